What follows belongs to an exercise in optimizing a design on an open flow for small area and a short achievable clock period; a production flow would make more cautious choices.
Where RTL was checked, it was by simulation tests only, not by an equivalence proof against the original.
Order is by start time. A run may have started before the one above it ended, and the first run may already hold edits.
Not every run is shown, and edits may drop behaviour that the tests do not exercise.
The RTL of runs 2 to 6 and 9 was laid out without a check of its function.

==> design/flow/design.v <==
module mul_div_unit #(
    parameter int WIDTH   = 32,
    parameter int MUL_LAT = 5,
    parameter int DIV_LAT = 10
) (
    input  logic             clk,
    input  logic             reset,
    input  logic             start,
    input  logic [2:0]       op,
    input  logic [WIDTH-1:0] a,
    input  logic [WIDTH-1:0] b,
    input  logic             flush,
    output logic             busy,
    output logic             done,
    output logic [WIDTH-1:0] hi,
    output logic [WIDTH-1:0] lo
);
    localparam int MAX_LAT = (MUL_LAT > DIV_LAT) ? MUL_LAT : DIV_LAT;
    localparam int CW      = $clog2(MAX_LAT + 1);
    typedef enum logic { IDLE, RUN } state_e;
    typedef enum logic [2:0] {
        OP_MULT  = 3'b000,
        OP_MULTU = 3'b001,
        OP_DIV   = 3'b010,
        OP_DIVU  = 3'b011,
        OP_MTHI  = 3'b100,
        OP_MTLO  = 3'b101
    } op_e;
    state_e           state;
    logic [CW-1:0]    cnt;
    logic [WIDTH-1:0] ra, rb;
    logic             div_q;    
    logic             uns_q;    
    logic [2*WIDTH-1:0] a_ext, b_ext, prod;
    logic               neg_a, neg_b;
    logic [WIDTH-1:0]   mag_a, mag_b, divisor, quo_mag, rem_mag;
    logic [WIDTH-1:0]   res_hi, res_lo;
    always_comb begin
        a_ext = uns_q ? {{WIDTH{1'b0}}, ra} : {{WIDTH{ra[WIDTH-1]}}, ra};
        b_ext = uns_q ? {{WIDTH{1'b0}}, rb} : {{WIDTH{rb[WIDTH-1]}}, rb};
        prod  = a_ext * b_ext;
    end
    always_comb begin
        neg_a   = !uns_q && ra[WIDTH-1];
        neg_b   = !uns_q && rb[WIDTH-1];
        mag_a   = neg_a ? -ra : ra;
        mag_b   = neg_b ? -rb : rb;
        divisor = (rb == '0) ? WIDTH'(1) : mag_b;
        quo_mag = mag_a / divisor;
        rem_mag = mag_a % divisor;
    end
    always_comb begin
        res_hi = prod[2*WIDTH-1:WIDTH];
        res_lo = prod[WIDTH-1:0];
        if (div_q) begin
            if (rb == '0) begin
                res_lo = '1;
                res_hi = ra;
            end else begin
                res_lo = (neg_a ^ neg_b) ? -quo_mag : quo_mag;
                res_hi = neg_a ? -rem_mag : rem_mag;
            end
        end
    end
    always_ff @(posedge clk or posedge reset) begin
        if (reset) begin
            state <= IDLE;
            cnt   <= '0;
            busy  <= 1'b0;
            done  <= 1'b0;
            hi    <= '0;
            lo    <= '0;
            ra    <= '0;
            rb    <= '0;
            div_q <= 1'b0;
            uns_q <= 1'b0;
        end else begin
            done <= 1'b0;
            case (state)
                IDLE: begin
                    if (start && !flush) begin
                        case (op)
                            OP_MULT, OP_MULTU, OP_DIV, OP_DIVU: begin
                                ra    <= a;
                                rb    <= b;
                                div_q <= op[1];
                                uns_q <= op[0];
                                cnt   <= op[1] ? CW'(DIV_LAT) : CW'(MUL_LAT);
                                busy  <= 1'b1;
                                state <= RUN;
                            end
                            OP_MTHI: hi <= a;
                            OP_MTLO: lo <= a;
                            default: ;
                        endcase
                    end
                end
                RUN: begin
                    if (flush) begin
                        cnt   <= '0;
                        busy  <= 1'b0;
                        state <= IDLE;
                    end else if (cnt == CW'(1)) begin
                        hi    <= res_hi;
                        lo    <= res_lo;
                        cnt   <= '0;
                        done  <= 1'b1;
                        busy  <= 1'b0;
                        state <= IDLE;
                    end else begin
                        cnt <= cnt - CW'(1);
                    end
                end
                default: state <= IDLE;
            endcase
        end
    end
endmodule
==> design/flow/run.sh <==
#!/bin/bash
# synth_recipe.tcl (not shown) runs the flow's synth.tcl, then flattens the netlist and writes it again
# the make line also repeats each setting of config.mk as NAME=value (left out here)
make -C /OpenROAD-flow-scripts/flow DESIGN_CONFIG=/design/flow/config.mk WORK_HOME=/design/flow/orfs CLKGATE_MAP_FILE= SYNTH_SCRIPT=/design/flow/synth_recipe.tcl finish
==> design/flow/config.mk <==
export PLATFORM = sky130hd
export DESIGN_NAME = mul_div_unit
export DESIGN_NICKNAME = mul_div_unit
export VERILOG_FILES = /design/flow/design.v
export SDC_FILE = /design/flow/constraint.sdc
export NUM_CORES = 4
export LEC_CHECK = 0
export CAP_MARGIN = 20
export CORE_MARGIN = 2
export CORE_UTILIZATION = 40
export SLEW_MARGIN = 20
==> design/flow/constraint.sdc <==
create_clock -name core_clock -period 90.0 [get_ports {clk}]
set_input_delay 18.0000 -clock core_clock [delete_from_list [all_inputs] [get_ports {clk}]]
set_output_delay 18.0000 -clock core_clock [all_outputs]
set_load 0.01 [all_outputs]
==> metrics.yaml, run 1 <==
floorplanning:
  fp.dieW_um: 470.5
  rows: 171
  die_height_um: 470.5
  ioPinCount: 137
  start_util_pct: 40.17
  core_area_sq_um: 216700
  dieArea_sq_um: 221400
worst_setup_path:
  critPathArrivalTime_ns: 86.06
  cpMaxStageDelayCell: "a21oi_1"
  cp_common_cell: "a21oi_1"
  required_ns: 90.42
  path_max_fanout: 31
  critPathLaunchType: "register"
  cp-end-kind: "register"
  critPathMaxStageDelay_ns: 0.73
  path_class: "register to register"
synthesis:
  synth_top_cells_by_count: "1500 x inv_1, 1442 x fa_1, 1408 x nand2_1, 830 x ha_1, 767 x nor2_1"
  synth_edf_count: 0
  synth_area_per_cell_sq_um: 8.084
  synth_area_leaders: "fa_1 33%, ha_1 12%, inv_1 6.5%"
  synth_top_area_cell: "fa_1"
  synth_area_sq_um: 87050
  ys_ff_latch: 137
  syn_nets: 13111
  ys_warn_count: 1
  synth.most_common_cell: "inv_1"
  synth.distinct_cells: 96
  synthCells: 10768
  postSynth.asyncResetShare_pct: 100.0
  yosysTopAreaCellShare_pct: 33.16
  ys.flop_type: "dfrtp_1"
  yosysSeqAreaShare_pct: 3.938
run:
  maxCapViolCount: 0
clock_tree:
  cts_tree: "built"
  hold_buffers: 0
  cts_buffers: 17
  clock-sinks: 137
  root_buffer: "clkbuf_16"
  clkTransAtPathRegs_ns: 0.09
  clockBufferDepth: 2
  clock_latency_ns: 0.52
  htree_levels: 4
cells_and_area:
  n_fill_cell: 21535
  nNetsFinal: 14064
  fin_util_pct: 46.71
  drive_above_1_share_pct: 14.05
  area_delta_synth_final_pct: 16.28
routing:
  drc: 0
  first_pass_iters: 7
  wl_per_cell_um: 29.32
  antenna_left: 0
  vias: 85980
  wirelength_um: 428100
  vias_per_cell: 5.889
  drt_iter0_drc: 8159
placement:
  gp_congestion: 1.076
  dp_hpwl_um: 351800
  place_ws_ns: -0.6499
  io_buffers: 136
global_routing:
  grt_max_degree: 60
  grt_pass1_vias: 88367
  grt_usage_pct: 38.27
  grt_overflow: 0
  grt_pass1_wl_um: 620300
  antenna_found_initial: 28
sta:
  final_hold_viol_count: 0
  relSlewSlack_pct: 16.19
  drv_slew: 0
  finalClockSkew_ns: 0.03815
  fin_setup_tns_ns: 0
  finalSetupViolations: 0
  worst_slew_pin_slew_ns: 1.248
  timing.final.ws_setup_ns: 4.365
  period_share_pct: 95.15
  holdWs_ns: 0.5046
  fin_crit_ns: 85.64
  clock.fmax_mhz: 11.68
worst_hold_path:
  hp-class: "register to register"
status:
  status: "complete, no violations"
[final timing paths]
| path | endpoint | from | slack [ns] | depth (start not counted) |
|---|---|---|---|---|
| setup / recovery | lo[29] | rb[0] | 4.36 | 360 |
| hold / removal | hi[7] | hi[7] | 0.50 | 2 |
| setup reg to reg | lo[29] | rb[0] | 4.36 | 360 |
| hold reg to reg | hi[7] | hi[7] | 0.50 | 2 |
| max in group asynchronous | ra[8] | reset | 70.12 | 4 |
| min in group asynchronous | lo[27] | reset | 17.85 | 2 |
[state kept, by name, summed over array words and instances, names as in the netlist]
signal / count
state: 1
hi: 32
uns_q: 1
ra: 32
lo: 32
rb: 32
div_q: 1
cnt: 4
done: 1
busy: 1
[cells by family (layout without fill, tap and decap cells)]
group,count (synthesis),after routing,share of synthesized area [%]
and+or+nand+nor,3566,3567,19.22
DFF,137,137,3.938
muxes,125,125,1.581
buffers and inverters,1983,2948,8.595
other,0,13,0
xor gates and xnor gates,599,599,6.042
AOI/OAI and AO/OA,2086,2086,15.53
adders and majority gates,2272,2272,45.09
[area by class of cell]
class                   instances  area, sq um  share of cell area (%)
inverters                    1502         5643                   5.574
well taps                    2854         3571                   3.528
repair buffers               1414        11120                   10.99
clock buffers                  17        425.4                  0.4202
clock inverters                15        219.0                  0.2163
multi-input cells            8649        76750                   75.82
diodes                         13        32.53                 0.03214
flip-flops and latches        137         3466                   3.424
[what timing repair did]
action | 4_1_cts | 5_1_grt
gates resized for setup | 6 | 54
setup endpoints to repair | 34 | 64
setup buffers | 0 | 11
pin swaps | 1 | 4
cloned | 0 | 1
[cell usage in the layout (no fill, tap or decap), drive strengths merged, types with 137 or more instances in the layout]
master / instances
fa: 1442
a31oi: 141
xnor2: 391
nor3: 214
o21ai: 412
nand3: 184
dfrtp: 137
buf: 1278
a21oi: 598
ha: 830
and2: 364
inv: 1509
nand2: 1408
a21o: 173
nor2: 768
xor2: 207
[through the flow]
stage	cells	cell area, sq um
floorplan	10768	87050
global placement	14542	100100
detailed placement	14544	100200
CTS	14576	100900
global route	14590	101200
finish	14601	101200
[per-layer routing]
metal / global-route usage [%] / wire length, um / up-vias / part of all wire (%)
met3: 6.601 / 32370 / 1074 / 7.6
li1: - / - / 37541 / -
met4: 23.63 / 32000 / 18 / 7.5
met2: 61.26 / 193700 / 4130 / 45
met5: 0 / 108 / - / 0.025
met1: 48.05 / 170000 / 43217 / 40
[critical path, delay by kind of cell, from the launching register on]
kind | cells | cell delay [ns]
buffers and inverters | 44 | 8.26
AO/OA/AOI/OAI | 168 | 40.05
XOR/XNOR | 2 | 0.30
AND/OR/NAND/NOR | 111 | 25.11
adder cells (fa/ha/maj) | 32 | 10.15
flip-flops | 1 | 0.36
multiplexers | 3 | 1.00
Power of run 1 is left out: the tool's default activity adds up to more than one toggle a clock period on the data nets, which glitch-free logic cannot reach.
==> inputs of run 2 (changes only) <==
==> design/flow/design.v (replaced) <==
module mul_div_unit #(
    parameter int WIDTH   = 32,
    parameter int MUL_LAT = 5,
    parameter int DIV_LAT = 10
) (
    input  logic             clk,
    input  logic             reset,
    input  logic             start,
    input  logic [2:0]       op,
    input  logic [WIDTH-1:0] a,
    input  logic [WIDTH-1:0] b,
    input  logic             flush,
    output logic             busy,
    output logic             done,
    output logic [WIDTH-1:0] hi,
    output logic [WIDTH-1:0] lo
);
    logic [31:0] x;
    logic [33:0] ph;
    logic [33:0] pl;
    logic        pb;
    logic        f_div, f_sgn, neg_a;
    logic [3:0]  cnt;
    logic [34:0] xs;              
    logic        d_neg;           
    assign d_neg = f_sgn & x[31];
    assign xs    = {{3{d_neg}}, x};
    logic [34:0] ain [0:4];
    logic [34:0] pp  [0:3];
    logic [34:0] sum [0:3];
    logic [3:0]  qb, pneg;
    logic [2:0]  bd  [0:3];
    assign bd[0]  = {pl[1:0], pb};
    assign bd[1]  = pl[3:1];
    assign bd[2]  = pl[5:3];
    assign bd[3]  = pl[7:5];
    assign ain[0] = f_div ? {2'b00, ph[31:0], pl[31]} : {ph[33], ph};
    for (genvar k = 0; k < 4; k++) begin : g_row
        logic one, two;
        always_comb begin
            if (f_div) begin
                one = 1'b1; two = 1'b0; pneg[k] = ~d_neg;
            end else begin
                one = bd[k][1] ^ bd[k][0];
                two = (bd[k][2] & ~bd[k][1] & ~bd[k][0]) | (~bd[k][2] & bd[k][1] & bd[k][0]);
                pneg[k] = bd[k][2];
            end
            pp[k] = (({35{one}} & xs) | ({35{two}} & {xs[33:0], 1'b0})) ^ {35{pneg[k]}};
        end
        logic co_unused;
        add35_bk u_add (.a(ain[k]), .b(pp[k]), .ci(pneg[k]), .s(sum[k]), .co(co_unused));
        assign qb[k]     = ~sum[k][34];
        assign ain[k+1]  = f_div ? {2'b00, (qb[k] ? sum[k][31:0] : ain[k][31:0]), pl[30-k]}
                                 : {{2{sum[k][34]}}, sum[k][34:2]};
    end
    logic [31:0] neg_pl, neg_ph;
    logic        m_last, d_first, d_last, neg_q, bz;
    assign neg_pl  = -pl[31:0];
    assign neg_ph  = -ph[31:0];
    assign m_last  = (cnt == 4'd4);
    assign d_first = (cnt == 4'd0);
    assign d_last  = (cnt == 4'd9);
    assign neg_q   = neg_a ^ d_neg;
    assign bz      = (x == 32'd0);
    logic last;
    assign last = f_div ? d_last : m_last;
    always_ff @(posedge clk) begin
        if (!busy) begin
            x     <= b;
            ph    <= '0;
            pl    <= {{2{~op[0] & a[31]}}, a};
            pb    <= 1'b0;
            f_div <= op[1];
            f_sgn <= ~op[0];
            neg_a <= ~op[0] & a[31];
            cnt   <= '0;
        end else begin
            cnt <= cnt + 4'd1;
            if (!f_div) begin
                ph <= ain[4][33:0];
                pl <= {sum[3][1:0], sum[2][1:0], sum[1][1:0], sum[0][1:0], pl[33:8]};
                pb <= pl[7];
            end else if (d_first) begin
                pl[31:0] <= neg_a ? neg_pl : pl[31:0];
            end else begin
                ph[31:0] <= ain[4][32:1];
                pl[31:0] <= {pl[27:0], qb[0], qb[1], qb[2], qb[3]};
            end
        end
    end
    always_ff @(posedge clk or posedge reset) begin
        if (reset) begin
            busy <= 1'b0;
            done <= 1'b0;
            hi   <= '0;
            lo   <= '0;
        end else begin
            done <= 1'b0;
            if (!busy) begin
                if (start && !flush) begin
                    if (!op[2]) busy <= 1'b1;
                    else if (op[1:0] == 2'b00) hi <= a;
                    else if (op[1:0] == 2'b01) lo <= a;
                end
            end else if (flush) begin
                busy <= 1'b0;
            end else if (last) begin
                busy <= 1'b0;
                done <= 1'b1;
                if (!f_div) begin
                    hi <= sum[0][31:0];
                    lo <= pl[33:2];
                end else begin
                    hi <= neg_a ? neg_ph : ph[31:0];
                    lo <= bz ? 32'hFFFF_FFFF : (neg_q ? neg_pl : pl[31:0]);
                end
            end
        end
    end
endmodule
module add35_bk (input logic [34:0] a, input logic [34:0] b, input logic ci,
    output logic [34:0] s, output logic co);
    logic [34:0] p, g;
    assign p = a ^ b;
    assign g = a & b;
    logic G_0_0;
    assign G_0_0 = ci;
    logic G_1_1, P_1_1;
    assign G_1_1 = g[0];
    assign P_1_1 = p[0];
    logic G_2_2, P_2_2;
    assign G_2_2 = g[1];
    assign P_2_2 = p[1];
    logic G_3_3, P_3_3;
    assign G_3_3 = g[2];
    assign P_3_3 = p[2];
    logic G_4_4, P_4_4;
    assign G_4_4 = g[3];
    assign P_4_4 = p[3];
    logic G_5_5, P_5_5;
    assign G_5_5 = g[4];
    assign P_5_5 = p[4];
    logic G_6_6, P_6_6;
    assign G_6_6 = g[5];
    assign P_6_6 = p[5];
    logic G_7_7, P_7_7;
    assign G_7_7 = g[6];
    assign P_7_7 = p[6];
    logic G_8_8, P_8_8;
    assign G_8_8 = g[7];
    assign P_8_8 = p[7];
    logic G_9_9, P_9_9;
    assign G_9_9 = g[8];
    assign P_9_9 = p[8];
    logic G_10_10, P_10_10;
    assign G_10_10 = g[9];
    assign P_10_10 = p[9];
    logic G_11_11, P_11_11;
    assign G_11_11 = g[10];
    assign P_11_11 = p[10];
    logic G_12_12, P_12_12;
    assign G_12_12 = g[11];
    assign P_12_12 = p[11];
    logic G_13_13, P_13_13;
    assign G_13_13 = g[12];
    assign P_13_13 = p[12];
    logic G_14_14, P_14_14;
    assign G_14_14 = g[13];
    assign P_14_14 = p[13];
    logic G_15_15, P_15_15;
    assign G_15_15 = g[14];
    assign P_15_15 = p[14];
    logic G_16_16, P_16_16;
    assign G_16_16 = g[15];
    assign P_16_16 = p[15];
    logic G_17_17, P_17_17;
    assign G_17_17 = g[16];
    assign P_17_17 = p[16];
    logic G_18_18, P_18_18;
    assign G_18_18 = g[17];
    assign P_18_18 = p[17];
    logic G_19_19, P_19_19;
    assign G_19_19 = g[18];
    assign P_19_19 = p[18];
    logic G_20_20, P_20_20;
    assign G_20_20 = g[19];
    assign P_20_20 = p[19];
    logic G_21_21, P_21_21;
    assign G_21_21 = g[20];
    assign P_21_21 = p[20];
    logic G_22_22, P_22_22;
    assign G_22_22 = g[21];
    assign P_22_22 = p[21];
    logic G_23_23, P_23_23;
    assign G_23_23 = g[22];
    assign P_23_23 = p[22];
    logic G_24_24, P_24_24;
    assign G_24_24 = g[23];
    assign P_24_24 = p[23];
    logic G_25_25, P_25_25;
    assign G_25_25 = g[24];
    assign P_25_25 = p[24];
    logic G_26_26, P_26_26;
    assign G_26_26 = g[25];
    assign P_26_26 = p[25];
    logic G_27_27, P_27_27;
    assign G_27_27 = g[26];
    assign P_27_27 = p[26];
    logic G_28_28, P_28_28;
    assign G_28_28 = g[27];
    assign P_28_28 = p[27];
    logic G_29_29, P_29_29;
    assign G_29_29 = g[28];
    assign P_29_29 = p[28];
    logic G_30_30, P_30_30;
    assign G_30_30 = g[29];
    assign P_30_30 = p[29];
    logic G_31_31, P_31_31;
    assign G_31_31 = g[30];
    assign P_31_31 = p[30];
    logic G_32_32, P_32_32;
    assign G_32_32 = g[31];
    assign P_32_32 = p[31];
    logic G_33_33, P_33_33;
    assign G_33_33 = g[32];
    assign P_33_33 = p[32];
    logic G_34_34, P_34_34;
    assign G_34_34 = g[33];
    assign P_34_34 = p[33];
    logic G_35_35, P_35_35;
    assign G_35_35 = g[34];
    assign P_35_35 = p[34];
    logic G_1_0;
    assign G_1_0 = G_1_1 | (P_1_1 & G_0_0);
    logic G_3_2;
    assign G_3_2 = G_3_3 | (P_3_3 & G_2_2);
    logic P_3_2;
    assign P_3_2 = P_3_3 & P_2_2;
    logic G_5_4;
    assign G_5_4 = G_5_5 | (P_5_5 & G_4_4);
    logic P_5_4;
    assign P_5_4 = P_5_5 & P_4_4;
    logic G_7_6;
    assign G_7_6 = G_7_7 | (P_7_7 & G_6_6);
    logic P_7_6;
    assign P_7_6 = P_7_7 & P_6_6;
    logic G_9_8;
    assign G_9_8 = G_9_9 | (P_9_9 & G_8_8);
    logic P_9_8;
    assign P_9_8 = P_9_9 & P_8_8;
    logic G_11_10;
    assign G_11_10 = G_11_11 | (P_11_11 & G_10_10);
    logic P_11_10;
    assign P_11_10 = P_11_11 & P_10_10;
    logic G_13_12;
    assign G_13_12 = G_13_13 | (P_13_13 & G_12_12);
    logic P_13_12;
    assign P_13_12 = P_13_13 & P_12_12;
    logic G_15_14;
    assign G_15_14 = G_15_15 | (P_15_15 & G_14_14);
    logic P_15_14;
    assign P_15_14 = P_15_15 & P_14_14;
    logic G_17_16;
    assign G_17_16 = G_17_17 | (P_17_17 & G_16_16);
    logic P_17_16;
    assign P_17_16 = P_17_17 & P_16_16;
    logic G_19_18;
    assign G_19_18 = G_19_19 | (P_19_19 & G_18_18);
    logic P_19_18;
    assign P_19_18 = P_19_19 & P_18_18;
    logic G_21_20;
    assign G_21_20 = G_21_21 | (P_21_21 & G_20_20);
    logic P_21_20;
    assign P_21_20 = P_21_21 & P_20_20;
    logic G_23_22;
    assign G_23_22 = G_23_23 | (P_23_23 & G_22_22);
    logic P_23_22;
    assign P_23_22 = P_23_23 & P_22_22;
    logic G_25_24;
    assign G_25_24 = G_25_25 | (P_25_25 & G_24_24);
    logic P_25_24;
    assign P_25_24 = P_25_25 & P_24_24;
    logic G_27_26;
    assign G_27_26 = G_27_27 | (P_27_27 & G_26_26);
    logic P_27_26;
    assign P_27_26 = P_27_27 & P_26_26;
    logic G_29_28;
    assign G_29_28 = G_29_29 | (P_29_29 & G_28_28);
    logic P_29_28;
    assign P_29_28 = P_29_29 & P_28_28;
    logic G_31_30;
    assign G_31_30 = G_31_31 | (P_31_31 & G_30_30);
    logic P_31_30;
    assign P_31_30 = P_31_31 & P_30_30;
    logic G_33_32;
    assign G_33_32 = G_33_33 | (P_33_33 & G_32_32);
    logic P_33_32;
    assign P_33_32 = P_33_33 & P_32_32;
    logic G_35_34;
    assign G_35_34 = G_35_35 | (P_35_35 & G_34_34);
    logic P_35_34;
    assign P_35_34 = P_35_35 & P_34_34;
    logic G_3_0;
    assign G_3_0 = G_3_2 | (P_3_2 & G_1_0);
    logic G_7_4;
    assign G_7_4 = G_7_6 | (P_7_6 & G_5_4);
    logic P_7_4;
    assign P_7_4 = P_7_6 & P_5_4;
    logic G_11_8;
    assign G_11_8 = G_11_10 | (P_11_10 & G_9_8);
    logic P_11_8;
    assign P_11_8 = P_11_10 & P_9_8;
    logic G_15_12;
    assign G_15_12 = G_15_14 | (P_15_14 & G_13_12);
    logic P_15_12;
    assign P_15_12 = P_15_14 & P_13_12;
    logic G_19_16;
    assign G_19_16 = G_19_18 | (P_19_18 & G_17_16);
    logic P_19_16;
    assign P_19_16 = P_19_18 & P_17_16;
    logic G_23_20;
    assign G_23_20 = G_23_22 | (P_23_22 & G_21_20);
    logic P_23_20;
    assign P_23_20 = P_23_22 & P_21_20;
    logic G_27_24;
    assign G_27_24 = G_27_26 | (P_27_26 & G_25_24);
    logic P_27_24;
    assign P_27_24 = P_27_26 & P_25_24;
    logic G_31_28;
    assign G_31_28 = G_31_30 | (P_31_30 & G_29_28);
    logic P_31_28;
    assign P_31_28 = P_31_30 & P_29_28;
    logic G_35_32;
    assign G_35_32 = G_35_34 | (P_35_34 & G_33_32);
    logic P_35_32;
    assign P_35_32 = P_35_34 & P_33_32;
    logic G_7_0;
    assign G_7_0 = G_7_4 | (P_7_4 & G_3_0);
    logic G_15_8;
    assign G_15_8 = G_15_12 | (P_15_12 & G_11_8);
    logic P_15_8;
    assign P_15_8 = P_15_12 & P_11_8;
    logic G_23_16;
    assign G_23_16 = G_23_20 | (P_23_20 & G_19_16);
    logic P_23_16;
    assign P_23_16 = P_23_20 & P_19_16;
    logic G_31_24;
    assign G_31_24 = G_31_28 | (P_31_28 & G_27_24);
    logic P_31_24;
    assign P_31_24 = P_31_28 & P_27_24;
    logic G_15_0;
    assign G_15_0 = G_15_8 | (P_15_8 & G_7_0);
    logic G_31_16;
    assign G_31_16 = G_31_24 | (P_31_24 & G_23_16);
    logic P_31_16;
    assign P_31_16 = P_31_24 & P_23_16;
    logic G_31_0;
    assign G_31_0 = G_31_16 | (P_31_16 & G_15_0);
    logic G_23_0;
    assign G_23_0 = G_23_16 | (P_23_16 & G_15_0);
    logic G_11_0;
    assign G_11_0 = G_11_8 | (P_11_8 & G_7_0);
    logic G_19_0;
    assign G_19_0 = G_19_16 | (P_19_16 & G_15_0);
    logic G_27_0;
    assign G_27_0 = G_27_24 | (P_27_24 & G_23_0);
    logic G_35_0;
    assign G_35_0 = G_35_32 | (P_35_32 & G_31_0);
    logic G_5_0;
    assign G_5_0 = G_5_4 | (P_5_4 & G_3_0);
    logic G_9_0;
    assign G_9_0 = G_9_8 | (P_9_8 & G_7_0);
    logic G_13_0;
    assign G_13_0 = G_13_12 | (P_13_12 & G_11_0);
    logic G_17_0;
    assign G_17_0 = G_17_16 | (P_17_16 & G_15_0);
    logic G_21_0;
    assign G_21_0 = G_21_20 | (P_21_20 & G_19_0);
    logic G_25_0;
    assign G_25_0 = G_25_24 | (P_25_24 & G_23_0);
    logic G_29_0;
    assign G_29_0 = G_29_28 | (P_29_28 & G_27_0);
    logic G_33_0;
    assign G_33_0 = G_33_32 | (P_33_32 & G_31_0);
    logic G_2_0;
    assign G_2_0 = G_2_2 | (P_2_2 & G_1_0);
    logic G_4_0;
    assign G_4_0 = G_4_4 | (P_4_4 & G_3_0);
    logic G_6_0;
    assign G_6_0 = G_6_6 | (P_6_6 & G_5_0);
    logic G_8_0;
    assign G_8_0 = G_8_8 | (P_8_8 & G_7_0);
    logic G_10_0;
    assign G_10_0 = G_10_10 | (P_10_10 & G_9_0);
    logic G_12_0;
    assign G_12_0 = G_12_12 | (P_12_12 & G_11_0);
    logic G_14_0;
    assign G_14_0 = G_14_14 | (P_14_14 & G_13_0);
    logic G_16_0;
    assign G_16_0 = G_16_16 | (P_16_16 & G_15_0);
    logic G_18_0;
    assign G_18_0 = G_18_18 | (P_18_18 & G_17_0);
    logic G_20_0;
    assign G_20_0 = G_20_20 | (P_20_20 & G_19_0);
    logic G_22_0;
    assign G_22_0 = G_22_22 | (P_22_22 & G_21_0);
    logic G_24_0;
    assign G_24_0 = G_24_24 | (P_24_24 & G_23_0);
    logic G_26_0;
    assign G_26_0 = G_26_26 | (P_26_26 & G_25_0);
    logic G_28_0;
    assign G_28_0 = G_28_28 | (P_28_28 & G_27_0);
    logic G_30_0;
    assign G_30_0 = G_30_30 | (P_30_30 & G_29_0);
    logic G_32_0;
    assign G_32_0 = G_32_32 | (P_32_32 & G_31_0);
    logic G_34_0;
    assign G_34_0 = G_34_34 | (P_34_34 & G_33_0);
    assign s[0] = p[0] ^ G_0_0;
    assign s[1] = p[1] ^ G_1_0;
    assign s[2] = p[2] ^ G_2_0;
    assign s[3] = p[3] ^ G_3_0;
    assign s[4] = p[4] ^ G_4_0;
    assign s[5] = p[5] ^ G_5_0;
    assign s[6] = p[6] ^ G_6_0;
    assign s[7] = p[7] ^ G_7_0;
    assign s[8] = p[8] ^ G_8_0;
    assign s[9] = p[9] ^ G_9_0;
    assign s[10] = p[10] ^ G_10_0;
    assign s[11] = p[11] ^ G_11_0;
    assign s[12] = p[12] ^ G_12_0;
    assign s[13] = p[13] ^ G_13_0;
    assign s[14] = p[14] ^ G_14_0;
    assign s[15] = p[15] ^ G_15_0;
    assign s[16] = p[16] ^ G_16_0;
    assign s[17] = p[17] ^ G_17_0;
    assign s[18] = p[18] ^ G_18_0;
    assign s[19] = p[19] ^ G_19_0;
    assign s[20] = p[20] ^ G_20_0;
    assign s[21] = p[21] ^ G_21_0;
    assign s[22] = p[22] ^ G_22_0;
    assign s[23] = p[23] ^ G_23_0;
    assign s[24] = p[24] ^ G_24_0;
    assign s[25] = p[25] ^ G_25_0;
    assign s[26] = p[26] ^ G_26_0;
    assign s[27] = p[27] ^ G_27_0;
    assign s[28] = p[28] ^ G_28_0;
    assign s[29] = p[29] ^ G_29_0;
    assign s[30] = p[30] ^ G_30_0;
    assign s[31] = p[31] ^ G_31_0;
    assign s[32] = p[32] ^ G_32_0;
    assign s[33] = p[33] ^ G_33_0;
    assign s[34] = p[34] ^ G_34_0;
    assign co = G_35_0;
endmodule
==> run 2 against run 1 <==
Compared with the run above: area after synthesis decreased by 75%; maximum frequency increased to 4.3 times the previous value; final area decreased by 77%; wire length decreased by 82%; global-route usage decreased by 11 points; register-to-register slack improved by 66 ns; die area decreased by 75%; synthesized cell count decreased by 75%; worst hold slack got worse by 0.054 ns; count of clock-buffer cells in the layout increased by 1.
==> metrics.yaml, run 2 <==
clock_tree:
  ctsResizeCount: 0  # was 6
  cts_setup_buffers: 0  # unchanged
  clock-sinks: 174  # was 137
  cts_tree: "built"  # unchanged
  clock_latency_ns: 0.50  # was 0.52 ns
  root_buffer: "clkbuf_16"  # unchanged
  cts_buffers: 17  # unchanged
  htree_levels: 4  # unchanged
  clockBufferDepth: 2  # unchanged
  clkTransAtPathRegs_ns: 0.08  # was 0.09 ns
  hold_buffers: 0  # unchanged
routing:
  drc: 0  # unchanged
  wirelength_um: 75870  # was 428100 um
  wl_per_cell_um: 22.55  # was 29.32 um
  antenna_left: 0  # unchanged
  first_pass_iters: 6  # was 7
  drt_iter0_drc: 2050  # was 8159
  vias_per_cell: 6.021  # was 5.889
  vias: 20259  # was 85980
global_routing:
  antenna_found_initial: 0  # was 28
  grt_max_degree: 83  # was 60
  grt_pass1_wl_um: 118100  # was 620300 um
  grt_overflow: 0  # unchanged
  grt_pass1_vias: 19539  # was 88367
  grt_usage_pct: 27.25  # was 38.27%
sta:
  worst_slew_pin_slew_ns: 1.163  # was 1.248 ns
  finalSetupViolations: 0  # unchanged
  period_share_pct: 22.27  # was 95.15%
  finalClockSkew_ns: 0.01758  # was 0.03815 ns
  clock.fmax_mhz: 49.88  # was 11.68 MHz
  holdWs_ns: 0.4509  # was 0.5046 ns
  fin_crit_ns: 20.05  # was 85.64 ns
  drv_slew: 0  # unchanged
  relSlewSlack_pct: 22.29  # was 16.19%
  rsz0062_at_grt: "no"
  final_hold_viol_count: 0  # unchanged
  fin_setup_tns_ns: 0  # unchanged
cells_and_area:
  top_regs: "ph: 34 flops, pl: 34 flops"
  nNetsFinal: 2934  # was 14064
  layout_commonest_cell: "nand2_1"  # was inv_1
  area_delta_synth_final_pct: 10.34  # was 16.28%
  final_cells: 3365  # was 14601
  most-common-layout-cells: "260 x nand2_1, 219 x nor2_1, 206 x a21oi_1"  # was 1497 x inv_1, 1441 x fa_1, 1405 x nand2_1
  drive_above_1_share_pct: 7.324  # was 14.05%
floorplanning:
  fp.dieW_um: 235.4  # was 470.5 um
  core_area_sq_um: 52760  # was 216700 sq um
  start_util_pct: 40.60  # was 40.17%
  rows: 84  # was 171
  dieArea_sq_um: 55420  # was 221400 sq um
  ioPinCount: 137  # unchanged
  die_height_um: 235.4  # was 470.5 um
synthesis:
  ys_warn_count: 8  # was 1
  ys.flop_type: "edfxtp_1"  # was dfrtp_1
  synth.distinct_cells: 103  # was 96
  syn_nets: 2965  # was 13111
  synth_area_per_cell_sq_um: 7.952  # was 8.084 sq um
  synth_area_leaders: "edfxtp_1 9.7%, ha_1 8.0%, dfrtp_1 7.7%"  # was fa_1 33%, ha_1 12%, inv_1 6.5%
  synth_top_cells_by_count: "261 x nand2_1, 225 x nor2_1, 208 x a21oi_1, 185 x o21ai_0, 155 x inv_1"  # was 1500 x inv_1, 1442 x fa_1, 1408 x nand2_1, 830 x ha_1, 767 x nor2_1
  synth.most_common_cell: "nand2_1"  # was inv_1
  ys_ff_latch: 174  # was 137
  yosysSeqAreaShare_pct: 21.03  # was 3.938%
  postSynth.asyncResetShare_pct: 37.93  # was 100.0%
  yosysTopAreaCellShare_pct: 9.672  # was 33.16%
  synth_edf_count: 69  # was 0
  synth_area_sq_um: 21420  # was 87050 sq um
  synthCells: 2694  # was 10768
  synth_top_area_cell: "edfxtp_1"  # was fa_1
placement:
  placed_cells: 3332  # was 14544
  dp_hpwl_um: 57370  # was 351800 um
  gp_congestion: 0.9358  # was 1.076
  io_buffers: 136  # unchanged
worst_setup_path:
  critPathArrivalTime_ns: 20.50  # was 86.06 ns
  cpMaxStageDelayCell: "a2111oi_0"  # was a21oi_1
  timing.rr.start: "f_div"  # was rb[0]
  critPathLaunchType: "register"  # unchanged
  critPathMaxStageDelay_ns: 0.87  # was 0.73 ns
  cp_common_cell: "buf_4"  # was a21oi_1
  worstSetupStartpoint: "f_div"  # was rb[0]
  worstSetupEndpoint: "ph[15]"  # was lo[29]
  r2r_end: "ph[15]"  # was lo[29]
  reg2reg_slack_ns: 69.95  # was 4.36 ns
  cp-end-kind: "register"  # unchanged
  path_max_fanout: 63  # was 31
  ff2ff_path_depth: 72  # was 360
  path_class: "register to register"  # unchanged
  required_ns: 90.45  # was 90.42 ns
status:
  status: "complete, no violations"  # unchanged
run:
  maxCapViolCount: 0  # unchanged
worst_hold_path:
  hp-class: "register to register"  # unchanged
==> run 2: changes by cell type in the layout (fill, tap and decap cells not counted), sizes merged, moves of 240 or more <==
cell / delta
a21oi: -388
fa: -1379
and2: -352
xnor2: -240
inv: -1345
nor2: -542
buf: -1240
nand2: -1147
ha: -693
==> run 2: stage by stage <==
step           utilization, %  setup slack [ns]  cell area (sq um)
2_1_floorplan               -             70.35              21420
3_3_place_gp            43.72             69.74              23070
3_5_place_dp            43.72             69.69              23070
4_1_cts                 44.80             70.06              23640
5_1_grt                 44.80             68.72              23640
6_report                44.80             69.95              23640
==> run 2: cell families after synthesis <==
| family | count (synthesis) | synth area share [%] |
|---|---|---|
| AO/OA/AOI/OAI | 838 | 25.54 |
| XOR/XNOR | 289 | 11.82 |
| adder cells (fa/ha/maj) | 205 | 14.13 |
| buffers and inverters | 382 | 7.096 |
| flip-flops | 174 | 21.03 |
| multiplexers | 88 | 4.427 |
| AND/OR/NAND/NOR | 718 | 15.96 |
==> run 2: critical path: cells and delay by family, from the launching register on <==
kind	cells	cell delay, ns
fa+ha+maj	8	3.02
compound gates	39	9.83
flops	1	0.33
simple gates	10	1.87
buf+inv	11	3.38
xor+xnor	1	0.21
mux	3	1.13
==> run 2: cell type report <==
type / count / area [sq um]
Clock buffer: 18 / 429.2
Fill cell: 5270 / 29120
Antenna cell: 1 / 2.502
Multi-Input combinational cell: 2138 / 15460
Sequential cell: 174 / 4508
Inverter: 158 / 595.6
Tap cell: 688 / 860.8
Clock inverter: 14 / 140.1
Timing Repair Buffer: 174 / 1647
==> run 2: metal layers <==
layer	vias to the layer above	global-route usage (%)	share of wire (%)
met5	-	0	0
met4	0	11.25	3.9
met3	113	3.952	7.4
met2	851	41.00	43
met1	9874	38.93	46
li1	9421	-	-
==> run 2: worst min path at each step <==
| stage | to | cells after the start | startpoint | slack [ns] |
|---|---|---|---|---|
| 6_report | ph[32] | 2 | ph[32] | 0.45 |
| 5_1_grt | ph[32] | 2 | ph[32] | 0.50 |
| 4_1_cts | ph[32] | 2 | ph[32] | 0.46 |
| 3_5_place_dp | ph[32] | 2 | ph[32] | 0.44 |
| 3_3_place_gp | ph[32] | 2 | ph[32] | 0.44 |
| 2_1_floorplan | cnt[0] | 1 | cnt[0] | 0.43 |
Power of run 2 is left out for the same reason.
==> inputs of run 3 (changes only) <==
--- a/design/flow/design.v
+++ b/design/flow/design.v
@@ -18,8 +18,8 @@
     logic [31:0] x;
     logic [33:0] ph;
-    logic [33:0] pl;
-    logic        pb;
+    logic [31:0] pl;
     logic        f_div, f_sgn, neg_a;
     logic [3:0]  cnt;
+    logic        m_last, d_first, d_last;    
     logic [34:0] xs;              
     logic        d_neg;           
@@ -29,38 +29,63 @@
     logic [34:0] pp  [0:3];
     logic [34:0] sum [0:3];
-    logic [3:0]  qb, pneg;
-    logic [2:0]  bd  [0:3];
-    assign bd[0]  = {pl[1:0], pb};
-    assign bd[1]  = pl[3:1];
-    assign bd[2]  = pl[5:3];
-    assign bd[3]  = pl[7:5];
-    assign ain[0] = f_div ? {2'b00, ph[31:0], pl[31]} : {ph[33], ph};
+    logic [3:0]  qb;
+    logic [3:0]  c_one, c_two, c_neg;
+    assign ain[0] = {ph[33], ph};
     for (genvar k = 0; k < 4; k++) begin : g_row
-        logic one, two;
-        always_comb begin
-            if (f_div) begin
-                one = 1'b1; two = 1'b0; pneg[k] = ~d_neg;
-            end else begin
-                one = bd[k][1] ^ bd[k][0];
-                two = (bd[k][2] & ~bd[k][1] & ~bd[k][0]) | (~bd[k][2] & bd[k][1] & bd[k][0]);
-                pneg[k] = bd[k][2];
-            end
-            pp[k] = (({35{one}} & xs) | ({35{two}} & {xs[33:0], 1'b0})) ^ {35{pneg[k]}};
-        end
+        assign pp[k] = (({35{c_one[k]}} & xs) | ({35{c_two[k]}} & {xs[33:0], 1'b0}))
+                     ^ {35{c_neg[k]}};
         logic co_unused;
-        add35_bk u_add (.a(ain[k]), .b(pp[k]), .ci(pneg[k]), .s(sum[k]), .co(co_unused));
-        assign qb[k]     = ~sum[k][34];
-        assign ain[k+1]  = f_div ? {2'b00, (qb[k] ? sum[k][31:0] : ain[k][31:0]), pl[30-k]}
-                                 : {{2{sum[k][34]}}, sum[k][34:2]};
+        if (k < 1) begin : g_fast
+            add35_ks u_add (.a(ain[k]), .b(pp[k]), .ci(c_neg[k]), .s(sum[k]), .co(co_unused));
+        end else begin : g_small
+            add35_bk u_add (.a(ain[k]), .b(pp[k]), .ci(c_neg[k]), .s(sum[k]), .co(co_unused));
+        end
+        assign qb[k] = ~sum[k][34];
+        logic s_m, s_q, s_r;
+        assign s_m = ~f_div;
+        assign s_q = f_div & qb[k];
+        assign s_r = f_div & ~qb[k];
+        assign ain[k+1] = ({35{s_m}} & {{2{sum[k][34]}}, sum[k][34:2]})
+                        | ({35{s_q}} & {2'b00, sum[k][31:0], pl[30-k]})
+                        | ({35{s_r}} & {2'b00, ain[k][31:0], pl[30-k]});
     end
-    logic [31:0] neg_pl, neg_ph;
-    logic        m_last, d_first, d_last, neg_q, bz;
-    assign neg_pl  = -pl[31:0];
-    assign neg_ph  = -ph[31:0];
-    assign m_last  = (cnt == 4'd4);
-    assign d_first = (cnt == 4'd0);
-    assign d_last  = (cnt == 4'd9);
-    assign neg_q   = neg_a ^ d_neg;
-    assign bz      = (x == 32'd0);
+    function automatic logic [2:0] booth(input logic [2:0] t);    
+        booth[2] = t[1] ^ t[0];
+        booth[1] = (t[2] & ~t[1] & ~t[0]) | (~t[2] & t[1] & t[0]);
+        booth[0] = t[2];
+    endfunction
+    logic [8:0]  nb;              
+    logic        n_div, n_dneg;
+    always_comb begin
+        if (!busy) begin
+            nb     = {a[7:0], 1'b0};
+            n_div  = op[1];
+            n_dneg = ~op[0] & b[31];
+        end else begin
+            nb     = (cnt == 4'd3) ? {6'd0, neg_a, neg_a, pl[7]} : pl[15:7];
+            n_div  = f_div;
+            n_dneg = d_neg;
+        end
+    end
+    always_ff @(posedge clk) begin
+        for (int k = 0; k < 4; k++) begin
+            logic [2:0] bc;
+            bc = n_div ? {2'b10, ~n_dneg} : booth(nb[2*k +: 3]);
+            c_one[k] <= bc[2];
+            c_two[k] <= bc[1];
+            c_neg[k] <= bc[0];
+        end
+    end
+    function automatic logic [31:0] cneg(input logic [31:0] v, input logic en);
+        logic [31:0] below;
+        below[0] = 1'b0;
+        for (int i = 1; i < 32; i++) below[i] = below[i-1] | v[i-1];
+        cneg = v ^ ({32{en}} & below);
+    endfunction
+    logic [31:0] pl_abs;
+    logic        neg_q, bz;
+    assign pl_abs = cneg(pl, neg_a);
+    assign neg_q = neg_a ^ d_neg;
+    assign bz    = (x == 32'd0);
     logic last;
     assign last = f_div ? d_last : m_last;
@@ -69,21 +94,26 @@
             x     <= b;
             ph    <= '0;
-            pl    <= {{2{~op[0] & a[31]}}, a};
-            pb    <= 1'b0;
+            pl    <= a;
             f_div <= op[1];
             f_sgn <= ~op[0];
             neg_a <= ~op[0] & a[31];
-            cnt   <= '0;
+            cnt     <= '0;
+            m_last  <= 1'b0;
+            d_first <= 1'b1;
+            d_last  <= 1'b0;
         end else begin
-            cnt <= cnt + 4'd1;
+            cnt     <= cnt + 4'd1;
+            m_last  <= (cnt == 4'd3);
+            d_first <= 1'b0;
+            d_last  <= (cnt == 4'd8);
             if (!f_div) begin
                 ph <= ain[4][33:0];
-                pl <= {sum[3][1:0], sum[2][1:0], sum[1][1:0], sum[0][1:0], pl[33:8]};
-                pb <= pl[7];
+                pl <= {sum[3][1:0], sum[2][1:0], sum[1][1:0], sum[0][1:0], pl[31:8]};
             end else if (d_first) begin
-                pl[31:0] <= neg_a ? neg_pl : pl[31:0];
+                ph <= {33'd0, pl_abs[31]};
+                pl <= pl_abs;
             end else begin
-                ph[31:0] <= ain[4][32:1];
-                pl[31:0] <= {pl[27:0], qb[0], qb[1], qb[2], qb[3]};
+                ph <= ain[4][33:0];
+                pl <= {pl[27:0], qb[0], qb[1], qb[2], qb[3]};
             end
         end
@@ -110,8 +140,8 @@
                 if (!f_div) begin
                     hi <= sum[0][31:0];
-                    lo <= pl[33:2];
+                    lo <= pl;
                 end else begin
-                    hi <= neg_a ? neg_ph : ph[31:0];
-                    lo <= bz ? 32'hFFFF_FFFF : (neg_q ? neg_pl : pl[31:0]);
+                    hi <= cneg(ph[32:1], neg_a);
+                    lo <= bz ? 32'hFFFF_FFFF : cneg(pl, neg_q);
                 end
             end
@@ -119,4 +149,695 @@
     end
 endmodule
+module add35_ks (input logic [34:0] a, input logic [34:0] b, input logic ci,
+    output logic [34:0] s, output logic co);
+    logic [34:0] p, g;
+    assign p = a ^ b;
+    assign g = a & b;
+    logic G_0_0;
+    assign G_0_0 = ci;
+    logic G_1_1, P_1_1;
+    assign G_1_1 = g[0];
+    assign P_1_1 = p[0];
+    logic G_2_2, P_2_2;
+    assign G_2_2 = g[1];
+    assign P_2_2 = p[1];
+    logic G_3_3, P_3_3;
+    assign G_3_3 = g[2];
+    assign P_3_3 = p[2];
+    logic G_4_4, P_4_4;
+    assign G_4_4 = g[3];
+    assign P_4_4 = p[3];
+    logic G_5_5, P_5_5;
+    assign G_5_5 = g[4];
+    assign P_5_5 = p[4];
+    logic G_6_6, P_6_6;
+    assign G_6_6 = g[5];
+    assign P_6_6 = p[5];
+    logic G_7_7, P_7_7;
+    assign G_7_7 = g[6];
+    assign P_7_7 = p[6];
+    logic G_8_8, P_8_8;
+    assign G_8_8 = g[7];
+    assign P_8_8 = p[7];
+    logic G_9_9, P_9_9;
+    assign G_9_9 = g[8];
+    assign P_9_9 = p[8];
+    logic G_10_10, P_10_10;
+    assign G_10_10 = g[9];
+    assign P_10_10 = p[9];
+    logic G_11_11, P_11_11;
+    assign G_11_11 = g[10];
+    assign P_11_11 = p[10];
+    logic G_12_12, P_12_12;
+    assign G_12_12 = g[11];
+    assign P_12_12 = p[11];
+    logic G_13_13, P_13_13;
+    assign G_13_13 = g[12];
+    assign P_13_13 = p[12];
+    logic G_14_14, P_14_14;
+    assign G_14_14 = g[13];
+    assign P_14_14 = p[13];
+    logic G_15_15, P_15_15;
+    assign G_15_15 = g[14];
+    assign P_15_15 = p[14];
+    logic G_16_16, P_16_16;
+    assign G_16_16 = g[15];
+    assign P_16_16 = p[15];
+    logic G_17_17, P_17_17;
+    assign G_17_17 = g[16];
+    assign P_17_17 = p[16];
+    logic G_18_18, P_18_18;
+    assign G_18_18 = g[17];
+    assign P_18_18 = p[17];
+    logic G_19_19, P_19_19;
+    assign G_19_19 = g[18];
+    assign P_19_19 = p[18];
+    logic G_20_20, P_20_20;
+    assign G_20_20 = g[19];
+    assign P_20_20 = p[19];
+    logic G_21_21, P_21_21;
+    assign G_21_21 = g[20];
+    assign P_21_21 = p[20];
+    logic G_22_22, P_22_22;
+    assign G_22_22 = g[21];
+    assign P_22_22 = p[21];
+    logic G_23_23, P_23_23;
+    assign G_23_23 = g[22];
+    assign P_23_23 = p[22];
+    logic G_24_24, P_24_24;
+    assign G_24_24 = g[23];
+    assign P_24_24 = p[23];
+    logic G_25_25, P_25_25;
+    assign G_25_25 = g[24];
+    assign P_25_25 = p[24];
+    logic G_26_26, P_26_26;
+    assign G_26_26 = g[25];
+    assign P_26_26 = p[25];
+    logic G_27_27, P_27_27;
+    assign G_27_27 = g[26];
+    assign P_27_27 = p[26];
+    logic G_28_28, P_28_28;
+    assign G_28_28 = g[27];
+    assign P_28_28 = p[27];
+    logic G_29_29, P_29_29;
+    assign G_29_29 = g[28];
+    assign P_29_29 = p[28];
+    logic G_30_30, P_30_30;
+    assign G_30_30 = g[29];
+    assign P_30_30 = p[29];
+    logic G_31_31, P_31_31;
+    assign G_31_31 = g[30];
+    assign P_31_31 = p[30];
+    logic G_32_32, P_32_32;
+    assign G_32_32 = g[31];
+    assign P_32_32 = p[31];
+    logic G_33_33, P_33_33;
+    assign G_33_33 = g[32];
+    assign P_33_33 = p[32];
+    logic G_34_34, P_34_34;
+    assign G_34_34 = g[33];
+    assign P_34_34 = p[33];
+    logic G_35_35, P_35_35;
+    assign G_35_35 = g[34];
+    assign P_35_35 = p[34];
+    logic G_35_34;
+    assign G_35_34 = G_35_35 | (P_35_35 & G_34_34);
+    logic P_35_34;
+    assign P_35_34 = P_35_35 & P_34_34;
+    logic G_34_33;
+    assign G_34_33 = G_34_34 | (P_34_34 & G_33_33);
+    logic P_34_33;
+    assign P_34_33 = P_34_34 & P_33_33;
+    logic G_33_32;
+    assign G_33_32 = G_33_33 | (P_33_33 & G_32_32);
+    logic P_33_32;
+    assign P_33_32 = P_33_33 & P_32_32;
+    logic G_32_31;
+    assign G_32_31 = G_32_32 | (P_32_32 & G_31_31);
+    logic P_32_31;
+    assign P_32_31 = P_32_32 & P_31_31;
+    logic G_31_30;
+    assign G_31_30 = G_31_31 | (P_31_31 & G_30_30);
+    logic P_31_30;
+    assign P_31_30 = P_31_31 & P_30_30;
+    logic G_30_29;
+    assign G_30_29 = G_30_30 | (P_30_30 & G_29_29);
+    logic P_30_29;
+    assign P_30_29 = P_30_30 & P_29_29;
+    logic G_29_28;
+    assign G_29_28 = G_29_29 | (P_29_29 & G_28_28);
+    logic P_29_28;
+    assign P_29_28 = P_29_29 & P_28_28;
+    logic G_28_27;
+    assign G_28_27 = G_28_28 | (P_28_28 & G_27_27);
+    logic P_28_27;
+    assign P_28_27 = P_28_28 & P_27_27;
+    logic G_27_26;
+    assign G_27_26 = G_27_27 | (P_27_27 & G_26_26);
+    logic P_27_26;
+    assign P_27_26 = P_27_27 & P_26_26;
+    logic G_26_25;
+    assign G_26_25 = G_26_26 | (P_26_26 & G_25_25);
+    logic P_26_25;
+    assign P_26_25 = P_26_26 & P_25_25;
+    logic G_25_24;
+    assign G_25_24 = G_25_25 | (P_25_25 & G_24_24);
+    logic P_25_24;
+    assign P_25_24 = P_25_25 & P_24_24;
+    logic G_24_23;
+    assign G_24_23 = G_24_24 | (P_24_24 & G_23_23);
+    logic P_24_23;
+    assign P_24_23 = P_24_24 & P_23_23;
+    logic G_23_22;
+    assign G_23_22 = G_23_23 | (P_23_23 & G_22_22);
+    logic P_23_22;
+    assign P_23_22 = P_23_23 & P_22_22;
+    logic G_22_21;
+    assign G_22_21 = G_22_22 | (P_22_22 & G_21_21);
+    logic P_22_21;
+    assign P_22_21 = P_22_22 & P_21_21;
+    logic G_21_20;
+    assign G_21_20 = G_21_21 | (P_21_21 & G_20_20);
+    logic P_21_20;
+    assign P_21_20 = P_21_21 & P_20_20;
+    logic G_20_19;
+    assign G_20_19 = G_20_20 | (P_20_20 & G_19_19);
+    logic P_20_19;
+    assign P_20_19 = P_20_20 & P_19_19;
+    logic G_19_18;
+    assign G_19_18 = G_19_19 | (P_19_19 & G_18_18);
+    logic P_19_18;
+    assign P_19_18 = P_19_19 & P_18_18;
+    logic G_18_17;
+    assign G_18_17 = G_18_18 | (P_18_18 & G_17_17);
+    logic P_18_17;
+    assign P_18_17 = P_18_18 & P_17_17;
+    logic G_17_16;
+    assign G_17_16 = G_17_17 | (P_17_17 & G_16_16);
+    logic P_17_16;
+    assign P_17_16 = P_17_17 & P_16_16;
+    logic G_16_15;
+    assign G_16_15 = G_16_16 | (P_16_16 & G_15_15);
+    logic P_16_15;
+    assign P_16_15 = P_16_16 & P_15_15;
+    logic G_15_14;
+    assign G_15_14 = G_15_15 | (P_15_15 & G_14_14);
+    logic P_15_14;
+    assign P_15_14 = P_15_15 & P_14_14;
+    logic G_14_13;
+    assign G_14_13 = G_14_14 | (P_14_14 & G_13_13);
+    logic P_14_13;
+    assign P_14_13 = P_14_14 & P_13_13;
+    logic G_13_12;
+    assign G_13_12 = G_13_13 | (P_13_13 & G_12_12);
+    logic P_13_12;
+    assign P_13_12 = P_13_13 & P_12_12;
+    logic G_12_11;
+    assign G_12_11 = G_12_12 | (P_12_12 & G_11_11);
+    logic P_12_11;
+    assign P_12_11 = P_12_12 & P_11_11;
+    logic G_11_10;
+    assign G_11_10 = G_11_11 | (P_11_11 & G_10_10);
+    logic P_11_10;
+    assign P_11_10 = P_11_11 & P_10_10;
+    logic G_10_9;
+    assign G_10_9 = G_10_10 | (P_10_10 & G_9_9);
+    logic P_10_9;
+    assign P_10_9 = P_10_10 & P_9_9;
+    logic G_9_8;
+    assign G_9_8 = G_9_9 | (P_9_9 & G_8_8);
+    logic P_9_8;
+    assign P_9_8 = P_9_9 & P_8_8;
+    logic G_8_7;
+    assign G_8_7 = G_8_8 | (P_8_8 & G_7_7);
+    logic P_8_7;
+    assign P_8_7 = P_8_8 & P_7_7;
+    logic G_7_6;
+    assign G_7_6 = G_7_7 | (P_7_7 & G_6_6);
+    logic P_7_6;
+    assign P_7_6 = P_7_7 & P_6_6;
+    logic G_6_5;
+    assign G_6_5 = G_6_6 | (P_6_6 & G_5_5);
+    logic P_6_5;
+    assign P_6_5 = P_6_6 & P_5_5;
+    logic G_5_4;
+    assign G_5_4 = G_5_5 | (P_5_5 & G_4_4);
+    logic P_5_4;
+    assign P_5_4 = P_5_5 & P_4_4;
+    logic G_4_3;
+    assign G_4_3 = G_4_4 | (P_4_4 & G_3_3);
+    logic P_4_3;
+    assign P_4_3 = P_4_4 & P_3_3;
+    logic G_3_2;
+    assign G_3_2 = G_3_3 | (P_3_3 & G_2_2);
+    logic P_3_2;
+    assign P_3_2 = P_3_3 & P_2_2;
+    logic G_2_1;
+    assign G_2_1 = G_2_2 | (P_2_2 & G_1_1);
+    logic P_2_1;
+    assign P_2_1 = P_2_2 & P_1_1;
+    logic G_1_0;
+    assign G_1_0 = G_1_1 | (P_1_1 & G_0_0);
+    logic G_35_32;
+    assign G_35_32 = G_35_34 | (P_35_34 & G_33_32);
+    logic P_35_32;
+    assign P_35_32 = P_35_34 & P_33_32;
+    logic G_34_31;
+    assign G_34_31 = G_34_33 | (P_34_33 & G_32_31);
+    logic P_34_31;
+    assign P_34_31 = P_34_33 & P_32_31;
+    logic G_33_30;
+    assign G_33_30 = G_33_32 | (P_33_32 & G_31_30);
+    logic P_33_30;
+    assign P_33_30 = P_33_32 & P_31_30;
+    logic G_32_29;
+    assign G_32_29 = G_32_31 | (P_32_31 & G_30_29);
+    logic P_32_29;
+    assign P_32_29 = P_32_31 & P_30_29;
+    logic G_31_28;
+    assign G_31_28 = G_31_30 | (P_31_30 & G_29_28);
+    logic P_31_28;
+    assign P_31_28 = P_31_30 & P_29_28;
+    logic G_30_27;
+    assign G_30_27 = G_30_29 | (P_30_29 & G_28_27);
+    logic P_30_27;
+    assign P_30_27 = P_30_29 & P_28_27;
+    logic G_29_26;
+    assign G_29_26 = G_29_28 | (P_29_28 & G_27_26);
+    logic P_29_26;
+    assign P_29_26 = P_29_28 & P_27_26;
+    logic G_28_25;
+    assign G_28_25 = G_28_27 | (P_28_27 & G_26_25);
+    logic P_28_25;
+    assign P_28_25 = P_28_27 & P_26_25;
+    logic G_27_24;
+    assign G_27_24 = G_27_26 | (P_27_26 & G_25_24);
+    logic P_27_24;
+    assign P_27_24 = P_27_26 & P_25_24;
+    logic G_26_23;
+    assign G_26_23 = G_26_25 | (P_26_25 & G_24_23);
+    logic P_26_23;
+    assign P_26_23 = P_26_25 & P_24_23;
+    logic G_25_22;
+    assign G_25_22 = G_25_24 | (P_25_24 & G_23_22);
+    logic P_25_22;
+    assign P_25_22 = P_25_24 & P_23_22;
+    logic G_24_21;
+    assign G_24_21 = G_24_23 | (P_24_23 & G_22_21);
+    logic P_24_21;
+    assign P_24_21 = P_24_23 & P_22_21;
+    logic G_23_20;
+    assign G_23_20 = G_23_22 | (P_23_22 & G_21_20);
+    logic P_23_20;
+    assign P_23_20 = P_23_22 & P_21_20;
+    logic G_22_19;
+    assign G_22_19 = G_22_21 | (P_22_21 & G_20_19);
+    logic P_22_19;
+    assign P_22_19 = P_22_21 & P_20_19;
+    logic G_21_18;
+    assign G_21_18 = G_21_20 | (P_21_20 & G_19_18);
+    logic P_21_18;
+    assign P_21_18 = P_21_20 & P_19_18;
+    logic G_20_17;
+    assign G_20_17 = G_20_19 | (P_20_19 & G_18_17);
+    logic P_20_17;
+    assign P_20_17 = P_20_19 & P_18_17;
+    logic G_19_16;
+    assign G_19_16 = G_19_18 | (P_19_18 & G_17_16);
+    logic P_19_16;
+    assign P_19_16 = P_19_18 & P_17_16;
+    logic G_18_15;
+    assign G_18_15 = G_18_17 | (P_18_17 & G_16_15);
+    logic P_18_15;
+    assign P_18_15 = P_18_17 & P_16_15;
+    logic G_17_14;
+    assign G_17_14 = G_17_16 | (P_17_16 & G_15_14);
+    logic P_17_14;
+    assign P_17_14 = P_17_16 & P_15_14;
+    logic G_16_13;
+    assign G_16_13 = G_16_15 | (P_16_15 & G_14_13);
+    logic P_16_13;
+    assign P_16_13 = P_16_15 & P_14_13;
+    logic G_15_12;
+    assign G_15_12 = G_15_14 | (P_15_14 & G_13_12);
+    logic P_15_12;
+    assign P_15_12 = P_15_14 & P_13_12;
+    logic G_14_11;
+    assign G_14_11 = G_14_13 | (P_14_13 & G_12_11);
+    logic P_14_11;
+    assign P_14_11 = P_14_13 & P_12_11;
+    logic G_13_10;
+    assign G_13_10 = G_13_12 | (P_13_12 & G_11_10);
+    logic P_13_10;
+    assign P_13_10 = P_13_12 & P_11_10;
+    logic G_12_9;
+    assign G_12_9 = G_12_11 | (P_12_11 & G_10_9);
+    logic P_12_9;
+    assign P_12_9 = P_12_11 & P_10_9;
+    logic G_11_8;
+    assign G_11_8 = G_11_10 | (P_11_10 & G_9_8);
+    logic P_11_8;
+    assign P_11_8 = P_11_10 & P_9_8;
+    logic G_10_7;
+    assign G_10_7 = G_10_9 | (P_10_9 & G_8_7);
+    logic P_10_7;
+    assign P_10_7 = P_10_9 & P_8_7;
+    logic G_9_6;
+    assign G_9_6 = G_9_8 | (P_9_8 & G_7_6);
+    logic P_9_6;
+    assign P_9_6 = P_9_8 & P_7_6;
+    logic G_8_5;
+    assign G_8_5 = G_8_7 | (P_8_7 & G_6_5);
+    logic P_8_5;
+    assign P_8_5 = P_8_7 & P_6_5;
+    logic G_7_4;
+    assign G_7_4 = G_7_6 | (P_7_6 & G_5_4);
+    logic P_7_4;
+    assign P_7_4 = P_7_6 & P_5_4;
+    logic G_6_3;
+    assign G_6_3 = G_6_5 | (P_6_5 & G_4_3);
+    logic P_6_3;
+    assign P_6_3 = P_6_5 & P_4_3;
+    logic G_5_2;
+    assign G_5_2 = G_5_4 | (P_5_4 & G_3_2);
+    logic P_5_2;
+    assign P_5_2 = P_5_4 & P_3_2;
+    logic G_4_1;
+    assign G_4_1 = G_4_3 | (P_4_3 & G_2_1);
+    logic P_4_1;
+    assign P_4_1 = P_4_3 & P_2_1;
+    logic G_3_0;
+    assign G_3_0 = G_3_2 | (P_3_2 & G_1_0);
+    logic G_2_0;
+    assign G_2_0 = G_2_1 | (P_2_1 & G_0_0);
+    logic G_35_28;
+    assign G_35_28 = G_35_32 | (P_35_32 & G_31_28);
+    logic P_35_28;
+    assign P_35_28 = P_35_32 & P_31_28;
+    logic G_34_27;
+    assign G_34_27 = G_34_31 | (P_34_31 & G_30_27);
+    logic P_34_27;
+    assign P_34_27 = P_34_31 & P_30_27;
+    logic G_33_26;
+    assign G_33_26 = G_33_30 | (P_33_30 & G_29_26);
+    logic P_33_26;
+    assign P_33_26 = P_33_30 & P_29_26;
+    logic G_32_25;
+    assign G_32_25 = G_32_29 | (P_32_29 & G_28_25);
+    logic P_32_25;
+    assign P_32_25 = P_32_29 & P_28_25;
+    logic G_31_24;
+    assign G_31_24 = G_31_28 | (P_31_28 & G_27_24);
+    logic P_31_24;
+    assign P_31_24 = P_31_28 & P_27_24;
+    logic G_30_23;
+    assign G_30_23 = G_30_27 | (P_30_27 & G_26_23);
+    logic P_30_23;
+    assign P_30_23 = P_30_27 & P_26_23;
+    logic G_29_22;
+    assign G_29_22 = G_29_26 | (P_29_26 & G_25_22);
+    logic P_29_22;
+    assign P_29_22 = P_29_26 & P_25_22;
+    logic G_28_21;
+    assign G_28_21 = G_28_25 | (P_28_25 & G_24_21);
+    logic P_28_21;
+    assign P_28_21 = P_28_25 & P_24_21;
+    logic G_27_20;
+    assign G_27_20 = G_27_24 | (P_27_24 & G_23_20);
+    logic P_27_20;
+    assign P_27_20 = P_27_24 & P_23_20;
+    logic G_26_19;
+    assign G_26_19 = G_26_23 | (P_26_23 & G_22_19);
+    logic P_26_19;
+    assign P_26_19 = P_26_23 & P_22_19;
+    logic G_25_18;
+    assign G_25_18 = G_25_22 | (P_25_22 & G_21_18);
+    logic P_25_18;
+    assign P_25_18 = P_25_22 & P_21_18;
+    logic G_24_17;
+    assign G_24_17 = G_24_21 | (P_24_21 & G_20_17);
+    logic P_24_17;
+    assign P_24_17 = P_24_21 & P_20_17;
+    logic G_23_16;
+    assign G_23_16 = G_23_20 | (P_23_20 & G_19_16);
+    logic P_23_16;
+    assign P_23_16 = P_23_20 & P_19_16;
+    logic G_22_15;
+    assign G_22_15 = G_22_19 | (P_22_19 & G_18_15);
+    logic P_22_15;
+    assign P_22_15 = P_22_19 & P_18_15;
+    logic G_21_14;
+    assign G_21_14 = G_21_18 | (P_21_18 & G_17_14);
+    logic P_21_14;
+    assign P_21_14 = P_21_18 & P_17_14;
+    logic G_20_13;
+    assign G_20_13 = G_20_17 | (P_20_17 & G_16_13);
+    logic P_20_13;
+    assign P_20_13 = P_20_17 & P_16_13;
+    logic G_19_12;
+    assign G_19_12 = G_19_16 | (P_19_16 & G_15_12);
+    logic P_19_12;
+    assign P_19_12 = P_19_16 & P_15_12;
+    logic G_18_11;
+    assign G_18_11 = G_18_15 | (P_18_15 & G_14_11);
+    logic P_18_11;
+    assign P_18_11 = P_18_15 & P_14_11;
+    logic G_17_10;
+    assign G_17_10 = G_17_14 | (P_17_14 & G_13_10);
+    logic P_17_10;
+    assign P_17_10 = P_17_14 & P_13_10;
+    logic G_16_9;
+    assign G_16_9 = G_16_13 | (P_16_13 & G_12_9);
+    logic P_16_9;
+    assign P_16_9 = P_16_13 & P_12_9;
+    logic G_15_8;
+    assign G_15_8 = G_15_12 | (P_15_12 & G_11_8);
+    logic P_15_8;
+    assign P_15_8 = P_15_12 & P_11_8;
+    logic G_14_7;
+    assign G_14_7 = G_14_11 | (P_14_11 & G_10_7);
+    logic P_14_7;
+    assign P_14_7 = P_14_11 & P_10_7;
+    logic G_13_6;
+    assign G_13_6 = G_13_10 | (P_13_10 & G_9_6);
+    logic P_13_6;
+    assign P_13_6 = P_13_10 & P_9_6;
+    logic G_12_5;
+    assign G_12_5 = G_12_9 | (P_12_9 & G_8_5);
+    logic P_12_5;
+    assign P_12_5 = P_12_9 & P_8_5;
+    logic G_11_4;
+    assign G_11_4 = G_11_8 | (P_11_8 & G_7_4);
+    logic P_11_4;
+    assign P_11_4 = P_11_8 & P_7_4;
+    logic G_10_3;
+    assign G_10_3 = G_10_7 | (P_10_7 & G_6_3);
+    logic P_10_3;
+    assign P_10_3 = P_10_7 & P_6_3;
+    logic G_9_2;
+    assign G_9_2 = G_9_6 | (P_9_6 & G_5_2);
+    logic P_9_2;
+    assign P_9_2 = P_9_6 & P_5_2;
+    logic G_8_1;
+    assign G_8_1 = G_8_5 | (P_8_5 & G_4_1);
+    logic P_8_1;
+    assign P_8_1 = P_8_5 & P_4_1;
+    logic G_7_0;
+    assign G_7_0 = G_7_4 | (P_7_4 & G_3_0);
+    logic G_6_0;
+    assign G_6_0 = G_6_3 | (P_6_3 & G_2_0);
+    logic G_5_0;
+    assign G_5_0 = G_5_2 | (P_5_2 & G_1_0);
+    logic G_4_0;
+    assign G_4_0 = G_4_1 | (P_4_1 & G_0_0);
+    logic G_35_20;
+    assign G_35_20 = G_35_28 | (P_35_28 & G_27_20);
+    logic P_35_20;
+    assign P_35_20 = P_35_28 & P_27_20;
+    logic G_34_19;
+    assign G_34_19 = G_34_27 | (P_34_27 & G_26_19);
+    logic P_34_19;
+    assign P_34_19 = P_34_27 & P_26_19;
+    logic G_33_18;
+    assign G_33_18 = G_33_26 | (P_33_26 & G_25_18);
+    logic P_33_18;
+    assign P_33_18 = P_33_26 & P_25_18;
+    logic G_32_17;
+    assign G_32_17 = G_32_25 | (P_32_25 & G_24_17);
+    logic P_32_17;
+    assign P_32_17 = P_32_25 & P_24_17;
+    logic G_31_16;
+    assign G_31_16 = G_31_24 | (P_31_24 & G_23_16);
+    logic P_31_16;
+    assign P_31_16 = P_31_24 & P_23_16;
+    logic G_30_15;
+    assign G_30_15 = G_30_23 | (P_30_23 & G_22_15);
+    logic P_30_15;
+    assign P_30_15 = P_30_23 & P_22_15;
+    logic G_29_14;
+    assign G_29_14 = G_29_22 | (P_29_22 & G_21_14);
+    logic P_29_14;
+    assign P_29_14 = P_29_22 & P_21_14;
+    logic G_28_13;
+    assign G_28_13 = G_28_21 | (P_28_21 & G_20_13);
+    logic P_28_13;
+    assign P_28_13 = P_28_21 & P_20_13;
+    logic G_27_12;
+    assign G_27_12 = G_27_20 | (P_27_20 & G_19_12);
+    logic P_27_12;
+    assign P_27_12 = P_27_20 & P_19_12;
+    logic G_26_11;
+    assign G_26_11 = G_26_19 | (P_26_19 & G_18_11);
+    logic P_26_11;
+    assign P_26_11 = P_26_19 & P_18_11;
+    logic G_25_10;
+    assign G_25_10 = G_25_18 | (P_25_18 & G_17_10);
+    logic P_25_10;
+    assign P_25_10 = P_25_18 & P_17_10;
+    logic G_24_9;
+    assign G_24_9 = G_24_17 | (P_24_17 & G_16_9);
+    logic P_24_9;
+    assign P_24_9 = P_24_17 & P_16_9;
+    logic G_23_8;
+    assign G_23_8 = G_23_16 | (P_23_16 & G_15_8);
+    logic P_23_8;
+    assign P_23_8 = P_23_16 & P_15_8;
+    logic G_22_7;
+    assign G_22_7 = G_22_15 | (P_22_15 & G_14_7);
+    logic P_22_7;
+    assign P_22_7 = P_22_15 & P_14_7;
+    logic G_21_6;
+    assign G_21_6 = G_21_14 | (P_21_14 & G_13_6);
+    logic P_21_6;
+    assign P_21_6 = P_21_14 & P_13_6;
+    logic G_20_5;
+    assign G_20_5 = G_20_13 | (P_20_13 & G_12_5);
+    logic P_20_5;
+    assign P_20_5 = P_20_13 & P_12_5;
+    logic G_19_4;
+    assign G_19_4 = G_19_12 | (P_19_12 & G_11_4);
+    logic P_19_4;
+    assign P_19_4 = P_19_12 & P_11_4;
+    logic G_18_3;
+    assign G_18_3 = G_18_11 | (P_18_11 & G_10_3);
+    logic P_18_3;
+    assign P_18_3 = P_18_11 & P_10_3;
+    logic G_17_2;
+    assign G_17_2 = G_17_10 | (P_17_10 & G_9_2);
+    logic P_17_2;
+    assign P_17_2 = P_17_10 & P_9_2;
+    logic G_16_1;
+    assign G_16_1 = G_16_9 | (P_16_9 & G_8_1);
+    logic P_16_1;
+    assign P_16_1 = P_16_9 & P_8_1;
+    logic G_15_0;
+    assign G_15_0 = G_15_8 | (P_15_8 & G_7_0);
+    logic G_14_0;
+    assign G_14_0 = G_14_7 | (P_14_7 & G_6_0);
+    logic G_13_0;
+    assign G_13_0 = G_13_6 | (P_13_6 & G_5_0);
+    logic G_12_0;
+    assign G_12_0 = G_12_5 | (P_12_5 & G_4_0);
+    logic G_11_0;
+    assign G_11_0 = G_11_4 | (P_11_4 & G_3_0);
+    logic G_10_0;
+    assign G_10_0 = G_10_3 | (P_10_3 & G_2_0);
+    logic G_9_0;
+    assign G_9_0 = G_9_2 | (P_9_2 & G_1_0);
+    logic G_8_0;
+    assign G_8_0 = G_8_1 | (P_8_1 & G_0_0);
+    logic G_35_4;
+    assign G_35_4 = G_35_20 | (P_35_20 & G_19_4);
+    logic P_35_4;
+    assign P_35_4 = P_35_20 & P_19_4;
+    logic G_34_3;
+    assign G_34_3 = G_34_19 | (P_34_19 & G_18_3);
+    logic P_34_3;
+    assign P_34_3 = P_34_19 & P_18_3;
+    logic G_33_2;
+    assign G_33_2 = G_33_18 | (P_33_18 & G_17_2);
+    logic P_33_2;
+    assign P_33_2 = P_33_18 & P_17_2;
+    logic G_32_1;
+    assign G_32_1 = G_32_17 | (P_32_17 & G_16_1);
+    logic P_32_1;
+    assign P_32_1 = P_32_17 & P_16_1;
+    logic G_31_0;
+    assign G_31_0 = G_31_16 | (P_31_16 & G_15_0);
+    logic G_30_0;
+    assign G_30_0 = G_30_15 | (P_30_15 & G_14_0);
+    logic G_29_0;
+    assign G_29_0 = G_29_14 | (P_29_14 & G_13_0);
+    logic G_28_0;
+    assign G_28_0 = G_28_13 | (P_28_13 & G_12_0);
+    logic G_27_0;
+    assign G_27_0 = G_27_12 | (P_27_12 & G_11_0);
+    logic G_26_0;
+    assign G_26_0 = G_26_11 | (P_26_11 & G_10_0);
+    logic G_25_0;
+    assign G_25_0 = G_25_10 | (P_25_10 & G_9_0);
+    logic G_24_0;
+    assign G_24_0 = G_24_9 | (P_24_9 & G_8_0);
+    logic G_23_0;
+    assign G_23_0 = G_23_8 | (P_23_8 & G_7_0);
+    logic G_22_0;
+    assign G_22_0 = G_22_7 | (P_22_7 & G_6_0);
+    logic G_21_0;
+    assign G_21_0 = G_21_6 | (P_21_6 & G_5_0);
+    logic G_20_0;
+    assign G_20_0 = G_20_5 | (P_20_5 & G_4_0);
+    logic G_19_0;
+    assign G_19_0 = G_19_4 | (P_19_4 & G_3_0);
+    logic G_18_0;
+    assign G_18_0 = G_18_3 | (P_18_3 & G_2_0);
+    logic G_17_0;
+    assign G_17_0 = G_17_2 | (P_17_2 & G_1_0);
+    logic G_16_0;
+    assign G_16_0 = G_16_1 | (P_16_1 & G_0_0);
+    logic G_35_0;
+    assign G_35_0 = G_35_4 | (P_35_4 & G_3_0);
+    logic G_34_0;
+    assign G_34_0 = G_34_3 | (P_34_3 & G_2_0);
+    logic G_33_0;
+    assign G_33_0 = G_33_2 | (P_33_2 & G_1_0);
+    logic G_32_0;
+    assign G_32_0 = G_32_1 | (P_32_1 & G_0_0);
+    assign s[0] = p[0] ^ G_0_0;
+    assign s[1] = p[1] ^ G_1_0;
+    assign s[2] = p[2] ^ G_2_0;
+    assign s[3] = p[3] ^ G_3_0;
+    assign s[4] = p[4] ^ G_4_0;
+    assign s[5] = p[5] ^ G_5_0;
+    assign s[6] = p[6] ^ G_6_0;
+    assign s[7] = p[7] ^ G_7_0;
+    assign s[8] = p[8] ^ G_8_0;
+    assign s[9] = p[9] ^ G_9_0;
+    assign s[10] = p[10] ^ G_10_0;
+    assign s[11] = p[11] ^ G_11_0;
+    assign s[12] = p[12] ^ G_12_0;
+    assign s[13] = p[13] ^ G_13_0;
+    assign s[14] = p[14] ^ G_14_0;
+    assign s[15] = p[15] ^ G_15_0;
+    assign s[16] = p[16] ^ G_16_0;
+    assign s[17] = p[17] ^ G_17_0;
+    assign s[18] = p[18] ^ G_18_0;
+    assign s[19] = p[19] ^ G_19_0;
+    assign s[20] = p[20] ^ G_20_0;
+    assign s[21] = p[21] ^ G_21_0;
+    assign s[22] = p[22] ^ G_22_0;
+    assign s[23] = p[23] ^ G_23_0;
+    assign s[24] = p[24] ^ G_24_0;
+    assign s[25] = p[25] ^ G_25_0;
+    assign s[26] = p[26] ^ G_26_0;
+    assign s[27] = p[27] ^ G_27_0;
+    assign s[28] = p[28] ^ G_28_0;
+    assign s[29] = p[29] ^ G_29_0;
+    assign s[30] = p[30] ^ G_30_0;
+    assign s[31] = p[31] ^ G_31_0;
+    assign s[32] = p[32] ^ G_32_0;
+    assign s[33] = p[33] ^ G_33_0;
+    assign s[34] = p[34] ^ G_34_0;
+    assign co = G_35_0;
+endmodule
 module add35_bk (input logic [34:0] a, input logic [34:0] b, input logic ci,
     output logic [34:0] s, output logic co);
--- a/design/flow/config.mk
+++ b/design/flow/config.mk
@@ -6,4 +6,5 @@
 export NUM_CORES = 4
 export LEC_CHECK = 0
+export ABC_AREA = 1
 export CAP_MARGIN = 20
 export CORE_MARGIN = 2
==> run 3 against run 2 <==
Compared with the run above: die area decreased by 8.5%; worst hold slack improved by 0.017 ns; sequential share of layout area increased by 1.1 points; non-clock buffer count decreased by 15; synthesized cell count increased by 2.8%; clock skew decreased by 0.0011 ns; count of clock-buffer cells in the layout unchanged; wire length decreased by 4.5%; via count decreased by 0.72%.
==> metrics.yaml, run 3 <==
routing:
  antenna_left: 0  # unchanged
  drc: 0  # unchanged
  vias: 20113  # was 20259
  drt_iter0_drc: 2153  # was 2050
  vias_per_cell: 5.843  # was 6.021
  wl_per_cell_um: 21.06  # was 22.55 um
  first_pass_iters: 6  # unchanged
  wirelength_um: 72490  # was 75870 um
clock_tree:
  clkTransAtPathRegs_ns: 0.07  # was 0.08 ns
  root_buffer: "clkbuf_16"  # unchanged
  clock-sinks: 186  # was 174
  cts_buffers: 17  # unchanged
  cts_setup_buffers: 0  # unchanged
  cts_tree: "built"  # unchanged
  htree_levels: 4  # unchanged
  ctsResizeCount: 0  # unchanged
  clockBufferDepth: 2  # unchanged
  hold_buffers: 0  # unchanged
  clock_latency_ns: 0.51  # was 0.50 ns
synthesis:
  ys_warn_count: 6  # was 8
  synth_top_area_cell: "nand2_1"  # was edfxtp_1
  synth_area_leaders: "nand2_1 10%, dfxtp_1 8.7%, dfrtp_1 8.4%"  # was edfxtp_1 9.7%, ha_1 8.0%, dfrtp_1 7.7%
  yosysSeqAreaShare_pct: 22.50  # was 21.03%
  yosysTopAreaCellShare_pct: 10.17  # was 9.672%
  synth_area_per_cell_sq_um: 7.065  # was 7.952 sq um
  synth_top_cells_by_count: "530 x nand2_1, 326 x inv_1, 195 x nor2_1, 187 x xor2_1, 183 x a21oi_1"  # was 261 x nand2_1, 225 x nor2_1, 208 x a21oi_1, 185 x o21ai_0, 155 x inv_1
  synth.distinct_cells: 54  # was 103
  syn_nets: 3024  # was 2965
  synth.most_common_cell: "nand2_1"  # unchanged
  synth_edf_count: 35  # was 69
  synthCells: 2770  # was 2694
  ys_ff_latch: 186  # was 174
  synth_area_sq_um: 19570  # was 21420 sq um
  ys.flop_type: "dfxtp_1"  # was edfxtp_1
  postSynth.asyncResetShare_pct: 35.48  # was 37.93%
cells_and_area:
  n_fill_cell: 5056  # was 5270
  area_delta_synth_final_pct: 11.83  # was 10.34%
  most-common-layout-cells: "530 x nand2_1, 321 x inv_1, 193 x nor2_1"  # was 260 x nand2_1, 219 x nor2_1, 206 x a21oi_1
  drive_above_1_share_pct: 3.652  # was 7.324%
  antenna_cells: 0  # was 1
  nNetsFinal: 3061  # was 2934
  layout_commonest_cell: "nand2_1"  # unchanged
  top_register: "ph"
  final_cells: 3442  # was 3365
  largest_reg_flops: 34
floorplanning:
  dieArea_sq_um: 50710  # was 55420 sq um
  core_area_sq_um: 48650  # was 52760 sq um
  start_util_pct: 40.23  # was 40.60%
  die_height_um: 225.2  # was 235.4 um
  ioPinCount: 137  # unchanged
  rows: 81  # was 84
  fp.dieW_um: 225.2  # was 235.4 um
sta:
  holdWs_ns: 0.4678  # was 0.4509 ns
  relSlewSlack_pct: 27.85  # was 22.29%
  drv_slew: 0  # unchanged
  period_share_pct: 22.05  # was 22.27%
  final_hold_viol_count: 0  # unchanged
  finalSetupViolations: 0  # unchanged
  fin_setup_tns_ns: 0  # unchanged
  rsz0062_at_grt: "no"  # unchanged
  worst_slew_pin_slew_ns: 1.081  # was 1.163 ns
  finalClockSkew_ns: 0.01652  # was 0.01758 ns
  fin_crit_ns: 19.84  # was 20.05 ns
  clock.fmax_mhz: 50.39  # was 49.88 MHz
worst_setup_path:
  critPathMaxStageDelay_ns: 0.72  # was 0.87 ns
  reg2reg_slack_ns: 71.90  # was 69.95 ns
  timing.rr.start: "c_neg[0]"  # was f_div
  critPathArrivalTime_ns: 1.84  # was 20.50 ns
  cp-end-kind: "primary output"  # was register
  r2r_end: "ph[25]"  # was ph[15]
  cpMaxStageDelayCell: "dfrtp_4"  # was a2111oi_0
  path_cells: "clkdlybuf4s50_1"
  ff2ff_path_depth: 71  # was 72
  path_max_fanout: 44  # was 63
  path_class: "register to primary output"  # was register to register
  critPathLaunchType: "register"  # unchanged
  required_ns: 72.00  # was 90.45 ns
  cp_top_family: "flip-flops"  # was compound AO/OA/AOI/OAI gates
  crit_buf_inv: 1  # was 11
  path_depth: 1  # was 72
placement:
  io_buffers: 136  # unchanged
  dp_hpwl_um: 55920  # was 57370 um
  gp_congestion: 0.9390  # was 0.9358
  placed_cells: 3410  # was 3332
global_routing:
  grt_usage_pct: 28.64  # was 27.25%
  grt_pass1_vias: 19023  # was 19539
  grt_overflow: 0  # unchanged
  grt_max_degree: 67  # was 83
  grt_pass1_wl_um: 111400  # was 118100 um
  antenna_found_initial: 2  # was 0
worst_hold_path:
  hp-class: "register to register"  # unchanged
  hold_path_depth: 1  # was 2
  min_to: "cnt[0]"  # was ph[32]
  hp-start: "cnt[0]"  # was ph[32]
status:
  status: "complete, no violations"  # unchanged
run:
  maxCapViolCount: 0  # unchanged
-- run 3: cell count changes in the layout (fill, tap and decap cells not counted), sizes merged, moves of 37 or more --
cell	previous run	this run
a21o	63	26
a22oi	70	3
dfxtp	39	85
inv	164	332
mux2i	52	0
nand2	261	530
nand3	30	141
o21ai	211	153
o22ai	5	144
xnor2	151	34
xor2	138	187
-- run 3: cell families (layout without fill, tap and decap cells) --
group	count (synthesis)	after routing	share of synthesized area [%]
simple gates	963	963	21.32
buf+inv	479	529	9.616
compound gates	738	738	23.01
flops	186	186	22.50
xor+xnor	221	221	9.891
fa+ha+maj	183	183	13.66
-- run 3: through the flow --
step / setup slack (ns) / util (%) / area [sq um]
2_1_floorplan: 70.35 / - / 19570
3_3_place_gp: 69.92 / 43.76 / 21290
3_5_place_dp: 69.82 / 43.76 / 21290
4_1_cts: 70.12 / 44.99 / 21890
5_1_grt: 70.06 / 44.99 / 21890
6_report: 70.16 / 44.99 / 21890
-- run 3: layout make-up --
cell class	count	area (sq um)	share of cell area (%)
Clock buffer	18	450.4	2.058
Clock inverter	14	150.1	0.6860
Inverter	338	1271	5.808
Multi-Input combinational cell	2105	13290	60.72
Sequential cell	186	4413	20.16
Tap cell	622	778.2	3.556
Timing Repair Buffer	159	1534	7.009
-- run 3: routing by layer --
metal / wire length [um] / share of wire (%) / GRT usage, %
met5: 0 / 0 / 0
met4: 2353 / 3.2 / 10.25
met3: 6506 / 9.0 / 6.167
met2: 30750 / 42 / 43.10
met1: 32880 / 45 / 40.24
-- run 3: worst max-delay path by stage --
stage          slack (ns)  startpoint     end
4_1_cts             70.12        busy    busy
3_5_place_dp        69.82       op[0]  lo[12]
6_report            70.16        busy    busy
3_3_place_gp        69.92       flush  lo[18]
2_1_floorplan       70.35       reset    busy
5_1_grt             70.06        busy    busy
Power of run 3 is left out for the same reason.
==> inputs of run 4 (changes only) <==
==> design/flow/design.v (replaced) <==
module mul_div_unit #(
    parameter int WIDTH   = 32,
    parameter int MUL_LAT = 5,
    parameter int DIV_LAT = 10
) (
    input  logic             clk,
    input  logic             reset,
    input  logic             start,
    input  logic [2:0]       op,
    input  logic [WIDTH-1:0] a,
    input  logic [WIDTH-1:0] b,
    input  logic             flush,
    output logic             busy,
    output logic             done,
    output logic [WIDTH-1:0] hi,
    output logic [WIDTH-1:0] lo
);
    logic [31:0] x;
    logic [33:0] ph;
    logic [31:0] pl;
    logic        f_div, f_sgn, neg_a;
    logic [3:0]  cnt;
    logic        m_last, d_first, d_last;    
    logic [34:0] xs;              
    logic        d_neg;           
    assign d_neg = f_sgn & x[31];
    assign xs    = {{3{d_neg}}, x};
    logic [34:0] ain [0:4];
    logic [34:0] pp  [0:3];
    logic [34:0] sum [0:3];
    logic [3:0]  qb;
    logic [3:0]  c_one, c_two, c_neg;
    assign ain[0] = {ph[33], ph};
    for (genvar k = 0; k < 4; k++) begin : g_row
        assign pp[k] = (({35{c_one[k]}} & xs) | ({35{c_two[k]}} & {xs[33:0], 1'b0}))
                     ^ {35{c_neg[k]}};
        logic co_unused;
        add35_bk u_add (.a(ain[k]), .b(pp[k]), .ci(c_neg[k]), .s(sum[k]), .co(co_unused));
        assign qb[k] = ~sum[k][34];
        logic s_m, s_q, s_r;
        assign s_m = ~f_div;
        assign s_q = f_div & qb[k];
        assign s_r = f_div & ~qb[k];
        assign ain[k+1] = ({35{s_m}} & {{2{sum[k][34]}}, sum[k][34:2]})
                        | ({35{s_q}} & {2'b00, sum[k][31:0], pl[30-k]})
                        | ({35{s_r}} & {2'b00, ain[k][31:0], pl[30-k]});
    end
    function automatic logic [2:0] booth(input logic [2:0] t);    
        booth[2] = t[1] ^ t[0];
        booth[1] = (t[2] & ~t[1] & ~t[0]) | (~t[2] & t[1] & t[0]);
        booth[0] = t[2];
    endfunction
    logic [8:0]  nb;              
    logic        n_div, n_dneg;
    always_comb begin
        if (!busy) begin
            nb     = {a[7:0], 1'b0};
            n_div  = op[1];
            n_dneg = ~op[0] & b[31];
        end else begin
            nb     = (cnt == 4'd3) ? {6'd0, neg_a, neg_a, pl[7]} : pl[15:7];
            n_div  = f_div;
            n_dneg = d_neg;
        end
    end
    always_ff @(posedge clk) begin
        for (int k = 0; k < 4; k++) begin
            logic [2:0] bc;
            bc = n_div ? {2'b10, ~n_dneg} : booth(nb[2*k +: 3]);
            c_one[k] <= bc[2];
            c_two[k] <= bc[1];
            c_neg[k] <= bc[0];
        end
    end
    function automatic logic [31:0] cneg(input logic [31:0] v, input logic en);
        logic [31:0] below;
        below[0] = 1'b0;
        for (int i = 1; i < 32; i++) below[i] = below[i-1] | v[i-1];
        cneg = v ^ ({32{en}} & below);
    endfunction
    logic [31:0] pl_abs;
    logic        neg_q, bz;
    assign pl_abs = cneg(pl, neg_a);
    assign neg_q = neg_a ^ d_neg;
    assign bz    = (x == 32'd0);
    logic last;
    assign last = f_div ? d_last : m_last;
    always_ff @(posedge clk) begin
        if (!busy) begin
            x     <= b;
            ph    <= '0;
            pl    <= a;
            f_div <= op[1];
            f_sgn <= ~op[0];
            neg_a <= ~op[0] & a[31];
            cnt     <= '0;
            m_last  <= 1'b0;
            d_first <= 1'b1;
            d_last  <= 1'b0;
        end else begin
            cnt     <= cnt + 4'd1;
            m_last  <= (cnt == 4'd3);
            d_first <= 1'b0;
            d_last  <= (cnt == 4'd8);
            if (!f_div) begin
                ph <= ain[4][33:0];
                pl <= {sum[3][1:0], sum[2][1:0], sum[1][1:0], sum[0][1:0], pl[31:8]};
            end else if (d_first) begin
                ph <= {33'd0, pl_abs[31]};
                pl <= pl_abs;
            end else begin
                ph <= ain[4][33:0];
                pl <= {pl[27:0], qb[0], qb[1], qb[2], qb[3]};
            end
        end
    end
    always_ff @(posedge clk or posedge reset) begin
        if (reset) begin
            busy <= 1'b0;
            done <= 1'b0;
            hi   <= '0;
            lo   <= '0;
        end else begin
            done <= 1'b0;
            if (!busy) begin
                if (start && !flush) begin
                    if (!op[2]) busy <= 1'b1;
                    else if (op[1:0] == 2'b00) hi <= a;
                    else if (op[1:0] == 2'b01) lo <= a;
                end
            end else if (flush) begin
                busy <= 1'b0;
            end else if (last) begin
                busy <= 1'b0;
                done <= 1'b1;
                if (!f_div) begin
                    hi <= sum[0][31:0];
                    lo <= pl;
                end else begin
                    hi <= cneg(ph[32:1], neg_a);
                    lo <= bz ? 32'hFFFF_FFFF : cneg(pl, neg_q);
                end
            end
        end
    end
endmodule
module add35_bk (input logic [34:0] a, input logic [34:0] b, input logic ci,
    output logic [34:0] s, output logic co);
    logic [34:0] p, g;
    assign p = a ^ b;
    assign g = a & b;
    logic G_0_0;
    assign G_0_0 = ci;
    logic G_1_1, P_1_1;
    assign G_1_1 = g[0];
    assign P_1_1 = p[0];
    logic G_2_2, P_2_2;
    assign G_2_2 = g[1];
    assign P_2_2 = p[1];
    logic G_3_3, P_3_3;
    assign G_3_3 = g[2];
    assign P_3_3 = p[2];
    logic G_4_4, P_4_4;
    assign G_4_4 = g[3];
    assign P_4_4 = p[3];
    logic G_5_5, P_5_5;
    assign G_5_5 = g[4];
    assign P_5_5 = p[4];
    logic G_6_6, P_6_6;
    assign G_6_6 = g[5];
    assign P_6_6 = p[5];
    logic G_7_7, P_7_7;
    assign G_7_7 = g[6];
    assign P_7_7 = p[6];
    logic G_8_8, P_8_8;
    assign G_8_8 = g[7];
    assign P_8_8 = p[7];
    logic G_9_9, P_9_9;
    assign G_9_9 = g[8];
    assign P_9_9 = p[8];
    logic G_10_10, P_10_10;
    assign G_10_10 = g[9];
    assign P_10_10 = p[9];
    logic G_11_11, P_11_11;
    assign G_11_11 = g[10];
    assign P_11_11 = p[10];
    logic G_12_12, P_12_12;
    assign G_12_12 = g[11];
    assign P_12_12 = p[11];
    logic G_13_13, P_13_13;
    assign G_13_13 = g[12];
    assign P_13_13 = p[12];
    logic G_14_14, P_14_14;
    assign G_14_14 = g[13];
    assign P_14_14 = p[13];
    logic G_15_15, P_15_15;
    assign G_15_15 = g[14];
    assign P_15_15 = p[14];
    logic G_16_16, P_16_16;
    assign G_16_16 = g[15];
    assign P_16_16 = p[15];
    logic G_17_17, P_17_17;
    assign G_17_17 = g[16];
    assign P_17_17 = p[16];
    logic G_18_18, P_18_18;
    assign G_18_18 = g[17];
    assign P_18_18 = p[17];
    logic G_19_19, P_19_19;
    assign G_19_19 = g[18];
    assign P_19_19 = p[18];
    logic G_20_20, P_20_20;
    assign G_20_20 = g[19];
    assign P_20_20 = p[19];
    logic G_21_21, P_21_21;
    assign G_21_21 = g[20];
    assign P_21_21 = p[20];
    logic G_22_22, P_22_22;
    assign G_22_22 = g[21];
    assign P_22_22 = p[21];
    logic G_23_23, P_23_23;
    assign G_23_23 = g[22];
    assign P_23_23 = p[22];
    logic G_24_24, P_24_24;
    assign G_24_24 = g[23];
    assign P_24_24 = p[23];
    logic G_25_25, P_25_25;
    assign G_25_25 = g[24];
    assign P_25_25 = p[24];
    logic G_26_26, P_26_26;
    assign G_26_26 = g[25];
    assign P_26_26 = p[25];
    logic G_27_27, P_27_27;
    assign G_27_27 = g[26];
    assign P_27_27 = p[26];
    logic G_28_28, P_28_28;
    assign G_28_28 = g[27];
    assign P_28_28 = p[27];
    logic G_29_29, P_29_29;
    assign G_29_29 = g[28];
    assign P_29_29 = p[28];
    logic G_30_30, P_30_30;
    assign G_30_30 = g[29];
    assign P_30_30 = p[29];
    logic G_31_31, P_31_31;
    assign G_31_31 = g[30];
    assign P_31_31 = p[30];
    logic G_32_32, P_32_32;
    assign G_32_32 = g[31];
    assign P_32_32 = p[31];
    logic G_33_33, P_33_33;
    assign G_33_33 = g[32];
    assign P_33_33 = p[32];
    logic G_34_34, P_34_34;
    assign G_34_34 = g[33];
    assign P_34_34 = p[33];
    logic G_35_35, P_35_35;
    assign G_35_35 = g[34];
    assign P_35_35 = p[34];
    logic G_1_0;
    assign G_1_0 = G_1_1 | (P_1_1 & G_0_0);
    logic G_3_2;
    assign G_3_2 = G_3_3 | (P_3_3 & G_2_2);
    logic P_3_2;
    assign P_3_2 = P_3_3 & P_2_2;
    logic G_5_4;
    assign G_5_4 = G_5_5 | (P_5_5 & G_4_4);
    logic P_5_4;
    assign P_5_4 = P_5_5 & P_4_4;
    logic G_7_6;
    assign G_7_6 = G_7_7 | (P_7_7 & G_6_6);
    logic P_7_6;
    assign P_7_6 = P_7_7 & P_6_6;
    logic G_9_8;
    assign G_9_8 = G_9_9 | (P_9_9 & G_8_8);
    logic P_9_8;
    assign P_9_8 = P_9_9 & P_8_8;
    logic G_11_10;
    assign G_11_10 = G_11_11 | (P_11_11 & G_10_10);
    logic P_11_10;
    assign P_11_10 = P_11_11 & P_10_10;
    logic G_13_12;
    assign G_13_12 = G_13_13 | (P_13_13 & G_12_12);
    logic P_13_12;
    assign P_13_12 = P_13_13 & P_12_12;
    logic G_15_14;
    assign G_15_14 = G_15_15 | (P_15_15 & G_14_14);
    logic P_15_14;
    assign P_15_14 = P_15_15 & P_14_14;
    logic G_17_16;
    assign G_17_16 = G_17_17 | (P_17_17 & G_16_16);
    logic P_17_16;
    assign P_17_16 = P_17_17 & P_16_16;
    logic G_19_18;
    assign G_19_18 = G_19_19 | (P_19_19 & G_18_18);
    logic P_19_18;
    assign P_19_18 = P_19_19 & P_18_18;
    logic G_21_20;
    assign G_21_20 = G_21_21 | (P_21_21 & G_20_20);
    logic P_21_20;
    assign P_21_20 = P_21_21 & P_20_20;
    logic G_23_22;
    assign G_23_22 = G_23_23 | (P_23_23 & G_22_22);
    logic P_23_22;
    assign P_23_22 = P_23_23 & P_22_22;
    logic G_25_24;
    assign G_25_24 = G_25_25 | (P_25_25 & G_24_24);
    logic P_25_24;
    assign P_25_24 = P_25_25 & P_24_24;
    logic G_27_26;
    assign G_27_26 = G_27_27 | (P_27_27 & G_26_26);
    logic P_27_26;
    assign P_27_26 = P_27_27 & P_26_26;
    logic G_29_28;
    assign G_29_28 = G_29_29 | (P_29_29 & G_28_28);
    logic P_29_28;
    assign P_29_28 = P_29_29 & P_28_28;
    logic G_31_30;
    assign G_31_30 = G_31_31 | (P_31_31 & G_30_30);
    logic P_31_30;
    assign P_31_30 = P_31_31 & P_30_30;
    logic G_33_32;
    assign G_33_32 = G_33_33 | (P_33_33 & G_32_32);
    logic P_33_32;
    assign P_33_32 = P_33_33 & P_32_32;
    logic G_35_34;
    assign G_35_34 = G_35_35 | (P_35_35 & G_34_34);
    logic P_35_34;
    assign P_35_34 = P_35_35 & P_34_34;
    logic G_3_0;
    assign G_3_0 = G_3_2 | (P_3_2 & G_1_0);
    logic G_7_4;
    assign G_7_4 = G_7_6 | (P_7_6 & G_5_4);
    logic P_7_4;
    assign P_7_4 = P_7_6 & P_5_4;
    logic G_11_8;
    assign G_11_8 = G_11_10 | (P_11_10 & G_9_8);
    logic P_11_8;
    assign P_11_8 = P_11_10 & P_9_8;
    logic G_15_12;
    assign G_15_12 = G_15_14 | (P_15_14 & G_13_12);
    logic P_15_12;
    assign P_15_12 = P_15_14 & P_13_12;
    logic G_19_16;
    assign G_19_16 = G_19_18 | (P_19_18 & G_17_16);
    logic P_19_16;
    assign P_19_16 = P_19_18 & P_17_16;
    logic G_23_20;
    assign G_23_20 = G_23_22 | (P_23_22 & G_21_20);
    logic P_23_20;
    assign P_23_20 = P_23_22 & P_21_20;
    logic G_27_24;
    assign G_27_24 = G_27_26 | (P_27_26 & G_25_24);
    logic P_27_24;
    assign P_27_24 = P_27_26 & P_25_24;
    logic G_31_28;
    assign G_31_28 = G_31_30 | (P_31_30 & G_29_28);
    logic P_31_28;
    assign P_31_28 = P_31_30 & P_29_28;
    logic G_35_32;
    assign G_35_32 = G_35_34 | (P_35_34 & G_33_32);
    logic P_35_32;
    assign P_35_32 = P_35_34 & P_33_32;
    logic G_7_0;
    assign G_7_0 = G_7_4 | (P_7_4 & G_3_0);
    logic G_15_8;
    assign G_15_8 = G_15_12 | (P_15_12 & G_11_8);
    logic P_15_8;
    assign P_15_8 = P_15_12 & P_11_8;
    logic G_23_16;
    assign G_23_16 = G_23_20 | (P_23_20 & G_19_16);
    logic P_23_16;
    assign P_23_16 = P_23_20 & P_19_16;
    logic G_31_24;
    assign G_31_24 = G_31_28 | (P_31_28 & G_27_24);
    logic P_31_24;
    assign P_31_24 = P_31_28 & P_27_24;
    logic G_15_0;
    assign G_15_0 = G_15_8 | (P_15_8 & G_7_0);
    logic G_31_16;
    assign G_31_16 = G_31_24 | (P_31_24 & G_23_16);
    logic P_31_16;
    assign P_31_16 = P_31_24 & P_23_16;
    logic G_31_0;
    assign G_31_0 = G_31_16 | (P_31_16 & G_15_0);
    logic G_23_0;
    assign G_23_0 = G_23_16 | (P_23_16 & G_15_0);
    logic G_11_0;
    assign G_11_0 = G_11_8 | (P_11_8 & G_7_0);
    logic G_19_0;
    assign G_19_0 = G_19_16 | (P_19_16 & G_15_0);
    logic G_27_0;
    assign G_27_0 = G_27_24 | (P_27_24 & G_23_0);
    logic G_35_0;
    assign G_35_0 = G_35_32 | (P_35_32 & G_31_0);
    logic G_5_0;
    assign G_5_0 = G_5_4 | (P_5_4 & G_3_0);
    logic G_9_0;
    assign G_9_0 = G_9_8 | (P_9_8 & G_7_0);
    logic G_13_0;
    assign G_13_0 = G_13_12 | (P_13_12 & G_11_0);
    logic G_17_0;
    assign G_17_0 = G_17_16 | (P_17_16 & G_15_0);
    logic G_21_0;
    assign G_21_0 = G_21_20 | (P_21_20 & G_19_0);
    logic G_25_0;
    assign G_25_0 = G_25_24 | (P_25_24 & G_23_0);
    logic G_29_0;
    assign G_29_0 = G_29_28 | (P_29_28 & G_27_0);
    logic G_33_0;
    assign G_33_0 = G_33_32 | (P_33_32 & G_31_0);
    logic G_2_0;
    assign G_2_0 = G_2_2 | (P_2_2 & G_1_0);
    logic G_4_0;
    assign G_4_0 = G_4_4 | (P_4_4 & G_3_0);
    logic G_6_0;
    assign G_6_0 = G_6_6 | (P_6_6 & G_5_0);
    logic G_8_0;
    assign G_8_0 = G_8_8 | (P_8_8 & G_7_0);
    logic G_10_0;
    assign G_10_0 = G_10_10 | (P_10_10 & G_9_0);
    logic G_12_0;
    assign G_12_0 = G_12_12 | (P_12_12 & G_11_0);
    logic G_14_0;
    assign G_14_0 = G_14_14 | (P_14_14 & G_13_0);
    logic G_16_0;
    assign G_16_0 = G_16_16 | (P_16_16 & G_15_0);
    logic G_18_0;
    assign G_18_0 = G_18_18 | (P_18_18 & G_17_0);
    logic G_20_0;
    assign G_20_0 = G_20_20 | (P_20_20 & G_19_0);
    logic G_22_0;
    assign G_22_0 = G_22_22 | (P_22_22 & G_21_0);
    logic G_24_0;
    assign G_24_0 = G_24_24 | (P_24_24 & G_23_0);
    logic G_26_0;
    assign G_26_0 = G_26_26 | (P_26_26 & G_25_0);
    logic G_28_0;
    assign G_28_0 = G_28_28 | (P_28_28 & G_27_0);
    logic G_30_0;
    assign G_30_0 = G_30_30 | (P_30_30 & G_29_0);
    logic G_32_0;
    assign G_32_0 = G_32_32 | (P_32_32 & G_31_0);
    logic G_34_0;
    assign G_34_0 = G_34_34 | (P_34_34 & G_33_0);
    assign s[0] = p[0] ^ G_0_0;
    assign s[1] = p[1] ^ G_1_0;
    assign s[2] = p[2] ^ G_2_0;
    assign s[3] = p[3] ^ G_3_0;
    assign s[4] = p[4] ^ G_4_0;
    assign s[5] = p[5] ^ G_5_0;
    assign s[6] = p[6] ^ G_6_0;
    assign s[7] = p[7] ^ G_7_0;
    assign s[8] = p[8] ^ G_8_0;
    assign s[9] = p[9] ^ G_9_0;
    assign s[10] = p[10] ^ G_10_0;
    assign s[11] = p[11] ^ G_11_0;
    assign s[12] = p[12] ^ G_12_0;
    assign s[13] = p[13] ^ G_13_0;
    assign s[14] = p[14] ^ G_14_0;
    assign s[15] = p[15] ^ G_15_0;
    assign s[16] = p[16] ^ G_16_0;
    assign s[17] = p[17] ^ G_17_0;
    assign s[18] = p[18] ^ G_18_0;
    assign s[19] = p[19] ^ G_19_0;
    assign s[20] = p[20] ^ G_20_0;
    assign s[21] = p[21] ^ G_21_0;
    assign s[22] = p[22] ^ G_22_0;
    assign s[23] = p[23] ^ G_23_0;
    assign s[24] = p[24] ^ G_24_0;
    assign s[25] = p[25] ^ G_25_0;
    assign s[26] = p[26] ^ G_26_0;
    assign s[27] = p[27] ^ G_27_0;
    assign s[28] = p[28] ^ G_28_0;
    assign s[29] = p[29] ^ G_29_0;
    assign s[30] = p[30] ^ G_30_0;
    assign s[31] = p[31] ^ G_31_0;
    assign s[32] = p[32] ^ G_32_0;
    assign s[33] = p[33] ^ G_33_0;
    assign s[34] = p[34] ^ G_34_0;
    assign co = G_35_0;
endmodule
==> run 4 against run 3 <==
Compared with the run above: via count decreased by 1.1%; first-iteration DRC count increased by 11%; sequential cell count unchanged; final cell count decreased by 4.5%; die area decreased by 2.4%; count of clock-buffer cells in the layout decreased by 1; register-to-register slack got worse by 2.1 ns; global-route usage increased by 1.3 points; worst hold slack improved by 0.0067 ns.
==> metrics.yaml, run 4 <==
sta:
  clock.fmax_mhz: 49.51  # was 50.39 MHz
  period_share_pct: 22.44  # was 22.05%
  rsz0062_at_grt: "no"  # unchanged
  fin_setup_tns_ns: 0  # unchanged
  finalSetupViolations: 0  # unchanged
  worst_slew_pin_slew_ns: 1.060  # was 1.081 ns
  relSlewSlack_pct: 29.25  # was 27.85%
  fin_crit_ns: 20.20  # was 19.84 ns
  final_hold_viol_count: 0  # unchanged
  drv_slew: 0  # unchanged
  finalClockSkew_ns: 0.02973  # was 0.01652 ns
synthesis:
  yosysTopAreaCellShare_pct: 8.912  # was 10.17%
  syn_nets: 2881  # was 3024
  ys_ff_latch: 186  # unchanged
  synthCells: 2612  # was 2770
  ys_warn_count: 6  # unchanged
  synth_area_per_cell_sq_um: 7.310  # was 7.065 sq um
  postSynth.asyncResetShare_pct: 35.48  # unchanged
  yosysSeqAreaShare_pct: 23.07  # was 22.50%
  synth.distinct_cells: 54  # unchanged
  ys.flop_type: "dfxtp_1"  # unchanged
  synth_area_sq_um: 19090  # was 19570 sq um
  synth_top_area_cell: "dfxtp_1"  # was nand2_1
  synth_edf_count: 35  # unchanged
  synth.most_common_cell: "nand2_1"  # unchanged
  synth_area_leaders: "dfxtp_1 8.9%, dfrtp_1 8.7%, ha_1 8.5%"  # was nand2_1 10%, dfxtp_1 8.7%, dfrtp_1 8.4%
  synth_top_cells_by_count: "380 x nand2_1, 347 x inv_1, 224 x nor2_1, 166 x o22ai_1, 166 x xor2_1"  # was 530 x nand2_1, 326 x inv_1, 195 x nor2_1, 187 x xor2_1, 183 x a21oi_1
floorplanning:
  core_area_sq_um: 47450  # was 48650 sq um
  ioPinCount: 137  # unchanged
  dieArea_sq_um: 49500  # was 50710 sq um
  fp.dieW_um: 222.5  # was 225.2 um
  start_util_pct: 40.24  # was 40.23%
  die_height_um: 222.5  # was 225.2 um
  rows: 80  # was 81
placement:
  gp_congestion: 1.004  # was 0.9390
  placed_cells: 3255  # was 3410
  io_buffers: 136  # unchanged
  dp_hpwl_um: 56100  # was 55920 um
cells_and_area:
  nNetsFinal: 2928  # was 3061
  drive_above_1_share_pct: 4.379  # was 3.652%
  final_cells: 3287  # was 3442
  layout_commonest_cell: "nand2_1"  # unchanged
  area_delta_synth_final_pct: 12.82  # was 11.83%
  n_fill_cell: 4865  # was 5056
  largest_reg_flops: 34  # unchanged
  antenna_cells: 0  # unchanged
  top_register: "ph"  # unchanged
  most-common-layout-cells: "380 x nand2_1, 343 x inv_1, 223 x nor2_1"  # was 530 x nand2_1, 321 x inv_1, 193 x nor2_1
global_routing:
  grt_max_degree: 74  # was 67
  grt_usage_pct: 29.93  # was 28.64%
  grt_overflow: 0  # unchanged
  antenna_found_initial: 1  # was 2
  grt_pass1_vias: 19025  # was 19023
  grt_pass1_wl_um: 113500  # was 111400 um
clock_tree:
  ctsResizeCount: 0  # unchanged
  cts_setup_buffers: 0  # unchanged
  htree_levels: 4  # unchanged
  clock-sinks: 186  # unchanged
  clkTransAtPathRegs_ns: 0.09  # was 0.07 ns
  clock_latency_ns: 0.53  # was 0.51 ns
  clockBufferDepth: 2  # unchanged
  root_buffer: "clkbuf_16"  # unchanged
  cts_tree: "built"  # unchanged
  cts_buffers: 17  # unchanged
  hold_buffers: 0  # unchanged
worst_setup_path:
  critPathMaxStageDelay_ns: 0.80  # was 0.72 ns
  required_ns: 90.36  # was 72.00 ns
  cpMaxStageDelayCell: "inv_1"  # was dfrtp_4
  cp_common_cell: "nand2_1"
  path_max_fanout: 33  # was 44
  critPathLaunchType: "register"  # unchanged
  critPathArrivalTime_ns: 20.56  # was 1.84 ns
  cp-end-kind: "register"  # was primary output
  path_class: "register to register"  # was register to primary output
routing:
  vias: 19892  # was 20113
  antenna_left: 0  # unchanged
  vias_per_cell: 6.052  # was 5.843
  wl_per_cell_um: 22.69  # was 21.06 um
  drt_iter0_drc: 2396  # was 2153
  drc: 0  # unchanged
  first_pass_iters: 6  # unchanged
  wirelength_um: 74570  # was 72490 um
status:
  status: "complete, no violations"  # unchanged
worst_hold_path:
  hp-class: "register to register"  # unchanged
run:
  maxCapViolCount: 0  # unchanged
run 4: final timing paths:
path / start / endpoint / slack, ns / depth (start not counted)
worst max-delay path: c_two[0] / ph[7] / 69.80 / 83
worst min-delay path: cnt[0] / cnt[0] / 0.47 / 1
worst max register to register: c_two[0] / ph[7] / 69.80 / 83
worst min register to register: cnt[0] / cnt[0] / 0.47 / 1
max in group asynchronous: reset / busy / 71.32 / 3
min in group asynchronous: reset / hi[11] / 18.06 / 3
run 4: critical path: cells and delay by family (launching register included):
kind	cells	cell delay (ns)
buffers and inverters	11	3.26
AO/OA/AOI/OAI	29	8.03
flip-flops	1	0.30
XOR/XNOR	1	0.17
adder cells (fa/ha/maj)	8	2.66
AND/OR/NAND/NOR	34	5.56
run 4: area by class of cell:
cell class                 instances  area (sq um)  share of cell area (%)
clock buffer                      17         425.4                   1.975
clock inverter                    15         185.2                  0.8596
inverter                         354          1331                   6.180
multi-input combinational       1936         12850                   59.64
sequential                       186          4410                   20.47
tap                              615         769.5                   3.572
timing repair buffer             164          1572                   7.295
run 4: cell families (layout without fill, tap and decap cells):
kind of cell	after synthesis	count (layout)	share of synthesized area [%]
compound gates	718	718	23.39
xor+xnor	205	205	9.404
fa+ha+maj	198	198	15.65
buf+inv	490	550	9.692
flops	186	186	23.07
simple gates	815	815	18.79
run 4: through the flow:
stage	utilization, %	cell area (sq um)	hold WS, ns	setup WS [ns]
after floorplan	-	19090	0.4297	70.35
after detailed placement	44.12	20930	0.4612	69.62
after global routing	45.40	21540	0.5195	68.61
final	45.40	21540	0.4745	69.80
after CTS	45.40	21540	0.4801	70.15
after global placement	44.11	20930	0.4471	69.60
run 4: per-layer routing:
| metal | up-vias | track usage [%] | part of all wire, % |
|---|---|---|---|
| met5 | - | 0 | 0.016 |
| met3 | 218 | 5.686 | 9.6 |
| met1 | 9499 | 40.52 | 42 |
| li1 | 9084 | - | - |
| met4 | 2 | 14.87 | 4.7 |
| met2 | 1089 | 45.65 | 43 |
Power of run 4 is left out for the same reason.
==> inputs of run 5 (changes only) <==
==> design/flow/design.v: back to that of run 3 <==
==> design/flow/flow/run.sh (new file) <==
#!/bin/bash
# The standard layout (standard synthesis included), with the port
# buffers made from the smallest plain buffer instead of the default cell.
set -euo pipefail
bash standard.sh BUFFER_PORTS_ARGS="-buffer_cell sky130_fd_sc_hd__buf_1" finish > standard.log 2>&1
==> design/flow/standard.sh (new file) <==
#!/bin/bash
# synth_recipe.tcl (not shown) runs the flow's synth.tcl, then flattens the netlist and writes it again
# the make line also repeats each setting of config.mk as NAME=value (left out here)
make -C /OpenROAD-flow-scripts/flow DESIGN_CONFIG=/design/flow/config.mk WORK_HOME=/design/flow/orfs CLKGATE_MAP_FILE= SYNTH_SCRIPT=/design/flow/synth_recipe.tcl "${@:-finish}"
removed: design/flow/run.sh
==> run 5 against run 4 <==
Compared with the run above: setup slack better by 0.72 ns; synthesized cell count up 6.0%; final cell count rose by 4.8%; still clean on timing, DRC and antenna; largest cell class unchanged; critical path type is now register to primary output; global-route usage fell by 1.8 points; count of clock-buffer cells in the layout did not move; first-iteration DRC count fell by 4.3%.
==> metrics.yaml, run 5 <==
sta:
  worst_slew_pin_slew_ns: 1.043  # was 1.060 ns
  rsz0062_at_grt: "no"  # unchanged
  clock.fmax_mhz: 51.33  # was 49.51 MHz
  drv_slew: 0  # unchanged
  period_share_pct: 21.65  # was 22.44%
  finalSetupViolations: 0  # unchanged
  relSlewSlack_pct: 30.03  # was 29.25%
  final_hold_viol_count: 0  # unchanged
  finalClockSkew_ns: 0.02510  # was 0.02973 ns
  fin_setup_tns_ns: 0  # unchanged
  fin_crit_ns: 19.48  # was 20.20 ns
run:
  maxCapViolCount: 0  # unchanged
global_routing:
  grt_usage_pct: 28.18  # was 29.93%
  grt_overflow: 0  # unchanged
  grt_pass1_wl_um: 110400  # was 113500 um
  grt_pass1_vias: 18919  # was 19025
  grt_max_degree: 77  # was 74
  antenna_found_initial: 0  # was 1
worst_setup_path:
  path_max_fanout: 49  # was 33
  required_ns: 72.00  # was 90.36 ns
  cp-end-kind: "primary output"  # was register
  ff2ff_path_depth: 72  # was 83
  reg2reg_slack_ns: 72.51  # was 69.80 ns
  cpMaxStageDelayCell: "dfrtp_4"  # was inv_1
  critPathLaunchType: "register"  # unchanged
  path_class: "register to primary output"  # was register to register
  critPathArrivalTime_ns: 1.48  # was 20.56 ns
  timing.rr.start: "c_one[0]"  # was c_two[0]
  path_depth: 1  # was 83
  r2r_end: "ph[25]"  # was ph[7]
  worstSetupStartpoint: "busy"  # was c_two[0]
  cp_top_family: "flip-flops"  # was compound AO/OA/AOI/OAI gates
  path_cells: "buf_1"
  crit_buf_inv: 1  # was 11
  critPathMaxStageDelay_ns: 0.77  # was 0.80 ns
synthesis:
  ys_warn_count: 6  # unchanged
  synth_comb_area_leader: "compound AO/OA/AOI/OAI gates"  # unchanged
  synth_xor_area_share_pct: 9.891  # was 9.404%
  synth.distinct_cells: 54  # unchanged
  synth-compound-area-share_pct: 23.01  # was 23.39%
  synth_area_sq_um: 19570  # was 19090 sq um
  ys.flop_type: "dfxtp_1"  # unchanged
  postSynth.asyncResetShare_pct: 35.48  # unchanged
  synth_fa_ha_area_share_pct: 13.66  # was 15.65%
  syn_nets: 3024  # was 2881
  muxShareOfSynthArea_pct: 0  # unchanged
  synth.most_common_cell: "nand2_1"  # unchanged
  ys_ff_latch: 186  # unchanged
  synthCells: 2770  # was 2612
  yosysSeqAreaShare_pct: 22.50  # was 23.07%
  synth_area_per_cell_sq_um: 7.065  # was 7.310 sq um
  yosysTopAreaCellShare_pct: 10.17  # was 8.912%
  synth_top_cells_by_count: "530 x nand2_1, 326 x inv_1, 195 x nor2_1, 187 x xor2_1, 183 x a21oi_1"  # was 380 x nand2_1, 347 x inv_1, 224 x nor2_1, 166 x o22ai_1, 166 x xor2_1
  synthSimpleGateAreaFrac_pct: 21.32  # was 18.79%
  synth_top_area_cell: "nand2_1"  # was dfxtp_1
  synth_edf_count: 35  # unchanged
  synth_area_leaders: "nand2_1 10%, dfxtp_1 8.7%, dfrtp_1 8.4%"  # was dfxtp_1 8.9%, dfrtp_1 8.7%, ha_1 8.5%
floorplanning:
  dieArea_sq_um: 50710  # was 49500 sq um
  start_util_pct: 40.23  # was 40.24%
  rows: 81  # was 80
  ioPinCount: 137  # unchanged
  fp.dieW_um: 225.2  # was 222.5 um
  core_area_sq_um: 48650  # was 47450 sq um
  die_height_um: 225.2  # was 222.5 um
worst_hold_path:
  min_to: "cnt[0]"  # unchanged
  hp-class: "register to register"  # unchanged
  hp-start: "cnt[0]"  # unchanged
  hold_path_depth: 1  # unchanged
routing:
  wirelength_um: 71730  # was 74570 um
  wl_per_cell_um: 20.82  # was 22.69 um
  first_pass_iters: 5  # was 6
  antenna_left: 0  # unchanged
  drt_iter0_drc: 2293  # was 2396
  vias_per_cell: 5.854  # was 6.052
  drc: 0  # unchanged
  vias: 20166  # was 19892
clock_tree:
  clock-sinks: 186  # unchanged
  clkTransAtPathRegs_ns: 0.08  # was 0.09 ns
  cts_buffers: 17  # unchanged
  root_buffer: "clkbuf_16"  # unchanged
  ctsResizeCount: 0  # unchanged
  clockBufferDepth: 2  # unchanged
  cts_setup_buffers: 0  # unchanged
  htree_levels: 4  # unchanged
  hold_buffers: 0  # unchanged
  cts_tree: "built"  # unchanged
  clock_latency_ns: 0.51  # was 0.53 ns
cells_and_area:
  final_cells: 3445  # was 3287
  area_delta_synth_final_pct: 7.678  # was 12.82%
  top_register: "ph"  # unchanged
  drive_above_1_share_pct: 3.719  # was 4.379%
  nNetsFinal: 3064  # was 2928
  most-common-layout-cells: "530 x nand2_1, 321 x inv_1, 193 x nor2_1"  # was 380 x nand2_1, 343 x inv_1, 223 x nor2_1
  antenna_cells: 0  # unchanged
  largest_reg_flops: 34  # unchanged
  layout_commonest_cell: "nand2_1"  # unchanged
status:
  status: "complete, no violations"  # unchanged
placement:
  gp_congestion: 0.9473  # was 1.004
  placed_cells: 3413  # was 3255
  dp_hpwl_um: 55180  # was 56100 um
  io_buffers: 136  # unchanged
[run 5: cell types whose count changed after synthesis, moves of 22 or more]
cell,before,now
nand2_1,380,530
nand3_1,101,139
a21oi_1,150,183
nor2_1,224,195
o22ai_1,166,144
[run 5: worst max-delay path by stage]
stage / to / slack [ns]
after floorplan: busy / 70.35
after global placement: lo[23] / 70.31
after detailed placement: lo[1] / 70.24
after CTS: busy / 70.50
after global routing: busy / 70.43
final: busy / 70.52
[run 5: routing by layer]
layer  wire, um  vias to the layer above  GRT usage (%)
li1           -                     9555              -
met1      33540                     9644          40.87
met2      30910                      870          42.97
met3       5412                       97          4.237
met4       1866                        0          8.524
met5          0                        -              0
[run 5: cells by family (layout without fill, tap and decap cells)]
| logic type | Yosys count | after routing |
|---|---|---|
| flops | 186 | 186 |
| fa+ha+maj | 183 | 183 |
| simple gates | 963 | 963 |
| buf+inv | 479 | 532 |
| xor+xnor | 221 | 221 |
| compound gates | 738 | 738 |
[run 5: worst register-to-register path: cells and delay by family (launching register included)]
kind / cells / cell delay, ns
simple gates: 28 / 4.09
compound gates: 25 / 5.79
fa+ha+maj: 7 / 3.11
flops: 1 / 0.36
buf+inv: 10 / 3.22
xor+xnor: 2 / 0.73
[run 5: per-stage QoR]
step	area, sq um	utilization [%]	hold slack [ns]	worst slack (ns)
CTS	21070	43.32	0.4785	70.50
floorplan	19570	-	0.4297	70.35
global route	21070	43.32	0.5253	70.43
finish	21070	43.32	0.4743	70.52
detailed placement	20460	42.07	0.4608	70.24
global placement	20450	42.04	0.4467	70.31
[run 5: final cells by class]
cell class | instances | area [sq um]
tap | 622 | 778.2
sequential | 186 | 4413
timing repair buffer | 162 | 713.2
inverter | 338 | 1271
clock inverter | 15 | 182.7
clock buffer | 17 | 425.4
fill | 5082 | 27570
multi-input combinational | 2105 | 13290
Power of run 5 is left out for the same reason.
==> inputs of run 6 (changes only) <==
--- a/design/flow/design.v
+++ b/design/flow/design.v
@@ -21,4 +21,5 @@
     logic        f_div, f_sgn, neg_a;
     logic [3:0]  cnt;
+    logic        run;             
     logic        m_last, d_first, d_last;    
     logic [34:0] xs;              
@@ -29,24 +30,24 @@
     logic [34:0] pp  [0:3];
     logic [34:0] sum [0:3];
-    logic [3:0]  qb;
+    logic [3:0]  qb, rneg;
     logic [3:0]  c_one, c_two, c_neg;
     assign ain[0] = {ph[33], ph};
     for (genvar k = 0; k < 4; k++) begin : g_row
+        if (k == 0) begin : g_n0
+            assign rneg[k] = c_neg[k];
+        end else begin : g_nk
+            assign rneg[k] = c_neg[k] ^ (f_div & ~qb[k-1]);
+        end
         assign pp[k] = (({35{c_one[k]}} & xs) | ({35{c_two[k]}} & {xs[33:0], 1'b0}))
-                     ^ {35{c_neg[k]}};
+                     ^ {35{rneg[k]}};
         logic co_unused;
         if (k < 1) begin : g_fast
-            add35_ks u_add (.a(ain[k]), .b(pp[k]), .ci(c_neg[k]), .s(sum[k]), .co(co_unused));
+            add35_ks u_add (.a(ain[k]), .b(pp[k]), .ci(rneg[k]), .s(sum[k]), .co(co_unused));
         end else begin : g_small
-            add35_bk u_add (.a(ain[k]), .b(pp[k]), .ci(c_neg[k]), .s(sum[k]), .co(co_unused));
+            add35_bk u_add (.a(ain[k]), .b(pp[k]), .ci(rneg[k]), .s(sum[k]), .co(co_unused));
         end
-        assign qb[k] = ~sum[k][34];
-        logic s_m, s_q, s_r;
-        assign s_m = ~f_div;
-        assign s_q = f_div & qb[k];
-        assign s_r = f_div & ~qb[k];
-        assign ain[k+1] = ({35{s_m}} & {{2{sum[k][34]}}, sum[k][34:2]})
-                        | ({35{s_q}} & {2'b00, sum[k][31:0], pl[30-k]})
-                        | ({35{s_r}} & {2'b00, ain[k][31:0], pl[30-k]});
+        assign qb[k]    = ~sum[k][34];
+        assign ain[k+1] = f_div ? {sum[k][33:0], pl[30-k]}
+                                : {{2{sum[k][34]}}, sum[k][34:2]};
     end
     function automatic logic [2:0] booth(input logic [2:0] t);    
@@ -58,5 +59,5 @@
     logic        n_div, n_dneg;
     always_comb begin
-        if (!busy) begin
+        if (!run) begin
             nb     = {a[7:0], 1'b0};
             n_div  = op[1];
@@ -71,5 +72,12 @@
         for (int k = 0; k < 4; k++) begin
             logic [2:0] bc;
-            bc = n_div ? {2'b10, ~n_dneg} : booth(nb[2*k +: 3]);
+            if (!n_div)
+                bc = booth(nb[2*k +: 3]);
+            else if (k == 0 && run && cnt == 4'd8)
+                bc = {1'b0, ~qb[3], n_dneg};            
+            else if (k == 0 && run && !d_first)
+                bc = {2'b10, n_dneg ^ qb[3]};           
+            else
+                bc = {2'b10, ~n_dneg};                  
             c_one[k] <= bc[2];
             c_two[k] <= bc[1];
@@ -86,16 +94,16 @@
     logic        neg_q, bz;
     assign pl_abs = cneg(pl, neg_a);
-    assign neg_q = neg_a ^ d_neg;
-    assign bz    = (x == 32'd0);
+    assign neg_q  = neg_a ^ d_neg;
+    assign bz     = (x == 32'd0);
     logic last;
     assign last = f_div ? d_last : m_last;
     always_ff @(posedge clk) begin
-        if (!busy) begin
-            x     <= b;
-            ph    <= '0;
-            pl    <= a;
-            f_div <= op[1];
-            f_sgn <= ~op[0];
-            neg_a <= ~op[0] & a[31];
+        if (!run) begin
+            x       <= b;
+            ph      <= '0;
+            pl      <= a;
+            f_div   <= op[1];
+            f_sgn   <= ~op[0];
+            neg_a   <= ~op[0] & a[31];
             cnt     <= '0;
             m_last  <= 1'b0;
@@ -121,4 +129,13 @@
     always_ff @(posedge clk or posedge reset) begin
         if (reset) begin
+            run  <= 1'b0;
+        end else if (!run) begin
+            run  <= start & ~flush & ~op[2];
+        end else begin
+            run  <= ~flush & ~last;
+        end
+    end
+    always_ff @(posedge clk or posedge reset) begin
+        if (reset) begin
             busy <= 1'b0;
             done <= 1'b0;
@@ -127,5 +144,5 @@
         end else begin
             done <= 1'b0;
-            if (!busy) begin
+            if (!run) begin
                 if (start && !flush) begin
                     if (!op[2]) busy <= 1'b1;
@@ -142,5 +159,5 @@
                     lo <= pl;
                 end else begin
-                    hi <= cneg(ph[32:1], neg_a);
+                    hi <= cneg(sum[0][32:1], neg_a);
                     lo <= bz ? 32'hFFFF_FFFF : cneg(pl, neg_q);
                 end
==> run 6 against run 5 <==
Compared with the run above: sequential cell count increased by 1; wire length shrank 5.6%; final area is 0.81% lower; critical path depth increased by 7; maximum frequency rose by 0.37%; die area is 1.5% lower; sequential share of layout area grew 0.28 points; critical path type is now input port to register; critical endpoint is now hi[14]; highest routed layer is now met5.
==> metrics.yaml, run 6 <==
synthesis:
  synth_area_sq_um: 19280  # was 19570 sq um
  ys_ff_latch: 187  # was 186
  ys.flop_type: "dfxtp_1"  # unchanged
  yosysSeqAreaShare_pct: 22.97  # was 22.50%
  synth_xor_area_share_pct: 10.89  # was 9.891%
  synthCells: 2703  # was 2770
  synth_area_leaders: "xor2_1 10%, dfxtp_1 8.8%, nand2_1 8.8%"  # was nand2_1 10%, dfxtp_1 8.7%, dfrtp_1 8.4%
  synth-compound-area-share_pct: 21.85  # was 23.01%
  synth.most_common_cell: "nand2_1"  # unchanged
  synth_top_cells_by_count: "451 x nand2_1, 387 x inv_1, 226 x xor2_1, 201 x o21ai_0, 175 x nor2_1"  # was 530 x nand2_1, 326 x inv_1, 195 x nor2_1, 187 x xor2_1, 183 x a21oi_1
  synth_fa_ha_area_share_pct: 13.86  # was 13.66%
  muxShareOfSynthArea_pct: 0.2077  # was 0%
  synth_comb_area_leader: "compound AO/OA/AOI/OAI gates"  # unchanged
  synth_edf_count: 35  # unchanged
  yosysTopAreaCellShare_pct: 10.27  # was 10.17%
  postSynth.asyncResetShare_pct: 35.83  # was 35.48%
  synth_top_area_cell: "xor2_1"  # was nand2_1
  syn_nets: 2957  # was 3024
  synth.distinct_cells: 61  # was 54
  synthSimpleGateAreaFrac_pct: 19.74  # was 21.32%
  ys_warn_count: 6  # unchanged
  synth_area_per_cell_sq_um: 7.133  # was 7.065 sq um
cells_and_area:
  area_delta_synth_final_pct: 8.404  # was 7.678%
  most-common-layout-cells: "449 x nand2_1, 385 x inv_1, 226 x xor2_1"  # was 530 x nand2_1, 321 x inv_1, 193 x nor2_1
  top_register: "ph"  # unchanged
  drive_above_1_share_pct: 4.724  # was 3.719%
  largest_reg_flops: 34  # unchanged
  layout_commonest_cell: "nand2_1"  # unchanged
  nNetsFinal: 3014  # was 3064
  antenna_cells: 0  # unchanged
global_routing:
  grt_usage_pct: 26.91  # was 28.18%
  antenna_found_initial: 1  # was 0
  grt_overflow: 0  # unchanged
  grt_pass1_wl_um: 104500  # was 110400 um
  grt_pass1_vias: 18507  # was 18919
  grt_max_degree: 81  # was 77
worst_setup_path:
  path_class: "input port to register"  # was register to primary output
  critPathLaunchType: "input port"  # was register
  critPathArrivalTime_ns: 19.79  # was 1.48 ns
  required_ns: 90.38  # was 72.00 ns
  timing.rr.start: "c_one[0]"  # unchanged
  r2r_end: "pl[0]"  # was ph[25]
  cpMaxStageDelayCell: "inv_2"  # was dfrtp_4
  cp_common_cell: "nor2_1"
  path_max_fanout: 59  # was 49
  reg2reg_slack_ns: 74.48  # was 72.51 ns
  critPathMaxStageDelay_ns: 0.72  # was 0.77 ns
  path_cells: "buf_1 > nor2_1 > nor2_1 > nor2_1 > nand2_1 > inv_2 > o211ai_1 > o22a_1"  # was buf_1
  cp-end-kind: "register"  # was primary output
  ff2ff_path_depth: 78  # was 72
worst_hold_path:
  hp-class: "register to register"  # unchanged
  hp-start: "cnt[0]"  # unchanged
  hold_path_depth: 1  # unchanged
  min_to: "cnt[0]"  # unchanged
floorplanning:
  rows: 80  # was 81
  start_util_pct: 40.47  # was 40.23%
  ioPinCount: 137  # unchanged
  core_area_sq_um: 47650  # was 48650 sq um
  fp.dieW_um: 223.6  # was 225.2 um
  die_height_um: 223.6  # was 225.2 um
  dieArea_sq_um: 49970  # was 50710 sq um
sta:
  fin_crit_ns: 19.41  # was 19.48 ns
  finalSetupViolations: 0  # unchanged
  period_share_pct: 21.57  # was 21.65%
  worst_slew_pin_slew_ns: 1.106  # was 1.043 ns
  clock.fmax_mhz: 51.52  # was 51.33 MHz
  drv_slew: 0  # unchanged
  relSlewSlack_pct: 25.98  # was 30.03%
  fin_setup_tns_ns: 0  # unchanged
  final_hold_viol_count: 0  # unchanged
  rsz0062_at_grt: "no"  # unchanged
  finalClockSkew_ns: 0.02087  # was 0.02510 ns
  timing.final.ws_setup_ns: 70.59  # was 70.52 ns
clock_tree:
  cts_tree: "built"  # unchanged
  clock-sinks: 187  # was 186
  clkTransAtPathRegs_ns: 0.08  # about the same
  hold_buffers: 0  # unchanged
  htree_levels: 4  # unchanged
  root_buffer: "clkbuf_16"  # unchanged
  clock_latency_ns: 0.49  # was 0.51 ns
  cts_buffers: 17  # unchanged
  clockBufferDepth: 2  # unchanged
  cts_setup_buffers: 0  # unchanged
  ctsResizeCount: 0  # unchanged
routing:
  wirelength_um: 67710  # was 71730 um
  drt_iter0_drc: 1677  # was 2293
  first_pass_iters: 6  # was 5
  vias: 19273  # was 20166
  drc: 0  # unchanged
  vias_per_cell: 5.689  # was 5.854
  antenna_left: 0  # unchanged
  wl_per_cell_um: 19.99  # was 20.82 um
run:
  maxCapViolCount: 0  # unchanged
placement:
  io_buffers: 136  # unchanged
  place_ws_ns: 70.08  # was 70.24 ns
  dp_hpwl_um: 51220  # was 55180 um
  gp_congestion: 0.9253  # was 0.9473
status:
  status: "complete, no violations"  # unchanged
[run 6: cell count changes in the layout (fill, tap and decap cells not counted), moves of 10 or more]
cell / delta
o21ai_0: +49
o22ai_1: +14
o31ai_1: -27
o211ai_1: -24
xnor2_1: -24
a22o_1: -16
a21oi_1: -29
nor2_1: -18
inv_1: +64
nand3_1: -21
nor3_1: -12
xor2_1: +39
o21bai_1: +10
nand2_1: -81
[run 6: worst max path at each step]
stage / slack [ns] / startpoint / cells after the start / endpoint
floorplan: 70.32 / reset / 1 / busy
global placement: 70.14 / op[1] / 8 / hi[9]
detailed placement: 70.08 / op[1] / 8 / hi[5]
CTS: 70.60 / op[1] / 8 / hi[5]
global route: 70.34 / flush / 8 / hi[12]
finish: 70.59 / flush / 8 / hi[14]
[run 6: critical path, delay by kind of cell]
family	cells	cell delay, ns
AND/OR/NAND/NOR	4	0.52
buffers and inverters	2	0.83
AO/OA/AOI/OAI	2	0.39
[run 6: metal layers]
layer  wire length [um]  vias up  GRT usage (%)
li1                   -     9257              -
met1              29470     9183          35.79
met2              31900      717          45.14
met3               4229      114          3.541
met4               2100        2          8.946
met5                 12        -              0
[run 6: kinds of logic after synthesis]
family	count (synthesis)
xor gates and xnor gates	238
and+or+nand+nor	856
muxes	4
buffers and inverters	527
adders and majority gates	183
AOI/OAI and AO/OA	708
DFF	187
[run 6: final cells by class]
| cell class | instances | area [sq um] |
|---|---|---|
| multi-input cells | 1989 | 12850 |
| clock inverters | 15 | 175.2 |
| well taps | 615 | 769.5 |
| fillers | 4987 | 26740 |
| inverters | 401 | 1510 |
| flip-flops and latches | 187 | 4436 |
| clock buffers | 17 | 425.4 |
| repair buffers | 164 | 732.0 |
[run 6: stage by stage]
step	std cells	area [sq um]	hold WS (ns)	util (%)
after CTS	3386	20880	0.4791	43.81
after global placement	3354	20270	0.4447	42.55
after detailed placement	3354	20270	0.4636	42.55
after global routing	3388	20900	0.5125	43.87
after floorplan	2703	19280	0.4300	-
final	3388	20900	0.4777	43.87
Power of run 6 is left out for the same reason.
==> inputs of run 7 (changes only) <==
--- a/design/flow/design.v
+++ b/design/flow/design.v
@@ -42,5 +42,5 @@
                      ^ {35{rneg[k]}};
         logic co_unused;
-        if (k < 1) begin : g_fast
+        if (k < 0) begin : g_fast
             add35_ks u_add (.a(ain[k]), .b(pp[k]), .ci(rneg[k]), .s(sum[k]), .co(co_unused));
         end else begin : g_small
==> run 7 against run 6 <==
Compared with the run above: final cell count shrank 5.7%; final area shrank 3.2%; area after synthesis shrank 3.5%; core utilization shrank 0.14 points; critical path depth grew 1.
==> metrics.yaml, run 7 <==
worst_setup_path:
  critPathMaxStageDelay_ns: 0.46  # was 0.72 ns
  path_cells: "buf_1 > o21ai_0 > o21ai_0 > nor2_1 > nand2_1 > clkinv_1 > buf_4 > nor2_1 > a31oi_1"  # was buf_1 > nor2_1 > nor2_1 > nor2_1 > nand2_1 > inv_2 > o211ai_1 > o22a_1
  path_max_fanout: 58  # was 59
  worstSetupStartpoint: "flush"  # unchanged
  cp-end-kind: "register"  # unchanged
  reg2reg_slack_ns: 71.90  # was 74.48 ns
  crit_buf_inv: 3  # was 2
  critPathLaunchType: "input port"  # unchanged
  path_depth: 9  # was 8
  ff2ff_path_depth: 86  # was 78
  required_ns: 90.40  # was 90.38 ns
  cp_top_family: "buffers and inverters"  # unchanged
  r2r_end: "c_neg[0]"  # was pl[0]
  worstSetupEndpoint: "lo[23]"  # was hi[14]
  timing.rr.start: "c_one[0]"  # unchanged
  cpMaxStageDelayCell: "buf_4"  # was inv_2
  critPathArrivalTime_ns: 19.55  # was 19.79 ns
  path_class: "input port to register"  # unchanged
synthesis:
  ys.flop_type: "dfxtp_1"  # unchanged
  synth.distinct_cells: 56  # was 61
  yosysSeqAreaShare_pct: 23.80  # was 22.97%
  synthCells: 2518  # was 2703
  synth_edf_count: 35  # unchanged
  ys_ff_latch: 187  # unchanged
  postSynth.asyncResetShare_pct: 35.83  # unchanged
  synth_area_per_cell_sq_um: 7.391  # was 7.133 sq um
  synth_area_sq_um: 18610  # was 19280 sq um
  yosysTopAreaCellShare_pct: 9.143  # was 10.27%
  synth_top_cells_by_count: "375 x inv_1, 364 x nand2_1, 201 x o21ai_0, 164 x xor2_1, 155 x o22ai_1"  # was 451 x nand2_1, 387 x inv_1, 226 x xor2_1, 201 x o21ai_0, 175 x nor2_1
  synth_area_leaders: "dfxtp_1 9.1%, dfrtp_1 9.0%, ha_1 8.7%"  # was xor2_1 10%, dfxtp_1 8.8%, nand2_1 8.8%
  syn_nets: 2787  # was 2957
  synth_top_area_cell: "dfxtp_1"  # was xor2_1
  ys_warn_count: 6  # unchanged
  synth.most_common_cell: "inv_1"  # was nand2_1
placement:
  dp_hpwl_um: 47780  # was 51220 um
  io_buffers: 136  # unchanged
  gp_congestion: 0.8807  # was 0.9253
global_routing:
  grt_pass1_vias: 17553  # was 18507
  grt_pass1_wl_um: 98100  # was 104500 um
  grt_overflow: 0  # unchanged
  grt_max_degree: 76  # was 81
  antenna_found_initial: 0  # was 1
  grt_usage_pct: 26.51  # was 26.91%
clock_tree:
  cts_buffers: 17  # unchanged
  cts_tree: "built"  # unchanged
  cts_setup_buffers: 0  # unchanged
  clock_latency_ns: 0.49  # about the same
  clockBufferDepth: 2  # unchanged
  ctsResizeCount: 0  # unchanged
  clock-sinks: 187  # unchanged
  htree_levels: 4  # unchanged
  clkTransAtPathRegs_ns: 0.07  # was 0.08 ns
  hold_buffers: 0  # unchanged
  root_buffer: "clkbuf_16"  # unchanged
floorplanning:
  fp.dieW_um: 219.7  # was 223.6 um
  ioPinCount: 137  # unchanged
  core_area_sq_um: 46260  # was 47650 sq um
  die_height_um: 219.7  # was 223.6 um
  rows: 79  # was 80
  dieArea_sq_um: 48270  # was 49970 sq um
  start_util_pct: 40.23  # was 40.47%
routing:
  wl_per_cell_um: 19.99  # about the same
  vias_per_cell: 5.736  # was 5.689
  wirelength_um: 63860  # was 67710 um
  antenna_left: 0  # unchanged
  drc: 0  # unchanged
  first_pass_iters: 6  # unchanged
  vias: 18320  # was 19273
  drt_iter0_drc: 1649  # was 1677
sta:
  fin_setup_tns_ns: 0  # unchanged
  rsz0062_at_grt: "no"  # unchanged
  final_hold_viol_count: 0  # unchanged
  period_share_pct: 21.28  # was 21.57%
  fin_crit_ns: 19.15  # was 19.41 ns
  clock.fmax_mhz: 52.22  # was 51.52 MHz
  finalSetupViolations: 0  # unchanged
  worst_slew_pin_slew_ns: 1.131  # was 1.106 ns
  finalClockSkew_ns: 0.01993  # was 0.02087 ns
  drv_slew: 0  # unchanged
  relSlewSlack_pct: 24.43  # was 25.98%
  holdWs_ns: 0.4627  # was 0.4777 ns
cells_and_area:
  top_register: "ph"  # unchanged
  drive_above_1_share_pct: 4.175  # was 4.724%
  largest_reg_flops: 34  # unchanged
  antenna_cells: 0  # unchanged
  area_delta_synth_final_pct: 8.700  # was 8.404%
  nNetsFinal: 2843  # was 3014
  most-common-layout-cells: "369 x inv_1, 364 x nand2_1, 201 x o21ai_0"  # was 449 x nand2_1, 385 x inv_1, 226 x xor2_1
  layout_commonest_cell: "inv_1"  # was nand2_1
worst_hold_path:
  hp-class: "register to register"  # unchanged
status:
  status: "complete, no violations"  # unchanged
run:
  maxCapViolCount: 0  # unchanged
-- run 7: cell count changes in the layout (fill, tap and decap cells not counted), sizes merged, moves of 14 or more --
cell and change:
nand4 +15, o21bai -15, fa +17, nor2 -32
xnor2 +50, xor2 -61, nand3 -14, inv -20
nand2 -92, a21oi -43
-- run 7: final cells by class --
type	count	area, sq um
Inverter	388	1461
Tap cell	607	759.5
Sequential cell	187	4436
Clock buffer	20	457.9
Fill cell	4814	26030
Timing Repair Buffer	164	720.7
Multi-Input combinational cell	1816	12240
Clock inverter	12	158.9
-- run 7: routing by layer --
metal / wire, um / GRT usage, % / part of all wire (%) / vias up
met4: 2603 / 12.06 / 4.1 / 0
met3: 3987 / 3.202 / 6.2 / 126
met1: 28120 / 35.32 / 44 / 8785
met2: 29150 / 42.99 / 46 / 719
met5: 0 / 0 / 0 / -
li1: - / - / - / 8690
-- run 7: worst min-delay path by stage --
stage,end,slack (ns),startpoint,cells after the start
after floorplan,cnt[0],0.43,cnt[0],1
after global placement,cnt[0],0.45,cnt[0],1
after detailed placement,cnt[0],0.45,cnt[0],1
after CTS,cnt[0],0.47,cnt[0],1
after global routing,cnt[0],0.50,cnt[0],1
final,cnt[0],0.46,cnt[0],1
-- run 7: kinds of logic after synthesis --
| logic type | share of synthesized area, % |
|---|---|
| fa+ha+maj | 16.05 |
| simple gates | 16.62 |
| buf+inv | 10.45 |
| mux | 0.1614 |
| compound gates | 21.94 |
| flops | 23.80 |
| xor+xnor | 10.97 |
-- run 7: through the flow --
stage | setup WS, ns | cell area [sq um] | instances | utilization [%]
floorplan | 70.32 | 18610 | 2518 | -
global placement | 70.47 | 19610 | 3162 | 42.40
detailed placement | 70.38 | 19610 | 3162 | 42.40
CTS | 70.84 | 20230 | 3194 | 43.73
global route | 70.46 | 20230 | 3194 | 43.73
finish | 70.85 | 20230 | 3194 | 43.73
Power of run 7 is left out for the same reason.
==> inputs of run 8 (changes only) <==
--- a/design/flow/config.mk
+++ b/design/flow/config.mk
@@ -10,3 +10,4 @@
 export CORE_MARGIN = 2
 export CORE_UTILIZATION = 40
+export CTS_BUF_LIST = sky130_fd_sc_hd__clkbuf_8
 export SLEW_MARGIN = 20
==> run 8 against run 7 <==
Compared with the run above: global-route usage about the same; via count barely moved; first-iteration DRC count increased by 5.2%; non-clock buffer count stayed put; count of clock-buffer cells in the layout down 3; synthesized cell count did not move; sequential share of layout area up 0.20 points; setup slack worse by 0.074 ns; area after synthesis unchanged; final area fell by 0.92%.
==> metrics.yaml, run 8 <==
status:
  status: "complete, no violations"  # unchanged
clock_tree:
  htree_levels: 4  # unchanged
  ctsResizeCount: 0  # unchanged
  clkTransAtPathRegs_ns: 0.12  # was 0.07 ns
  root_buffer: "clkbuf_8"  # was clkbuf_16
  cts_setup_buffers: 0  # unchanged
  cts_tree: "built"  # unchanged
  hold_buffers: 0  # unchanged
  clockBufferDepth: 2  # unchanged
  clock-sinks: 187  # unchanged
  cts_buffers: 17  # unchanged
  clock_latency_ns: 0.57  # was 0.49 ns
synthesis:
  synth_area_sq_um: 18610  # unchanged
  synth_top_area_cell: "dfxtp_1"  # unchanged
  ys_ff_latch: 187  # unchanged
  synth_area_per_cell_sq_um: 7.391  # unchanged
  yosysTopAreaCellShare_pct: 9.143  # unchanged
  synth_edf_count: 35  # unchanged
  synth_area_leaders: "dfxtp_1 9.1%, dfrtp_1 9.0%, ha_1 8.7%"  # unchanged
  synth.distinct_cells: 56  # unchanged
  syn_nets: 2787  # unchanged
  yosysSeqAreaShare_pct: 23.80  # unchanged
  ys_warn_count: 6  # unchanged
  ys.flop_type: "dfxtp_1"  # unchanged
  synth.most_common_cell: "inv_1"  # unchanged
  synthCells: 2518  # unchanged
  synth_top_cells_by_count: "375 x inv_1, 364 x nand2_1, 201 x o21ai_0, 164 x xor2_1, 155 x o22ai_1"  # unchanged
  postSynth.asyncResetShare_pct: 35.83  # unchanged
global_routing:
  grt_max_degree: 76  # unchanged
  grt_pass1_wl_um: 98100  # about the same
  grt_overflow: 0  # unchanged
  antenna_found_initial: 0  # unchanged
  grt_usage_pct: 26.51  # about the same
  grt_pass1_vias: 17605  # was 17553
placement:
  dp_hpwl_um: 47780  # unchanged
  io_buffers: 136  # unchanged
  gp_congestion: 0.8807  # unchanged
routing:
  drt_iter0_drc: 1734  # was 1649
  drc: 0  # unchanged
  wl_met2_um: 29090  # was 29150 um
  maxUsedRoutingLayer: "met4"  # unchanged
  wirelength_um: 63800  # was 63860 um
  vias: 18307  # was 18320
  dr_wl_met3_um: 4163  # was 3987 um
  antenna_left: 0  # unchanged
  first_pass_iters: 5  # was 6
  wl_met1_um: 27860  # was 28120 um
  vias_per_cell: 5.732  # was 5.736
  wl_per_cell_um: 19.97  # was 19.99 um
floorplanning:
  fp.dieW_um: 219.7  # unchanged
  rows: 79  # unchanged
  core_area_sq_um: 46260  # unchanged
  dieArea_sq_um: 48270  # unchanged
  die_height_um: 219.7  # unchanged
  ioPinCount: 137  # unchanged
  start_util_pct: 40.23  # unchanged
sta:
  fin_setup_tns_ns: 0  # unchanged
  finalClockSkew_ns: 0.03084  # was 0.01993 ns
  holdWs_ns: 0.4680  # was 0.4627 ns
  clock.fmax_mhz: 52.02  # was 52.22 MHz
  rsz0062_at_grt: "no"  # unchanged
  finalSetupViolations: 0  # unchanged
  fin_crit_ns: 19.22  # was 19.15 ns
  drv_slew: 0  # unchanged
  final_hold_viol_count: 0  # unchanged
  period_share_pct: 21.36  # was 21.28%
  worst_slew_pin_slew_ns: 1.138  # was 1.131 ns
  relSlewSlack_pct: 23.94  # was 24.43%
cells_and_area:
  largest_reg_flops: 34  # unchanged
  antenna_cells: 0  # unchanged
  area_delta_synth_final_pct: 7.698  # was 8.700%
  drive_above_1_share_pct: 4.175  # unchanged
  seq_area_sq_um: 4436  # unchanged
  top_register: "ph"  # unchanged
  n_fill_cell: 4842  # was 4814
  nNetsFinal: 2843  # unchanged
  most-common-layout-cells: "371 x inv_1, 364 x nand2_1, 201 x o21ai_0"  # was 369 x inv_1, 364 x nand2_1, 201 x o21ai_0
  multi_input_area_sq_um: 12240  # unchanged
  layout_commonest_cell: "inv_1"  # unchanged
run:
  maxCapViolCount: 0  # unchanged
worst_setup_path:
  path_cells: "buf_1"  # was buf_1 > o21ai_0 > o21ai_0 > nor2_1 > nand2_1 > clkinv_1 > buf_4 > nor2_1 > a31oi_1
  crit_buf_inv: 1  # was 3
  critPathArrivalTime_ns: 1.22  # was 19.55 ns
  critPathLaunchType: "register"  # was input port
  path_max_fanout: 2  # was 58
  critPathMaxStageDelay_ns: 0.47  # was 0.46 ns
  path_class: "register to primary output"  # was input port to register
  cpMaxStageDelayCell: "dfrtp_1"  # was buf_4
  cp_top_family: "flip-flops"  # was buffers and inverters
  cp-end-kind: "primary output"  # was register
  path_depth: 1  # was 9
  ff2ff_path_depth: 86  # unchanged
  required_ns: 72.00  # was 90.40 ns
worst_hold_path:
  hold_path_depth: 1  # unchanged
  hp-class: "register to register"  # unchanged
## run 8: cell count changes in the layout (fill, tap and decap cells not counted), sizes merged
| cell | delta |
|---|---|
| inv | +2 |
| bufinv | +1 |
| clkbuf | -3 |
## run 8: layer usage
layer	GRT usage, %	vias up
li1	-	8690
met1	35.18	8793
met2	42.84	690
met3	2.843	134
met4	13.33	0
met5	0	-
## run 8: final timing paths
kind | end | slack [ns] | start
max | hi[5] | 70.78 | hi[5]
min | cnt[0] | 0.47 | cnt[0]
max reg2reg | c_neg[0] | 71.81 | c_one[0]
min reg2reg | cnt[0] | 0.47 | cnt[0]
max in group asynchronous | run | 71.72 | reset
min in group asynchronous | hi[4] | 17.67 | reset
## run 8: area by class of cell
type / count / area share [%]
multi-input combinational: 1816 / 61.05
sequential: 187 / 22.13
inverter: 388 / 7.291
tap: 607 / 3.789
timing repair buffer: 164 / 3.596
clock buffer: 17 / 1.167
clock inverter: 15 / 0.9801
## run 8: logic make-up (layout without fill, tap and decap cells)
group	Yosys count	in the layout	synth area share, %
simple gates	710	710	16.62
xor+xnor	227	227	10.97
flops	187	187	23.80
buf+inv	515	584	10.45
compound gates	678	678	21.94
fa+ha+maj	198	198	16.05
mux	3	3	0.1614
## run 8: through the flow
stage / utilization [%] / area (sq um) / cells / setup WS (ns)
2_1_floorplan: - / 18610 / 2518 / 70.32
3_3_place_gp: 42.40 / 19610 / 3162 / 70.47
3_5_place_dp: 42.40 / 19610 / 3162 / 70.38
4_1_cts: 43.33 / 20040 / 3194 / 70.74
5_1_grt: 43.33 / 20040 / 3194 / 70.45
6_report: 43.33 / 20040 / 3194 / 70.78
Power of run 8 is left out for the same reason.
==> inputs of run 9 (changes only) <==
--- a/design/flow/design.v
+++ b/design/flow/design.v
@@ -94,5 +94,5 @@
     logic        neg_q, bz;
     assign pl_abs = cneg(pl, neg_a);
-    assign neg_q  = neg_a ^ d_neg;
+    assign neg_q  = (neg_a ^ d_neg) & ~bz;
     assign bz     = (x == 32'd0);
     logic last;
@@ -160,5 +160,5 @@
                 end else begin
                     hi <= cneg(sum[0][32:1], neg_a);
-                    lo <= bz ? 32'hFFFF_FFFF : cneg(pl, neg_q);
+                    lo <= cneg(pl, neg_q);
                 end
             end
==> design/flow/flow/run.sh (replaced) <==
#!/bin/bash
# The standard layout (standard synthesis included), with the port
# buffers made from the smallest plain buffer, and a clock tree of
# clkbuf_8 under a clkbuf_16 root, without dummy loads.
set -euo pipefail
bash standard.sh \
  BUFFER_PORTS_ARGS="-buffer_cell sky130_fd_sc_hd__buf_1" \
  CTS_ARGS="-sink_clustering_enable -repair_clock_nets -root_buf sky130_fd_sc_hd__clkbuf_16 -buf_list sky130_fd_sc_hd__clkbuf_8 -dont_use_dummy_load" \
  finish > standard.log 2>&1
--- a/design/flow/config.mk
+++ b/design/flow/config.mk
@@ -9,5 +9,4 @@
 export CAP_MARGIN = 20
 export CORE_MARGIN = 2
-export CORE_UTILIZATION = 40
-export CTS_BUF_LIST = sky130_fd_sc_hd__clkbuf_8
+export CORE_UTILIZATION = 65
 export SLEW_MARGIN = 20
==> run 9 against run 8 <==
Compared with the run above: count of clock-buffer cells in the layout did not move; maximum frequency fell by 1.1%; final cell count fell by 8.8%; final area fell by 3.3%; setup slack got worse by 0.22 ns; area after synthesis fell by 1.1%; synthesized cell count fell by 1.6%; register-to-register slack improved by 0.57 ns; clock skew rose by 0.013 ns; first-iteration DRC count rose by 45%; core utilization rose by 26 points.
==> metrics.yaml, run 9 <==
global_routing:
  grt_pass1_wl_um: 93660  # was 98100 um
  grt_pass1_vias: 17215  # was 17605
  antenna_found_initial: 0  # unchanged
  grt_usage_pct: 41.07  # was 26.51%
  grt_overflow: 0  # unchanged
  grt_max_degree: 68  # was 76
routing:
  antenna_left: 0  # unchanged
  wirelength_um: 60790  # was 63800 um
  drc: 0  # unchanged
  drt_iter0_drc: 2516  # was 1734
  first_pass_iters: 8  # was 5
  wl_per_cell_um: 20.87  # was 19.97 um
  vias: 18545  # was 18307
  vias_per_cell: 6.366  # was 5.732
floorplanning:
  die_height_um: 172.3  # was 219.7 um
  rows: 61  # was 79
  start_util_pct: 66.09  # was 40.23%
  fp.dieW_um: 172.3  # was 219.7 um
  dieArea_sq_um: 29690  # was 48270 sq um
  ioPinCount: 137  # unchanged
  core_area_sq_um: 27860  # was 46260 sq um
clock_tree:
  ctsResizeCount: 0  # unchanged
  htree_levels: 4  # unchanged
  cts_setup_buffers: 0  # unchanged
  cts_tree: "built"  # unchanged
  root_buffer: "clkbuf_16"  # was clkbuf_8
  hold_buffers: 0  # unchanged
  clkTransAtPathRegs_ns: 0.12  # about the same
  clockBufferDepth: 2  # unchanged
  cts_buffers: 17  # unchanged
  clock_latency_ns: 0.42  # was 0.57 ns
  clock-sinks: 187  # unchanged
worst_setup_path:
  path_max_fanout: 51  # was 2
  critPathLaunchType: "input port"  # was register
  required_ns: 90.32  # was 72.00 ns
  critPathArrivalTime_ns: 19.76  # was 1.22 ns
  cp-end-kind: "register"  # was primary output
  path_class: "input port to register"  # was register to primary output
  ff2ff_path_depth: 88  # was 86
synthesis:
  synthCells: 2477  # was 2518
  yosysSeqAreaShare_pct: 24.06  # was 23.80%
  ys_ff_latch: 187  # unchanged
  yosysTopAreaCellShare_pct: 9.243  # was 9.143%
  synth_area_sq_um: 18410  # was 18610 sq um
  synth_edf_count: 35  # unchanged
  synth_area_leaders: "dfxtp_1 9.2%, dfrtp_1 9.1%, ha_1 8.8%"  # was dfxtp_1 9.1%, dfrtp_1 9.0%, ha_1 8.7%
  synth.most_common_cell: "nand2_1"  # was inv_1
  ys.flop_type: "dfxtp_1"  # unchanged
  synth_area_per_cell_sq_um: 7.432  # was 7.391 sq um
  synth_top_cells_by_count: "383 x nand2_1, 339 x inv_1, 189 x o21ai_0, 156 x o22ai_1, 155 x xor2_1"  # was 375 x inv_1, 364 x nand2_1, 201 x o21ai_0, 164 x xor2_1, 155 x o22ai_1
  ys_warn_count: 6  # unchanged
  syn_nets: 2746  # was 2787
  synth_top_area_cell: "dfxtp_1"  # unchanged
  postSynth.asyncResetShare_pct: 35.83  # unchanged
  synth.distinct_cells: 56  # unchanged
worst_hold_path:
  hold_path_depth: 1  # unchanged
  hp-class: "register to register"  # unchanged
sta:
  clock.fmax_mhz: 51.44  # was 52.02 MHz
  drv_slew: 0  # unchanged
  period_share_pct: 21.60  # was 21.36%
  finalClockSkew_ns: 0.04412  # was 0.03084 ns
  final_hold_viol_count: 0  # unchanged
  fin_crit_ns: 19.44  # was 19.22 ns
  rsz0062_at_grt: "no"  # unchanged
  timing.final.ws_setup_ns: 70.56  # was 70.78 ns
  fin_setup_tns_ns: 0  # unchanged
  relSlewSlack_pct: 23.42  # was 23.94%
  finalSetupViolations: 0  # unchanged
  worst_slew_pin_slew_ns: 1.146  # was 1.138 ns
cells_and_area:
  area_delta_synth_final_pct: 5.308  # was 7.698%
  nNetsFinal: 2806  # was 2843
  final_cells: 2913  # was 3194
  top_register: "ph"  # unchanged
  n_fill_cell: 2439  # was 4842
  drive_above_1_share_pct: 3.826  # was 4.175%
  largest_reg_flops: 34  # unchanged
  most-common-layout-cells: "383 x nand2_1, 336 x inv_1, 189 x o21ai_0"  # was 371 x inv_1, 364 x nand2_1, 201 x o21ai_0
  antenna_cells: 0  # unchanged
  layout_commonest_cell: "nand2_1"  # was inv_1
placement:
  dp_hpwl_um: 45560  # was 47780 um
  place_ws_ns: 70.22  # was 70.38 ns
  gp_congestion: 0.9503  # was 0.8807
  placed_cells: 2896  # was 3162
  io_buffers: 136  # unchanged
run:
  maxCapViolCount: 0  # unchanged
status:
  status: "complete, no violations"  # unchanged
==> run 9: cell types whose count changed after synthesis, moves of 10 or more <==
cell      delta
a21oi_1     -20
clkinv_1    +17
inv_1       -36
nand2_1     +19
o21ai_0     -12
xnor2_1     +10
==> run 9: cells by family (layout without fill, tap and decap cells) <==
kind of cell,Yosys count,after routing,synth area share (%)
buffers and inverters,492,550,10.05
AOI/OAI and AO/OA,648,648,21.37
and+or+nand+nor,722,722,17.11
DFF,187,187,24.06
xor gates and xnor gates,228,228,11.07
adders and majority gates,198,198,16.23
muxes,2,2,0.1087
==> run 9: stage by stage <==
stage	utilization [%]	cell area, sq um	hold WS [ns]
floorplan	-	18410	0.4300
global placement	68.71	19140	0.4494
detailed placement	68.71	19140	0.4589
CTS	69.59	19390	0.4876
global route	69.59	19390	0.5240
finish	69.59	19390	0.4798
==> run 9: path summary, 6_finish.rpt <==
check,start,end,slack (ns)
worst max-delay path,flush,lo[30],70.56
worst min-delay path,cnt[0],cnt[0],0.48
worst max register to register,x[2],c_neg[0],72.38
worst min register to register,cnt[0],cnt[0],0.48
max in group asynchronous,reset,hi[15],71.52
min in group asynchronous,reset,lo[19],17.84
==> run 9: layout make-up <==
class / instances / area, sq um / share of cell area, %
multi-input cells: 1798 / 12130 / 62.57
well taps: 378 / 473.0 / 2.440
clock buffers: 17 / 245.2 / 1.265
inverters: 371 / 1398 / 7.209
flip-flops and latches: 187 / 4436 / 22.88
repair buffers: 162 / 705.7 / 3.640
==> run 9: critical path, cell delays in order <==
cell      delay, ns
buf_1          0.10
nor2_1         0.13
inv_1          0.07
nand2_1        0.09
o21ai_0        0.11
nor2_1         0.10
nand2_1        0.32
clkinv_1       0.11
buf_4          0.44
nor2_1         0.09
a31oi_1        0.17
==> run 9: per-layer routing <==
layer  global-route usage, %  up-vias  wire length (um)
met5                       0        -                 0
met4                   16.59        0              2264
met3                   9.567      194              7323
met2                   62.35     1135             26300
met1                   56.52     8691             24910
li1                        -     8525                 -
Power of run 9 is left out for the same reason.
==> inputs of run 10 (changes only) <==
--- a/design/flow/design.v
+++ b/design/flow/design.v
@@ -91,7 +91,7 @@
         cneg = v ^ ({32{en}} & below);
     endfunction
-    logic [31:0] pl_abs;
+    logic [31:0] pl_neg;
     logic        neg_q, bz;
-    assign pl_abs = cneg(pl, neg_a);
+    assign pl_neg = cneg(pl, d_first ? neg_a : (f_div & neg_q));
     assign neg_q  = (neg_a ^ d_neg) & ~bz;
     assign bz     = (x == 32'd0);
@@ -119,6 +119,6 @@
                 pl <= {sum[3][1:0], sum[2][1:0], sum[1][1:0], sum[0][1:0], pl[31:8]};
             end else if (d_first) begin
-                ph <= {33'd0, pl_abs[31]};
-                pl <= pl_abs;
+                ph <= {33'd0, pl_neg[31]};
+                pl <= pl_neg;
             end else begin
                 ph <= ain[4][33:0];
@@ -155,11 +155,6 @@
                 busy <= 1'b0;
                 done <= 1'b1;
-                if (!f_div) begin
-                    hi <= sum[0][31:0];
-                    lo <= pl;
-                end else begin
-                    hi <= cneg(sum[0][32:1], neg_a);
-                    lo <= cneg(pl, neg_q);
-                end
+                hi <= f_div ? cneg(sum[0][32:1], neg_a) : sum[0][31:0];
+                lo <= pl_neg;
             end
         end
==> design/flow/flow/run.sh (replaced) <==
#!/bin/bash
# The standard layout (standard synthesis included), with the port
# buffers made from the smallest plain buffer, and a clock tree of
# clkbuf_8 under a clkbuf_16 root, without dummy loads.
set -euo pipefail
bash standard.sh \
  BUFFER_PORTS_ARGS="-buffer_cell sky130_fd_sc_hd__buf_1" \
  CTS_ARGS="-sink_clustering_enable -repair_clock_nets -root_buf sky130_fd_sc_hd__clkbuf_16 -buf_list sky130_fd_sc_hd__clkbuf_8 -sink_clustering_size 12 -dont_use_dummy_load" \
  finish > standard.log 2>&1
==> run 10 against run 9 <==
Compared with the run above: highest routed layer is now met5; critical path type unchanged; register-to-register slack worse by 0.99 ns; first-iteration DRC count is 29% lower; sequential share of layout area grew 0.73 points.
==> metrics.yaml, run 10 <==
worst_setup_path:
  required_ns: 90.29  # was 90.32 ns
  critPathLaunchType: "input port"  # unchanged
  path_class: "input port to register"  # unchanged
  path_max_fanout: 56  # was 51
  critPathArrivalTime_ns: 19.63  # was 19.76 ns
  cp-end-kind: "register"  # unchanged
placement:
  place_ws_ns: 70.32  # was 70.22 ns
  io_buffers: 136  # unchanged
  dp_hpwl_um: 41650  # was 45560 um
  gp_congestion: 0.9411  # was 0.9503
clock_tree:
  cts_tree: "built"  # unchanged
  clockBufferDepth: 2  # unchanged
  root_buffer: "clkbuf_16"  # unchanged
  htree_levels: 4  # unchanged
  ctsResizeCount: 0  # unchanged
  clock-sinks: 187  # unchanged
  cts_setup_buffers: 0  # unchanged
  cts_buffers: 17  # unchanged
  clock_latency_ns: 0.43  # was 0.42 ns
  hold_buffers: 0  # unchanged
  clkTransAtPathRegs_ns: 0.10  # was 0.12 ns
cells_and_area:
  antenna_cells: 0  # unchanged
  n_fill_cell: 2312  # was 2439
  largest_reg_flops: 34  # unchanged
  layout_commonest_cell: "nand2_1"  # unchanged
  drive_above_1_share_pct: 3.317  # was 3.826%
  nNetsFinal: 2713  # was 2806
  most-common-layout-cells: "361 x nand2_1, 350 x inv_1, 177 x o21ai_0"  # was 383 x nand2_1, 336 x inv_1, 189 x o21ai_0
  top_register: "ph"  # unchanged
  fin_util_pct: 69.73  # was 69.59%
  area_delta_synth_final_pct: 5.124  # was 5.308%
floorplanning:
  ioPinCount: 137  # unchanged
  dieArea_sq_um: 28840  # was 29690 sq um
  rows: 60  # was 61
  start_util_pct: 66.33  # was 66.09%
  die_height_um: 169.8  # was 172.3 um
  core_area_sq_um: 26950  # was 27860 sq um
  fp.dieW_um: 169.8  # was 172.3 um
synthesis:
  synth_top_cells_by_count: "362 x nand2_1, 355 x inv_1, 177 x o21ai_0, 161 x nor2_1, 159 x o22ai_1"  # was 383 x nand2_1, 339 x inv_1, 189 x o21ai_0, 156 x o22ai_1, 155 x xor2_1
  ys_warn_count: 6  # unchanged
  synth_edf_count: 35  # unchanged
  synth.most_common_cell: "nand2_1"  # unchanged
  yosysTopAreaCellShare_pct: 9.519  # was 9.243%
  synth_area_sq_um: 17880  # was 18410 sq um
  ys.flop_type: "dfxtp_1"  # unchanged
  synth_area_per_cell_sq_um: 7.495  # was 7.432 sq um
  synth.distinct_cells: 55  # was 56
  postSynth.asyncResetShare_pct: 35.83  # unchanged
  yosysSeqAreaShare_pct: 24.78  # was 24.06%
  synthCells: 2385  # was 2477
  ys_ff_latch: 187  # unchanged
  synth_top_area_cell: "dfxtp_1"  # unchanged
  synth_area_leaders: "dfxtp_1 9.5%, dfrtp_1 9.4%, ha_1 9.1%"  # was dfxtp_1 9.2%, dfrtp_1 9.1%, ha_1 8.8%
  syn_nets: 2654  # was 2746
global_routing:
  grt_pass1_wl_um: 87420  # was 93660 um
  antenna_found_initial: 2  # was 0
  grt_overflow: 0  # unchanged
  grt_pass1_vias: 16657  # was 17215
  grt_max_degree: 76  # was 68
  grt_usage_pct: 38.71  # was 41.07%
routing:
  vias_per_cell: 6.266  # was 6.366
  wl_per_cell_um: 20.00  # was 20.87 um
  drt_iter0_drc: 1795  # was 2516
  wirelength_um: 55660  # was 60790 um
  first_pass_iters: 6  # was 8
  vias: 17438  # was 18545
  drc: 0  # unchanged
  antenna_left: 0  # unchanged
sta:
  fin_setup_tns_ns: 0  # unchanged
  finalClockSkew_ns: 0.04537  # was 0.04412 ns
  worst_slew_pin_slew_ns: 1.119  # was 1.146 ns
  clock.fmax_mhz: 51.72  # was 51.44 MHz
  timing.final.ws_setup_ns: 70.66  # was 70.56 ns
  period_share_pct: 21.48  # was 21.60%
  drv_slew: 0  # unchanged
  holdWs_ns: 0.4795  # was 0.4798 ns
  fin_crit_ns: 19.34  # was 19.44 ns
  relSlewSlack_pct: 24.94  # was 23.42%
  finalSetupViolations: 0  # unchanged
  final_hold_viol_count: 0  # unchanged
  rsz0062_at_grt: "no"  # unchanged
worst_hold_path:
  hp-class: "register to register"  # unchanged
run:
  maxCapViolCount: 0  # unchanged
status:
  status: "complete, no violations"  # unchanged
## run 10: changes by cell type after synthesis, moves of 15 or more
cell / change
nor2_1: +16
inv_1: +16
nand2_1: -21
a21oi_1: -15
clkinv_1: -21
nand3_1: -51
## run 10: kinds of logic after synthesis
group / Yosys count / synth area share, %
buffers and inverters: 480 / 10.11
AND/OR/NAND/NOR: 672 / 15.77
adder cells (fa/ha/maj): 198 / 16.71
AO/OA/AOI/OAI: 615 / 20.86
flip-flops: 187 / 24.78
multiplexers: 2 / 0.1120
XOR/XNOR: 231 / 11.65
## run 10: layout make-up
class                           instances  area [sq um]  area share [%]
Sequential cell                       187          4436           23.60
Inverter                              363          1366           7.271
Timing Repair Buffer                  157         668.1           3.555
Multi-Input combinational cell       1718         11650           61.99
Clock buffer                           17         245.2           1.305
Tap cell                              341         426.7           2.270
## run 10: worst paths after layout
path,end,start,slack [ns],depth (start not counted)
setup / recovery,hi[29],op[1],70.66,9
hold / removal,cnt[0],cnt[0],0.48,1
setup reg to reg,ph[33],c_neg[0],71.39,80
hold reg to reg,cnt[0],cnt[0],0.48,1
max in group asynchronous,hi[29],reset,71.50,3
min in group asynchronous,hi[7],reset,17.49,2
## run 10: metrics by stage
step | std cells | area [sq um]
floorplan | 2385 | 17880
global placement | 2766 | 18540
detailed placement | 2766 | 18540
CTS | 2783 | 18790
global route | 2783 | 18790
finish | 2783 | 18790
## run 10: routing by layer
layer  vias to the layer above  global-route usage (%)  share of wire [%]
li1                       8165                       -                  -
met1                      8171                   48.29                 40
met2                       917                   64.74                 47
met3                       181                   8.256                9.4
met4                         4                   17.21                4.4
met5                         -                       0              0.049
## run 10: worst max-delay path, cell delays in order
cell and delay, ns:
buf_1 0.07, nor2_1 0.12, inv_1 0.09, o21ai_0 0.16, nand2_1 0.27, inv_1 0.12
buf_4 0.46, nor2_1 0.10, a21oi_1 0.19
Power of run 10 is left out for the same reason.
==> inputs of run 11 (changes only) <==
==> design/flow/flow/run.sh (replaced) <==
#!/bin/bash
set -euo pipefail
bash standard.sh \
  BUFFER_PORTS_ARGS="-buffer_cell sky130_fd_sc_hd__buf_1" \
  CTS_ARGS="-sink_clustering_enable -repair_clock_nets -buf_list sky130_fd_sc_hd__clkbuf_16 -dont_use_dummy_load" \
  SETUP_SLACK_MARGIN=71 \
  finish > standard.log 2>&1
==> run 11 against run 10 <==
Compared with the run above: global-route usage shrank 0.16 points; critical path depth fell by 8; register-to-register slack gained 0.83 ns; synthesized cell count did not move; critical path type is now register to primary output; largest cell class unchanged.
==> metrics.yaml, run 11 <==
sta:
  rsz0062_at_grt: "yes"  # was no
  fin_crit_ns: 19.00  # was 19.34 ns
  relSlewSlack_pct: 23.50  # was 24.94%
  period_share_pct: 21.12  # was 21.48%
  clock.fmax_mhz: 52.62  # was 51.72 MHz
  finalClockSkew_ns: 0.03748  # was 0.04537 ns
  worst_slew_pin_slew_ns: 1.146  # was 1.119 ns
  fin_setup_tns_ns: 0  # unchanged
  finalSetupViolations: 0  # unchanged
  drv_slew: 0  # unchanged
  final_hold_viol_count: 0  # unchanged
placement:
  gp_congestion: 0.9461  # was 0.9411
  placed_area_sq_um: 18540  # about the same
  io_buffers: 136  # unchanged
  dp_hpwl_um: 41270  # was 41650 um
synthesis:
  ys.flop_type: "dfxtp_1"  # unchanged
  synth_area_sq_um: 17880  # unchanged
  ys_warn_count: 6  # unchanged
  syn_nets: 2654  # unchanged
  synth.distinct_cells: 55  # unchanged
  postSynth.asyncResetShare_pct: 35.83  # unchanged
  synth_top_cells_by_count: "362 x nand2_1, 355 x inv_1, 177 x o21ai_0, 161 x nor2_1, 159 x o22ai_1"  # unchanged
  ys_ff_latch: 187  # unchanged
  synth_top_area_cell: "dfxtp_1"  # unchanged
  synth_edf_count: 35  # unchanged
  yosysTopAreaCellShare_pct: 9.519  # unchanged
  synthCells: 2385  # unchanged
  synth.most_common_cell: "nand2_1"  # unchanged
  yosysSeqAreaShare_pct: 24.78  # unchanged
  synth_area_per_cell_sq_um: 7.495  # unchanged
  synth_area_leaders: "dfxtp_1 9.5%, dfrtp_1 9.4%, ha_1 9.1%"  # unchanged
status:
  status: "complete, no violations"  # unchanged
cells_and_area:
  n_fill_cell: 2271  # was 2312
  largest_reg_flops: 34  # unchanged
  final_area_sq_um: 19140  # was 18790 sq um
  top_register: "ph"  # unchanged
  nNetsFinal: 2720  # was 2713
  multi_input_area_sq_um: 11670  # was 11650 sq um
  fin_util_pct: 71.01  # was 69.73%
  drive_above_1_share_pct: 4.859  # was 3.317%
  antenna_cells: 0  # unchanged
  layout_commonest_cell: "nand2_1"  # unchanged
  most-common-layout-cells: "359 x nand2_1, 351 x inv_1, 171 x o21ai_0"  # was 361 x nand2_1, 350 x inv_1, 177 x o21ai_0
  seq_area_sq_um: 4436  # unchanged
  area_delta_synth_final_pct: 7.055  # was 5.124%
clock_tree:
  clockBufferDepth: 2  # unchanged
  root_buffer: "clkbuf_16"  # unchanged
  hold_buffers: 0  # unchanged
  clkTransAtPathRegs_ns: 0.08  # was 0.10 ns
  clock-sinks: 187  # unchanged
  htree_levels: 4  # unchanged
  clock_latency_ns: 0.45  # was 0.43 ns
  cts_tree: "built"  # unchanged
  cts_buffers: 17  # unchanged
worst_setup_path:
  path_depth: 1  # was 9
  cpMaxStageDelayCell: "dfrtp_1"  # was buf_4
  cp-end-kind: "primary output"  # was register
  critPathArrivalTime_ns: 1.00  # was 19.63 ns
  worstSetupEndpoint: "hi[30]"  # was hi[29]
  cp_top_family: "flip-flops"  # was buffers and inverters
  required_ns: 72.00  # was 90.29 ns
  critPathMaxStageDelay_ns: 0.42  # was 0.46 ns
  timing.rr.start: "c_two[0]"  # was c_neg[0]
  ff2ff_path_depth: 88  # was 80
  path_class: "register to primary output"  # was input port to register
  critPathLaunchType: "register"  # was input port
  worstSetupStartpoint: "hi[30]"  # was op[1]
  reg2reg_slack_ns: 72.22  # was 71.39 ns
  r2r_end: "ph[32]"  # was ph[33]
  crit_buf_inv: 1  # was 4
  path_max_fanout: 2  # was 56
  path_cells: "clkbuf_2"  # was buf_1 > nor2_1 > inv_1 > o21ai_0 > nand2_1 > inv_1 > buf_4 > nor2_1 > a21oi_1
floorplanning:
  die_height_um: 169.8  # unchanged
  rows: 60  # unchanged
  fp.dieW_um: 169.8  # unchanged
  ioPinCount: 137  # unchanged
  core_area_sq_um: 26950  # unchanged
  start_util_pct: 66.33  # unchanged
  dieArea_sq_um: 28840  # unchanged
routing:
  vias: 17442  # was 17438
  first_pass_iters: 6  # unchanged
  drt_iter0_drc: 1974  # was 1795
  drc: 0  # unchanged
  wl_per_cell_um: 20.09  # was 20.00 um
  vias_per_cell: 6.252  # was 6.266
  wirelength_um: 56060  # was 55660 um
  antenna_left: 0  # unchanged
global_routing:
  grt_max_degree: 89  # was 76
  grt_pass1_wl_um: 86810  # was 87420 um
  grt_pass1_vias: 16580  # was 16657
  grt_usage_pct: 38.55  # was 38.71%
  grt_overflow: 0  # unchanged
  antenna_found_initial: 3  # was 2
run:
  maxCapViolCount: 0  # unchanged
worst_hold_path:
  hp-class: "register to register"  # unchanged
-- run 11: cell count changes in the layout (fill, tap and decap cells not counted), sizes merged --
cell and change:
buf -13, clkbuf +19, clkinvlp +1
-- run 11: worst min path at each step --
| stage | endpoint | depth (start not counted) | start | slack [ns] |
|---|---|---|---|---|
| after detailed placement | cnt[0] | 1 | cnt[0] | 0.47 |
| after global placement | cnt[0] | 1 | cnt[0] | 0.45 |
| after floorplan | cnt[0] | 1 | cnt[0] | 0.43 |
| final | cnt[0] | 1 | cnt[0] | 0.48 |
| after CTS | cnt[0] | 1 | cnt[0] | 0.49 |
| after global routing | run | 3 | d_last | 0.52 |
-- run 11: cell families after synthesis --
| family | after synthesis | synth area share (%) |
|---|---|---|
| and+or+nand+nor | 672 | 15.77 |
| DFF | 187 | 24.78 |
| xor gates and xnor gates | 231 | 11.65 |
| muxes | 2 | 0.1120 |
| buffers and inverters | 480 | 10.11 |
| adders and majority gates | 198 | 16.71 |
| AOI/OAI and AO/OA | 615 | 20.86 |
-- run 11: repair_timing --
action	in CTS	in global routing
cloned	0	1
endpoints found under the setup margin	67	92
resized for setup	9	35
setup buffers	1	7
-- run 11: layout make-up --
class                   instances  area share (%)
clock buffers                  17           2.223
inverters                     363           7.290
flip-flops and latches        187           23.18
well taps                     341           2.229
multi-input cells            1718           60.97
repair inverters                1         0.04577
repair buffers                163           4.060
-- run 11: through the flow --
step           hold slack (ns)  setup slack, ns  instances
6_report                0.4843            71.00       2790
5_1_grt                 0.5171            70.96       2790
4_1_cts                 0.4872            71.00       2782
3_5_place_dp            0.4714            70.23       2764
3_3_place_gp            0.4469            70.31       2764
2_1_floorplan           0.4297            70.99       2385
-- run 11: metal layers --
layer	track usage, %	share of wire [%]
met5	0	0.073
met1	49.16	39
met3	5.884	9.3
met4	18.99	4.6
met2	64.10	47
Power of run 11 is left out for the same reason.
==> inputs of run 12 (changes only) <==
==> design/flow/flow/run.sh (replaced) <==
#!/bin/bash
set -euo pipefail
bash standard.sh \
  BUFFER_PORTS_ARGS="-buffer_cell sky130_fd_sc_hd__buf_1" \
  CTS_ARGS="-sink_clustering_enable -repair_clock_nets -buf_list sky130_fd_sc_hd__clkbuf_16 -sink_clustering_size 30 -sink_clustering_max_diameter 100 -dont_use_dummy_load" \
  SETUP_SLACK_MARGIN=71 \
  finish > standard.log 2>&1
==> run 12 against run 11 <==
Compared with the run above: register-to-register slack about the same; sequential cell count unchanged; worst hold slack unchanged; non-clock buffer count unchanged.
==> metrics.yaml, run 12 <==
global_routing:
  grt_usage_pct: 38.55  # unchanged
  grt_pass1_wl_um: 86810  # unchanged
  grt_max_degree: 89  # unchanged
  antenna_found_initial: 3  # unchanged
  grt_overflow: 0  # unchanged
  grt_pass1_vias: 16580  # unchanged
floorplanning:
  fp.dieW_um: 169.8  # unchanged
  start_util_pct: 66.33  # unchanged
  die_height_um: 169.8  # unchanged
  core_area_sq_um: 26950  # unchanged
  ioPinCount: 137  # unchanged
  dieArea_sq_um: 28840  # unchanged
  rows: 60  # unchanged
routing:
  antenna_left: 0  # unchanged
  drt_iter0_drc: 1974  # unchanged
  drc: 0  # unchanged
  vias: 17442  # unchanged
  wirelength_um: 56060  # unchanged
  wl_per_cell_um: 20.09  # unchanged
  first_pass_iters: 6  # unchanged
  vias_per_cell: 6.252  # unchanged
cells_and_area:
  fin_util_pct: 71.01  # unchanged
  final_area_sq_um: 19140  # unchanged
  top_register: "ph"  # unchanged
  most-common-layout-cells: "359 x nand2_1, 351 x inv_1, 171 x o21ai_0"  # unchanged
  area_delta_synth_final_pct: 7.055  # unchanged
  largest_reg_flops: 34  # unchanged
  antenna_cells: 0  # unchanged
  nNetsFinal: 2720  # unchanged
  drive_above_1_share_pct: 4.859  # unchanged
  layout_commonest_cell: "nand2_1"  # unchanged
  final_cells: 2790  # unchanged
placement:
  placed_cells: 2764  # unchanged
  dp_hpwl_um: 41270  # unchanged
  gp_congestion: 0.9461  # unchanged
  io_buffers: 136  # unchanged
  placed_area_sq_um: 18540  # unchanged
sta:
  worst_slew_pin_slew_ns: 1.146  # unchanged
  finalSetupViolations: 0  # unchanged
  fin_crit_ns: 19.00  # unchanged
  fin_setup_tns_ns: 0  # unchanged
  drv_slew: 0  # unchanged
  clock.fmax_mhz: 52.62  # unchanged
  final_hold_viol_count: 0  # unchanged
  period_share_pct: 21.12  # unchanged
  rsz0062_at_grt: "yes"  # unchanged
  relSlewSlack_pct: 23.50  # unchanged
  finalClockSkew_ns: 0.03748  # unchanged
run:
  maxCapViolCount: 0  # unchanged
worst_setup_path:
  crit_buf_inv: 1  # unchanged
  critPathArrivalTime_ns: 1.00  # about the same
  critPathMaxStageDelay_ns: 0.42  # about the same
  cp_top_family: "flip-flops"  # unchanged
  path_max_fanout: 2  # unchanged
  worstSetupStartpoint: "hi[30]"  # unchanged
  path_cells: "clkbuf_2"  # unchanged
  cp-end-kind: "primary output"  # unchanged
  required_ns: 72.00  # about the same
  cpMaxStageDelayCell: "dfrtp_1"  # unchanged
  timing.rr.start: "c_two[0]"  # unchanged
  path_class: "register to primary output"  # unchanged
  critPathLaunchType: "register"  # unchanged
  reg2reg_slack_ns: 72.22  # about the same
synthesis:
  synth_top_cells_by_count: "362 x nand2_1, 355 x inv_1, 177 x o21ai_0, 161 x nor2_1, 159 x o22ai_1"  # unchanged
  synth.most_common_cell: "nand2_1"  # unchanged
  synth_area_leaders: "dfxtp_1 9.5%, dfrtp_1 9.4%, ha_1 9.1%"  # unchanged
  yosysSeqAreaShare_pct: 24.78  # unchanged
  syn_nets: 2654  # unchanged
  ys_ff_latch: 187  # unchanged
  postSynth.asyncResetShare_pct: 35.83  # unchanged
  synthSimpleGateAreaFrac_pct: 15.77  # unchanged
  ys_warn_count: 6  # unchanged
  synth_top_area_cell: "dfxtp_1"  # unchanged
  muxShareOfSynthArea_pct: 0.1120  # unchanged
  synth_xor_area_share_pct: 11.65  # unchanged
  synth-compound-area-share_pct: 20.86  # unchanged
  synth_area_per_cell_sq_um: 7.495  # unchanged
  synth_fa_ha_area_share_pct: 16.71  # unchanged
  synth_comb_area_leader: "compound AO/OA/AOI/OAI gates"  # unchanged
  synth_edf_count: 35  # unchanged
  yosysTopAreaCellShare_pct: 9.519  # unchanged
  synthCells: 2385  # unchanged
  synth.distinct_cells: 55  # unchanged
  synth_area_sq_um: 17880  # unchanged
  ys.flop_type: "dfxtp_1"  # unchanged
worst_hold_path:
  hp-class: "register to register"  # unchanged
  hp-start: "cnt[0]"  # unchanged
clock_tree:
  clockBufferDepth: 2  # unchanged
  cts_tree: "built"  # unchanged
  clkTransAtPathRegs_ns: 0.08  # about the same
  clock-sinks: 187  # unchanged
  clock_latency_ns: 0.45  # about the same
  htree_levels: 4  # unchanged
  cts_buffers: 17  # unchanged
  root_buffer: "clkbuf_16"  # unchanged
  hold_buffers: 0  # unchanged
status:
  status: "complete, no violations"  # unchanged
## run 12: cell counts after synthesis
No cell type changed its count.
## run 12: stage by stage
step | setup WS (ns) | hold slack [ns]
global placement | 70.31 | 0.4469
CTS | 71.00 | 0.4872
detailed placement | 70.23 | 0.4714
floorplan | 70.99 | 0.4297
finish | 71.00 | 0.4843
global route | 70.96 | 0.5171
## run 12: worst paths after layout
kind	cells past startpoint	end
worst max-delay path	1	hi[30]
worst min-delay path	1	cnt[0]
worst max register to register	88	ph[32]
worst min register to register	1	cnt[0]
max in group asynchronous	3	lo[16]
min in group asynchronous	3	lo[5]
## run 12: logic make-up (layout without fill, tap and decap cells)
family / count (synthesis) / after routing
flops: 187 / 187
simple gates: 672 / 672
fa+ha+maj: 198 / 198
mux: 2 / 2
compound gates: 615 / 615
xor+xnor: 231 / 231
buf+inv: 480 / 544
## run 12: area by class of cell
class | instances | area (sq um)
Fill cell | 2271 | 7814
Timing Repair Buffer | 163 | 777.0
Multi-Input combinational cell | 1718 | 11670
Inverter | 363 | 1395
Tap cell | 341 | 426.7
Sequential cell | 187 | 4436
Timing Repair inverter | 1 | 8.758
Clock buffer | 17 | 425.4
## run 12: per-layer routing
layer  global-route usage [%]  part of all wire, %  up-vias  wire (um)
met5                        0                0.073        -         41
met4                    18.99                  4.6        6       2571
met3                    5.884                  9.3      189       5196
met2                    64.10                   47      970      26120
met1                    49.16                   39     8108      22120
li1                         -                    -     8169          -
## run 12: repair_timing
action,in CTS,in global routing
resized for setup,9,35
setup buffers,1,7
endpoints found under the setup margin,67,92
cloned,0,1
## run 12: worst register-to-register path, delay by kind of cell (launching register included)
family,cells,cell delay (ns)
AND/OR/NAND/NOR,39,4.69
XOR/XNOR,11,2.69
AO/OA/AOI/OAI,20,4.81
buffers and inverters,10,1.90
flip-flops,1,0.30
adder cells (fa/ha/maj),8,3.21
Power of run 12 is left out for the same reason.
==> inputs of run 13 (changes only) <==
--- a/design/flow/design.v
+++ b/design/flow/design.v
@@ -19,11 +19,12 @@
     logic [33:0] ph;
     logic [31:0] pl;
-    logic        f_div, f_sgn, neg_a;
+    logic        f_div, d_neg, neg_a;     
     logic [3:0]  cnt;
     logic        run;             
     logic        m_last, d_first, d_last;    
+    assign m_last  = (cnt == 4'd4);
+    assign d_first = (cnt == 4'd0);
+    assign d_last  = (cnt == 4'd9);
     logic [34:0] xs;              
-    logic        d_neg;           
-    assign d_neg = f_sgn & x[31];
     assign xs    = {{3{d_neg}}, x};
     logic [34:0] ain [0:4];
@@ -104,15 +105,9 @@
             pl      <= a;
             f_div   <= op[1];
-            f_sgn   <= ~op[0];
+            d_neg   <= ~op[0] & b[31];
             neg_a   <= ~op[0] & a[31];
             cnt     <= '0;
-            m_last  <= 1'b0;
-            d_first <= 1'b1;
-            d_last  <= 1'b0;
         end else begin
             cnt     <= cnt + 4'd1;
-            m_last  <= (cnt == 4'd3);
-            d_first <= 1'b0;
-            d_last  <= (cnt == 4'd8);
             if (!f_div) begin
                 ph <= ain[4][33:0];
==> design/flow/flow/run.sh (replaced) <==
#!/bin/bash
# The standard layout (standard synthesis included), with the port
# buffers made from the smallest plain buffer, the clock tree built from
# clkbuf_8 and clkbuf_16 without dummy loads, and timing repair aiming for
# a 71 ns setup slack at the design's clock period.
set -euo pipefail
bash standard.sh \
  BUFFER_PORTS_ARGS="-buffer_cell sky130_fd_sc_hd__buf_1" \
  CTS_ARGS="-sink_clustering_enable -repair_clock_nets -buf_list {sky130_fd_sc_hd__clkbuf_8 sky130_fd_sc_hd__clkbuf_16} -dont_use_dummy_load" \
  SETUP_SLACK_MARGIN=71 \
  finish > standard.log 2>&1
==> run 13 against run 12 <==
Compared with the run above: count of clock-buffer cells in the layout is the same; register-to-register slack lost 0.13 ns; worst hold slack lost 0.0014 ns; still clean; setup slack lost 0.035 ns; clock skew grew 0.0046 ns; first-iteration DRC count shrank 2.6%; wire length grew 2.5%; sequential cell count shrank 3; largest cell class unchanged; synthesized cell count shrank 0.96%.
==> metrics.yaml, run 13 <==
status:
  status: "complete, no violations"  # unchanged
synthesis:
  postSynth.asyncResetShare_pct: 36.41  # was 35.83%
  synth_area_leaders: "dfrtp_1 9.5%, dfxtp_1 9.4%, xor2_1 9.3%"  # was dfxtp_1 9.5%, dfrtp_1 9.4%, ha_1 9.1%
  synth_top_cells_by_count: "406 x nand2_1, 335 x inv_1, 188 x xor2_1, 157 x o22ai_1, 152 x o21ai_0"  # was 362 x nand2_1, 355 x inv_1, 177 x o21ai_0, 161 x nor2_1, 159 x o22ai_1
  ys_ff_latch: 184  # was 187
  synth.distinct_cells: 50  # was 55
  syn_nets: 2631  # was 2654
  ys.flop_type: "dfxtp_1"  # unchanged
  yosysTopAreaCellShare_pct: 9.493  # was 9.519%
  synth_edf_count: 34  # was 35
  ys_warn_count: 6  # unchanged
  synth_area_per_cell_sq_um: 7.478  # was 7.495 sq um
  synthCells: 2362  # was 2385
  synth_area_sq_um: 17660  # was 17880 sq um
  synth.most_common_cell: "nand2_1"  # unchanged
  synth_top_area_cell: "dfrtp_1"  # was dfxtp_1
  yosysSeqAreaShare_pct: 24.68  # was 24.78%
sta:
  fin_crit_ns: 19.04  # was 19.00 ns
  fin_setup_tns_ns: 0  # unchanged
  period_share_pct: 21.15  # was 21.12%
  worst_slew_pin_slew_ns: 0.9685  # was 1.146 ns
  final_hold_viol_count: 0  # unchanged
  drv_slew: 0  # unchanged
  relSlewSlack_pct: 35.43  # was 23.50%
  finalSetupViolations: 0  # unchanged
  rsz0062_at_grt: "yes"  # unchanged
  finalClockSkew_ns: 0.04206  # was 0.03748 ns
  clock.fmax_mhz: 52.53  # was 52.62 MHz
clock_tree:
  clock-sinks: 184  # was 187
  cts_buffers: 17  # unchanged
  root_buffer: "clkbuf_16"  # unchanged
  htree_levels: 4  # unchanged
  clockBufferDepth: 2  # unchanged
  hold_buffers: 0  # unchanged
  cts_tree: "built"  # unchanged
  clock_latency_ns: 0.47  # was 0.45 ns
  clkTransAtPathRegs_ns: 0.10  # was 0.08 ns
placement:
  dp_hpwl_um: 42930  # was 41270 um
  gp_congestion: 0.9726  # was 0.9461
  io_buffers: 136  # unchanged
global_routing:
  grt_pass1_wl_um: 87980  # was 86810 um
  grt_max_degree: 89  # unchanged
  grt_overflow: 0  # unchanged
  antenna_found_initial: 0  # was 3
  grt_pass1_vias: 16410  # was 16580
  grt_usage_pct: 39.53  # was 38.55%
worst_setup_path:
  timing.rr.start: "c_one[0]"  # was c_two[0]
  path_cells: "buf_6"  # was clkbuf_2
  critPathLaunchType: "register"  # unchanged
  reg2reg_slack_ns: 72.09  # was 72.22 ns
  critPathArrivalTime_ns: 1.04  # was 1.00 ns
  r2r_end: "c_neg[0]"  # was ph[32]
  ff2ff_path_depth: 83  # was 88
  required_ns: 72.00  # about the same
  crit_buf_inv: 1  # unchanged
  critPathMaxStageDelay_ns: 0.44  # was 0.42 ns
  path_max_fanout: 2  # unchanged
  cp_top_family: "flip-flops"  # unchanged
  cp-end-kind: "primary output"  # unchanged
  path_class: "register to primary output"  # unchanged
  cpMaxStageDelayCell: "dfrtp_1"  # unchanged
cells_and_area:
  most-common-layout-cells: "403 x nand2_1, 330 x inv_1, 187 x xor2_1"  # was 359 x nand2_1, 351 x inv_1, 171 x o21ai_0
  drive_above_1_share_pct: 5.088  # was 4.859%
  layout_commonest_cell: "nand2_1"  # unchanged
  largest_reg_flops: 34  # unchanged
  area_delta_synth_final_pct: 7.665  # was 7.055%
  antenna_cells: 0  # unchanged
  n_fill_cell: 2271  # unchanged
  top_register: "ph"  # unchanged
  nNetsFinal: 2708  # was 2720
routing:
  wirelength_um: 57470  # was 56060 um
  first_pass_iters: 5  # was 6
  wl_per_cell_um: 20.69  # was 20.09 um
  vias_per_cell: 6.316  # was 6.252
  drt_iter0_drc: 1923  # was 1974
  vias: 17545  # was 17442
  antenna_left: 0  # unchanged
  drc: 0  # unchanged
worst_hold_path:
  hp-class: "register to register"  # unchanged
  hold_path_depth: 2  # was 1
  min_to: "pl[10]"  # was cnt[0]
  hp-start: "pl[6]"  # was cnt[0]
run:
  maxCapViolCount: 0  # unchanged
floorplanning:
  core_area_sq_um: 26800  # was 26950 sq um
  die_height_um: 168.8  # was 169.8 um
  ioPinCount: 137  # unchanged
  start_util_pct: 65.90  # was 66.33%
  dieArea_sq_um: 28510  # was 28840 sq um
  fp.dieW_um: 168.8  # was 169.8 um
  rows: 60  # unchanged
run 13: cell count changes in the layout (fill, tap and decap cells not counted), moves of 18 or more:
cell | before | now
xnor2_1 | 82 | 42
o221ai_1 | 24 | 4
o21ai_0 | 171 | 148
clkinv_1 | 7 | 25
nor2_1 | 159 | 133
nand2_1 | 359 | 403
inv_1 | 351 | 330
o2111ai_1 | 3 | 31
xor2_1 | 144 | 187
run 13: repair_timing:
action	CTS	global route
endpoints found under the setup margin	71	121
resized for setup	12	45
pin swaps	0	2
cloned	0	1
setup buffers	3	7
run 13: cell type report:
class	instances	area, sq um	share of cell area, %
clock buffer	17	425.4	2.237
inverter	363	1395	7.337
multi-input combinational	1705	11590	60.94
sequential	184	4365	22.96
tap	341	426.7	2.244
timing repair buffer	168	815.8	4.290
run 13: logic make-up after synthesis:
| kind of cell | Yosys count | synth area share (%) |
|---|---|---|
| compound gates | 579 | 20.14 |
| simple gates | 692 | 16.31 |
| flops | 184 | 24.68 |
| buf+inv | 474 | 10.09 |
| xor+xnor | 233 | 11.75 |
| fa+ha+maj | 198 | 16.92 |
| mux | 2 | 0.1134 |
run 13: worst max-delay path by stage:
| stage | start | to | depth (start not counted) |
|---|---|---|---|
| after floorplan | op[1] | hi[1] | 8 |
| after global placement | flush | hi[11] | 7 |
| after detailed placement | op[1] | lo[4] | 7 |
| after CTS | hi[28] | hi[28] | 1 |
| after global routing | op[1] | c_neg[0] | 8 |
| final | hi[28] | hi[28] | 1 |
run 13: through the flow:
step / util, % / setup WS [ns] / area [sq um] / std cells / hold WS (ns)
after floorplan: - / 70.97 / 17720 / 2362 / 0.4379
after global placement: 68.55 / 70.33 / 18370 / 2750 / 0.4545
after detailed placement: 68.58 / 70.25 / 18380 / 2750 / 0.4555
after CTS: 70.35 / 70.97 / 18860 / 2770 / 0.4785
after global routing: 70.95 / 70.94 / 19020 / 2778 / 0.4988
final: 70.95 / 70.96 / 19020 / 2778 / 0.4829
run 13: per-layer routing:
layer / vias up / GRT usage, % / share of wire [%]
met3: 159 / 5.471 / 9.1
met2: 983 / 64.02 / 46
li1: 8100 / - / -
met1: 8303 / 53.41 / 41
met5: - / 0 / 0
met4: 0 / 16.49 / 3.8
Power of run 13 is left out for the same reason.
==> inputs of run 14 (changes only) <==
==> design/flow/flow/run.sh (replaced) <==
#!/bin/bash
set -euo pipefail
bash standard.sh \
  BUFFER_PORTS_ARGS="-buffer_cell sky130_fd_sc_hd__buf_1" \
  CTS_ARGS="-sink_clustering_enable -repair_clock_nets -buf_list sky130_fd_sc_hd__clkbuf_16 -dont_use_dummy_load" \
  SETUP_SLACK_MARGIN=71.4 \
  finish > standard.log 2>&1
==> run 14 against run 13 <==
Compared with the run above: die area stayed put; count of clock-buffer cells in the layout stayed put; critical path type unchanged; core utilization is 5.5 points higher.
==> metrics.yaml, run 14 <==
status:
  status: "complete, no violations"  # unchanged
routing:
  first_pass_iters: 6  # was 5
  wirelength_um: 63230  # was 57470 um
  vias: 18598  # was 17545
  wl_per_cell_um: 22.25  # was 20.69 um
  drt_iter0_drc: 2349  # was 1923
  vias_per_cell: 6.544  # was 6.316
  drc: 0  # unchanged
  antenna_left: 0  # unchanged
worst_setup_path:
  cp_top_family: "flip-flops"  # unchanged
  required_ns: 72.00  # about the same
  critPathArrivalTime_ns: 1.02  # was 1.04 ns
  reg2reg_slack_ns: 72.60  # was 72.09 ns
  r2r_end: "c_neg[0]"  # unchanged
  path_cells: "buf_2"  # was buf_6
  cpMaxStageDelayCell: "dfrtp_1"  # unchanged
  path_depth: 1  # unchanged
  critPathLaunchType: "register"  # unchanged
  crit_buf_inv: 1  # unchanged
  ff2ff_path_depth: 83  # unchanged
  critPathMaxStageDelay_ns: 0.42  # was 0.44 ns
  path_max_fanout: 2  # unchanged
  timing.rr.start: "c_two[0]"  # was c_one[0]
  path_class: "register to primary output"  # unchanged
  cp-end-kind: "primary output"  # unchanged
cells_and_area:
  layout_commonest_cell: "nand2_1"  # unchanged
  drive_above_1_share_pct: 12.83  # was 5.088%
  n_fill_cell: 2020  # was 2271
  final_area_sq_um: 20490  # was 19020 sq um
  area_delta_synth_final_pct: 16.03  # was 7.665%
  largest_reg_flops: 34  # unchanged
  nNetsFinal: 2772  # was 2708
  antenna_cells: 0  # unchanged
  most-common-layout-cells: "398 x nand2_1, 324 x inv_1, 187 x xor2_1"  # was 403 x nand2_1, 330 x inv_1, 187 x xor2_1
  top_register: "ph"  # unchanged
floorplanning:
  ioPinCount: 137  # unchanged
  fp.dieW_um: 168.8  # unchanged
  dieArea_sq_um: 28510  # unchanged
  die_height_um: 168.8  # unchanged
  start_util_pct: 65.90  # unchanged
  core_area_sq_um: 26800  # unchanged
  rows: 60  # unchanged
clock_tree:
  cts_buffers: 17  # unchanged
  cts_tree: "built"  # unchanged
  clockBufferDepth: 2  # unchanged
  clkTransAtPathRegs_ns: 0.10  # about the same
  hold_buffers: 0  # unchanged
  clock_latency_ns: 0.47  # about the same
  htree_levels: 4  # unchanged
  root_buffer: "clkbuf_16"  # unchanged
  clock-sinks: 184  # unchanged
synthesis:
  postSynth.asyncResetShare_pct: 36.41  # unchanged
  synth_top_cells_by_count: "406 x nand2_1, 335 x inv_1, 188 x xor2_1, 157 x o22ai_1, 152 x o21ai_0"  # unchanged
  yosysTopAreaCellShare_pct: 9.493  # unchanged
  ys.flop_type: "dfxtp_1"  # unchanged
  synth_edf_count: 34  # unchanged
  synth.most_common_cell: "nand2_1"  # unchanged
  synthCells: 2362  # unchanged
  ys_ff_latch: 184  # unchanged
  synth_top_area_cell: "dfrtp_1"  # unchanged
  ys_warn_count: 6  # unchanged
  synth_area_per_cell_sq_um: 7.478  # unchanged
  synth.distinct_cells: 50  # unchanged
  synth_area_sq_um: 17660  # unchanged
  syn_nets: 2631  # unchanged
  yosysSeqAreaShare_pct: 24.68  # unchanged
  synth_area_leaders: "dfrtp_1 9.5%, dfxtp_1 9.4%, xor2_1 9.3%"  # unchanged
worst_hold_path:
  hp-start: "pl[2]"  # was pl[6]
  min_to: "pl[6]"  # was pl[10]
  hold_path_depth: 2  # unchanged
  hp-class: "register to register"  # unchanged
sta:
  worst_slew_pin_slew_ns: 1.101  # was 0.9685 ns
  period_share_pct: 21.14  # was 21.15%
  rsz0062_at_grt: "yes"  # unchanged
  fin_crit_ns: 19.02  # was 19.04 ns
  final_hold_viol_count: 0  # unchanged
  clock.fmax_mhz: 52.57  # was 52.53 MHz
  finalClockSkew_ns: 0.03987  # was 0.04206 ns
  drv_slew: 0  # unchanged
  holdWs_ns: 0.4481  # was 0.4829 ns
  fin_setup_tns_ns: 0  # unchanged
  finalSetupViolations: 0  # unchanged
  relSlewSlack_pct: 26.12  # was 35.43%
placement:
  dp_hpwl_um: 42590  # was 42930 um
  gp_congestion: 0.9528  # was 0.9726
  io_buffers: 136  # unchanged
  placed_area_sq_um: 18430  # was 18380 sq um
global_routing:
  grt_pass1_vias: 17433  # was 16410
  antenna_found_initial: 2  # was 0
  grt_usage_pct: 41.83  # was 39.53%
  grt_max_degree: 95  # was 89
  grt_overflow: 0  # unchanged
  grt_pass1_wl_um: 92770  # was 87980 um
run:
  maxCapViolCount: 0  # unchanged
## run 14: final cells by class
class / instances / area (sq um) / share of cell area (%)
clock buffers: 17 / 425.4 / 2.076
inverters: 363 / 1404 / 6.850
multi-input cells: 1706 / 12240 / 59.73
flip-flops and latches: 184 / 4365 / 21.30
well taps: 341 / 426.7 / 2.082
repair buffers: 218 / 1365 / 6.661
repair inverters: 13 / 265.3 / 1.294
## run 14: worst max-delay path by stage
stage                       from  endpoint  slack [ns]
final                      hi[7]     hi[7]       70.98
after floorplan            op[1]    lo[12]       71.10
after CTS                  lo[8]     lo[8]       71.00
after detailed placement   flush    hi[11]       70.29
after global routing      hi[17]    hi[17]       70.97
after global placement     flush    hi[11]       70.40
## run 14: metal layers
metal	global-route usage (%)	vias up	part of all wire, %
li1	-	8241	-
met1	53.79	8693	37
met2	66.41	1387	45
met3	8.651	275	12
met4	22.45	2	5.5
met5	0	-	0.016
## run 14: cells by family (layout without fill, tap and decap cells)
family / count (synthesis) / count (layout) / synth area share [%]
muxes: 2 / 2 / 0.1134
xor gates and xnor gates: 233 / 233 / 11.75
adders and majority gates: 198 / 198 / 16.92
buffers and inverters: 474 / 611 / 10.09
DFF: 184 / 184 / 24.68
and+or+nand+nor: 692 / 694 / 16.31
AOI/OAI and AO/OA: 579 / 579 / 20.14
## run 14: per-stage QoR
stage / setup WS (ns) / std cells / utilization (%)
after floorplan: 71.10 / 2362 / -
after global placement: 70.40 / 2748 / 68.75
after detailed placement: 70.29 / 2748 / 68.75
after CTS: 71.00 / 2811 / 72.77
after global routing: 70.97 / 2842 / 76.47
final: 70.98 / 2842 / 76.47
## run 14: worst reg2reg max path: cells and delay by family, from the launching register on
kind | cells | cell delay, ns
DFF | 1 | 0.33
buffers and inverters | 9 | 1.63
and+or+nand+nor | 29 | 3.75
adders and majority gates | 8 | 2.99
AOI/OAI and AO/OA | 26 | 6.30
xor gates and xnor gates | 11 | 2.30
## run 14: repair_timing
item | CTS | global route
hold endpoints to repair | 0 | 0
cloned | 15 | 0
pin swaps | 4 | 19
resized for setup | 79 | 193
endpoints found under the setup margin | 139 | 168
setup buffers | 31 | 31
Power of run 14 is left out for the same reason.
==> inputs of run 15 (changes only) <==
==> design/flow/flow/run.sh (replaced) <==
#!/bin/bash
set -euo pipefail
bash standard.sh \
  BUFFER_PORTS_ARGS="-buffer_cell sky130_fd_sc_hd__buf_1" \
  CTS_ARGS="-sink_clustering_enable -repair_clock_nets -buf_list sky130_fd_sc_hd__clkbuf_16 -dont_use_dummy_load" \
  SETUP_SLACK_MARGIN=71 \
  finish > standard.log 2>&1
==> run 15 against run 14 <==
Compared with the run above: still clean; maximum frequency barely moved; core utilization down 5.5 points; critical path depth unchanged; first-iteration DRC count decreased by 18%; non-clock buffer count shrank 50; clock skew rose by 0.0022 ns; critical endpoint is now hi[28].
==> metrics.yaml, run 15 <==
worst_setup_path:
  ff2ff_path_depth: 83  # unchanged
  path_class: "register to primary output"  # unchanged
  cp_top_family: "flip-flops"  # unchanged
  worstSetupStartpoint: "hi[28]"  # was hi[7]
  path_depth: 1  # unchanged
  cpMaxStageDelayCell: "dfrtp_1"  # unchanged
  critPathMaxStageDelay_ns: 0.44  # was 0.42 ns
  required_ns: 72.00  # about the same
  crit_buf_inv: 1  # unchanged
  critPathArrivalTime_ns: 1.04  # was 1.02 ns
  path_cells: "buf_6"  # was buf_2
  cp-end-kind: "primary output"  # unchanged
  timing.rr.start: "c_one[0]"  # was c_two[0]
  path_max_fanout: 2  # unchanged
  critPathLaunchType: "register"  # unchanged
sta:
  finalClockSkew_ns: 0.04206  # was 0.03987 ns
  fin_crit_ns: 19.04  # was 19.02 ns
  relSlewSlack_pct: 35.43  # was 26.12%
  rsz0062_at_grt: "yes"  # unchanged
  final_hold_viol_count: 0  # unchanged
  finalSetupViolations: 0  # unchanged
  worst_slew_pin_slew_ns: 0.9685  # was 1.101 ns
  timing.final.ws_setup_ns: 70.96  # was 70.98 ns
  clock.fmax_mhz: 52.53  # was 52.57 MHz
  period_share_pct: 21.15  # was 21.14%
  fin_setup_tns_ns: 0  # unchanged
  drv_slew: 0  # unchanged
cells_and_area:
  most-common-layout-cells: "403 x nand2_1, 330 x inv_1, 187 x xor2_1"  # was 398 x nand2_1, 324 x inv_1, 187 x xor2_1
  n_fill_cell: 2271  # was 2020
  antenna_cells: 0  # unchanged
  top_register: "ph"  # unchanged
  drive_above_1_share_pct: 5.088  # was 12.83%
  nNetsFinal: 2708  # was 2772
  final_cells: 2778  # was 2842
  layout_commonest_cell: "nand2_1"  # unchanged
  largest_reg_flops: 34  # unchanged
  fin_util_pct: 70.95  # was 76.47%
  area_delta_synth_final_pct: 7.665  # was 16.03%
global_routing:
  grt_pass1_wl_um: 87980  # was 92770 um
  grt_pass1_vias: 16410  # was 17433
  grt_usage_pct: 39.53  # was 41.83%
  grt_max_degree: 89  # was 95
  grt_overflow: 0  # unchanged
  antenna_found_initial: 0  # was 2
placement:
  dp_hpwl_um: 42930  # was 42590 um
  placed_cells: 2750  # was 2748
  gp_congestion: 0.9726  # was 0.9528
  io_buffers: 136  # unchanged
  place_ws_ns: 70.25  # was 70.29 ns
floorplanning:
  core_area_sq_um: 26800  # unchanged
  dieArea_sq_um: 28510  # unchanged
  die_height_um: 168.8  # unchanged
  ioPinCount: 137  # unchanged
  start_util_pct: 65.90  # unchanged
  rows: 60  # unchanged
  fp.dieW_um: 168.8  # unchanged
routing:
  wl_met1_um: 23810  # was 23540 um
  maxUsedRoutingLayer: "met4"  # was met5
  first_pass_iters: 5  # was 6
  wirelength_um: 57470  # was 63230 um
  wl_met2_um: 26240  # was 28380 um
  wl_per_cell_um: 20.69  # was 22.25 um
  vias_per_cell: 6.316  # was 6.544
  vias: 17545  # was 18598
  dr_wl_met3_um: 5214  # was 7829 um
  antenna_left: 0  # unchanged
  drc: 0  # unchanged
  drt_iter0_drc: 1923  # was 2349
run:
  maxCapViolCount: 0  # unchanged
synthesis:
  synth_fa_ha_area_share_pct: 16.92  # unchanged
  synth_xor_area_share_pct: 11.75  # unchanged
  yosysTopAreaCellShare_pct: 9.493  # unchanged
  ys_warn_count: 6  # unchanged
  synth_comb_area_leader: "compound AO/OA/AOI/OAI gates"  # unchanged
  synth-compound-area-share_pct: 20.14  # unchanged
  synth_top_area_cell: "dfrtp_1"  # unchanged
  ys_ff_latch: 184  # unchanged
  muxShareOfSynthArea_pct: 0.1133  # unchanged
  synthSimpleGateAreaFrac_pct: 16.31  # unchanged
  postSynth.asyncResetShare_pct: 36.41  # unchanged
  synth.distinct_cells: 50  # unchanged
  synth_area_per_cell_sq_um: 7.478  # unchanged
  synth_top_cells_by_count: "406 x nand2_1, 335 x inv_1, 188 x xor2_1, 157 x o22ai_1, 152 x o21ai_0"  # unchanged
  syn_nets: 2631  # unchanged
  synth_area_leaders: "dfrtp_1 9.5%, dfxtp_1 9.4%, xor2_1 9.3%"  # unchanged
  synth.most_common_cell: "nand2_1"  # unchanged
  yosysSeqAreaShare_pct: 24.68  # unchanged
  ys.flop_type: "dfxtp_1"  # unchanged
  synthCells: 2362  # unchanged
  synth_edf_count: 34  # unchanged
  synth_area_sq_um: 17660  # unchanged
worst_hold_path:
  hp-class: "register to register"  # unchanged
  hp-start: "pl[6]"  # was pl[2]
  hold_path_depth: 2  # unchanged
clock_tree:
  htree_levels: 4  # unchanged
  hold_buffers: 0  # unchanged
  clock-sinks: 184  # unchanged
  cts_tree: "built"  # unchanged
  clkTransAtPathRegs_ns: 0.10  # about the same
  clock_latency_ns: 0.47  # about the same
  clockBufferDepth: 2  # unchanged
  cts_buffers: 17  # unchanged
  root_buffer: "clkbuf_16"  # unchanged
status:
  status: "complete, no violations"  # unchanged
run 15: cell counts after synthesis:
No cell type changed its count.
run 15: worst paths after layout:
check                                end  slack, ns
worst max-delay path              hi[28]      70.96
worst min-delay path              pl[10]       0.48
worst max register to register  c_neg[0]      72.09
worst min register to register    pl[10]       0.48
max in group asynchronous            run      71.52
min in group asynchronous         hi[14]      17.81
run 15: cells by family after synthesis:
logic type                 after synthesis
muxes                                    2
adders and majority gates              198
AOI/OAI and AO/OA                      579
buffers and inverters                  474
DFF                                    184
xor gates and xnor gates               233
and+or+nand+nor                        692
run 15: layer usage:
metal	global-route usage (%)	vias to the layer above
met3	5.471	159
met5	0	-
met4	16.49	0
met1	53.41	8303
met2	64.02	983
li1	-	8100
run 15: repair_timing:
| action | in CTS | in global routing |
|---|---|---|
| pin swaps | 0 | 2 |
| setup buffers | 3 | 7 |
| endpoints found under the setup margin | 71 | 121 |
| gates resized for setup | 12 | 45 |
| cloned | 0 | 1 |
run 15: final cells by class:
| cell class | instances | area, sq um | share of cell area [%] |
|---|---|---|---|
| Multi-Input combinational cell | 1705 | 11590 | 60.94 |
| Sequential cell | 184 | 4365 | 22.96 |
| Tap cell | 341 | 426.7 | 2.244 |
| Clock buffer | 17 | 425.4 | 2.237 |
| Timing Repair Buffer | 168 | 815.8 | 4.290 |
| Inverter | 363 | 1395 | 7.337 |
run 15: metrics by stage:
stage,hold WS [ns],instance area (sq um)
2_1_floorplan,0.4379,17720
3_3_place_gp,0.4545,18370
3_5_place_dp,0.4555,18380
4_1_cts,0.4785,18860
5_1_grt,0.4988,19020
6_report,0.4829,19020
Power of run 15 is left out for the same reason.
==> inputs of run 16 (changes only) <==
--- a/design/flow/config.mk
+++ b/design/flow/config.mk
@@ -9,4 +9,4 @@
 export CAP_MARGIN = 20
 export CORE_MARGIN = 2
-export CORE_UTILIZATION = 65
+export CORE_UTILIZATION = 78
 export SLEW_MARGIN = 20
==> run 16 against run 15 <==
Compared with the run above: critical path depth is the same; global-route usage is 6.5 points higher; critical path type unchanged; final area fell by 0.59%; sequential cell count is the same; first-iteration DRC count is 32% higher; highest routed layer unchanged; sequential share of layout area increased by 0.14 points; still clean; synthesized cell count unchanged; area after synthesis did not move; clock skew decreased by 0.0080 ns; via count is 4.4% higher.
==> metrics.yaml, run 16 <==
cells_and_area:
  multi_input_area_sq_um: 11580  # was 11590 sq um
  seq_area_sq_um: 4365  # unchanged
  most-common-layout-cells: "403 x nand2_1, 328 x inv_1, 187 x xor2_1"  # was 403 x nand2_1, 330 x inv_1, 187 x xor2_1
  area_delta_synth_final_pct: 7.027  # was 7.665%
  antenna_cells: 0  # unchanged
  drive_above_1_share_pct: 5.012  # was 5.088%
  largest_reg_flops: 34  # unchanged
  n_fill_cell: 1458  # was 2271
  layout_commonest_cell: "nand2_1"  # unchanged
  top_register: "ph"  # unchanged
  nNetsFinal: 2705  # was 2708
clock_tree:
  cts_buffers: 17  # unchanged
  clock_latency_ns: 0.46  # was 0.47 ns
  hold_buffers: 0  # unchanged
  htree_levels: 4  # unchanged
  clockBufferDepth: 2  # unchanged
  root_buffer: "clkbuf_16"  # unchanged
  clkTransAtPathRegs_ns: 0.09  # was 0.10 ns
  cts_tree: "built"  # unchanged
  clock-sinks: 184  # unchanged
synthesis:
  synth_area_leaders: "dfrtp_1 9.5%, dfxtp_1 9.4%, xor2_1 9.3%"  # unchanged
  ys_ff_latch: 184  # unchanged
  synth_top_cells_by_count: "406 x nand2_1, 335 x inv_1, 188 x xor2_1, 157 x o22ai_1, 152 x o21ai_0"  # unchanged
  synth_edf_count: 34  # unchanged
  synth-compound-area-share_pct: 20.14  # unchanged
  synthSimpleGateAreaFrac_pct: 16.31  # unchanged
  synth_comb_area_leader: "compound AO/OA/AOI/OAI gates"  # unchanged
  muxShareOfSynthArea_pct: 0.1133  # unchanged
  synth_xor_area_share_pct: 11.75  # unchanged
  synthCells: 2362  # unchanged
  ys.flop_type: "dfxtp_1"  # unchanged
  syn_nets: 2631  # unchanged
  synth_area_per_cell_sq_um: 7.478  # unchanged
  synth.distinct_cells: 50  # unchanged
  yosysTopAreaCellShare_pct: 9.493  # unchanged
  synth.most_common_cell: "nand2_1"  # unchanged
  synth_area_sq_um: 17660  # unchanged
  synth_fa_ha_area_share_pct: 16.92  # unchanged
  yosysSeqAreaShare_pct: 24.68  # unchanged
  ys_warn_count: 6  # unchanged
  synth_top_area_cell: "dfrtp_1"  # unchanged
  postSynth.asyncResetShare_pct: 36.41  # unchanged
routing:
  antenna_left: 0  # unchanged
  wl_per_cell_um: 20.60  # was 20.69 um
  vias_per_cell: 6.738  # was 6.316
  vias: 18320  # was 17545
  drc: 0  # unchanged
  first_pass_iters: 6  # was 5
  wirelength_um: 56010  # was 57470 um
  drt_iter0_drc: 2547  # was 1923
worst_setup_path:
  path_cells: "buf_2"  # was buf_6
  worstSetupStartpoint: "hi[5]"  # was hi[28]
  ff2ff_path_depth: 80  # was 83
  required_ns: 72.00  # about the same
  timing.rr.start: "c_one[0]"  # unchanged
  worstSetupEndpoint: "hi[5]"  # was hi[28]
  crit_buf_inv: 1  # unchanged
  cp-end-kind: "primary output"  # unchanged
  cpMaxStageDelayCell: "dfrtp_1"  # unchanged
  critPathArrivalTime_ns: 1.04  # about the same
  critPathLaunchType: "register"  # unchanged
  reg2reg_slack_ns: 71.94  # was 72.09 ns
  r2r_end: "c_neg[0]"  # unchanged
  critPathMaxStageDelay_ns: 0.43  # was 0.44 ns
  path_max_fanout: 2  # unchanged
  path_depth: 1  # unchanged
  path_class: "register to primary output"  # unchanged
  cp_top_family: "flip-flops"  # unchanged
sta:
  finalClockSkew_ns: 0.03410  # was 0.04206 ns
  period_share_pct: 21.15  # about the same
  clock.fmax_mhz: 52.53  # about the same
  fin_crit_ns: 19.04  # about the same
  final_hold_viol_count: 0  # unchanged
  fin_setup_tns_ns: 0  # unchanged
  worst_slew_pin_slew_ns: 1.113  # was 0.9685 ns
  finalSetupViolations: 0  # unchanged
  rsz0062_at_grt: "yes"  # unchanged
  relSlewSlack_pct: 25.34  # was 35.43%
  drv_slew: 0  # unchanged
global_routing:
  grt_pass1_wl_um: 87120  # was 87980 um
  antenna_found_initial: 1  # was 0
  grt_overflow: 0  # unchanged
  grt_pass1_vias: 17390  # was 16410
  grt_max_degree: 75  # was 89
  grt_usage_pct: 46.08  # was 39.53%
status:
  status: "complete, no violations"  # unchanged
placement:
  gp_congestion: 0.9870  # was 0.9726
  dp_hpwl_um: 41290  # was 42930 um
  io_buffers: 136  # unchanged
floorplanning:
  ioPinCount: 137  # unchanged
  core_area_sq_um: 22430  # was 26800 sq um
  rows: 55  # was 60
  start_util_pct: 78.73  # was 65.90%
  fp.dieW_um: 154.5  # was 168.8 um
  dieArea_sq_um: 23860  # was 28510 sq um
  die_height_um: 154.5  # was 168.8 um
run:
  maxCapViolCount: 0  # unchanged
worst_hold_path:
  hp-start: "pl[8]"  # was pl[6]
  hp-class: "register to register"  # unchanged
[run 16: cell counts after synthesis]
Identical to the previous run, type by type.
[run 16: layout make-up]
cell class	instances	area share, %
Clock buffer	17	2.250
Inverter	363	7.393
Multi-Input combinational cell	1704	61.29
Sequential cell	184	23.09
Tap cell	285	1.886
Timing Repair Buffer	165	4.064
Timing Repair inverter	1	0.02648
[run 16: what timing repair did]
action,in CTS,in global routing
endpoints found under the setup margin,78,123
resized for setup,14,38
pin swaps,0,2
gates cloned,0,1
setup buffers,5,6
[run 16: metal layers]
metal / share of wire (%) / GRT usage [%] / vias up / wire, um
met3: 13 / 9.751 / 366 / 7449
li1: - / - / 8120 / -
met5: 0 / 0 / - / 0
met2: 45 / 74.17 / 1457 / 25140
met4: 6.9 / 26.37 / 0 / 3852
met1: 35 / 57.83 / 8377 / 19570
[run 16: kinds of logic after synthesis]
kind of cell	count (synthesis)
buffers and inverters	474
AOI/OAI and AO/OA	579
and+or+nand+nor	692
xor gates and xnor gates	233
adders and majority gates	198
DFF	184
muxes	2
[run 16: through the flow]
stage	std cells	worst slack, ns	hold slack (ns)	util (%)	instance area, sq um
after detailed placement	2690	70.25	0.4685	81.44	18270
after global routing	2719	70.88	0.5037	84.26	18900
after floorplan	2362	70.97	0.4379	-	17720
after CTS	2712	70.99	0.4819	83.66	18770
after global placement	2690	70.36	0.4568	81.44	18270
final	2719	70.96	0.4843	84.26	18900
[run 16: worst min path at each step]
stage	to	slack, ns	depth (start not counted)
after floorplan	pl[10]	0.44	2
after global placement	pl[10]	0.46	2
after detailed placement	pl[12]	0.47	2
after CTS	pl[12]	0.48	2
after global routing	busy	0.50	2
final	pl[12]	0.48	2
[run 16: tightest hold or removal path: stages, from the launching register on]
cell,delay (ns)
dfxtp_1,0.34
nand2_1,0.05
o2111ai_1,0.06
Power of run 16 is left out for the same reason.
==> inputs of run 17 (changes only) <==
--- a/design/flow/config.mk
+++ b/design/flow/config.mk
@@ -9,4 +9,5 @@
 export CAP_MARGIN = 20
 export CORE_MARGIN = 2
-export CORE_UTILIZATION = 78
+export CORE_UTILIZATION = 65
+export GPL_TIMING_DRIVEN = 0
 export SLEW_MARGIN = 20
==> run 17 against run 16 <==
Compared with the run above: clock skew grew 0.0079 ns; register-to-register slack improved by 0.11 ns; final cell count grew 5.2%; via count rose by 3.0%; sequential cell count is the same; die area up 19%; critical endpoint is now hi[30]; highest routed layer unchanged.
==> metrics.yaml, run 17 <==
cells_and_area:
  drive_above_1_share_pct: 3.452  # was 5.012%
  top_register: "ph"  # unchanged
  antenna_cells: 0  # unchanged
  most-common-layout-cells: "404 x nand2_1, 332 x inv_1, 187 x xor2_1"  # was 403 x nand2_1, 328 x inv_1, 187 x xor2_1
  fin_util_pct: 71.68  # was 84.26%
  final_area_sq_um: 19210  # was 18900 sq um
  layout_commonest_cell: "nand2_1"  # unchanged
  largest_reg_flops: 34  # unchanged
  final_cells: 2861  # was 2719
  n_fill_cell: 2324  # was 1458
  nNetsFinal: 2791  # was 2705
  area_delta_synth_final_pct: 8.763  # was 7.027%
sta:
  period_share_pct: 21.11  # was 21.15%
  final_hold_viol_count: 0  # unchanged
  clock.fmax_mhz: 52.64  # was 52.53 MHz
  rsz0062_at_grt: "yes"  # unchanged
  worst_slew_pin_slew_ns: 1.059  # was 1.113 ns
  fin_crit_ns: 19.00  # was 19.04 ns
  drv_slew: 0  # unchanged
  finalSetupViolations: 0  # unchanged
  relSlewSlack_pct: 29.41  # was 25.34%
  finalClockSkew_ns: 0.04195  # was 0.03410 ns
  fin_setup_tns_ns: 0  # unchanged
worst_setup_path:
  critPathMaxStageDelay_ns: 0.41  # was 0.43 ns
  path_class: "register to primary output"  # unchanged
  critPathLaunchType: "register"  # unchanged
  ff2ff_path_depth: 79  # was 80
  required_ns: 72.00  # about the same
  cpMaxStageDelayCell: "dfrtp_1"  # unchanged
  path_depth: 1  # unchanged
  path_cells: "clkbuf_2"  # was buf_2
  cp-end-kind: "primary output"  # unchanged
  crit_buf_inv: 1  # unchanged
  path_max_fanout: 2  # unchanged
  cp_top_family: "flip-flops"  # unchanged
  critPathArrivalTime_ns: 1.00  # was 1.04 ns
routing:
  drc: 0  # unchanged
  drt_iter0_drc: 3226  # was 2547
  wirelength_um: 67850  # was 56010 um
  wl_per_cell_um: 23.71  # was 20.60 um
  antenna_left: 0  # unchanged
  vias: 18871  # was 18320
  vias_per_cell: 6.596  # was 6.738
  first_pass_iters: 9  # was 6
synthesis:
  yosysSeqAreaShare_pct: 24.68  # unchanged
  synth_edf_count: 34  # unchanged
  postSynth.asyncResetShare_pct: 36.41  # unchanged
  synth_area_per_cell_sq_um: 7.478  # unchanged
  synth_area_leaders: "dfrtp_1 9.5%, dfxtp_1 9.4%, xor2_1 9.3%"  # unchanged
  syn_nets: 2631  # unchanged
  ys_ff_latch: 184  # unchanged
  ys_warn_count: 6  # unchanged
  synth_top_cells_by_count: "406 x nand2_1, 335 x inv_1, 188 x xor2_1, 157 x o22ai_1, 152 x o21ai_0"  # unchanged
  synth.distinct_cells: 50  # unchanged
  ys.flop_type: "dfxtp_1"  # unchanged
  synth_top_area_cell: "dfrtp_1"  # unchanged
  yosysTopAreaCellShare_pct: 9.493  # unchanged
  synthCells: 2362  # unchanged
  synth.most_common_cell: "nand2_1"  # unchanged
  synth_area_sq_um: 17660  # unchanged
floorplanning:
  rows: 60  # was 55
  die_height_um: 168.8  # was 154.5 um
  dieArea_sq_um: 28510  # was 23860 sq um
  ioPinCount: 137  # unchanged
  fp.dieW_um: 168.8  # was 154.5 um
  core_area_sq_um: 26800  # was 22430 sq um
  start_util_pct: 65.90  # was 78.73%
status:
  status: "complete, no violations"  # unchanged
placement:
  gp_congestion: 1.073  # was 0.9870
  placed_cells: 2841  # was 2690
  io_buffers: 136  # unchanged
  placed_area_sq_um: 18710  # was 18270 sq um
  dp_hpwl_um: 53490  # was 41290 um
clock_tree:
  clock_latency_ns: 0.46  # about the same
  hold_buffers: 0  # unchanged
  htree_levels: 4  # unchanged
  cts_tree: "built"  # unchanged
  clkTransAtPathRegs_ns: 0.08  # was 0.09 ns
  root_buffer: "clkbuf_16"  # unchanged
  cts_buffers: 17  # unchanged
  clockBufferDepth: 2  # unchanged
  clock-sinks: 184  # unchanged
global_routing:
  grt_overflow: 0  # unchanged
  grt_pass1_vias: 18112  # was 17390
  grt_usage_pct: 47.50  # was 46.08%
  antenna_found_initial: 0  # was 1
  grt_max_degree: 36  # was 75
  grt_pass1_wl_um: 102200  # was 87120 um
run:
  maxCapViolCount: 0  # unchanged
worst_hold_path:
  hp-class: "register to register"  # unchanged
  hold_path_depth: 2  # unchanged
[run 17: cell types whose count changed in the layout (fill, tap and decap cells not counted), sizes merged]
cell / change
buf: +19
clkbuf: +68
inv: +5
clkinv: -4
clkinvlp: -2
[run 17: area by class of cell]
class	instances	area, sq um	share of cell area [%]
multi-input cells	1704	11560	60.16
inverters	363	1366	7.113
plain buffers	111	484.2	2.521
flip-flops and latches	184	4359	22.69
clock buffers	17	425.4	2.215
repair buffers	141	591.8	3.081
well taps	341	426.7	2.221
[run 17: cells by family (layout without fill, tap and decap cells)]
family | count (synthesis) | count (layout) | share of synthesized area, %
flops | 184 | 184 | 24.68
simple gates | 692 | 692 | 16.31
fa+ha+maj | 198 | 198 | 16.92
mux | 2 | 2 | 0.1134
xor+xnor | 233 | 233 | 11.75
compound gates | 579 | 579 | 20.14
buf+inv | 474 | 632 | 10.09
[run 17: path summary, 6_finish.rpt]
kind / slack, ns / end / start
setup / recovery: 71.00 / hi[30] / hi[30]
hold / removal: 0.48 / busy / busy
setup reg to reg: 72.05 / ph[20] / x[2]
hold reg to reg: 0.48 / busy / busy
max in group asynchronous: 71.68 / lo[29] / reset
min in group asynchronous: 17.68 / hi[12] / reset
[run 17: layer usage]
layer / global-route usage, % / routed length [um] / share of wire, %
met1: 60.32 / 24760 / 36
met4: 34.00 / 5669 / 8.4
met2: 71.13 / 28240 / 42
met3: 11.34 / 9176 / 14
met5: 0 / 0 / 0
[run 17: timing repair]
action / CTS / global route
resized for setup: 1 / 25
endpoints found under the setup margin: 16 / 106
setup buffers: 0 / 3
[run 17: metrics by stage]
step,hold slack (ns),worst slack [ns]
finish,0.4793,71.00
global route,0.5027,70.87
CTS,0.4805,70.98
detailed placement,0.4651,70.45
global placement,0.4487,70.53
floorplan,0.4379,70.97
Power of run 17 is left out for the same reason.
==> inputs of run 18 (changes only) <==
==> design/flow/flow/run.sh (replaced) <==
#!/bin/bash
set -euo pipefail
bash standard.sh \
  BUFFER_PORTS_ARGS="-buffer_cell sky130_fd_sc_hd__buf_1" \
  CTS_ARGS="-sink_clustering_enable -repair_clock_nets -buf_list sky130_fd_sc_hd__clkbuf_16 -dont_use_dummy_load" \
  SETUP_SLACK_MARGIN=70.8 \
  finish > standard.log 2>&1
--- a/design/flow/config.mk
+++ b/design/flow/config.mk
@@ -10,4 +10,3 @@
 export CORE_MARGIN = 2
 export CORE_UTILIZATION = 65
-export GPL_TIMING_DRIVEN = 0
 export SLEW_MARGIN = 20
==> run 18 against run 17 <==
Compared with the run above: die area did not move; worst hold slack barely moved; area after synthesis did not move; core utilization fell by 1.3 points; sequential share of layout area rose by 0.46 points; register-to-register slack got worse by 0.14 ns.
==> metrics.yaml, run 18 <==
synthesis:
  synth_area_sq_um: 17660  # unchanged
  synthCells: 2362  # unchanged
  synth_area_per_cell_sq_um: 7.478  # unchanged
  synth.distinct_cells: 50  # unchanged
  syn_nets: 2631  # unchanged
  synth_top_cells_by_count: "406 x nand2_1, 335 x inv_1, 188 x xor2_1, 157 x o22ai_1, 152 x o21ai_0"  # unchanged
  ys_warn_count: 6  # unchanged
  ys_ff_latch: 184  # unchanged
  synth_top_area_cell: "dfrtp_1"  # unchanged
  yosysSeqAreaShare_pct: 24.68  # unchanged
  synth.most_common_cell: "nand2_1"  # unchanged
  synth_edf_count: 34  # unchanged
  synth_area_leaders: "dfrtp_1 9.5%, dfxtp_1 9.4%, xor2_1 9.3%"  # unchanged
  ys.flop_type: "dfxtp_1"  # unchanged
  postSynth.asyncResetShare_pct: 36.41  # unchanged
  yosysTopAreaCellShare_pct: 9.493  # unchanged
routing:
  drt_iter0_drc: 1896  # was 3226
  vias: 17521  # was 18871
  wl_per_cell_um: 20.44  # was 23.71 um
  drc: 0  # unchanged
  vias_per_cell: 6.332  # was 6.596
  wirelength_um: 56560  # was 67850 um
  antenna_left: 0  # unchanged
  first_pass_iters: 6  # was 9
clock_tree:
  ctsResizeCount: 0  # was 1
  htree_levels: 4  # unchanged
  cts_buffers: 17  # unchanged
  hold_buffers: 0  # unchanged
  clock_latency_ns: 0.46  # about the same
  clockBufferDepth: 2  # unchanged
  clkTransAtPathRegs_ns: 0.08  # about the same
  root_buffer: "clkbuf_16"  # unchanged
  clock-sinks: 184  # unchanged
  cts_setup_buffers: 0  # unchanged
  cts_tree: "built"  # unchanged
global_routing:
  grt_pass1_wl_um: 88320  # was 102200 um
  grt_overflow: 0  # unchanged
  grt_pass1_vias: 16804  # was 18112
  grt_max_degree: 93  # was 36
  grt_usage_pct: 39.41  # was 47.50%
  antenna_found_initial: 1  # was 0
run:
  maxCapViolCount: 0  # unchanged
sta:
  fin_crit_ns: 19.06  # was 19.00 ns
  drv_slew: 0  # unchanged
  rsz0062_at_grt: "no"  # was yes
  fin_setup_tns_ns: 0  # unchanged
  worst_slew_pin_slew_ns: 1.099  # was 1.059 ns
  relSlewSlack_pct: 26.30  # was 29.41%
  period_share_pct: 21.18  # was 21.11%
  clock.fmax_mhz: 52.47  # was 52.64 MHz
  finalSetupViolations: 0  # unchanged
  finalClockSkew_ns: 0.03770  # was 0.04195 ns
  final_hold_viol_count: 0  # unchanged
worst_setup_path:
  ff2ff_path_depth: 81  # was 79
  path_depth: 1  # unchanged
  required_ns: 72.00  # about the same
  critPathMaxStageDelay_ns: 0.41  # about the same
  worstSetupStartpoint: "lo[29]"  # was hi[30]
  path_max_fanout: 2  # unchanged
  timing.rr.start: "c_one[0]"  # was x[2]
  critPathLaunchType: "register"  # unchanged
  path_class: "register to primary output"  # unchanged
  critPathArrivalTime_ns: 1.06  # was 1.00 ns
  cp-end-kind: "primary output"  # unchanged
  cpMaxStageDelayCell: "dfrtp_1"  # unchanged
  crit_buf_inv: 1  # unchanged
  path_cells: "buf_1"  # was clkbuf_2
  cp_top_family: "flip-flops"  # unchanged
worst_hold_path:
  hold_path_depth: 2  # unchanged
  hp-class: "register to register"  # unchanged
  hp-start: "busy"  # unchanged
cells_and_area:
  most-common-layout-cells: "405 x nand2_1, 330 x inv_1, 187 x xor2_1"  # was 404 x nand2_1, 332 x inv_1, 187 x xor2_1
  area_delta_synth_final_pct: 6.744  # was 8.763%
  antenna_cells: 0  # unchanged
  layout_commonest_cell: "nand2_1"  # unchanged
  largest_reg_flops: 34  # unchanged
  top_register: "ph"  # unchanged
  fin_util_pct: 70.35  # was 71.68%
  drive_above_1_share_pct: 3.256  # was 3.452%
  nNetsFinal: 2697  # was 2791
  n_fill_cell: 2349  # was 2324
floorplanning:
  dieArea_sq_um: 28510  # unchanged
  start_util_pct: 65.90  # unchanged
  rows: 60  # unchanged
  ioPinCount: 137  # unchanged
  core_area_sq_um: 26800  # unchanged
  fp.dieW_um: 168.8  # unchanged
  die_height_um: 168.8  # unchanged
placement:
  dp_hpwl_um: 42830  # was 53490 um
  gp_congestion: 0.9572  # was 1.073
  io_buffers: 136  # unchanged
status:
  status: "complete, no violations"  # unchanged
## run 18: cell counts after synthesis
No cell type changed its count.
## run 18: cells by family (layout without fill, tap and decap cells)
group,count (synthesis),count (layout),share of synthesized area (%)
fa+ha+maj,198,198,16.92
flops,184,184,24.68
xor+xnor,233,233,11.75
simple gates,692,692,16.31
compound gates,579,579,20.14
mux,2,2,0.1134
buf+inv,474,538,10.09
## run 18: layout make-up
| cell class | count | area (sq um) | share of cell area (%) |
|---|---|---|---|
| repair inverters | 1 | 5.005 | 0.02655 |
| clock buffers | 17 | 425.4 | 2.256 |
| multi-input cells | 1704 | 11560 | 61.32 |
| repair buffers | 157 | 696.9 | 3.697 |
| well taps | 341 | 426.7 | 2.263 |
| flip-flops and latches | 184 | 4365 | 23.16 |
| inverters | 363 | 1374 | 7.287 |
## run 18: worst reg2reg max path, delay by kind of cell, from the launching register on
kind	cells	cell delay, ns
fa+ha+maj	7	2.65
xor+xnor	10	2.17
flops	1	0.53
simple gates	31	3.95
compound gates	26	6.92
buf+inv	7	1.75
## run 18: metrics by stage
step	hold slack, ns	std cells	setup slack, ns	cell area, sq um
2_1_floorplan	0.4379	2362	70.87	17670
3_3_place_gp	0.4525	2749	70.49	18360
3_5_place_dp	0.4656	2749	70.34	18360
4_1_cts	0.4787	2766	70.83	18790
5_1_grt	0.5211	2767	70.81	18850
6_report	0.4798	2767	70.94	18850
## run 18: final timing paths
| check | endpoint | slack (ns) |
|---|---|---|
| max in group asynchronous | run | 71.54 |
| max reg2reg | c_neg[0] | 71.91 |
| min reg2reg | busy | 0.48 |
| max | lo[29] | 70.94 |
| min in group asynchronous | hi[14] | 17.82 |
| min | busy | 0.48 |
## run 18: layer usage
layer	up-vias	global-route usage [%]	wire, um
li1	8082	-	-
met5	-	0	0
met2	991	63.74	25790
met3	180	7.342	5779
met1	8268	51.34	22400
met4	0	18.44	2584
Power of run 18 is left out for the same reason.
==> inputs of run 19 (changes only) <==
--- a/design/flow/config.mk
+++ b/design/flow/config.mk
@@ -9,4 +9,4 @@
 export CAP_MARGIN = 20
 export CORE_MARGIN = 2
-export CORE_UTILIZATION = 65
+export CORE_UTILIZATION = 78
 export SLEW_MARGIN = 20
==> run 19 against run 18 <==
Compared with the run above: first-iteration DRC count up 66%; die area is 16% lower; via count up 5.8%; critical endpoint is now c_neg[0]; core utilization increased by 14 points; wire length increased by 2.3%; worst hold slack improved by 0.0092 ns; critical path depth up 7; sequential cell count unchanged; final cell count is 1.9% lower; setup slack got worse by 0.056 ns.
==> metrics.yaml, run 19 <==
worst_hold_path:
  hp-class: "register to register"  # unchanged
sta:
  fin_crit_ns: 19.11  # was 19.06 ns
  fin_setup_tns_ns: 0  # unchanged
  finalClockSkew_ns: 0.04007  # was 0.03770 ns
  drv_slew: 0  # unchanged
  clock.fmax_mhz: 52.32  # was 52.47 MHz
  final_hold_viol_count: 0  # unchanged
  finalSetupViolations: 0  # unchanged
  worst_slew_pin_slew_ns: 0.8668  # was 1.099 ns
  period_share_pct: 21.24  # was 21.18%
  relSlewSlack_pct: 42.22  # was 26.30%
  rsz0062_at_grt: "yes"  # was no
synthesis:
  synth.distinct_cells: 50  # unchanged
  synth_top_area_cell: "dfrtp_1"  # unchanged
  ys.flop_type: "dfxtp_1"  # unchanged
  yosysTopAreaCellShare_pct: 9.493  # unchanged
  synth_edf_count: 34  # unchanged
  synth_top_cells_by_count: "406 x nand2_1, 335 x inv_1, 188 x xor2_1, 157 x o22ai_1, 152 x o21ai_0"  # unchanged
  synth_area_leaders: "dfrtp_1 9.5%, dfxtp_1 9.4%, xor2_1 9.3%"  # unchanged
  yosysSeqAreaShare_pct: 24.68  # unchanged
  ys_ff_latch: 184  # unchanged
  synth.most_common_cell: "nand2_1"  # unchanged
  synthCells: 2362  # unchanged
  postSynth.asyncResetShare_pct: 36.41  # unchanged
  syn_nets: 2631  # unchanged
  synth_area_sq_um: 17660  # unchanged
  synth_area_per_cell_sq_um: 7.478  # unchanged
  ys_warn_count: 6  # unchanged
clock_tree:
  clkTransAtPathRegs_ns: 0.07  # was 0.08 ns
  hold_buffers: 0  # unchanged
  clock-sinks: 184  # unchanged
  htree_levels: 4  # unchanged
  root_buffer: "clkbuf_16"  # unchanged
  cts_tree: "built"  # unchanged
  clock_latency_ns: 0.46  # about the same
  clockBufferDepth: 2  # unchanged
  cts_buffers: 17  # unchanged
floorplanning:
  start_util_pct: 78.73  # was 65.90%
  ioPinCount: 137  # unchanged
  fp.dieW_um: 154.5  # was 168.8 um
  rows: 55  # was 60
  die_height_um: 154.5  # was 168.8 um
  core_area_sq_um: 22430  # was 26800 sq um
  dieArea_sq_um: 23860  # was 28510 sq um
cells_and_area:
  final_cells: 2715  # was 2767
  largest_reg_flops: 34  # unchanged
  most-common-layout-cells: "405 x nand2_1, 329 x inv_1, 187 x xor2_1"  # was 405 x nand2_1, 330 x inv_1, 187 x xor2_1
  drive_above_1_share_pct: 3.418  # was 3.256%
  final_area_sq_um: 18830  # was 18850 sq um
  nNetsFinal: 2699  # was 2697
  top_register: "ph"  # unchanged
  area_delta_synth_final_pct: 6.638  # was 6.744%
  layout_commonest_cell: "nand2_1"  # unchanged
  fin_util_pct: 83.95  # was 70.35%
worst_setup_path:
  cp_top_family: "simple AND/OR/NAND/NOR gates"  # was flip-flops
  path_class: "input port to register"  # was register to primary output
  critPathMaxStageDelay_ns: 0.67  # was 0.41 ns
  cp-end-kind: "register"  # was primary output
  critPathLaunchType: "input port"  # was register
  crit_buf_inv: 2  # was 1
  cpMaxStageDelayCell: "nor2_1"  # was dfrtp_1
  critPathArrivalTime_ns: 19.46  # was 1.06 ns
  path_cells: "buf_1 > nor2_1 > nor2_1 > nand2_1 > o21ai_0 > nand2_1 > o21ai_1 > inv_1"  # was buf_1
  path_max_fanout: 12  # was 2
  required_ns: 90.34  # was 72.00 ns
global_routing:
  antenna_found_initial: 3  # was 1
  grt_max_degree: 92  # was 93
  grt_pass1_wl_um: 88930  # was 88320 um
  grt_overflow: 0  # unchanged
  grt_pass1_vias: 17670  # was 16804
  grt_usage_pct: 47.26  # was 39.41%
routing:
  drt_iter0_drc: 3141  # was 1896
  wl_per_cell_um: 21.31  # was 20.44 um
  vias_per_cell: 6.829  # was 6.332
  first_pass_iters: 14  # was 6
  drc: 0  # unchanged
  antenna_left: 0  # unchanged
  vias: 18542  # was 17521
  wirelength_um: 57850  # was 56560 um
placement:
  dp_hpwl_um: 42320  # was 42830 um
  placed_area_sq_um: 18300  # was 18360 sq um
  gp_congestion: 1.014  # was 0.9572
  placed_cells: 2691  # was 2749
  io_buffers: 136  # unchanged
run:
  maxCapViolCount: 0  # unchanged
status:
  status: "complete, no violations"  # unchanged
[run 19: worst reg2reg max path: cells and delay by family, from the launching register on]
family / cells / cell delay [ns]
adder cells (fa/ha/maj): 8 / 2.96
AO/OA/AOI/OAI: 26 / 6.93
buffers and inverters: 7 / 1.14
AND/OR/NAND/NOR: 30 / 4.23
XOR/XNOR: 11 / 2.33
flip-flops: 1 / 0.41
[run 19: path summary, 6_finish.rpt]
path                       start        to  slack, ns  cells after the start
max in group asynchronous  reset       run      71.55                      3
min reg2reg                lo[0]     lo[0]       0.49                      2
min in group asynchronous  reset    hi[12]      17.83                      3
min                        lo[0]     lo[0]       0.49                      2
max                        op[1]  c_neg[0]      70.89                      8
max reg2reg                 x[2]  c_neg[0]      71.84                     82
[run 19: stage by stage]
stage,worst slack (ns),hold WS [ns]
6_report,70.89,0.4889
5_1_grt,70.69,0.5050
4_1_cts,70.86,0.4872
3_5_place_dp,70.42,0.4673
3_3_place_gp,70.50,0.4537
2_1_floorplan,70.87,0.4379
[run 19: cells by family (layout without fill, tap and decap cells)]
family	Yosys count	count (layout)	synth area share [%]
adders and majority gates	198	198	16.92
and+or+nand+nor	692	692	16.31
other	0	2	0
AOI/OAI and AO/OA	579	579	20.14
muxes	2	2	0.1134
xor gates and xnor gates	233	233	11.75
buffers and inverters	474	540	10.09
DFF	184	184	24.68
[run 19: timing repair]
action	in CTS	in global routing
setup buffers	0	2
gates cloned	0	2
resized for setup	4	10
endpoints found under the setup margin	7	82
pin swaps	0	0
[run 19: metal layers]
layer | up-vias | GRT usage (%) | part of all wire (%)
met5 | - | 0 | 0.066
met2 | 1509 | 75.53 | 44
met3 | 366 | 11.04 | 13
met1 | 8571 | 59.88 | 36
met4 | 2 | 25.18 | 6.5
li1 | 8094 | - | -
[run 19: area by class of cell]
type / instances / area, sq um
Antenna cell: 2 / 5.005
Clock buffer: 17 / 425.4
Fill cell: 1390 / 3600
Inverter: 363 / 1376
Multi-Input combinational cell: 1704 / 11580
Sequential cell: 184 / 4365
Tap cell: 285 / 356.6
Timing Repair Buffer: 158 / 718.2
Timing Repair inverter: 2 / 10.01
Power of run 19 is left out for the same reason.
==> inputs of run 20 (changes only) <==
==> design/flow/flow/run.sh (replaced) <==
#!/bin/bash
set -euo pipefail
bash standard.sh \
  BUFFER_PORTS_ARGS="-buffer_cell sky130_fd_sc_hd__buf_1" \
  CTS_ARGS="-sink_clustering_enable -repair_clock_nets -buf_list sky130_fd_sc_hd__clkbuf_16 -dont_use_dummy_load" \
  SETUP_SLACK_MARGIN=70.6 \
  finish > standard.log 2>&1
--- a/design/flow/config.mk
+++ b/design/flow/config.mk
@@ -9,4 +9,4 @@
 export CAP_MARGIN = 20
 export CORE_MARGIN = 2
-export CORE_UTILIZATION = 78
+export CORE_UTILIZATION = 65
 export SLEW_MARGIN = 20
==> run 20 against run 19 <==
Compared with the run above: critical path depth up 1; sequential cell count unchanged; non-clock buffer count down 1; die area up 19%; final cell count up 1.9%; critical endpoint is now lo[25]; clock skew up 0.0062 ns; still clean on timing, DRC and antenna; worst hold slack worse by 0.013 ns; largest cell class unchanged; synthesized cell count unchanged; first-iteration DRC count down 35%.
==> metrics.yaml, run 20 <==
global_routing:
  grt_overflow: 0  # unchanged
  grt_pass1_vias: 17047  # was 17670
  grt_pass1_wl_um: 88420  # was 88930 um
  grt_max_degree: 80  # was 92
  antenna_found_initial: 0  # was 3
  grt_usage_pct: 39.53  # was 47.26%
routing:
  drt_iter0_drc: 2054  # was 3141
  antenna_left: 0  # unchanged
  wl_met2_um: 25840  # was 25640 um
  wirelength_um: 56680  # was 57850 um
  maxUsedRoutingLayer: "met4"  # was met5
  first_pass_iters: 6  # was 14
  drc: 0  # unchanged
  wl_met1_um: 22510  # was 20610 um
  dr_wl_met3_um: 5698  # was 7788 um
  wl_per_cell_um: 20.49  # was 21.31 um
  vias: 17568  # was 18542
  vias_per_cell: 6.349  # was 6.829
synthesis:
  synth_edf_count: 34  # unchanged
  synth_area_leaders: "dfrtp_1 9.5%, dfxtp_1 9.4%, xor2_1 9.3%"  # unchanged
  synth_top_cells_by_count: "406 x nand2_1, 335 x inv_1, 188 x xor2_1, 157 x o22ai_1, 152 x o21ai_0"  # unchanged
  synth_area_per_cell_sq_um: 7.478  # unchanged
  synth.distinct_cells: 50  # unchanged
  postSynth.asyncResetShare_pct: 36.41  # unchanged
  ys.flop_type: "dfxtp_1"  # unchanged
  syn_nets: 2631  # unchanged
  synthCells: 2362  # unchanged
  yosysTopAreaCellShare_pct: 9.493  # unchanged
  ys_warn_count: 6  # unchanged
  synth.most_common_cell: "nand2_1"  # unchanged
  ys_ff_latch: 184  # unchanged
  synth_top_area_cell: "dfrtp_1"  # unchanged
  yosysSeqAreaShare_pct: 24.68  # unchanged
  synth_area_sq_um: 17660  # unchanged
sta:
  finalClockSkew_ns: 0.04630  # was 0.04007 ns
  relSlewSlack_pct: 26.61  # was 42.22%
  period_share_pct: 21.31  # was 21.24%
  fin_crit_ns: 19.18  # was 19.11 ns
  clock.fmax_mhz: 52.14  # was 52.32 MHz
  worst_slew_pin_slew_ns: 1.094  # was 0.8668 ns
  drv_slew: 0  # unchanged
  finalSetupViolations: 0  # unchanged
  fin_setup_tns_ns: 0  # unchanged
  rsz0062_at_grt: "no"  # was yes
  final_hold_viol_count: 0  # unchanged
worst_setup_path:
  path_class: "input port to register"  # unchanged
  reg2reg_slack_ns: 71.94  # was 71.84 ns
  critPathLaunchType: "input port"  # unchanged
  ff2ff_path_depth: 81  # was 82
  critPathArrivalTime_ns: 19.53  # was 19.46 ns
  path_max_fanout: 56  # was 12
  r2r_end: "c_neg[0]"  # unchanged
  required_ns: 90.35  # was 90.34 ns
  timing.rr.start: "c_one[0]"  # was x[2]
  cp-end-kind: "register"  # unchanged
  worstSetupStartpoint: "flush"  # was op[1]
floorplanning:
  ioPinCount: 137  # unchanged
  start_util_pct: 65.90  # was 78.73%
  core_area_sq_um: 26800  # was 22430 sq um
  die_height_um: 168.8  # was 154.5 um
  rows: 60  # was 55
  fp.dieW_um: 168.8  # was 154.5 um
  dieArea_sq_um: 28510  # was 23860 sq um
clock_tree:
  htree_levels: 4  # unchanged
  clock_latency_ns: 0.46  # about the same
  clockBufferDepth: 2  # unchanged
  cts_buffers: 17  # unchanged
  clkTransAtPathRegs_ns: 0.06  # was 0.07 ns
  clock-sinks: 184  # unchanged
  cts_tree: "built"  # unchanged
  hold_buffers: 0  # unchanged
  root_buffer: "clkbuf_16"  # unchanged
  cts_setup_buffers: 0  # unchanged
cells_and_area:
  most-common-layout-cells: "405 x nand2_1, 330 x inv_1, 188 x xor2_1"  # was 405 x nand2_1, 329 x inv_1, 187 x xor2_1
  antenna_cells: 0  # was 2
  area_delta_synth_final_pct: 6.574  # was 6.638%
  largest_reg_flops: 34  # unchanged
  drive_above_1_share_pct: 3.215  # was 3.418%
  top_register: "ph"  # unchanged
  layout_commonest_cell: "nand2_1"  # unchanged
  nNetsFinal: 2697  # was 2699
worst_hold_path:
  min_to: "busy"  # was lo[0]
  hold_path_depth: 2  # unchanged
  hp-class: "register to register"  # unchanged
  hp-start: "busy"  # was lo[0]
placement:
  io_buffers: 136  # unchanged
  dp_hpwl_um: 42480  # was 42320 um
  gp_congestion: 0.9493  # was 1.014
status:
  status: "complete, no violations"  # unchanged
run:
  maxCapViolCount: 0  # unchanged
==> run 20: cell counts after synthesis <==
No cell type changed its count.
==> run 20: cell families after synthesis <==
logic type               after synthesis  share of synthesized area [%]
AND/OR/NAND/NOR                      692                          16.31
AO/OA/AOI/OAI                        579                          20.14
buffers and inverters                474                          10.09
XOR/XNOR                             233                          11.75
adder cells (fa/ha/maj)              198                          16.92
flip-flops                           184                          24.68
multiplexers                           2                         0.1134
==> run 20: worst max path at each step <==
stage                to  slack, ns  cells past startpoint
2_1_floorplan    lo[10]      70.65                      8
6_report         lo[25]      70.82                      9
3_3_place_gp      hi[9]      70.50                      8
3_5_place_dp     lo[15]      70.40                      9
4_1_cts        c_neg[0]      70.62                     81
5_1_grt           hi[3]      70.63                      7
==> run 20: layer usage <==
metal  up-vias  track usage (%)
li1       8076                -
met1      8312            52.16
met2       989            64.63
met3       191            5.120
met4         0            18.93
met5         -                0
==> run 20: final cells by class <==
class / instances / area [sq um]
multi-input cells: 1704 / 11560
fillers: 2324 / 7978
flip-flops and latches: 184 / 4365
inverters: 363 / 1374
repair buffers: 157 / 668.1
well taps: 341 / 426.7
clock buffers: 17 / 425.4
repair inverters: 1 / 5.005
==> run 20: repair_timing <==
action / CTS / global route
hold endpoints to repair: 0 / 0
endpoints found under the setup margin: 0 / 34
gates resized for setup: 0 / 6
==> run 20: critical path, cell delays in order <==
cell and delay [ns]:
buf_1 0.10, inv_1 0.08, nand3_1 0.06, o21ai_0 0.13, nand2_1 0.26, inv_1 0.15
buf_4 0.46, nor2_1 0.09, a31oi_1 0.15
==> run 20: per-stage QoR <==
stage | area, sq um | instances | hold WS [ns] | setup WS, ns | utilization (%)
after floorplan | 17670 | 2362 | 0.4379 | 70.65 | -
after global placement | 18360 | 2749 | 0.4526 | 70.50 | 68.51
after detailed placement | 18360 | 2749 | 0.4633 | 70.40 | 68.51
after CTS | 18790 | 2766 | 0.4784 | 70.62 | 70.10
after global routing | 18820 | 2767 | 0.5036 | 70.63 | 70.23
final | 18820 | 2767 | 0.4761 | 70.82 | 70.23
Power of run 20 is left out for the same reason.
==> inputs of run 21 (changes only) <==
==> design/flow/design.v (replaced) <==
module mul_div_unit #(
    parameter int WIDTH   = 32,
    parameter int MUL_LAT = 5,
    parameter int DIV_LAT = 10
) (
    input  logic             clk,
    input  logic             reset,
    input  logic             start,
    input  logic [2:0]       op,
    input  logic [WIDTH-1:0] a,
    input  logic [WIDTH-1:0] b,
    input  logic             flush,
    output logic             busy,
    output logic             done,
    output logic [WIDTH-1:0] hi,
    output logic [WIDTH-1:0] lo
);
    logic [31:0] x;
    logic [33:0] ph;
    logic [31:0] pl;
    logic        f_div, d_neg, neg_a;     
    logic [3:0]  cnt;
    logic        run;             
    logic        m_last, d_first, d_last;    
    assign m_last  = (cnt == 4'd4);
    assign d_first = (cnt == 4'd0);
    assign d_last  = (cnt == 4'd9);
    logic [34:0] xs;              
    assign xs    = {{3{d_neg}}, x};
    logic [34:0] ain [0:4];
    logic [34:0] pp  [0:3];
    logic [34:0] sum [0:3];
    logic [3:0]  qb, rneg;
    logic [3:0]  c_one, c_two, c_neg;
    assign ain[0] = {ph[33], ph};
    for (genvar k = 0; k < 4; k++) begin : g_row
        if (k == 0) begin : g_n0
            assign rneg[k] = c_neg[k];
        end else begin : g_nk
            assign rneg[k] = c_neg[k] ^ (f_div & ~qb[k-1]);
        end
        assign pp[k] = (({35{c_one[k]}} & xs) | ({35{c_two[k]}} & {xs[33:0], 1'b0}))
                     ^ {35{rneg[k]}};
        logic co_unused;
        add35_bk u_add (.a(ain[k]), .b(pp[k]), .ci(rneg[k]), .s(sum[k]), .co(co_unused));
        assign qb[k]    = ~sum[k][34];
        assign ain[k+1] = f_div ? {sum[k][33:0], pl[30-k]}
                                : {{2{sum[k][34]}}, sum[k][34:2]};
    end
    function automatic logic [2:0] booth(input logic [2:0] t);    
        booth[2] = t[1] ^ t[0];
        booth[1] = (t[2] & ~t[1] & ~t[0]) | (~t[2] & t[1] & t[0]);
        booth[0] = t[2];
    endfunction
    logic [8:0]  nb;              
    logic        n_div, n_dneg;
    always_comb begin
        if (!run) begin
            nb     = {a[7:0], 1'b0};
            n_div  = op[1];
            n_dneg = ~op[0] & b[31];
        end else begin
            nb     = (cnt == 4'd3) ? {6'd0, neg_a, neg_a, pl[7]} : pl[15:7];
            n_div  = f_div;
            n_dneg = d_neg;
        end
    end
    always_ff @(posedge clk) begin
        for (int k = 0; k < 4; k++) begin
            logic [2:0] bc;
            if (!n_div)
                bc = booth(nb[2*k +: 3]);
            else if (k == 0 && run && cnt == 4'd8)
                bc = {1'b0, ~qb[3], n_dneg};            
            else if (k == 0 && run && !d_first)
                bc = {2'b10, n_dneg ^ qb[3]};           
            else
                bc = {2'b10, ~n_dneg};                  
            c_one[k] <= bc[2];
            c_two[k] <= bc[1];
            c_neg[k] <= bc[0];
        end
    end
    function automatic logic [31:0] cneg(input logic [31:0] v, input logic en);
        logic [31:0] below;
        below[0] = 1'b0;
        for (int i = 1; i < 32; i++) below[i] = below[i-1] | v[i-1];
        cneg = v ^ ({32{en}} & below);
    endfunction
    logic [31:0] pl_neg;
    logic        neg_q, bz;
    assign pl_neg = cneg(pl, d_first ? neg_a : (f_div & neg_q));
    assign neg_q  = (neg_a ^ d_neg) & ~bz;
    assign bz     = (x == 32'd0);
    logic last;
    assign last = f_div ? d_last : m_last;
    always_ff @(posedge clk) begin
        if (!run) begin
            x       <= b;
            ph      <= '0;
            pl      <= a;
            f_div   <= op[1];
            d_neg   <= ~op[0] & b[31];
            neg_a   <= ~op[0] & a[31];
            cnt     <= '0;
        end else begin
            cnt     <= cnt + 4'd1;
            if (!f_div) begin
                ph <= ain[4][33:0];
                pl <= {sum[3][1:0], sum[2][1:0], sum[1][1:0], sum[0][1:0], pl[31:8]};
            end else if (d_first) begin
                ph <= {33'd0, pl_neg[31]};
                pl <= pl_neg;
            end else begin
                ph <= ain[4][33:0];
                pl <= {pl[27:0], qb[0], qb[1], qb[2], qb[3]};
            end
        end
    end
    always_ff @(posedge clk or posedge reset) begin
        if (reset) begin
            run  <= 1'b0;
        end else if (!run) begin
            run  <= start & ~flush & ~op[2];
        end else begin
            run  <= ~flush & ~last;
        end
    end
    always_ff @(posedge clk or posedge reset) begin
        if (reset) begin
            busy <= 1'b0;
            done <= 1'b0;
            hi   <= '0;
            lo   <= '0;
        end else begin
            done <= 1'b0;
            if (!run) begin
                if (start && !flush) begin
                    if (!op[2]) busy <= 1'b1;
                    else if (op[1:0] == 2'b00) hi <= a;
                    else if (op[1:0] == 2'b01) lo <= a;
                end
            end else if (flush) begin
                busy <= 1'b0;
            end else if (last) begin
                busy <= 1'b0;
                done <= 1'b1;
                hi <= f_div ? cneg(sum[0][32:1], neg_a) : sum[0][31:0];
                lo <= pl_neg;
            end
        end
    end
endmodule
module add35_bk (input logic [34:0] a, input logic [34:0] b, input logic ci,
    output logic [34:0] s, output logic co);
    logic [34:0] p, g;
    assign p = a ^ b;
    assign g = a & b;
    logic G_0_0;
    assign G_0_0 = ci;
    logic G_1_1, P_1_1;
    assign G_1_1 = g[0];
    assign P_1_1 = p[0];
    logic G_2_2, P_2_2;
    assign G_2_2 = g[1];
    assign P_2_2 = p[1];
    logic G_3_3, P_3_3;
    assign G_3_3 = g[2];
    assign P_3_3 = p[2];
    logic G_4_4, P_4_4;
    assign G_4_4 = g[3];
    assign P_4_4 = p[3];
    logic G_5_5, P_5_5;
    assign G_5_5 = g[4];
    assign P_5_5 = p[4];
    logic G_6_6, P_6_6;
    assign G_6_6 = g[5];
    assign P_6_6 = p[5];
    logic G_7_7, P_7_7;
    assign G_7_7 = g[6];
    assign P_7_7 = p[6];
    logic G_8_8, P_8_8;
    assign G_8_8 = g[7];
    assign P_8_8 = p[7];
    logic G_9_9, P_9_9;
    assign G_9_9 = g[8];
    assign P_9_9 = p[8];
    logic G_10_10, P_10_10;
    assign G_10_10 = g[9];
    assign P_10_10 = p[9];
    logic G_11_11, P_11_11;
    assign G_11_11 = g[10];
    assign P_11_11 = p[10];
    logic G_12_12, P_12_12;
    assign G_12_12 = g[11];
    assign P_12_12 = p[11];
    logic G_13_13, P_13_13;
    assign G_13_13 = g[12];
    assign P_13_13 = p[12];
    logic G_14_14, P_14_14;
    assign G_14_14 = g[13];
    assign P_14_14 = p[13];
    logic G_15_15, P_15_15;
    assign G_15_15 = g[14];
    assign P_15_15 = p[14];
    logic G_16_16, P_16_16;
    assign G_16_16 = g[15];
    assign P_16_16 = p[15];
    logic G_17_17, P_17_17;
    assign G_17_17 = g[16];
    assign P_17_17 = p[16];
    logic G_18_18, P_18_18;
    assign G_18_18 = g[17];
    assign P_18_18 = p[17];
    logic G_19_19, P_19_19;
    assign G_19_19 = g[18];
    assign P_19_19 = p[18];
    logic G_20_20, P_20_20;
    assign G_20_20 = g[19];
    assign P_20_20 = p[19];
    logic G_21_21, P_21_21;
    assign G_21_21 = g[20];
    assign P_21_21 = p[20];
    logic G_22_22, P_22_22;
    assign G_22_22 = g[21];
    assign P_22_22 = p[21];
    logic G_23_23, P_23_23;
    assign G_23_23 = g[22];
    assign P_23_23 = p[22];
    logic G_24_24, P_24_24;
    assign G_24_24 = g[23];
    assign P_24_24 = p[23];
    logic G_25_25, P_25_25;
    assign G_25_25 = g[24];
    assign P_25_25 = p[24];
    logic G_26_26, P_26_26;
    assign G_26_26 = g[25];
    assign P_26_26 = p[25];
    logic G_27_27, P_27_27;
    assign G_27_27 = g[26];
    assign P_27_27 = p[26];
    logic G_28_28, P_28_28;
    assign G_28_28 = g[27];
    assign P_28_28 = p[27];
    logic G_29_29, P_29_29;
    assign G_29_29 = g[28];
    assign P_29_29 = p[28];
    logic G_30_30, P_30_30;
    assign G_30_30 = g[29];
    assign P_30_30 = p[29];
    logic G_31_31, P_31_31;
    assign G_31_31 = g[30];
    assign P_31_31 = p[30];
    logic G_32_32, P_32_32;
    assign G_32_32 = g[31];
    assign P_32_32 = p[31];
    logic G_33_33, P_33_33;
    assign G_33_33 = g[32];
    assign P_33_33 = p[32];
    logic G_34_34, P_34_34;
    assign G_34_34 = g[33];
    assign P_34_34 = p[33];
    logic G_35_35, P_35_35;
    assign G_35_35 = g[34];
    assign P_35_35 = p[34];
    logic G_1_0;
    assign G_1_0 = G_1_1 | (P_1_1 & G_0_0);
    logic G_3_2;
    assign G_3_2 = G_3_3 | (P_3_3 & G_2_2);
    logic P_3_2;
    assign P_3_2 = P_3_3 & P_2_2;
    logic G_5_4;
    assign G_5_4 = G_5_5 | (P_5_5 & G_4_4);
    logic P_5_4;
    assign P_5_4 = P_5_5 & P_4_4;
    logic G_7_6;
    assign G_7_6 = G_7_7 | (P_7_7 & G_6_6);
    logic P_7_6;
    assign P_7_6 = P_7_7 & P_6_6;
    logic G_9_8;
    assign G_9_8 = G_9_9 | (P_9_9 & G_8_8);
    logic P_9_8;
    assign P_9_8 = P_9_9 & P_8_8;
    logic G_11_10;
    assign G_11_10 = G_11_11 | (P_11_11 & G_10_10);
    logic P_11_10;
    assign P_11_10 = P_11_11 & P_10_10;
    logic G_13_12;
    assign G_13_12 = G_13_13 | (P_13_13 & G_12_12);
    logic P_13_12;
    assign P_13_12 = P_13_13 & P_12_12;
    logic G_15_14;
    assign G_15_14 = G_15_15 | (P_15_15 & G_14_14);
    logic P_15_14;
    assign P_15_14 = P_15_15 & P_14_14;
    logic G_17_16;
    assign G_17_16 = G_17_17 | (P_17_17 & G_16_16);
    logic P_17_16;
    assign P_17_16 = P_17_17 & P_16_16;
    logic G_19_18;
    assign G_19_18 = G_19_19 | (P_19_19 & G_18_18);
    logic P_19_18;
    assign P_19_18 = P_19_19 & P_18_18;
    logic G_21_20;
    assign G_21_20 = G_21_21 | (P_21_21 & G_20_20);
    logic P_21_20;
    assign P_21_20 = P_21_21 & P_20_20;
    logic G_23_22;
    assign G_23_22 = G_23_23 | (P_23_23 & G_22_22);
    logic P_23_22;
    assign P_23_22 = P_23_23 & P_22_22;
    logic G_25_24;
    assign G_25_24 = G_25_25 | (P_25_25 & G_24_24);
    logic P_25_24;
    assign P_25_24 = P_25_25 & P_24_24;
    logic G_27_26;
    assign G_27_26 = G_27_27 | (P_27_27 & G_26_26);
    logic P_27_26;
    assign P_27_26 = P_27_27 & P_26_26;
    logic G_29_28;
    assign G_29_28 = G_29_29 | (P_29_29 & G_28_28);
    logic P_29_28;
    assign P_29_28 = P_29_29 & P_28_28;
    logic G_31_30;
    assign G_31_30 = G_31_31 | (P_31_31 & G_30_30);
    logic P_31_30;
    assign P_31_30 = P_31_31 & P_30_30;
    logic G_33_32;
    assign G_33_32 = G_33_33 | (P_33_33 & G_32_32);
    logic P_33_32;
    assign P_33_32 = P_33_33 & P_32_32;
    logic G_35_34;
    assign G_35_34 = G_35_35 | (P_35_35 & G_34_34);
    logic P_35_34;
    assign P_35_34 = P_35_35 & P_34_34;
    logic G_3_0;
    assign G_3_0 = G_3_2 | (P_3_2 & G_1_0);
    logic G_7_4;
    assign G_7_4 = G_7_6 | (P_7_6 & G_5_4);
    logic P_7_4;
    assign P_7_4 = P_7_6 & P_5_4;
    logic G_11_8;
    assign G_11_8 = G_11_10 | (P_11_10 & G_9_8);
    logic P_11_8;
    assign P_11_8 = P_11_10 & P_9_8;
    logic G_15_12;
    assign G_15_12 = G_15_14 | (P_15_14 & G_13_12);
    logic P_15_12;
    assign P_15_12 = P_15_14 & P_13_12;
    logic G_19_16;
    assign G_19_16 = G_19_18 | (P_19_18 & G_17_16);
    logic P_19_16;
    assign P_19_16 = P_19_18 & P_17_16;
    logic G_23_20;
    assign G_23_20 = G_23_22 | (P_23_22 & G_21_20);
    logic P_23_20;
    assign P_23_20 = P_23_22 & P_21_20;
    logic G_27_24;
    assign G_27_24 = G_27_26 | (P_27_26 & G_25_24);
    logic P_27_24;
    assign P_27_24 = P_27_26 & P_25_24;
    logic G_31_28;
    assign G_31_28 = G_31_30 | (P_31_30 & G_29_28);
    logic P_31_28;
    assign P_31_28 = P_31_30 & P_29_28;
    logic G_35_32;
    assign G_35_32 = G_35_34 | (P_35_34 & G_33_32);
    logic P_35_32;
    assign P_35_32 = P_35_34 & P_33_32;
    logic G_7_0;
    assign G_7_0 = G_7_4 | (P_7_4 & G_3_0);
    logic G_15_8;
    assign G_15_8 = G_15_12 | (P_15_12 & G_11_8);
    logic P_15_8;
    assign P_15_8 = P_15_12 & P_11_8;
    logic G_23_16;
    assign G_23_16 = G_23_20 | (P_23_20 & G_19_16);
    logic P_23_16;
    assign P_23_16 = P_23_20 & P_19_16;
    logic G_31_24;
    assign G_31_24 = G_31_28 | (P_31_28 & G_27_24);
    logic P_31_24;
    assign P_31_24 = P_31_28 & P_27_24;
    logic G_15_0;
    assign G_15_0 = G_15_8 | (P_15_8 & G_7_0);
    logic G_31_16;
    assign G_31_16 = G_31_24 | (P_31_24 & G_23_16);
    logic P_31_16;
    assign P_31_16 = P_31_24 & P_23_16;
    logic G_31_0;
    assign G_31_0 = G_31_16 | (P_31_16 & G_15_0);
    logic G_23_0;
    assign G_23_0 = G_23_16 | (P_23_16 & G_15_0);
    logic G_11_0;
    assign G_11_0 = G_11_8 | (P_11_8 & G_7_0);
    logic G_19_0;
    assign G_19_0 = G_19_16 | (P_19_16 & G_15_0);
    logic G_27_0;
    assign G_27_0 = G_27_24 | (P_27_24 & G_23_0);
    logic G_35_0;
    assign G_35_0 = G_35_32 | (P_35_32 & G_31_0);
    logic G_5_0;
    assign G_5_0 = G_5_4 | (P_5_4 & G_3_0);
    logic G_9_0;
    assign G_9_0 = G_9_8 | (P_9_8 & G_7_0);
    logic G_13_0;
    assign G_13_0 = G_13_12 | (P_13_12 & G_11_0);
    logic G_17_0;
    assign G_17_0 = G_17_16 | (P_17_16 & G_15_0);
    logic G_21_0;
    assign G_21_0 = G_21_20 | (P_21_20 & G_19_0);
    logic G_25_0;
    assign G_25_0 = G_25_24 | (P_25_24 & G_23_0);
    logic G_29_0;
    assign G_29_0 = G_29_28 | (P_29_28 & G_27_0);
    logic G_33_0;
    assign G_33_0 = G_33_32 | (P_33_32 & G_31_0);
    logic G_2_0;
    assign G_2_0 = G_2_2 | (P_2_2 & G_1_0);
    logic G_4_0;
    assign G_4_0 = G_4_4 | (P_4_4 & G_3_0);
    logic G_6_0;
    assign G_6_0 = G_6_6 | (P_6_6 & G_5_0);
    logic G_8_0;
    assign G_8_0 = G_8_8 | (P_8_8 & G_7_0);
    logic G_10_0;
    assign G_10_0 = G_10_10 | (P_10_10 & G_9_0);
    logic G_12_0;
    assign G_12_0 = G_12_12 | (P_12_12 & G_11_0);
    logic G_14_0;
    assign G_14_0 = G_14_14 | (P_14_14 & G_13_0);
    logic G_16_0;
    assign G_16_0 = G_16_16 | (P_16_16 & G_15_0);
    logic G_18_0;
    assign G_18_0 = G_18_18 | (P_18_18 & G_17_0);
    logic G_20_0;
    assign G_20_0 = G_20_20 | (P_20_20 & G_19_0);
    logic G_22_0;
    assign G_22_0 = G_22_22 | (P_22_22 & G_21_0);
    logic G_24_0;
    assign G_24_0 = G_24_24 | (P_24_24 & G_23_0);
    logic G_26_0;
    assign G_26_0 = G_26_26 | (P_26_26 & G_25_0);
    logic G_28_0;
    assign G_28_0 = G_28_28 | (P_28_28 & G_27_0);
    logic G_30_0;
    assign G_30_0 = G_30_30 | (P_30_30 & G_29_0);
    logic G_32_0;
    assign G_32_0 = G_32_32 | (P_32_32 & G_31_0);
    logic G_34_0;
    assign G_34_0 = G_34_34 | (P_34_34 & G_33_0);
    assign s[0] = p[0] ^ G_0_0;
    assign s[1] = p[1] ^ G_1_0;
    assign s[2] = p[2] ^ G_2_0;
    assign s[3] = p[3] ^ G_3_0;
    assign s[4] = p[4] ^ G_4_0;
    assign s[5] = p[5] ^ G_5_0;
    assign s[6] = p[6] ^ G_6_0;
    assign s[7] = p[7] ^ G_7_0;
    assign s[8] = p[8] ^ G_8_0;
    assign s[9] = p[9] ^ G_9_0;
    assign s[10] = p[10] ^ G_10_0;
    assign s[11] = p[11] ^ G_11_0;
    assign s[12] = p[12] ^ G_12_0;
    assign s[13] = p[13] ^ G_13_0;
    assign s[14] = p[14] ^ G_14_0;
    assign s[15] = p[15] ^ G_15_0;
    assign s[16] = p[16] ^ G_16_0;
    assign s[17] = p[17] ^ G_17_0;
    assign s[18] = p[18] ^ G_18_0;
    assign s[19] = p[19] ^ G_19_0;
    assign s[20] = p[20] ^ G_20_0;
    assign s[21] = p[21] ^ G_21_0;
    assign s[22] = p[22] ^ G_22_0;
    assign s[23] = p[23] ^ G_23_0;
    assign s[24] = p[24] ^ G_24_0;
    assign s[25] = p[25] ^ G_25_0;
    assign s[26] = p[26] ^ G_26_0;
    assign s[27] = p[27] ^ G_27_0;
    assign s[28] = p[28] ^ G_28_0;
    assign s[29] = p[29] ^ G_29_0;
    assign s[30] = p[30] ^ G_30_0;
    assign s[31] = p[31] ^ G_31_0;
    assign s[32] = p[32] ^ G_32_0;
    assign s[33] = p[33] ^ G_33_0;
    assign s[34] = p[34] ^ G_34_0;
    assign co = G_35_0;
endmodule
==> design/flow/flow/run.sh (replaced) <==
#!/bin/bash
set -euo pipefail
bash standard.sh \
  BUFFER_PORTS_ARGS="-buffer_cell sky130_fd_sc_hd__buf_1" \
  CTS_ARGS="-sink_clustering_enable -repair_clock_nets -buf_list sky130_fd_sc_hd__clkbuf_16 -dont_use_dummy_load" \
  SETUP_SLACK_MARGIN=70.8 \
  finish > standard.log 2>&1
==> run 21 against run 20 <==
Compared with the run above: non-clock buffer count stayed put; final cell count stayed put; sequential cell count stayed put; wire length is 0.22% lower; critical path depth is 8 lower; register-to-register slack worse by 0.03 ns; die area stayed put; clock skew is 0.0086 ns lower; maximum frequency is 0.63% higher; synthesized cell count stayed put; final area is 0.16% higher.
==> metrics.yaml, run 21 <==
status:
  status: "complete, no violations"  # unchanged
global_routing:
  grt_usage_pct: 39.41  # was 39.53%
  grt_pass1_wl_um: 88320  # was 88420 um
  grt_pass1_vias: 16804  # was 17047
  grt_max_degree: 93  # was 80
  antenna_found_initial: 1  # was 0
  grt_overflow: 0  # unchanged
worst_hold_path:
  hp-start: "busy"  # unchanged
  min_to: "busy"  # unchanged
  hp-class: "register to register"  # unchanged
  hold_path_depth: 2  # unchanged
routing:
  antenna_left: 0  # unchanged
  drt_iter0_drc: 1896  # was 2054
  vias: 17521  # was 17568
  vias_per_cell: 6.332  # was 6.349
  first_pass_iters: 6  # unchanged
  wl_per_cell_um: 20.44  # was 20.49 um
  wirelength_um: 56560  # was 56680 um
  drc: 0  # unchanged
cells_and_area:
  drive_above_1_share_pct: 3.256  # was 3.215%
  layout_commonest_cell: "nand2_1"  # unchanged
  top_register: "ph"  # unchanged
  nNetsFinal: 2697  # unchanged
  most-common-layout-cells: "405 x nand2_1, 330 x inv_1, 187 x xor2_1"  # was 405 x nand2_1, 330 x inv_1, 188 x xor2_1
  antenna_cells: 0  # unchanged
  area_delta_synth_final_pct: 6.744  # was 6.574%
  largest_reg_flops: 34  # unchanged
  n_fill_cell: 2349  # was 2324
  final_cells: 2767  # unchanged
clock_tree:
  htree_levels: 4  # unchanged
  ctsResizeCount: 0  # unchanged
  clock-sinks: 184  # unchanged
  hold_buffers: 0  # unchanged
  clock_latency_ns: 0.46  # about the same
  clkTransAtPathRegs_ns: 0.08  # was 0.06 ns
  cts_tree: "built"  # unchanged
  cts_setup_buffers: 0  # unchanged
  cts_buffers: 17  # unchanged
  clockBufferDepth: 2  # unchanged
  root_buffer: "clkbuf_16"  # unchanged
worst_setup_path:
  path_class: "register to primary output"  # was input port to register
  path_cells: "buf_1"  # was buf_1 > inv_1 > nand3_1 > o21ai_0 > nand2_1 > inv_1 > buf_4 > nor2_1 > a31oi_1
  required_ns: 72.00  # was 90.35 ns
  path_max_fanout: 2  # was 56
  cpMaxStageDelayCell: "dfrtp_1"  # was buf_4
  critPathArrivalTime_ns: 1.06  # was 19.53 ns
  reg2reg_slack_ns: 71.91  # was 71.94 ns
  cp_top_family: "flip-flops"  # was buffers and inverters
  critPathLaunchType: "register"  # was input port
  cp-end-kind: "primary output"  # was register
  r2r_end: "c_neg[0]"  # unchanged
  crit_buf_inv: 1  # was 4
  timing.rr.start: "c_one[0]"  # unchanged
  critPathMaxStageDelay_ns: 0.41  # was 0.46 ns
  ff2ff_path_depth: 81  # unchanged
synthesis:
  synth_area_sq_um: 17660  # unchanged
  synth_area_per_cell_sq_um: 7.478  # unchanged
  synthCells: 2362  # unchanged
  synth_edf_count: 34  # unchanged
  postSynth.asyncResetShare_pct: 36.41  # unchanged
  synth_area_leaders: "dfrtp_1 9.5%, dfxtp_1 9.4%, xor2_1 9.3%"  # unchanged
  ys.flop_type: "dfxtp_1"  # unchanged
  synth.most_common_cell: "nand2_1"  # unchanged
  ys_ff_latch: 184  # unchanged
  yosysSeqAreaShare_pct: 24.68  # unchanged
  yosysTopAreaCellShare_pct: 9.493  # unchanged
  synth.distinct_cells: 50  # unchanged
  syn_nets: 2631  # unchanged
  synth_top_area_cell: "dfrtp_1"  # unchanged
  synth_top_cells_by_count: "406 x nand2_1, 335 x inv_1, 188 x xor2_1, 157 x o22ai_1, 152 x o21ai_0"  # unchanged
  ys_warn_count: 6  # unchanged
sta:
  clock.fmax_mhz: 52.47  # was 52.14 MHz
  worst_slew_pin_slew_ns: 1.099  # was 1.094 ns
  fin_setup_tns_ns: 0  # unchanged
  rsz0062_at_grt: "no"  # unchanged
  finalSetupViolations: 0  # unchanged
  final_hold_viol_count: 0  # unchanged
  drv_slew: 0  # unchanged
  period_share_pct: 21.18  # was 21.31%
  finalClockSkew_ns: 0.03770  # was 0.04630 ns
  fin_crit_ns: 19.06  # was 19.18 ns
  relSlewSlack_pct: 26.30  # was 26.61%
run:
  maxCapViolCount: 0  # unchanged
placement:
  dp_hpwl_um: 42830  # was 42480 um
  io_buffers: 136  # unchanged
  placed_cells: 2749  # unchanged
  gp_congestion: 0.9572  # was 0.9493
floorplanning:
  start_util_pct: 65.90  # unchanged
  dieArea_sq_um: 28510  # unchanged
  rows: 60  # unchanged
  core_area_sq_um: 26800  # unchanged
  ioPinCount: 137  # unchanged
  fp.dieW_um: 168.8  # unchanged
  die_height_um: 168.8  # unchanged
==> run 21: area by class of cell <==
class	instances	area [sq um]	share of cell area [%]
Sequential cell	184	4365	23.16
Tap cell	341	426.7	2.263
Clock buffer	17	425.4	2.256
Timing Repair Buffer	157	696.9	3.697
Inverter	363	1374	7.287
Multi-Input combinational cell	1704	11560	61.32
Timing Repair inverter	1	5.005	0.02655
==> run 21: cells by family (layout without fill, tap and decap cells) <==
group / count (synthesis) / after routing / synth area share [%]
multiplexers: 2 / 2 / 0.1134
XOR/XNOR: 233 / 233 / 11.75
AND/OR/NAND/NOR: 692 / 692 / 16.31
flip-flops: 184 / 184 / 24.68
adder cells (fa/ha/maj): 198 / 198 / 16.92
buffers and inverters: 474 / 538 / 10.09
AO/OA/AOI/OAI: 579 / 579 / 20.14
==> run 21: worst max-delay path by stage <==
| stage | slack, ns | start | end | cells past startpoint |
|---|---|---|---|---|
| after CTS | 70.83 | flush | lo[4] | 9 |
| after global routing | 70.81 | c_one[0] | c_neg[0] | 81 |
| after detailed placement | 70.34 | flush | lo[4] | 9 |
| final | 70.94 | lo[29] | lo[29] | 1 |
| after global placement | 70.49 | op[1] | hi[11] | 8 |
| after floorplan | 70.87 | op[1] | hi[21] | 8 |
==> run 21: worst min-delay path, cell delays in order (launching register included) <==
cell,delay [ns]
dfrtp_1,0.34
a21oi_1,0.07
inv_1,0.04
==> run 21: routing by layer <==
layer  part of all wire, %  global-route usage, %  up-vias  wire [um]
li1                      -                      -     8082          -
met1                    40                  51.34     8268      22400
met2                    46                  63.74      991      25790
met3                    10                  7.342      180       5779
met4                   4.6                  18.44        0       2584
met5                     0                      0        -          0
==> run 21: stage by stage <==
step	hold slack [ns]	setup slack (ns)	instance area, sq um	util [%]
after floorplan	0.4379	70.87	17670	-
after global placement	0.4525	70.49	18360	68.51
final	0.4798	70.94	18850	70.35
after global routing	0.5211	70.81	18850	70.35
after detailed placement	0.4656	70.34	18360	68.51
after CTS	0.4787	70.83	18790	70.10
Power of run 21 is left out for the same reason.
==> inputs of run 22 (changes only) <==
==> design/flow/flow/run.sh (replaced) <==
#!/bin/bash
set -euo pipefail
bash standard.sh \
  BUFFER_PORTS_ARGS="-buffer_cell sky130_fd_sc_hd__buf_1" \
  CTS_ARGS="-repair_clock_nets -buf_list sky130_fd_sc_hd__clkbuf_16 -dont_use_dummy_load" \
  SETUP_SLACK_MARGIN=70.8 \
  finish > standard.log 2>&1
==> run 22 against run 21 <==
Compared with the run above: count of clock-buffer cells in the layout unchanged; clock skew unchanged; non-clock buffer count unchanged; via count unchanged; register-to-register slack about the same; sequential cell count unchanged; maximum frequency unchanged; wire length unchanged; first-iteration DRC count unchanged; final cell count unchanged.
==> metrics.yaml, run 22 <==
synthesis:
  synth.distinct_cells: 50  # unchanged
  ys_ff_latch: 184  # unchanged
  ys.flop_type: "dfxtp_1"  # unchanged
  postSynth.asyncResetShare_pct: 36.41  # unchanged
  synthSimpleGateAreaFrac_pct: 16.31  # unchanged
  ys_warn_count: 6  # unchanged
  synth.most_common_cell: "nand2_1"  # unchanged
  syn_nets: 2631  # unchanged
  muxShareOfSynthArea_pct: 0.1133  # unchanged
  yosysTopAreaCellShare_pct: 9.493  # unchanged
  synth_xor_area_share_pct: 11.75  # unchanged
  synth_edf_count: 34  # unchanged
  synth_comb_area_leader: "compound AO/OA/AOI/OAI gates"  # unchanged
  synth_fa_ha_area_share_pct: 16.92  # unchanged
  synth_area_per_cell_sq_um: 7.478  # unchanged
  yosysSeqAreaShare_pct: 24.68  # unchanged
  synth_area_leaders: "dfrtp_1 9.5%, dfxtp_1 9.4%, xor2_1 9.3%"  # unchanged
  synth_area_sq_um: 17660  # unchanged
  synth_top_area_cell: "dfrtp_1"  # unchanged
  synth-compound-area-share_pct: 20.14  # unchanged
  synth_top_cells_by_count: "406 x nand2_1, 335 x inv_1, 188 x xor2_1, 157 x o22ai_1, 152 x o21ai_0"  # unchanged
  synthCells: 2362  # unchanged
worst_setup_path:
  critPathLaunchType: "register"  # unchanged
  path_cells: "buf_1"  # unchanged
  cp_top_family: "flip-flops"  # unchanged
  crit_buf_inv: 1  # unchanged
  cpMaxStageDelayCell: "dfrtp_1"  # unchanged
  path_class: "register to primary output"  # unchanged
  path_max_fanout: 2  # unchanged
  critPathArrivalTime_ns: 1.06  # about the same
  required_ns: 72.00  # about the same
  cp-end-kind: "primary output"  # unchanged
  critPathMaxStageDelay_ns: 0.41  # about the same
routing:
  antenna_left: 0  # unchanged
  drc: 0  # unchanged
  vias_per_cell: 6.332  # unchanged
  vias: 17521  # unchanged
  drt_iter0_drc: 1896  # unchanged
  wl_per_cell_um: 20.44  # unchanged
  first_pass_iters: 6  # unchanged
  wirelength_um: 56560  # unchanged
cells_and_area:
  drive_above_1_share_pct: 3.256  # unchanged
  area_delta_synth_final_pct: 6.744  # unchanged
  largest_reg_flops: 34  # unchanged
  n_fill_cell: 2349  # unchanged
  top_register: "ph"  # unchanged
  most-common-layout-cells: "405 x nand2_1, 330 x inv_1, 187 x xor2_1"  # unchanged
  seq_area_sq_um: 4365  # unchanged
  layout_commonest_cell: "nand2_1"  # unchanged
  antenna_cells: 0  # unchanged
  nNetsFinal: 2697  # unchanged
  multi_input_area_sq_um: 11560  # unchanged
status:
  status: "complete, no violations"  # unchanged
sta:
  period_share_pct: 21.18  # unchanged
  finalClockSkew_ns: 0.03770  # unchanged
  relSlewSlack_pct: 26.30  # unchanged
  fin_crit_ns: 19.06  # unchanged
  clock.fmax_mhz: 52.47  # unchanged
  fin_setup_tns_ns: 0  # unchanged
  rsz0062_at_grt: "no"  # unchanged
  final_hold_viol_count: 0  # unchanged
  finalSetupViolations: 0  # unchanged
  drv_slew: 0  # unchanged
  worst_slew_pin_slew_ns: 1.099  # unchanged
clock_tree:
  clockBufferDepth: 2  # unchanged
  root_buffer: "clkbuf_16"  # unchanged
  ctsResizeCount: 0  # unchanged
  clock_latency_ns: 0.46  # about the same
  clkTransAtPathRegs_ns: 0.08  # about the same
  hold_buffers: 0  # unchanged
  cts_tree: "built"  # unchanged
  cts_setup_buffers: 0  # unchanged
  htree_levels: 4  # unchanged
  clock-sinks: 184  # unchanged
  cts_buffers: 17  # unchanged
global_routing:
  antenna_found_initial: 1  # unchanged
  grt_pass1_wl_um: 88320  # unchanged
  grt_pass1_vias: 16804  # unchanged
  grt_max_degree: 93  # unchanged
  grt_overflow: 0  # unchanged
  grt_usage_pct: 39.41  # unchanged
run:
  maxCapViolCount: 0  # unchanged
floorplanning:
  dieArea_sq_um: 28510  # unchanged
  rows: 60  # unchanged
  fp.dieW_um: 168.8  # unchanged
  ioPinCount: 137  # unchanged
  core_area_sq_um: 26800  # unchanged
  die_height_um: 168.8  # unchanged
  start_util_pct: 65.90  # unchanged
placement:
  gp_congestion: 0.9572  # unchanged
  dp_hpwl_um: 42830  # unchanged
  io_buffers: 136  # unchanged
worst_hold_path:
  hp-class: "register to register"  # unchanged
-- run 22: cell counts in the layout (fill, tap and decap cells not counted) --
No cell type changed its count.
-- run 22: layout make-up --
cell class	count	area share (%)
inverters	363	7.287
well taps	341	2.263
repair buffers	157	3.697
clock buffers	17	2.256
flip-flops and latches	184	23.16
repair inverters	1	0.02655
multi-input cells	1704	61.32
-- run 22: stage by stage --
step           setup WS (ns)  std cells  area [sq um]  hold WS [ns]  util (%)
2_1_floorplan          70.87       2362         17670        0.4379         -
3_3_place_gp           70.49       2749         18360        0.4525     68.51
3_5_place_dp           70.34       2749         18360        0.4656     68.51
4_1_cts                70.83       2766         18790        0.4787     70.10
5_1_grt                70.81       2767         18850        0.5211     70.35
6_report               70.94       2767         18850        0.4798     70.35
-- run 22: final timing paths --
path / slack, ns / cells after the start / to / start
max in group asynchronous: 71.54 / 3 / run / reset
min in group asynchronous: 17.82 / 3 / hi[14] / reset
setup / recovery: 70.94 / 1 / lo[29] / lo[29]
hold reg to reg: 0.48 / 2 / busy / busy
hold / removal: 0.48 / 2 / busy / busy
setup reg to reg: 71.91 / 81 / c_neg[0] / c_one[0]
-- run 22: layer usage --
metal | GRT usage, % | vias to the layer above | share of wire (%)
met5 | 0 | - | 0
met4 | 18.44 | 0 | 4.6
met3 | 7.342 | 180 | 10
met2 | 63.74 | 991 | 46
met1 | 51.34 | 8268 | 40
li1 | - | 8082 | -
-- run 22: logic make-up after synthesis --
family	count (synthesis)
flops	184
fa+ha+maj	198
buf+inv	474
simple gates	692
mux	2
compound gates	579
xor+xnor	233
Power of run 22 is left out for the same reason.
==> inputs of run 23 (changes only) <==
==> design/flow/flow/run.sh (replaced) <==
#!/bin/bash
set -euo pipefail
bash standard.sh \
  BUFFER_PORTS_ARGS="-buffer_cell sky130_fd_sc_hd__buf_1" \
  CTS_ARGS="-sink_clustering_enable -repair_clock_nets -buf_list sky130_fd_sc_hd__clkbuf_16 -sink_clustering_size 30 -sink_clustering_max_diameter 150 -sink_clustering_levels 1 -dont_use_dummy_load" \
  SETUP_SLACK_MARGIN=70.8 \
  finish > standard.log 2>&1
==> run 23 against run 22 <==
Compared with the run above: still clean; critical path depth unchanged; worst hold slack unchanged; sequential cell count unchanged.
==> metrics.yaml, run 23 <==
synthesis:
  syn_nets: 2631  # unchanged
  synth_top_cells_by_count: "406 x nand2_1, 335 x inv_1, 188 x xor2_1, 157 x o22ai_1, 152 x o21ai_0"  # unchanged
  yosysTopAreaCellShare_pct: 9.493  # unchanged
  synth_area_per_cell_sq_um: 7.478  # unchanged
  synth_area_leaders: "dfrtp_1 9.5%, dfxtp_1 9.4%, xor2_1 9.3%"  # unchanged
  synth.distinct_cells: 50  # unchanged
  postSynth.asyncResetShare_pct: 36.41  # unchanged
  synth.most_common_cell: "nand2_1"  # unchanged
  ys.flop_type: "dfxtp_1"  # unchanged
  yosysSeqAreaShare_pct: 24.68  # unchanged
  ys_ff_latch: 184  # unchanged
  synth_edf_count: 34  # unchanged
  synth_top_area_cell: "dfrtp_1"  # unchanged
  ys_warn_count: 6  # unchanged
  synthCells: 2362  # unchanged
  synth_area_sq_um: 17660  # unchanged
placement:
  gp_congestion: 0.9572  # unchanged
  dp_hpwl_um: 42830  # unchanged
  io_buffers: 136  # unchanged
  placed_area_sq_um: 18360  # unchanged
cells_and_area:
  top_register: "ph"  # unchanged
  n_fill_cell: 2349  # unchanged
  area_delta_synth_final_pct: 6.744  # unchanged
  drive_above_1_share_pct: 3.256  # unchanged
  most-common-layout-cells: "405 x nand2_1, 330 x inv_1, 187 x xor2_1"  # unchanged
  layout_commonest_cell: "nand2_1"  # unchanged
  final_area_sq_um: 18850  # unchanged
  largest_reg_flops: 34  # unchanged
  fin_util_pct: 70.35  # unchanged
  antenna_cells: 0  # unchanged
  nNetsFinal: 2697  # unchanged
routing:
  wl_per_cell_um: 20.44  # unchanged
  wirelength_um: 56560  # unchanged
  vias: 17521  # unchanged
  vias_per_cell: 6.332  # unchanged
  drt_iter0_drc: 1896  # unchanged
  antenna_left: 0  # unchanged
  first_pass_iters: 6  # unchanged
  drc: 0  # unchanged
sta:
  fin_setup_tns_ns: 0  # unchanged
  rsz0062_at_grt: "no"  # unchanged
  clock.fmax_mhz: 52.47  # unchanged
  period_share_pct: 21.18  # unchanged
  finalSetupViolations: 0  # unchanged
  finalClockSkew_ns: 0.03770  # unchanged
  relSlewSlack_pct: 26.30  # unchanged
  final_hold_viol_count: 0  # unchanged
  fin_crit_ns: 19.06  # unchanged
  worst_slew_pin_slew_ns: 1.099  # unchanged
  drv_slew: 0  # unchanged
clock_tree:
  cts_tree: "built"  # unchanged
  root_buffer: "clkbuf_16"  # unchanged
  htree_levels: 4  # unchanged
  clock-sinks: 184  # unchanged
  clock_latency_ns: 0.46  # about the same
  cts_buffers: 17  # unchanged
  clkTransAtPathRegs_ns: 0.08  # about the same
  clockBufferDepth: 2  # unchanged
worst_setup_path:
  path_class: "register to primary output"  # unchanged
  required_ns: 72.00  # about the same
  critPathArrivalTime_ns: 1.06  # about the same
  path_max_fanout: 2  # unchanged
  cp-end-kind: "primary output"  # unchanged
  path_cells: "buf_1"  # unchanged
  reg2reg_slack_ns: 71.91  # about the same
  critPathLaunchType: "register"  # unchanged
  cp_top_family: "flip-flops"  # unchanged
  critPathMaxStageDelay_ns: 0.41  # about the same
  crit_buf_inv: 1  # unchanged
  cpMaxStageDelayCell: "dfrtp_1"  # unchanged
global_routing:
  grt_pass1_wl_um: 88320  # unchanged
  grt_usage_pct: 39.41  # unchanged
  antenna_found_initial: 1  # unchanged
  grt_overflow: 0  # unchanged
  grt_max_degree: 93  # unchanged
  grt_pass1_vias: 16804  # unchanged
floorplanning:
  dieArea_sq_um: 28510  # unchanged
  fp.dieW_um: 168.8  # unchanged
  ioPinCount: 137  # unchanged
  rows: 60  # unchanged
  start_util_pct: 65.90  # unchanged
  die_height_um: 168.8  # unchanged
  core_area_sq_um: 26800  # unchanged
run:
  maxCapViolCount: 0  # unchanged
worst_hold_path:
  hp-class: "register to register"  # unchanged
status:
  status: "complete, no violations"  # unchanged
## run 23: cell counts after synthesis
Identical to the previous run, type by type.
## run 23: final cells by class
cell class | instances | area (sq um) | share of cell area, %
inverter | 363 | 1374 | 7.287
timing repair buffer | 157 | 696.9 | 3.697
clock buffer | 17 | 425.4 | 2.256
multi-input combinational | 1704 | 11560 | 61.32
timing repair inverter | 1 | 5.005 | 0.02655
sequential | 184 | 4365 | 23.16
tap | 341 | 426.7 | 2.263
## run 23: cell families (layout without fill, tap and decap cells)
kind of cell,count (synthesis),after routing,synth area share (%)
fa+ha+maj,198,198,16.92
compound gates,579,579,20.14
buf+inv,474,538,10.09
flops,184,184,24.68
xor+xnor,233,233,11.75
simple gates,692,692,16.31
mux,2,2,0.1134
## run 23: what timing repair did
item,CTS,global route
setup buffers,0,0
hold buffers,0,0
setup endpoints to repair,0,85
resized for setup,0,14
## run 23: final timing paths
kind	from	end	cells after the start
max	lo[29]	lo[29]	1
min	busy	busy	2
max reg2reg	c_one[0]	c_neg[0]	81
min reg2reg	busy	busy	2
max in group asynchronous	reset	run	3
min in group asynchronous	reset	hi[14]	3
## run 23: through the flow
stage                     hold slack (ns)  instances  setup WS, ns
after detailed placement           0.4656       2749         70.34
final                              0.4798       2767         70.94
after floorplan                    0.4379       2362         70.87
after CTS                          0.4787       2766         70.83
after global placement             0.4525       2749         70.49
after global routing               0.5211       2767         70.81
## run 23: layer usage
metal	up-vias	part of all wire [%]	routed length [um]	track usage, %
li1	8082	-	-	-
met5	-	0	0	0
met2	991	46	25790	63.74
met1	8268	40	22400	51.34
met3	180	10	5779	7.342
met4	0	4.6	2584	18.44
Power of run 23 is left out for the same reason.

-- port drivers added, routing unchanged --
The results above use ideal ports. As a check the final layouts listed here were re-extracted and re-timed, cells and wires unchanged. Step 1: set_driving_cell puts a clkbuf_16 on clk and a buf_2 on each other input, an assumption about the parent block. Step 2 moves the port delays by t, midway between the first and last clock arrival at a register: inputs arrive t later, outputs are due t later. That takes back most of the time a late clock gives input paths. a / b / c = no drivers / after step 1 / after step 2; a / b = the first two.
| run | t, ns | slack for setup (ns) | clock arrival spread, ns | worst data-port slew with drivers (ns) |
|---|---|---|---|---|
| run 1 | 0.586 | 4.365 / 4.365 / 4.365 | 0.039 / 0.038 | 0.11 |
| run 2 | 0.557 | 69.953 / 69.953 / 69.668 | 0.022 / 0.022 | 0.05 |
| run 3 | 0.556 | 70.155 / 70.102 / 69.765 | 0.017 / 0.016 | 0.04 |
| run 4 | 0.570 | 69.801 / 69.801 / 69.541 | 0.029 / 0.029 | 0.05 |
| run 5 | 0.554 | 70.517 / 70.462 / 70.238 | 0.025 / 0.025 | 0.04 |
| run 6 | 0.532 | 70.589 / 70.623 / 70.090 | 0.021 / 0.021 | 0.04 |
| run 7 | 0.529 | 70.849 / 70.804 / 70.347 | 0.020 / 0.020 | 0.04 |
| run 8 | 0.603 | 70.775 / 70.727 / 70.376 | 0.031 / 0.031 | 0.04 |
| run 9 | 0.450 | 70.560 / 70.590 / 70.140 | 0.045 / 0.045 | 0.04 |
| run 10 | 0.457 | 70.664 / 70.696 / 70.239 | 0.046 / 0.046 | 0.04 |
| run 11 | 0.486 | 70.997 / 70.945 / 70.640 | 0.037 / 0.038 | 0.04 |
| run 12 | 0.486 | 70.997 / 70.945 / 70.640 | 0.037 / 0.038 | 0.04 |
| run 13 | 0.495 | 70.961 / 70.908 / 70.598 | 0.046 / 0.047 | 0.04 |
| run 14 | 0.504 | 70.978 / 70.922 / 70.683 | 0.041 / 0.041 | 0.07 |
| run 15 | 0.495 | 70.961 / 70.908 / 70.598 | 0.046 / 0.047 | 0.04 |
| run 16 | 0.496 | 70.965 / 70.912 / 70.575 | 0.034 / 0.035 | 0.04 |
| run 17 | 0.490 | 71.003 / 70.947 / 70.622 | 0.042 / 0.042 | 0.04 |
| run 18 | 0.491 | 70.942 / 70.891 / 70.535 | 0.040 / 0.040 | 0.04 |
| run 19 | 0.494 | 70.886 / 70.905 / 70.421 | 0.041 / 0.041 | 0.04 |
| run 20 | 0.491 | 70.821 / 70.853 / 70.362 | 0.047 / 0.047 | 0.04 |
| run 21 | 0.491 | 70.942 / 70.891 / 70.535 | 0.040 / 0.040 | 0.04 |
| run 22 | 0.491 | 70.942 / 70.891 / 70.535 | 0.040 / 0.040 | 0.04 |
| run 23 | 0.491 | 70.942 / 70.891 / 70.535 | 0.040 / 0.040 | 0.04 |
After both steps every run listed still meets setup and hold. For run 7, which loses most, drivers alone change the setup slack by -0.045 ns; drivers and shift together by -0.502 ns.
